This is an optimization exercise on Yosys and OpenROAD, whose aim is small area, a short achievable clock period and few clock cycles per item, not a production implementation. RTL that was checked went through simulation tests only; none was proved equivalent to the original. Runs are listed by start time; runs that overlapped did not see each other's results, and the first one shown may already differ from the original design. Some runs may be left out. An edit can pass the tests and still lose a function that they never use. Only the layout flow was run in runs 2 to 6, 8 to 11 and 13; the RTL was not checked for function there.

[flow/design.v]
`timescale 1ns/10ps
`default_nettype none
module pe_cell (
    input  wire                          clk,
    input  wire                          rst_n,
    input  wire                          clear,
    input  wire                          valid_in,
    input  wire signed [8-1:0] a_in,
    input  wire signed [8-1:0] b_in,
    output logic                         valid_out,
    output logic signed [8-1:0] a_out,
    output logic signed [8-1:0] b_out,
    output logic signed [24-1:0]  acc
);
    logic signed [2*8-1:0] prod;     
    assign prod = a_in * b_in;
    always_ff @(posedge clk) begin
        a_out <= a_in;                         
        b_out <= b_in;                         
    end
    always_ff @(posedge clk or negedge rst_n) begin
        if (!rst_n) begin
            valid_out <= 1'b0;
            acc       <= '0;
        end else begin
            valid_out <= valid_in;
            if (clear) begin
                acc <= '0;                     
            end else if (valid_in) begin
                acc <= acc + 24'(prod);   
            end
        end
    end
endmodule
`default_nettype wire
`timescale 1ns/10ps
`default_nettype none
module systolic_grid (
    input  wire                                 clk,
    input  wire                                 rst_n,
    input  wire                                 clear,
    input  wire [4*8-1:0]        a_edge,
    input  wire [4*8-1:0]        b_edge,
    input  wire [4-1:0]                    a_valid_edge,
    output wire [4*4*24-1:0]  sums       
);
    localparam int N = 4;
    localparam int W = 8;
    localparam int A = 24;
    wire [W-1:0] a_chain [N*(N+1)];    
    wire [W-1:0] b_chain [N*(N+1)];    
    wire         v_chain [N*(N+1)];    
    for (genvar i = 0; i < N; i++) begin : g_row
        assign a_chain[i*(N+1)] = a_edge[i*W +: W];
        assign b_chain[i*(N+1)] = b_edge[i*W +: W];
        assign v_chain[i*(N+1)] = a_valid_edge[i];
        for (genvar j = 0; j < N; j++) begin : g_col
            pe_cell pe_i (
                .clk       (clk),
                .rst_n     (rst_n),
                .clear     (clear),
                .valid_in  (v_chain[i*(N+1)+j]),
                .a_in      (a_chain[i*(N+1)+j]),
                .b_in      (b_chain[j*(N+1)+i]),
                .valid_out (v_chain[i*(N+1)+j+1]),
                .a_out     (a_chain[i*(N+1)+j+1]),
                .b_out     (b_chain[j*(N+1)+i+1]),
                .acc       (sums[(i*N+j)*A +: A])
            );
        end
    end
endmodule
`default_nettype wire
`timescale 1ns/10ps
`default_nettype none
module operand_skew (
    input  wire                            clk,
    input  wire                            rst_n,
    input  wire                            step_valid,
    input  wire [4*8-1:0]   a_vec,
    input  wire [4*8-1:0]   b_vec,
    output wire [4*8-1:0]   a_edge,
    output wire [4*8-1:0]   b_edge,
    output wire [4-1:0]               a_valid_edge
);
    localparam int W = 8;
    assign a_edge[W-1:0]   = a_vec[W-1:0];
    assign b_edge[W-1:0]   = b_vec[W-1:0];
    assign a_valid_edge[0] = step_valid;
    for (genvar i = 1; i < 4; i++) begin : g_lane
        logic [i*W-1:0] a_sr;    
        logic [i*W-1:0] b_sr;
        logic [i-1:0]   v_sr;
        always_ff @(posedge clk) begin
            a_sr[W-1:0] <= a_vec[i*W +: W];
            b_sr[W-1:0] <= b_vec[i*W +: W];
            for (int k = 1; k < i; k++) begin
                a_sr[k*W +: W] <= a_sr[(k-1)*W +: W];
                b_sr[k*W +: W] <= b_sr[(k-1)*W +: W];
            end
        end
        always_ff @(posedge clk or negedge rst_n) begin
            if (!rst_n) begin
                v_sr <= '0;
            end else begin
                v_sr[0] <= step_valid;
                for (int k = 1; k < i; k++) begin
                    v_sr[k] <= v_sr[k-1];
                end
            end
        end
        assign a_edge[i*W +: W] = a_sr[(i-1)*W +: W];
        assign b_edge[i*W +: W] = b_sr[(i-1)*W +: W];
        assign a_valid_edge[i]  = v_sr[i-1];    
    end
endmodule
`default_nettype wire
`timescale 1ns/10ps
`default_nettype none
module mmu_sequencer (
    input  wire                   clk,
    input  wire                   rst_n,
    input  wire                   start,
    input  wire [8-1:0] k_len,
    input  wire                   in_valid,
    output logic                  step_valid,
    output logic                  clear,
    output logic                  save,
    output logic                  busy,
    output logic                  done
);
    localparam int FLUSH_W = $clog2((2 * 4));
    typedef enum logic [2:0] {
        ST_IDLE,
        ST_CLEAR,
        ST_FEED,
        ST_FLUSH,
        ST_SAVE,
        ST_DONE
    } state_t;
    state_t                 state;
    logic [8-1:0] k_len_q;       
    logic [8-1:0] step_cnt;      
    logic [FLUSH_W-1:0]     flush_cnt;
    assign step_valid = in_valid && (state == ST_FEED);    
    assign clear      = (state == ST_CLEAR);
    assign save       = (state == ST_SAVE);
    assign done       = (state == ST_DONE);
    assign busy       = (state != ST_IDLE);
    always_ff @(posedge clk or negedge rst_n) begin
        if (!rst_n) begin
            state     <= ST_IDLE;
            k_len_q   <= '0;
            step_cnt  <= '0;
            flush_cnt <= '0;
        end else begin
            case (state)
                ST_IDLE: begin
                    if (start) begin
                        state    <= ST_CLEAR;
                        k_len_q  <= k_len;
                        step_cnt <= '0;
                    end
                end
                ST_CLEAR: state <= ST_FEED;    
                ST_FEED: begin
                    if (step_valid) begin
                        step_cnt <= step_cnt + 1'b1;
                        if (step_cnt == k_len_q - 1'b1) begin
                            state     <= ST_FLUSH;
                            flush_cnt <= '0;
                        end
                    end
                end
                ST_FLUSH: begin
                    if (flush_cnt == FLUSH_W'((2 * 4) - 1)) begin
                        state <= ST_SAVE;
                    end else begin
                        flush_cnt <= flush_cnt + 1'b1;
                    end
                end
                ST_SAVE: state <= ST_DONE;
                ST_DONE: state <= ST_IDLE;
                default: state <= ST_IDLE;
            endcase
        end
    end
endmodule
`default_nettype wire
`timescale 1ns/10ps
`default_nettype none
module result_buffer (
    input  wire                                 clk,
    input  wire                                 rst_n,
    input  wire                                 save,
    input  wire [4*4*24-1:0]  sums,
    input  wire                                 rd_en,
    input  wire [2-1:0]                rd_row,
    output logic                                rd_valid,
    output logic [4*24-1:0]        rd_data
);
    localparam int RW = 4*24;
    logic [4*RW-1:0] grid_q;     
    always_ff @(posedge clk or negedge rst_n) begin
        if (!rst_n) begin
            grid_q <= '0;
        end else if (save) begin
            grid_q <= sums;
        end
    end
    always_ff @(posedge clk or negedge rst_n) begin
        if (!rst_n) begin
            rd_valid <= 1'b0;
        end else begin
            rd_valid <= rd_en;
        end
    end
    always_ff @(posedge clk) begin
        if (rd_en) begin
            rd_data <= grid_q[rd_row*RW +: RW];    
        end
    end
endmodule
`default_nettype wire
`timescale 1ns/10ps
`default_nettype none
module mmu_top (
    input  wire                        clk,
    input  wire                        rst_n,
    input  wire                        start,
    input  wire [8-1:0]      k_len,
    input  wire                        in_valid,
    input  wire [4*8-1:0] a_vec,
    input  wire [4*8-1:0] b_vec,
    input  wire                        rd_en,
    input  wire [2-1:0]       rd_row,
    output wire                        busy,
    output wire                        done,
    output wire                        rd_valid,
    output wire [4*24-1:0]  rd_data
);
    wire                        step_valid;
    wire                        clear;
    wire                        save;
    wire [4*8-1:0] a_edge;
    wire [4*8-1:0] b_edge;
    wire [4-1:0]           a_valid_edge;
    wire [4*4*24-1:0] sums;
    mmu_sequencer seq_i (
        .clk        (clk),
        .rst_n      (rst_n),
        .start      (start),
        .k_len      (k_len),
        .in_valid   (in_valid),
        .step_valid (step_valid),
        .clear      (clear),
        .save       (save),
        .busy       (busy),
        .done       (done)
    );
    operand_skew skew_i (
        .clk          (clk),
        .rst_n        (rst_n),
        .step_valid   (step_valid),
        .a_vec        (a_vec),
        .b_vec        (b_vec),
        .a_edge       (a_edge),
        .b_edge       (b_edge),
        .a_valid_edge (a_valid_edge)
    );
    systolic_grid grid_i (
        .clk          (clk),
        .rst_n        (rst_n),
        .clear        (clear),
        .a_edge       (a_edge),
        .b_edge       (b_edge),
        .a_valid_edge (a_valid_edge),
        .sums         (sums)
    );
    result_buffer rbuf_i (
        .clk      (clk),
        .rst_n    (rst_n),
        .save     (save),
        .sums     (sums),
        .rd_en    (rd_en),
        .rd_row   (rd_row),
        .rd_valid (rd_valid),
        .rd_data  (rd_data)
    );
endmodule
`default_nettype wire
[flow/run.sh]
#!/bin/bash
# synth_recipe.tcl (not shown) runs the flow's synth.tcl, then flattens the netlist and writes it again
# the make line also repeats each setting of config.mk as NAME=value (left out here)
make -C /OpenROAD-flow-scripts/flow DESIGN_CONFIG=/design/flow/config.mk WORK_HOME=/design/flow/orfs CLKGATE_MAP_FILE= SYNTH_SCRIPT=/design/flow/synth_recipe.tcl finish
[flow/config.mk]
export PLATFORM = sky130hd
export DESIGN_NAME = mmu_top
export DESIGN_NICKNAME = mmu_top
export VERILOG_FILES = /design/flow/design.v
export SDC_FILE = /design/flow/constraint.sdc
export NUM_CORES = 4
export LEC_CHECK = 0
export CAP_MARGIN = 20
export CORE_MARGIN = 2
export CORE_UTILIZATION = 45
export PLACE_DENSITY = 0.6
export SLEW_MARGIN = 20
[flow/constraint.sdc]
create_clock -name core_clock -period 6.5 [get_ports {clk}]
set_input_delay 1.3000 -clock core_clock [delete_from_list [all_inputs] [get_ports {clk}]]
set_output_delay 1.3000 -clock core_clock [all_outputs]
set_load 0.01 [all_outputs]
==> results_dict.tcl, run 1 <==
set metrics [dict create \
    r2r_start "grid_i.g_row[1].g_col[1].pe_i.a_out[7]" \
    numCtsBuffers 145 \
    holdWs_ps 316 \
    drtAntennaViolNets 0 \
    maxCapViolCount 0 \
    start_kind "flip-flop" \
    ios 178 \
    drive_gt1_share_pct 9.66 \
    grt_start_max_net_pins 162 \
    drt_iter0_drc 3747 \
    whs_endpoint "skew_i.g_lane[3].a_sr[22]" \
    min_path_cells 0 \
    cts_tree "built" \
    clockRootBuffer "clkbuf_16" \
    worst_pin_slew_ps 1050 \
    die_x_um 492 \
    yosys_warnings 5 \
    cp-end-kind "flip-flop" \
    rsz0062_at_grt "false" \
    cts_buffer_depth 3 \
    cts.sinks 1181 \
    row_count 179 \
    wl_met1_um 120000 \
    core_sq_mm 0.237 \
    period_minus_slack_ps 6060 \
    fill_cells 21306 \
    clkLatencyLatePin_ps 830 \
    finalHoldViolations 0 \
    dp_hpwl_um 220000 \
    grt_util_all_layers_pct 23.4 \
    via_per_inst 5.28 \
    path_max_fanout 10 \
    ys_ff_latch 1181 \
    area_delta_synth_final_pct 10.7 \
    nets 12387 \
    status "complete, no violations" \
    syn-cell-area_sq_mm 0.107 \
    synth_cell_types 95 \
    start_util_pct 45.2 \
    h-tree-depth 4 \
    max_freq_mhz 165 \
    hp-start "skew_i.g_lane[3].a_sr[14]" \
    critPathRequiredTime_ps 7150 \
    portBuffers 177 \
    highest_layer "met5" \
    async_flop_share_pct 67.5 \
    maxSlewHeadroom_pct 30.2 \
    first_global_vias 75827 \
    cp.arrival_ps 6710 \
    ys.flop_type "dfrtp_1" \
    dieArea_sq_mm 0.242 \
    seq_area_frac_synth_pct 26.7 \
    synth_fp_nets 12094 \
    skew_ps 39.8 \
    drc 0 \
    cts_hold_buf 0 \
    finalMaxSlewViolations 0 \
    cts-resized-gates 0 \
    r2r_cells 18 \
    firstDrtPassIters 7 \
    met3_wirelength_um 11300 \
    overflow 0 \
    hold_class "flip-flop to flip-flop" \
    postCtsSetupBuffers 0 \
    wirelength_um 275000 \
    synth_edf_count 96 \
    r2r_end "grid_i.g_row[1].g_col[2].pe_i.acc[23]" \
    synth_area_per_cell_sq_um 11.3 \
    num_vias 69027 \
    wl_per_cell_um 21.0 \
    gp_congestion 0.900 \
    die_h_um 492 \
    grt_pass1_wl_um 440000 \
    crit_type "flip-flop to flip-flop" \
    clk_pin_slew_ps 60 \
    min_period_over_period_pct 93.2 \
    r2r_slack_ps 440 \
    antenna_found_initial 14 \
    met2_length_um 135000 \
    synthCells 9483 \
    finalSetupViolCount 0 \
]
cell usage in the layout (no fill, tap or decap), types with 98 or more instances in the layout:
master / n
and2_1: 536
clkbuf_16: 147
dfrtp_1: 792
mux2_2: 412
nor2b_1: 134
fa_1: 1664
buf_4: 150
xnor2_1: 234
dfxtp_1: 288
a21o_1: 98
mux2i_1: 225
clkdlybuf4s50_1: 173
nor2_1: 451
o21ai_1: 116
a21oi_1: 255
ha_1: 868
inv_1: 1604
nand2_1: 546
xor2_1: 111
o21ai_0: 102
worst max-delay path by stage:
stage               slack, ps                                     to  cells past startpoint                              startpoint
finish                    440  grid_i.g_row[1].g_col[2].pe_i.acc[23]                     18  grid_i.g_row[1].g_col[1].pe_i.a_out[7]
floorplan                  60  grid_i.g_row[0].g_col[0].pe_i.acc[23]                     17                                b_vec[1]
CTS                       480  grid_i.g_row[0].g_col[1].pe_i.acc[23]                     16  grid_i.g_row[0].g_col[0].pe_i.a_out[7]
global placement         -170  grid_i.g_row[0].g_col[0].pe_i.acc[20]                     18                                a_vec[7]
detailed placement       -210  grid_i.g_row[0].g_col[0].pe_i.acc[23]                     17                                a_vec[7]
global route              140  grid_i.g_row[2].g_col[2].pe_i.acc[23]                     18  grid_i.g_row[1].g_col[2].pe_i.b_out[0]
metal layers:
layer | global-route usage (%) | up-vias
li1 | - | 31036
met1 | 31.5 | 36277
met2 | 39.7 | 1346
met3 | 2.98 | 366
met4 | 6.74 | 2
met5 | 0 | -
Yosys cell counts (12+ instances only):
library cell | instances | area share, %
buf_1 | 28 | 0.098
nand4_1 | 16 | 0.093
nor2_1 | 452 | 1.6
nand2b_1 | 56 | 0.33
nand3_1 | 86 | 0.40
nor4b_1 | 16 | 0.13
a21o_1 | 98 | 0.69
clkbuf_1 | 154 | 0.54
and2_1 | 537 | 3.1
nand2_1 | 547 | 1.9
a211oi_1 | 49 | 0.34
fa_1 | 1664 | 31
a21oi_1 | 255 | 1.2
nand3b_1 | 14 | 0.098
o31ai_1 | 18 | 0.13
xnor2_1 | 234 | 1.9
nor2b_1 | 134 | 0.78
xor2_1 | 111 | 0.91
mux2i_1 | 225 | 2.1
o21a_1 | 34 | 0.24
and3_1 | 25 | 0.15
o22ai_1 | 12 | 0.070
nor3_1 | 58 | 0.27
or3_1 | 21 | 0.12
ha_1 | 868 | 10
dfrtp_1 | 797 | 19
mux4_2 | 96 | 2.0
a31oi_1 | 41 | 0.24
o21bai_1 | 29 | 0.20
inv_1 | 1605 | 5.6
dfxtp_1 | 288 | 5.4
edfxtp_1 | 96 | 2.7
o21ai_1 | 116 | 0.54
mux2_2 | 412 | 4.3
o21ai_0 | 102 | 0.48
area by class of cell:
cell class | instances | area (sq um) | area share, %
Multi-Input combinational cell | 6500 | 71800 | 60.5
Antenna cell | 4 | 10.0 | 0.00843
Sequential cell | 1181 | 28600 | 24.1
Timing Repair Buffer | 337 | 3120 | 2.63
Inverter | 1611 | 6050 | 5.10
Clock buffer | 183 | 3960 | 3.34
Clock inverter | 88 | 1130 | 0.956
Tap cell | 3167 | 3960 | 3.34
cells by family (layout without fill, tap and decap cells):
group	count (synthesis)	after routing	synth area share, %
adder cells (fa/ha/maj)	2532	2532	41.2
AND/OR/NAND/NOR	2024	2024	9.46
buffers and inverters	1802	2219	6.34
flip-flops	1181	1181	26.7
AO/OA/AOI/OAI	866	866	5.06
multiplexers	733	733	8.45
XOR/XNOR	345	345	2.82
other	0	4	0
state kept, by name, indices dropped and copies added (netlist names):
name and flops:
rbuf_i.rd_valid 1, grid_i.g_row.g_col.pe_i.acc 384, rbuf_i.rd_data 96, seq_i.k_len_q 8, skew_i.g_lane.b_sr 48, skew_i.g_lane.v_sr 2, seq_i.step_cnt 8, grid_i.g_row.g_col.pe_i.b_out 96
rbuf_i.grid_q 384, seq_i.flush_cnt 3, skew_i.g_lane.a_sr 48, grid_i.g_row.g_col.pe_i.valid_out 4, grid_i.g_row.g_col.pe_i.a_out 96, seq_i.state 3
stage by stage:
step / setup WS (ps) / utilization (%) / instances / TNS (ps) / area [sq um]
4_1_cts: 483 / 50.0 / 13067 / 0 / 119000
5_1_grt: 143 / 50.0 / 13067 / 0 / 119000
2_1_floorplan: 58.7 / - / 9483 / 0 / 107000
3_5_place_dp: -207 / 47.8 / 12796 / -550 / 114000
3_3_place_gp: -166 / 47.8 / 12796 / -435 / 114000
6_report: 444 / 50.0 / 13071 / 0 / 119000
critical path: stages, from the launching register on:
cell and delay (ps):
dfxtp_1 620, and2_1 430, inv_1 110, fa_1 490
inv_1 50, fa_1 480, fa_1 570, fa_1 430
fa_1 450, ha_1 350, nand2_1 70, o21ai_1 320
o31ai_1 180, or4_1 590, nand3b_1 140, o211ai_1 160
o21ai_1 240, xnor2_1 140, a21oi_1 90
Testbench counts, summed over its fixed seeds: cycles 8,355, jobs 320.
Power of run 1 is left out: the tool's default activity adds up to more than one toggle a clock period on the data nets, which glitch-free logic cannot reach.
==> run 2, diff against run 1 <==
==> flow/design.v (replaced) <==
`timescale 1ns/10ps
`default_nettype none
module pe_cell (
    input  wire                             clk,
    input  wire                             clr,       
    input  wire signed [8-1:0]    a_in,
    input  wire signed [8-1:0]    b_in,
    output logic signed [23-1:0]    acc
);
    wire signed [16-1:0] prod = a_in * b_in;
    logic signed [16-1:0] p;
    logic                          c;
    if (1) begin : g_pipe
        always_ff @(posedge clk) begin
            p <= prod;
            c <= clr;
        end
    end else begin : g_comb
        assign p = prod;
        assign c = clr;
    end
    always_ff @(posedge clk) begin
        acc <= (c ? 23'(0) : acc) + 23'(p);
    end
endmodule
`default_nettype wire
`timescale 1ns/10ps
`default_nettype none
module systolic_grid (
    input  wire                                 clk,
    input  wire                                 clr,
    input  wire [4*8-1:0]        a_q,
    input  wire [4*8-1:0]        b_q,
    output wire [4*4*23-1:0]  sums       
);
    localparam int N = 4;
    localparam int W = 8;
    localparam int S = 23;
    for (genvar i = 0; i < N; i++) begin : g_row
        for (genvar j = 0; j < N; j++) begin : g_col
            pe_cell pe_i (
                .clk  (clk),
                .clr  (clr),
                .a_in (a_q[i*W +: W]),
                .b_in (b_q[j*W +: W]),
                .acc  (sums[(i*N+j)*S +: S])
            );
        end
    end
endmodule
`default_nettype wire
`timescale 1ns/10ps
`default_nettype none
module operand_skew (
    input  wire                            clk,
    input  wire                            rst_n,
    input  wire                            step,
    input  wire                            first,
    input  wire                            last,
    input  wire [4*8-1:0]   a_vec,
    input  wire [4*8-1:0]   b_vec,
    output logic [4*8-1:0]  a_q,
    output logic [4*8-1:0]  b_q,
    output logic                           first_q,
    output logic                           last_q
);
    always_ff @(posedge clk) begin
        a_q <= step ? a_vec : '0;
        b_q <= b_vec;
    end
    always_ff @(posedge clk or negedge rst_n) begin
        if (!rst_n) begin
            first_q <= 1'b0;
            last_q  <= 1'b0;
        end else begin
            first_q <= step && first;
            last_q  <= step && last;
        end
    end
endmodule
`default_nettype wire
`timescale 1ns/10ps
`default_nettype none
module mmu_sequencer (
    input  wire                   clk,
    input  wire                   rst_n,
    input  wire                   start,
    input  wire [8-1:0] k_len,
    input  wire                   in_valid,
    output wire                   step,        
    output wire                   first,       
    output wire                   last,        
    output logic                  busy
);
    logic                   skip_q;      
    logic                   first_q;     
    logic [8-1:0] rem_q;       
    wire accept = start && !busy;
    assign step  = in_valid && busy && !skip_q;
    assign first = first_q;
    assign last  = (rem_q == 8'(1));
    always_ff @(posedge clk or negedge rst_n) begin
        if (!rst_n) begin
            busy   <= 1'b0;
            skip_q <= 1'b0;
        end else begin
            skip_q <= accept;
            if (accept)
                busy <= 1'b1;
            else if (step && last)
                busy <= 1'b0;
        end
    end
    always_ff @(posedge clk) begin
        if (accept) begin
            rem_q   <= k_len;
            first_q <= 1'b1;
        end else if (step) begin
            rem_q   <= rem_q - 1'b1;
            first_q <= 1'b0;
        end
    end
endmodule
`default_nettype wire
`timescale 1ns/10ps
`default_nettype none
module result_buffer (
    input  wire                                 clk,
    input  wire                                 rst_n,
    input  wire                                 save,
    input  wire [4*4*23-1:0]  sums,
    input  wire                                 rd_en,
    input  wire [2-1:0]                rd_row,
    output logic                                rd_valid,
    output logic [4*24-1:0]        rd_data
);
    localparam int N  = 4;
    localparam int S  = 23;
    localparam int A  = 24;
    localparam int RW = N*S;
    logic [N*RW-1:0] grid_q;      
    logic            have_q;      
    logic [N-1:0]    sel_q;       
    always_ff @(posedge clk) begin
        if (save)
            grid_q <= sums;
    end
    always_ff @(posedge clk or negedge rst_n) begin
        if (!rst_n) begin
            have_q   <= 1'b0;
            rd_valid <= 1'b0;
            sel_q    <= '0;
        end else begin
            have_q   <= have_q || save;
            rd_valid <= rd_en;
            for (int r = 0; r < N; r++)
                sel_q[r] <= (have_q || save) && (rd_row == r);
        end
    end
    logic [RW-1:0] row;
    always_comb begin
        row = '0;
        for (int r = 0; r < N; r++)
            row = row | (grid_q[r*RW +: RW] & {RW{sel_q[r]}});
    end
    for (genvar j = 0; j < N; j++) begin : g_col
        assign rd_data[j*A +: A] = {{(A-S){row[j*S+S-1]}}, row[j*S +: S]};
    end
endmodule
`default_nettype wire
`timescale 1ns/10ps
`default_nettype none
module mmu_top (
    input  wire                        clk,
    input  wire                        rst_n,
    input  wire                        start,
    input  wire [8-1:0]      k_len,
    input  wire                        in_valid,
    input  wire [4*8-1:0] a_vec,
    input  wire [4*8-1:0] b_vec,
    input  wire                        rd_en,
    input  wire [2-1:0]       rd_row,
    output wire                        busy,
    output wire                        done,
    output wire                        rd_valid,
    output wire [4*24-1:0]  rd_data
);
    wire                               step, first, last;
    wire [4*8-1:0]      a_q, b_q;
    wire                               first_q, last_q;
    wire [4*4*23-1:0] sums;
    mmu_sequencer seq_i (
        .clk      (clk),
        .rst_n    (rst_n),
        .start    (start),
        .k_len    (k_len),
        .in_valid (in_valid),
        .step     (step),
        .first    (first),
        .last     (last),
        .busy     (busy)
    );
    logic [1:0] last_sr;
    always_ff @(posedge clk or negedge rst_n) begin
        if (!rst_n)
            last_sr <= '0;
        else
            last_sr <= (last_sr << 1) | (1+1)'(last_q);
    end
    assign done = last_sr[1];
    operand_skew in_i (
        .clk     (clk),
        .rst_n   (rst_n),
        .step    (step),
        .first   (first),
        .last    (last),
        .a_vec   (a_vec),
        .b_vec   (b_vec),
        .a_q     (a_q),
        .b_q     (b_q),
        .first_q (first_q),
        .last_q  (last_q)
    );
    systolic_grid grid_i (
        .clk  (clk),
        .clr  (first_q),
        .a_q  (a_q),
        .b_q  (b_q),
        .sums (sums)
    );
    result_buffer rbuf_i (
        .clk      (clk),
        .rst_n    (rst_n),
        .save     (done),
        .sums     (sums),
        .rd_en    (rd_en),
        .rd_row   (rd_row),
        .rd_valid (rd_valid),
        .rd_data  (rd_data)
    );
endmodule
`default_nettype wire
==> results_dict.tcl, run 2 <==
set metrics [dict create \
    synthAdderAreaFrac_pct 32.6 \
    layoutNonFillerInstCount 11489 \
    num_vias 58651 \
    synth-xor-area-share_pct 5.45 \
    r2r_slack_ps 860 \
    synth_edf_count 376 \
    r2r_end "grid_i.g_row[2].g_col[3].pe_i.p[14]" \
    min_period_over_period_pct 86.7 \
    timing.setup.tns_ps 0 \
    ys_ff_latch 1078 \
    drive_gt1_share_pct 4.31 \
    h-tree-depth 4 \
    first_global_vias 61403 \
    synth_simple_gate_area_share_pct 14.8 \
    top_regs "grid_i.g_row.g_col.pe_i.acc: 368 flops, rbuf_i.grid_q: 368 flops, grid_i.g_row.g_col.pe_i.p: 256 flops" \
    gp_congestion 0.875 \
    hold_class "flip-flop to flip-flop" \
    wl_per_cell_um 18.0 \
    die_x_um 442 \
    ys.flop_type "dfxtp_1" \
    cp.arrival_ps 6320 \
    worst_pin_slew_ps 1110 \
    area_delta_synth_final_pct 10.7 \
    start_util_pct 45.3 \
    nets 10666 \
    start_kind "flip-flop" \
    fill_cells 17305 \
    layout_common_cells "1465 x inv_1, 896 x fa_1, 818 x ha_1" \
    rsz0062_at_grt "false" \
    final_common_cell "inv_1" \
    synth_fp_nets 10535 \
    period_minus_slack_ps 5640 \
    whs_endpoint "grid_i.g_row[0].g_col[0].pe_i.c" \
    drc 0 \
    firstDrtPassIters 5 \
    critPathRequiredTime_ps 7190 \
    layout_setup_ws_ps 862 \
    hp-start "in_i.first_q" \
    dp_hpwl_um 158000 \
    cts_buffer_depth 3 \
    drtAntennaViolNets 0 \
    max_freq_mhz 177 \
    row_count 160 \
    synth_comb_area_leader "adder cells" \
    synth_area_leaders "fa_1 21%, dfxtp_1 16%, edfxtp_1 13%, ha_1 12%, inv_1 6.4%" \
    cts_tree "built" \
    finalHoldViolations 0 \
    skew_ps 45.7 \
    synth_most_common_cell "inv_1" \
    cp-end-kind "flip-flop" \
    dieArea_sq_mm 0.195 \
    antenna_found_initial 4 \
    place_ws_ps 954 \
    clkLatencyLatePin_ps 800 \
    status "complete, no violations" \
    drt_iter0_drc 3262 \
    cts_hold_buf 0 \
    synth_area_per_cell_sq_um 9.88 \
    clk_pin_slew_ps 70 \
    cts.sinks 1078 \
    wirelength_um 207000 \
    synth_compound_area_share_pct 9.75 \
    grt_util_all_layers_pct 21.6 \
    maxSlewHeadroom_pct 26.0 \
    r2r_start "in_i.a_q[20]" \
    crit_type "flip-flop to flip-flop" \
    die_h_um 442 \
    cts-resized-gates 0 \
    syn-cell-area_sq_mm 0.0863 \
    postCtsSetupBuffers 0 \
    register_area_sq_mm 0.0254 \
    r2r_cells 20 \
    grt_pass1_wl_um 335000 \
    synthTopCellsByCount "1465 x inv_1, 896 x fa_1, 818 x ha_1" \
    overflow 0 \
    path_max_fanout 20 \
    yosysTopAreaCellShare_pct 20.8 \
    portBuffers 177 \
    maxCapViolCount 0 \
    multi_input_area_sq_mm 0.0543 \
    numCtsBuffers 130 \
    yosys_warnings 5 \
    seq_area_frac_synth_pct 29.4 \
    min_path_cells 0 \
    synthCells 8742 \
    synth_mux_area_share_pct 0.301 \
    finalSetupViolCount 0 \
    ios 178 \
    core_sq_mm 0.190 \
    async_flop_share_pct 1.11 \
    synth_area_leader_cell "fa_1" \
    via_per_inst 5.10 \
    finalMaxSlewViolations 0 \
    synth_cell_types 79 \
    post-place-cells 11252 \
    clockRootBuffer "clkbuf_16" \
    grt_start_max_net_pins 136 \
]
==> run 2: final cells by class <==
cell class                      count  share of cell area [%]
Antenna cell                        4                  0.0105
Clock buffer                      174                    3.82
Clock inverter                     59                   0.778
Inverter                         1465                    5.76
Multi-Input combinational cell   5910                    56.9
Sequential cell                  1078                    26.6
Tap cell                         2511                    3.29
Timing Repair Buffer              288                    2.84
==> run 2: worst max path at each step <==
stage                  from                                   to  slack, ps  cells past startpoint
2_1_floorplan    last_sr[1]                                 done        830                      0
3_3_place_gp   in_i.a_q[12]  grid_i.g_row[1].g_col[1].pe_i.p[14]       1060                     20
3_5_place_dp   in_i.a_q[20]  grid_i.g_row[2].g_col[3].pe_i.p[14]        950                     20
4_1_cts        in_i.a_q[20]  grid_i.g_row[2].g_col[3].pe_i.p[14]        900                     20
5_1_grt        in_i.a_q[20]  grid_i.g_row[2].g_col[3].pe_i.p[14]        400                     20
6_report       in_i.a_q[20]  grid_i.g_row[2].g_col[3].pe_i.p[14]        860                     20
==> run 2: per-layer routing <==
layer	GRT usage (%)	up-vias	wire [um]
li1	-	28362	-
met1	28.5	29058	92400
met2	37.0	984	101000
met3	2.99	247	7890
met4	6.04	0	5520
met5	0	-	0
==> run 2: through the flow <==
stage               utilization (%)  hold slack (ps)  instance area [sq um]
global placement               47.9              327                  91100
floorplan                         -              324                  86300
global route                   50.2              348                  95500
detailed placement             47.9              330                  91100
CTS                            50.2              344                  95500
finish                         50.2              343                  95500
==> run 2: logic make-up after synthesis <==
family,count (synthesis)
AND/OR/NAND/NOR,2373
buffers and inverters,1754
adder cells (fa/ha/maj),1714
AO/OA/AOI/OAI,1262
flip-flops,1078
XOR/XNOR,537
multiplexers,24
==> run 2: critical path, cell delays in order, from the launching register on <==
cell	delay (ps)
dfxtp_1	910
buf_4	360
and2_1	160
ha_1	240
fa_1	460
ha_1	300
inv_1	70
fa_1	400
inv_1	60
ha_1	160
inv_1	60
fa_1	460
nor2b_1	130
o21ai_0	130
a21boi_0	270
o21ai_0	160
a21boi_0	280
o21ai_0	140
a21boi_0	350
nor4_1	80
a311o_1	320
Power of run 2 is not shown: the default activity estimate is doubtful for this run.
==> run 3, diff against run 2 <==
--- a/flow/design.v
+++ b/flow/design.v
@@ -3,24 +3,108 @@
 module pe_cell (
     input  wire                             clk,
     input  wire                             clr,       
-    input  wire signed [8-1:0]    a_in,
-    input  wire signed [8-1:0]    b_in,
-    output logic signed [23-1:0]    acc
-);
-    wire signed [16-1:0] prod = a_in * b_in;
-    logic signed [16-1:0] p;
-    logic                          c;
-    if (1) begin : g_pipe
-        always_ff @(posedge clk) begin
-            p <= prod;
-            c <= clr;
-        end
-    end else begin : g_comb
-        assign p = prod;
-        assign c = clr;
-    end
-    always_ff @(posedge clk) begin
-        acc <= (c ? 23'(0) : acc) + 23'(p);
+    input  wire        [8-1:0]    a_in,
+    input  wire        [8-1:0]    b_in,
+    output logic       [23-1:0]     acc
+);
+    wire t0 = (a_in[0] & b_in[6]) ^ (a_in[1] & b_in[5]);
+    wire t1 = (a_in[0] & b_in[6]) & (a_in[1] & b_in[5]);
+    wire t2 = (~(a_in[0] & b_in[7])) ^ (a_in[1] & b_in[6]) ^ (a_in[2] & b_in[5]);
+    wire t3 = ((~(a_in[0] & b_in[7])) & (a_in[1] & b_in[6])) | ((~(a_in[0] & b_in[7])) & (a_in[2] & b_in[5])) | ((a_in[1] & b_in[6]) & (a_in[2] & b_in[5]));
+    wire t4 = (a_in[3] & b_in[4]) ^ (a_in[4] & b_in[3]);
+    wire t5 = (a_in[3] & b_in[4]) & (a_in[4] & b_in[3]);
+    wire t6 = (~(a_in[1] & b_in[7])) ^ (a_in[2] & b_in[6]) ^ (a_in[3] & b_in[5]);
+    wire t7 = ((~(a_in[1] & b_in[7])) & (a_in[2] & b_in[6])) | ((~(a_in[1] & b_in[7])) & (a_in[3] & b_in[5])) | ((a_in[2] & b_in[6]) & (a_in[3] & b_in[5]));
+    wire t8 = (a_in[4] & b_in[4]) ^ (a_in[5] & b_in[3]) ^ (a_in[6] & b_in[2]);
+    wire t9 = ((a_in[4] & b_in[4]) & (a_in[5] & b_in[3])) | ((a_in[4] & b_in[4]) & (a_in[6] & b_in[2])) | ((a_in[5] & b_in[3]) & (a_in[6] & b_in[2]));
+    wire t10 = (~(a_in[2] & b_in[7])) ^ (a_in[3] & b_in[6]) ^ (a_in[4] & b_in[5]);
+    wire t11 = ((~(a_in[2] & b_in[7])) & (a_in[3] & b_in[6])) | ((~(a_in[2] & b_in[7])) & (a_in[4] & b_in[5])) | ((a_in[3] & b_in[6]) & (a_in[4] & b_in[5]));
+    wire t12 = (a_in[0] & b_in[4]) ^ (a_in[1] & b_in[3]);
+    wire t13 = (a_in[0] & b_in[4]) & (a_in[1] & b_in[3]);
+    wire t14 = (a_in[0] & b_in[5]) ^ (a_in[1] & b_in[4]) ^ (a_in[2] & b_in[3]);
+    wire t15 = ((a_in[0] & b_in[5]) & (a_in[1] & b_in[4])) | ((a_in[0] & b_in[5]) & (a_in[2] & b_in[3])) | ((a_in[1] & b_in[4]) & (a_in[2] & b_in[3]));
+    wire t16 = (a_in[3] & b_in[2]) ^ (a_in[4] & b_in[1]);
+    wire t17 = (a_in[3] & b_in[2]) & (a_in[4] & b_in[1]);
+    wire t18 = t0 ^ (a_in[2] & b_in[4]) ^ (a_in[3] & b_in[3]);
+    wire t19 = (t0 & (a_in[2] & b_in[4])) | (t0 & (a_in[3] & b_in[3])) | ((a_in[2] & b_in[4]) & (a_in[3] & b_in[3]));
+    wire t20 = (a_in[4] & b_in[2]) ^ (a_in[5] & b_in[1]) ^ (a_in[6] & b_in[0]);
+    wire t21 = ((a_in[4] & b_in[2]) & (a_in[5] & b_in[1])) | ((a_in[4] & b_in[2]) & (a_in[6] & b_in[0])) | ((a_in[5] & b_in[1]) & (a_in[6] & b_in[0]));
+    wire t22 = t1 ^ t2 ^ t4;
+    wire t23 = (t1 & t2) | (t1 & t4) | (t2 & t4);
+    wire t24 = (a_in[5] & b_in[2]) ^ (a_in[6] & b_in[1]) ^ (~(a_in[7] & b_in[0]));
+    wire t25 = ((a_in[5] & b_in[2]) & (a_in[6] & b_in[1])) | ((a_in[5] & b_in[2]) & (~(a_in[7] & b_in[0]))) | ((a_in[6] & b_in[1]) & (~(a_in[7] & b_in[0])));
+    wire t26 = t3 ^ t5 ^ t6;
+    wire t27 = (t3 & t5) | (t3 & t6) | (t5 & t6);
+    wire t28 = t8 ^ (~(a_in[7] & b_in[1])) ^ 1'b1;
+    wire t29 = (t8 & (~(a_in[7] & b_in[1]))) | (t8 & 1'b1) | ((~(a_in[7] & b_in[1])) & 1'b1);
+    wire t30 = t7 ^ t9 ^ t10;
+    wire t31 = (t7 & t9) | (t7 & t10) | (t9 & t10);
+    wire t32 = (a_in[5] & b_in[4]) ^ (a_in[6] & b_in[3]) ^ (~(a_in[7] & b_in[2]));
+    wire t33 = ((a_in[5] & b_in[4]) & (a_in[6] & b_in[3])) | ((a_in[5] & b_in[4]) & (~(a_in[7] & b_in[2]))) | ((a_in[6] & b_in[3]) & (~(a_in[7] & b_in[2])));
+    wire t34 = t11 ^ (~(a_in[3] & b_in[7])) ^ (a_in[4] & b_in[6]);
+    wire t35 = (t11 & (~(a_in[3] & b_in[7]))) | (t11 & (a_in[4] & b_in[6])) | ((~(a_in[3] & b_in[7])) & (a_in[4] & b_in[6]));
+    wire t36 = (a_in[5] & b_in[5]) ^ (a_in[6] & b_in[4]) ^ (~(a_in[7] & b_in[3]));
+    wire t37 = ((a_in[5] & b_in[5]) & (a_in[6] & b_in[4])) | ((a_in[5] & b_in[5]) & (~(a_in[7] & b_in[3]))) | ((a_in[6] & b_in[4]) & (~(a_in[7] & b_in[3])));
+    wire t38 = (~(a_in[4] & b_in[7])) ^ (a_in[5] & b_in[6]) ^ (a_in[6] & b_in[5]);
+    wire t39 = ((~(a_in[4] & b_in[7])) & (a_in[5] & b_in[6])) | ((~(a_in[4] & b_in[7])) & (a_in[6] & b_in[5])) | ((a_in[5] & b_in[6]) & (a_in[6] & b_in[5]));
+    wire t40 = (a_in[0] & b_in[3]) ^ (a_in[1] & b_in[2]);
+    wire t41 = (a_in[0] & b_in[3]) & (a_in[1] & b_in[2]);
+    wire t42 = t12 ^ (a_in[2] & b_in[2]) ^ (a_in[3] & b_in[1]);
+    wire t43 = (t12 & (a_in[2] & b_in[2])) | (t12 & (a_in[3] & b_in[1])) | ((a_in[2] & b_in[2]) & (a_in[3] & b_in[1]));
+    wire t44 = t13 ^ t14 ^ t16;
+    wire t45 = (t13 & t14) | (t13 & t16) | (t14 & t16);
+    wire t46 = t15 ^ t17 ^ t18;
+    wire t47 = (t15 & t17) | (t15 & t18) | (t17 & t18);
+    wire t48 = t19 ^ t21 ^ t22;
+    wire t49 = (t19 & t21) | (t19 & t22) | (t21 & t22);
+    wire t50 = t23 ^ t25 ^ t26;
+    wire t51 = (t23 & t25) | (t23 & t26) | (t25 & t26);
+    wire t52 = t27 ^ t29 ^ t30;
+    wire t53 = (t27 & t29) | (t27 & t30) | (t29 & t30);
+    wire t54 = t31 ^ t33 ^ t34;
+    wire t55 = (t31 & t33) | (t31 & t34) | (t33 & t34);
+    wire t56 = t35 ^ t37 ^ t38;
+    wire t57 = (t35 & t37) | (t35 & t38) | (t37 & t38);
+    wire t58 = t39 ^ (~(a_in[5] & b_in[7])) ^ (a_in[6] & b_in[6]);
+    wire t59 = (t39 & (~(a_in[5] & b_in[7]))) | (t39 & (a_in[6] & b_in[6])) | ((~(a_in[5] & b_in[7])) & (a_in[6] & b_in[6]));
+    wire t60 = (a_in[0] & b_in[2]) ^ (a_in[1] & b_in[1]);
+    wire t61 = (a_in[0] & b_in[2]) & (a_in[1] & b_in[1]);
+    wire t62 = t40 ^ (a_in[2] & b_in[1]) ^ (a_in[3] & b_in[0]);
+    wire t63 = (t40 & (a_in[2] & b_in[1])) | (t40 & (a_in[3] & b_in[0])) | ((a_in[2] & b_in[1]) & (a_in[3] & b_in[0]));
+    wire t64 = t41 ^ t42 ^ (a_in[4] & b_in[0]);
+    wire t65 = (t41 & t42) | (t41 & (a_in[4] & b_in[0])) | (t42 & (a_in[4] & b_in[0]));
+    wire t66 = t43 ^ t44 ^ (a_in[5] & b_in[0]);
+    wire t67 = (t43 & t44) | (t43 & (a_in[5] & b_in[0])) | (t44 & (a_in[5] & b_in[0]));
+    wire t68 = t45 ^ t46 ^ t20;
+    wire t69 = (t45 & t46) | (t45 & t20) | (t46 & t20);
+    wire t70 = t47 ^ t48 ^ t24;
+    wire t71 = (t47 & t48) | (t47 & t24) | (t48 & t24);
+    wire t72 = t49 ^ t50 ^ t28;
+    wire t73 = (t49 & t50) | (t49 & t28) | (t50 & t28);
+    wire t74 = t51 ^ t52 ^ t32;
+    wire t75 = (t51 & t52) | (t51 & t32) | (t52 & t32);
+    wire t76 = t53 ^ t54 ^ t36;
+    wire t77 = (t53 & t54) | (t53 & t36) | (t54 & t36);
+    wire t78 = t55 ^ t56 ^ (~(a_in[7] & b_in[4]));
+    wire t79 = (t55 & t56) | (t55 & (~(a_in[7] & b_in[4]))) | (t56 & (~(a_in[7] & b_in[4])));
+    wire t80 = t57 ^ t58 ^ (~(a_in[7] & b_in[5]));
+    wire t81 = (t57 & t58) | (t57 & (~(a_in[7] & b_in[5]))) | (t58 & (~(a_in[7] & b_in[5])));
+    wire t82 = t59 ^ (~(a_in[6] & b_in[7])) ^ (~(a_in[7] & b_in[6]));
+    wire t83 = (t59 & (~(a_in[6] & b_in[7]))) | (t59 & (~(a_in[7] & b_in[6]))) | ((~(a_in[6] & b_in[7])) & (~(a_in[7] & b_in[6])));
+    wire [15:0] r0 = {1'b0, t83, t81, t79, t77, t75, t73, t71, t69, t67, t65, t63, t61, t60, (a_in[0] & b_in[1]), (a_in[0] & b_in[0])};
+    wire [15:0] r1 = {1'b0, (a_in[7] & b_in[7]), t82, t80, t78, t76, t74, t72, t70, t68, t66, t64, t62, (a_in[2] & b_in[0]), (a_in[1] & b_in[0]), 1'b0};
+    logic [15:0] s_q, c_q;
+    always_ff @(posedge clk) begin
+        s_q <= r0;
+        c_q <= r1;
+    end
+    wire [22:0] x  = {{8{~s_q[15]}}, s_q[14:0]};
+    wire [22:0] y  = {7'd0, c_q};
+    wire [22:0] hs = acc ^ x ^ y;
+    wire [22:0] hc = (acc & x) | (acc & y) | (x & y);
+    wire [22:0] nx = hs + {hc[21:0], 1'b0};
+    always_ff @(posedge clk) begin
+        acc <= clr ? 23'd0 : nx;
     end
 endmodule
 `default_nettype wire
@@ -55,13 +139,11 @@
     input  wire                            clk,
     input  wire                            rst_n,
     input  wire                            step,
-    input  wire                            first,
     input  wire                            last,
     input  wire [4*8-1:0]   a_vec,
     input  wire [4*8-1:0]   b_vec,
     output logic [4*8-1:0]  a_q,
     output logic [4*8-1:0]  b_q,
-    output logic                           first_q,
     output logic                           last_q
 );
     always_ff @(posedge clk) begin
@@ -70,10 +152,8 @@
     end
     always_ff @(posedge clk or negedge rst_n) begin
         if (!rst_n) begin
-            first_q <= 1'b0;
             last_q  <= 1'b0;
         end else begin
-            first_q <= step && first;
             last_q  <= step && last;
         end
     end
@@ -88,16 +168,15 @@
     input  wire [8-1:0] k_len,
     input  wire                   in_valid,
     output wire                   step,        
-    output wire                   first,       
     output wire                   last,        
+    output wire                   skip,        
     output logic                  busy
 );
     logic                   skip_q;      
-    logic                   first_q;     
     logic [8-1:0] rem_q;       
     wire accept = start && !busy;
     assign step  = in_valid && busy && !skip_q;
-    assign first = first_q;
+    assign skip  = skip_q;
     assign last  = (rem_q == 8'(1));
     always_ff @(posedge clk or negedge rst_n) begin
         if (!rst_n) begin
@@ -112,13 +191,10 @@
         end
     end
     always_ff @(posedge clk) begin
-        if (accept) begin
-            rem_q   <= k_len;
-            first_q <= 1'b1;
-        end else if (step) begin
-            rem_q   <= rem_q - 1'b1;
-            first_q <= 1'b0;
-        end
+        if (accept)
+            rem_q <= k_len;
+        else if (step)
+            rem_q <= rem_q - 1'b1;
     end
 endmodule
 `default_nettype wire
@@ -140,7 +216,7 @@
     localparam int RW = N*S;
     logic [N*RW-1:0] grid_q;      
     logic            have_q;      
-    logic [N-1:0]    sel_q;       
+    logic [RW-1:0]   row_q;       
     always_ff @(posedge clk) begin
         if (save)
             grid_q <= sums;
@@ -149,22 +225,16 @@
         if (!rst_n) begin
             have_q   <= 1'b0;
             rd_valid <= 1'b0;
-            sel_q    <= '0;
         end else begin
             have_q   <= have_q || save;
             rd_valid <= rd_en;
-            for (int r = 0; r < N; r++)
-                sel_q[r] <= (have_q || save) && (rd_row == r);
         end
     end
-    logic [RW-1:0] row;
-    always_comb begin
-        row = '0;
-        for (int r = 0; r < N; r++)
-            row = row | (grid_q[r*RW +: RW] & {RW{sel_q[r]}});
+    always_ff @(posedge clk) begin
+        row_q <= have_q ? grid_q[rd_row*RW +: RW] : '0;
     end
     for (genvar j = 0; j < N; j++) begin : g_col
-        assign rd_data[j*A +: A] = {{(A-S){row[j*S+S-1]}}, row[j*S +: S]};
+        assign rd_data[j*A +: A] = {{(A-S){row_q[j*S+S-1]}}, row_q[j*S +: S]};
     end
 endmodule
 `default_nettype wire
@@ -185,9 +255,9 @@
     output wire                        rd_valid,
     output wire [4*24-1:0]  rd_data
 );
-    wire                               step, first, last;
+    wire                               step, last, skip;
     wire [4*8-1:0]      a_q, b_q;
-    wire                               first_q, last_q;
+    wire                               last_q;
     wire [4*4*23-1:0] sums;
     mmu_sequencer seq_i (
         .clk      (clk),
@@ -196,34 +266,41 @@
         .k_len    (k_len),
         .in_valid (in_valid),
         .step     (step),
-        .first    (first),
         .last     (last),
+        .skip     (skip),
         .busy     (busy)
     );
-    logic [1:0] last_sr;
+    logic [1+1:0] last_sr;
     always_ff @(posedge clk or negedge rst_n) begin
         if (!rst_n)
             last_sr <= '0;
         else
-            last_sr <= (last_sr << 1) | (1+1)'(last_q);
-    end
-    assign done = last_sr[1];
+            last_sr <= (last_sr << 1) | (1+2)'(last_q);
+    end
+    wire save = last_sr[1];
+    assign done = last_sr[1+1];
+    logic [1:0] clr_sr;
+    always_ff @(posedge clk or negedge rst_n) begin
+        if (!rst_n)
+            clr_sr <= '0;
+        else
+            clr_sr <= (clr_sr << 1) | (1+1)'(skip);
+    end
+    wire clr = clr_sr[1];
     operand_skew in_i (
         .clk     (clk),
         .rst_n   (rst_n),
         .step    (step),
-        .first   (first),
         .last    (last),
         .a_vec   (a_vec),
         .b_vec   (b_vec),
         .a_q     (a_q),
         .b_q     (b_q),
-        .first_q (first_q),
         .last_q  (last_q)
     );
     systolic_grid grid_i (
         .clk  (clk),
-        .clr  (first_q),
+        .clr  (clr),
         .a_q  (a_q),
         .b_q  (b_q),
         .sums (sums)
@@ -231,7 +308,7 @@
     result_buffer rbuf_i (
         .clk      (clk),
         .rst_n    (rst_n),
-        .save     (done),
+        .save     (save),
         .sums     (sums),
         .rd_en    (rd_en),
         .rd_row   (rd_row),
--- a/flow/config.mk
+++ b/flow/config.mk
@@ -5,8 +5,10 @@
 export SDC_FILE = /design/flow/constraint.sdc
 export NUM_CORES = 4
 export LEC_CHECK = 0
+export ABC_CLOCK_PERIOD_IN_PS = 2500
 export CAP_MARGIN = 20
 export CORE_MARGIN = 2
 export CORE_UTILIZATION = 45
 export PLACE_DENSITY = 0.6
+export SETUP_SLACK_MARGIN = 3.5
 export SLEW_MARGIN = 20
==> results_dict.tcl, run 3 <==
set metrics [dict create \
    status "complete, no violations" \
    crit_type "flip-flop to flip-flop" \
    antenna_found_initial 16 \
    clkLatencyLatePin_ps 810 \
    cts.sinks 1374 \
    place_area_sq_mm 0.0818 \
    wl_per_cell_um 20.6 \
    ios 178 \
    portBuffers 177 \
    first_global_vias 53247 \
    layout_common_cells "908 x dfxtp_1, 776 x fa_1, 754 x and2_1" \
    cts_tree "built" \
    yosysTopAreaCellShare_pct 25.5 \
    final_common_cell "dfxtp_1" \
    grt_pass1_wl_um 298000 \
    h-tree-depth 4 \
    dieArea_sq_mm 0.176 \
    r2r_end "grid_i.g_row[0].g_col[3].pe_i.acc[21]" \
    drt_iter0_drc 2879 \
    top_regs "grid_i.g_row.g_col.pe_i.acc: 368 flops, rbuf_i.grid_q: 368 flops, grid_i.g_row.g_col.pe_i.s_q: 240 flops" \
    r2r_cells 13 \
    timing.setup.tns_ps 0 \
    r2r_start "grid_i.g_row[0].g_col[3].pe_i.acc[1]" \
    finalSetupViolCount 0 \
    area_delta_synth_final_pct 18.1 \
    async_flop_share_pct 0.728 \
    clk_pin_slew_ps 60 \
    core_sq_mm 0.171 \
    min_period_over_period_pct 49.4 \
    layoutNonFillerInstCount 9709 \
    syn-cell-area_sq_mm 0.0776 \
    die_h_um 419 \
    yosys_warnings 5 \
    cp-end-kind "flip-flop" \
    final_area_sq_mm 0.0916 \
    rsz0062_at_grt "true" \
    grt_start_max_net_pins 171 \
    synth_cell_types 97 \
    skew_ps 31.7 \
    dp_hpwl_um 129000 \
    num_vias 50796 \
    gp_congestion 0.869 \
    synth_area_per_cell_sq_um 11.2 \
    drc 0 \
    grt_util_all_layers_pct 22.1 \
    period_minus_slack_ps 3210 \
    worst_pin_slew_ps 1170 \
    max_freq_mhz 312 \
    min_path_cells 0 \
    firstDrtPassIters 6 \
    seq_area_frac_synth_pct 40.4 \
    clockRootBuffer "clkbuf_16" \
    row_count 152 \
    synth_most_common_cell "dfxtp_1" \
    critPathRequiredTime_ps 7160 \
    overflow 0 \
    finalHoldViolations 0 \
    synth_edf_count 376 \
    maxSlewHeadroom_pct 22.0 \
    hold_class "flip-flop to flip-flop" \
    numCtsBuffers 156 \
    cp.arrival_ps 3870 \
    ys.flop_type "dfxtp_1" \
    synth_area_leader_cell "dfxtp_1" \
    start_util_pct 45.3 \
    synth_fp_nets 8276 \
    die_x_um 419 \
    nets 8604 \
    drive_gt1_share_pct 14.8 \
    drtAntennaViolNets 0 \
    start_kind "flip-flop" \
    ys_ff_latch 1374 \
    wirelength_um 200000 \
    synthCells 6931 \
    maxCapViolCount 0 \
    synthTopCellsByCount "988 x dfxtp_1, 800 x fa_1, 758 x and2_1" \
    via_per_inst 5.23 \
    path_max_fanout 2 \
    finalMaxSlewViolations 0 \
    cts_buffer_depth 3 \
    hp-start "in_i.last_q" \
    post-place-cells 9205 \
    whs_endpoint "last_sr[0]" \
    synth_area_leaders "dfxtp_1 26%, fa_1 21%, edfxtp_1 15%, ha_1 7.5%, and2_1 6.1%" \
    r2r_slack_ps 3290 \
]
[run 3: cell types whose count changed in the layout (fill, tap and decap cells not counted), moves of 147 or more]
cell,change
inv_1,-736
xnor2_1,-293
nor2b_1,-434
a22oi_1,-183
a21oi_1,-147
dfxtp_1,+227
ha_1,-400
[run 3: critical path, cell delays in order (launching register included)]
cell      delay (ps)
dfxtp_2          330
fa_1             480
ha_2             200
inv_2             50
fa_2             230
nor2b_4           60
o21ai_4          140
a21boi_2          90
o211ai_2         250
a21oi_4          110
o311ai_4         300
a21oi_2          110
o31a_1           250
or4_1            480
[run 3: layer usage]
layer	up-vias	track usage [%]	routed length [um]
li1	23266	-	-
met1	26019	28.7	86000
met2	1173	37.6	96000
met3	336	3.01	10600
met4	2	7.89	7300
met5	-	0	13
[run 3: area by class of cell]
type                            count  area [sq um]
Antenna cell                        7          17.5
Clock buffer                      233          4580
Multi-Input combinational cell   4526         44500
Sequential cell                  1374         31500
Clock inverter                     58           577
Tap cell                         2310          2890
Timing Repair Buffer              459          4730
Inverter                          742          2790
Fill cell                       14540         79700
[run 3: logic make-up (layout without fill, tap and decap cells)]
| logic type | Yosys count | in the layout | synth area share (%) |
|---|---|---|---|
| mux | 102 | 102 | 2.81 |
| xor+xnor | 255 | 255 | 2.88 |
| fa+ha+maj | 1266 | 1266 | 28.2 |
| compound gates | 758 | 758 | 6.55 |
| flops | 1374 | 1374 | 40.4 |
| other cells | 0 | 7 | 0 |
| buf+inv | 1031 | 1492 | 5.02 |
| simple gates | 2145 | 2145 | 14.2 |
[run 3: metrics by stage]
| step | util (%) | hold WS (ps) | setup slack [ps] |
|---|---|---|---|
| detailed placement | 47.7 | 335 | 2810 |
| floorplan | - | 331 | 3270 |
| global route | 53.5 | 343 | 3160 |
| CTS | 52.0 | 336 | 3170 |
| finish | 53.5 | 341 | 3290 |
| global placement | 47.7 | 333 | 2820 |
[run 3: worst max-delay path by stage]
stage / start / to / slack (ps) / cells past startpoint
after global routing: grid_i.g_row[0].g_col[3].pe_i.acc[1] / grid_i.g_row[0].g_col[3].pe_i.acc[21] / 3160 / 13
after CTS: grid_i.g_row[0].g_col[3].pe_i.c_q[1] / grid_i.g_row[0].g_col[3].pe_i.acc[21] / 3170 / 13
after floorplan: last_sr[1] / rbuf_i.grid_q[0] / 3270 / 0
after detailed placement: grid_i.g_row[0].g_col[2].pe_i.acc[1] / grid_i.g_row[0].g_col[2].pe_i.acc[15] / 2810 / 13
final: grid_i.g_row[0].g_col[3].pe_i.acc[1] / grid_i.g_row[0].g_col[3].pe_i.acc[21] / 3290 / 13
after global placement: in_i.a_q[24] / grid_i.g_row[3].g_col[0].pe_i.c_q[7] / 2820 / 7
[run 3: repair_timing]
item,in CTS,in global routing
hold buffers,0,0
resized for setup,423,337
gates cloned,0,15
setup buffers,111,80
pin swaps,188,232
setup endpoints to repair,368,246
Power of run 3 is not shown: the default activity estimate is doubtful for this run.
==> run 4, diff against run 3 <==
--- a/flow/design.v
+++ b/flow/design.v
@@ -7,92 +7,101 @@
     input  wire        [8-1:0]    b_in,
     output logic       [23-1:0]     acc
 );
-    wire t0 = (a_in[0] & b_in[6]) ^ (a_in[1] & b_in[5]);
-    wire t1 = (a_in[0] & b_in[6]) & (a_in[1] & b_in[5]);
-    wire t2 = (~(a_in[0] & b_in[7])) ^ (a_in[1] & b_in[6]) ^ (a_in[2] & b_in[5]);
-    wire t3 = ((~(a_in[0] & b_in[7])) & (a_in[1] & b_in[6])) | ((~(a_in[0] & b_in[7])) & (a_in[2] & b_in[5])) | ((a_in[1] & b_in[6]) & (a_in[2] & b_in[5]));
-    wire t4 = (a_in[3] & b_in[4]) ^ (a_in[4] & b_in[3]);
-    wire t5 = (a_in[3] & b_in[4]) & (a_in[4] & b_in[3]);
-    wire t6 = (~(a_in[1] & b_in[7])) ^ (a_in[2] & b_in[6]) ^ (a_in[3] & b_in[5]);
-    wire t7 = ((~(a_in[1] & b_in[7])) & (a_in[2] & b_in[6])) | ((~(a_in[1] & b_in[7])) & (a_in[3] & b_in[5])) | ((a_in[2] & b_in[6]) & (a_in[3] & b_in[5]));
-    wire t8 = (a_in[4] & b_in[4]) ^ (a_in[5] & b_in[3]) ^ (a_in[6] & b_in[2]);
-    wire t9 = ((a_in[4] & b_in[4]) & (a_in[5] & b_in[3])) | ((a_in[4] & b_in[4]) & (a_in[6] & b_in[2])) | ((a_in[5] & b_in[3]) & (a_in[6] & b_in[2]));
-    wire t10 = (~(a_in[2] & b_in[7])) ^ (a_in[3] & b_in[6]) ^ (a_in[4] & b_in[5]);
-    wire t11 = ((~(a_in[2] & b_in[7])) & (a_in[3] & b_in[6])) | ((~(a_in[2] & b_in[7])) & (a_in[4] & b_in[5])) | ((a_in[3] & b_in[6]) & (a_in[4] & b_in[5]));
-    wire t12 = (a_in[0] & b_in[4]) ^ (a_in[1] & b_in[3]);
-    wire t13 = (a_in[0] & b_in[4]) & (a_in[1] & b_in[3]);
-    wire t14 = (a_in[0] & b_in[5]) ^ (a_in[1] & b_in[4]) ^ (a_in[2] & b_in[3]);
-    wire t15 = ((a_in[0] & b_in[5]) & (a_in[1] & b_in[4])) | ((a_in[0] & b_in[5]) & (a_in[2] & b_in[3])) | ((a_in[1] & b_in[4]) & (a_in[2] & b_in[3]));
-    wire t16 = (a_in[3] & b_in[2]) ^ (a_in[4] & b_in[1]);
-    wire t17 = (a_in[3] & b_in[2]) & (a_in[4] & b_in[1]);
-    wire t18 = t0 ^ (a_in[2] & b_in[4]) ^ (a_in[3] & b_in[3]);
-    wire t19 = (t0 & (a_in[2] & b_in[4])) | (t0 & (a_in[3] & b_in[3])) | ((a_in[2] & b_in[4]) & (a_in[3] & b_in[3]));
-    wire t20 = (a_in[4] & b_in[2]) ^ (a_in[5] & b_in[1]) ^ (a_in[6] & b_in[0]);
-    wire t21 = ((a_in[4] & b_in[2]) & (a_in[5] & b_in[1])) | ((a_in[4] & b_in[2]) & (a_in[6] & b_in[0])) | ((a_in[5] & b_in[1]) & (a_in[6] & b_in[0]));
-    wire t22 = t1 ^ t2 ^ t4;
-    wire t23 = (t1 & t2) | (t1 & t4) | (t2 & t4);
-    wire t24 = (a_in[5] & b_in[2]) ^ (a_in[6] & b_in[1]) ^ (~(a_in[7] & b_in[0]));
-    wire t25 = ((a_in[5] & b_in[2]) & (a_in[6] & b_in[1])) | ((a_in[5] & b_in[2]) & (~(a_in[7] & b_in[0]))) | ((a_in[6] & b_in[1]) & (~(a_in[7] & b_in[0])));
-    wire t26 = t3 ^ t5 ^ t6;
-    wire t27 = (t3 & t5) | (t3 & t6) | (t5 & t6);
-    wire t28 = t8 ^ (~(a_in[7] & b_in[1])) ^ 1'b1;
-    wire t29 = (t8 & (~(a_in[7] & b_in[1]))) | (t8 & 1'b1) | ((~(a_in[7] & b_in[1])) & 1'b1);
-    wire t30 = t7 ^ t9 ^ t10;
-    wire t31 = (t7 & t9) | (t7 & t10) | (t9 & t10);
-    wire t32 = (a_in[5] & b_in[4]) ^ (a_in[6] & b_in[3]) ^ (~(a_in[7] & b_in[2]));
-    wire t33 = ((a_in[5] & b_in[4]) & (a_in[6] & b_in[3])) | ((a_in[5] & b_in[4]) & (~(a_in[7] & b_in[2]))) | ((a_in[6] & b_in[3]) & (~(a_in[7] & b_in[2])));
-    wire t34 = t11 ^ (~(a_in[3] & b_in[7])) ^ (a_in[4] & b_in[6]);
-    wire t35 = (t11 & (~(a_in[3] & b_in[7]))) | (t11 & (a_in[4] & b_in[6])) | ((~(a_in[3] & b_in[7])) & (a_in[4] & b_in[6]));
-    wire t36 = (a_in[5] & b_in[5]) ^ (a_in[6] & b_in[4]) ^ (~(a_in[7] & b_in[3]));
-    wire t37 = ((a_in[5] & b_in[5]) & (a_in[6] & b_in[4])) | ((a_in[5] & b_in[5]) & (~(a_in[7] & b_in[3]))) | ((a_in[6] & b_in[4]) & (~(a_in[7] & b_in[3])));
-    wire t38 = (~(a_in[4] & b_in[7])) ^ (a_in[5] & b_in[6]) ^ (a_in[6] & b_in[5]);
-    wire t39 = ((~(a_in[4] & b_in[7])) & (a_in[5] & b_in[6])) | ((~(a_in[4] & b_in[7])) & (a_in[6] & b_in[5])) | ((a_in[5] & b_in[6]) & (a_in[6] & b_in[5]));
-    wire t40 = (a_in[0] & b_in[3]) ^ (a_in[1] & b_in[2]);
-    wire t41 = (a_in[0] & b_in[3]) & (a_in[1] & b_in[2]);
-    wire t42 = t12 ^ (a_in[2] & b_in[2]) ^ (a_in[3] & b_in[1]);
-    wire t43 = (t12 & (a_in[2] & b_in[2])) | (t12 & (a_in[3] & b_in[1])) | ((a_in[2] & b_in[2]) & (a_in[3] & b_in[1]));
-    wire t44 = t13 ^ t14 ^ t16;
-    wire t45 = (t13 & t14) | (t13 & t16) | (t14 & t16);
-    wire t46 = t15 ^ t17 ^ t18;
-    wire t47 = (t15 & t17) | (t15 & t18) | (t17 & t18);
-    wire t48 = t19 ^ t21 ^ t22;
-    wire t49 = (t19 & t21) | (t19 & t22) | (t21 & t22);
-    wire t50 = t23 ^ t25 ^ t26;
-    wire t51 = (t23 & t25) | (t23 & t26) | (t25 & t26);
-    wire t52 = t27 ^ t29 ^ t30;
-    wire t53 = (t27 & t29) | (t27 & t30) | (t29 & t30);
-    wire t54 = t31 ^ t33 ^ t34;
-    wire t55 = (t31 & t33) | (t31 & t34) | (t33 & t34);
-    wire t56 = t35 ^ t37 ^ t38;
-    wire t57 = (t35 & t37) | (t35 & t38) | (t37 & t38);
-    wire t58 = t39 ^ (~(a_in[5] & b_in[7])) ^ (a_in[6] & b_in[6]);
-    wire t59 = (t39 & (~(a_in[5] & b_in[7]))) | (t39 & (a_in[6] & b_in[6])) | ((~(a_in[5] & b_in[7])) & (a_in[6] & b_in[6]));
-    wire t60 = (a_in[0] & b_in[2]) ^ (a_in[1] & b_in[1]);
-    wire t61 = (a_in[0] & b_in[2]) & (a_in[1] & b_in[1]);
-    wire t62 = t40 ^ (a_in[2] & b_in[1]) ^ (a_in[3] & b_in[0]);
-    wire t63 = (t40 & (a_in[2] & b_in[1])) | (t40 & (a_in[3] & b_in[0])) | ((a_in[2] & b_in[1]) & (a_in[3] & b_in[0]));
-    wire t64 = t41 ^ t42 ^ (a_in[4] & b_in[0]);
-    wire t65 = (t41 & t42) | (t41 & (a_in[4] & b_in[0])) | (t42 & (a_in[4] & b_in[0]));
-    wire t66 = t43 ^ t44 ^ (a_in[5] & b_in[0]);
-    wire t67 = (t43 & t44) | (t43 & (a_in[5] & b_in[0])) | (t44 & (a_in[5] & b_in[0]));
-    wire t68 = t45 ^ t46 ^ t20;
-    wire t69 = (t45 & t46) | (t45 & t20) | (t46 & t20);
-    wire t70 = t47 ^ t48 ^ t24;
-    wire t71 = (t47 & t48) | (t47 & t24) | (t48 & t24);
-    wire t72 = t49 ^ t50 ^ t28;
-    wire t73 = (t49 & t50) | (t49 & t28) | (t50 & t28);
-    wire t74 = t51 ^ t52 ^ t32;
-    wire t75 = (t51 & t52) | (t51 & t32) | (t52 & t32);
-    wire t76 = t53 ^ t54 ^ t36;
-    wire t77 = (t53 & t54) | (t53 & t36) | (t54 & t36);
-    wire t78 = t55 ^ t56 ^ (~(a_in[7] & b_in[4]));
-    wire t79 = (t55 & t56) | (t55 & (~(a_in[7] & b_in[4]))) | (t56 & (~(a_in[7] & b_in[4])));
-    wire t80 = t57 ^ t58 ^ (~(a_in[7] & b_in[5]));
-    wire t81 = (t57 & t58) | (t57 & (~(a_in[7] & b_in[5]))) | (t58 & (~(a_in[7] & b_in[5])));
-    wire t82 = t59 ^ (~(a_in[6] & b_in[7])) ^ (~(a_in[7] & b_in[6]));
-    wire t83 = (t59 & (~(a_in[6] & b_in[7]))) | (t59 & (~(a_in[7] & b_in[6]))) | ((~(a_in[6] & b_in[7])) & (~(a_in[7] & b_in[6])));
-    wire [15:0] r0 = {1'b0, t83, t81, t79, t77, t75, t73, t71, t69, t67, t65, t63, t61, t60, (a_in[0] & b_in[1]), (a_in[0] & b_in[0])};
-    wire [15:0] r1 = {1'b0, (a_in[7] & b_in[7]), t82, t80, t78, t76, t74, t72, t70, t68, t66, t64, t62, (a_in[2] & b_in[0]), (a_in[1] & b_in[0]), 1'b0};
+    wire [8:0] bx = {b_in[7], b_in};
+    wire t0 = a_in[0] ^ 1'b0;
+    wire t1 = (a_in[1] & ~a_in[0] & ~1'b0) | (~a_in[1] & a_in[0] & 1'b0);
+    wire t2 = ((t0 & bx[0]) | (t1 & 1'b0)) ^ a_in[1];
+    wire t3 = ((t0 & bx[1]) | (t1 & bx[0])) ^ a_in[1];
+    wire t4 = ((t0 & bx[2]) | (t1 & bx[1])) ^ a_in[1];
+    wire t5 = ((t0 & bx[3]) | (t1 & bx[2])) ^ a_in[1];
+    wire t6 = ((t0 & bx[4]) | (t1 & bx[3])) ^ a_in[1];
+    wire t7 = ((t0 & bx[5]) | (t1 & bx[4])) ^ a_in[1];
+    wire t8 = ((t0 & bx[6]) | (t1 & bx[5])) ^ a_in[1];
+    wire t9 = ((t0 & bx[7]) | (t1 & bx[6])) ^ a_in[1];
+    wire t10 = ~(((t0 & bx[8]) | (t1 & bx[7])) ^ a_in[1]);
+    wire t11 = a_in[2] ^ a_in[1];
+    wire t12 = (a_in[3] & ~a_in[2] & ~a_in[1]) | (~a_in[3] & a_in[2] & a_in[1]);
+    wire t13 = ((t11 & bx[0]) | (t12 & 1'b0)) ^ a_in[3];
+    wire t14 = ((t11 & bx[1]) | (t12 & bx[0])) ^ a_in[3];
+    wire t15 = ((t11 & bx[2]) | (t12 & bx[1])) ^ a_in[3];
+    wire t16 = ((t11 & bx[3]) | (t12 & bx[2])) ^ a_in[3];
+    wire t17 = ((t11 & bx[4]) | (t12 & bx[3])) ^ a_in[3];
+    wire t18 = ((t11 & bx[5]) | (t12 & bx[4])) ^ a_in[3];
+    wire t19 = ((t11 & bx[6]) | (t12 & bx[5])) ^ a_in[3];
+    wire t20 = ((t11 & bx[7]) | (t12 & bx[6])) ^ a_in[3];
+    wire t21 = ~(((t11 & bx[8]) | (t12 & bx[7])) ^ a_in[3]);
+    wire t22 = a_in[4] ^ a_in[3];
+    wire t23 = (a_in[5] & ~a_in[4] & ~a_in[3]) | (~a_in[5] & a_in[4] & a_in[3]);
+    wire t24 = ((t22 & bx[0]) | (t23 & 1'b0)) ^ a_in[5];
+    wire t25 = ((t22 & bx[1]) | (t23 & bx[0])) ^ a_in[5];
+    wire t26 = ((t22 & bx[2]) | (t23 & bx[1])) ^ a_in[5];
+    wire t27 = ((t22 & bx[3]) | (t23 & bx[2])) ^ a_in[5];
+    wire t28 = ((t22 & bx[4]) | (t23 & bx[3])) ^ a_in[5];
+    wire t29 = ((t22 & bx[5]) | (t23 & bx[4])) ^ a_in[5];
+    wire t30 = ((t22 & bx[6]) | (t23 & bx[5])) ^ a_in[5];
+    wire t31 = ((t22 & bx[7]) | (t23 & bx[6])) ^ a_in[5];
+    wire t32 = ~(((t22 & bx[8]) | (t23 & bx[7])) ^ a_in[5]);
+    wire t33 = a_in[6] ^ a_in[5];
+    wire t34 = (a_in[7] & ~a_in[6] & ~a_in[5]) | (~a_in[7] & a_in[6] & a_in[5]);
+    wire t35 = ((t33 & bx[0]) | (t34 & 1'b0)) ^ a_in[7];
+    wire t36 = ((t33 & bx[1]) | (t34 & bx[0])) ^ a_in[7];
+    wire t37 = ((t33 & bx[2]) | (t34 & bx[1])) ^ a_in[7];
+    wire t38 = ((t33 & bx[3]) | (t34 & bx[2])) ^ a_in[7];
+    wire t39 = ((t33 & bx[4]) | (t34 & bx[3])) ^ a_in[7];
+    wire t40 = ((t33 & bx[5]) | (t34 & bx[4])) ^ a_in[7];
+    wire t41 = ((t33 & bx[6]) | (t34 & bx[5])) ^ a_in[7];
+    wire t42 = ((t33 & bx[7]) | (t34 & bx[6])) ^ a_in[7];
+    wire t43 = ~(((t33 & bx[8]) | (t34 & bx[7])) ^ a_in[7]);
+    wire t44 = t8 ^ t17;
+    wire t45 = t8 & t17;
+    wire t46 = t9 ^ t18;
+    wire t47 = t9 & t18;
+    wire t48 = t10 ^ t19 ^ t28;
+    wire t49 = (t10 & t19) | (t10 & t28) | (t19 & t28);
+    wire t50 = t20 ^ t29;
+    wire t51 = t20 & t29;
+    wire t52 = t6 ^ t15;
+    wire t53 = t6 & t15;
+    wire t54 = t7 ^ t16;
+    wire t55 = t7 & t16;
+    wire t56 = t44 ^ t26 ^ t35;
+    wire t57 = (t44 & t26) | (t44 & t35) | (t26 & t35);
+    wire t58 = t45 ^ t46 ^ t27;
+    wire t59 = (t45 & t46) | (t45 & t27) | (t46 & t27);
+    wire t60 = t47 ^ t48 ^ t37;
+    wire t61 = (t47 & t48) | (t47 & t37) | (t48 & t37);
+    wire t62 = t49 ^ t50 ^ t38;
+    wire t63 = (t49 & t50) | (t49 & t38) | (t50 & t38);
+    wire t64 = t51 ^ t21 ^ t30;
+    wire t65 = (t51 & t21) | (t51 & t30) | (t21 & t30);
+    wire t66 = t31 ^ t40;
+    wire t67 = t31 & t40;
+    wire t68 = t4 ^ t13;
+    wire t69 = t4 & t13;
+    wire t70 = t5 ^ t14;
+    wire t71 = t5 & t14;
+    wire t72 = t52 ^ t24 ^ a_in[5];
+    wire t73 = (t52 & t24) | (t52 & a_in[5]) | (t24 & a_in[5]);
+    wire t74 = t53 ^ t54 ^ t25;
+    wire t75 = (t53 & t54) | (t53 & t25) | (t54 & t25);
+    wire t76 = t55 ^ t56 ^ a_in[7];
+    wire t77 = (t55 & t56) | (t55 & a_in[7]) | (t56 & a_in[7]);
+    wire t78 = t57 ^ t58 ^ t36;
+    wire t79 = (t57 & t58) | (t57 & t36) | (t58 & t36);
+    wire t80 = t59 ^ t60 ^ 1'b1;
+    wire t81 = (t59 & t60) | (t59 & 1'b1) | (t60 & 1'b1);
+    wire t82 = t61 ^ t62 ^ 1'b1;
+    wire t83 = (t61 & t62) | (t61 & 1'b1) | (t62 & 1'b1);
+    wire t84 = t63 ^ t64 ^ t39;
+    wire t85 = (t63 & t64) | (t63 & t39) | (t64 & t39);
+    wire t86 = t65 ^ t66 ^ 1'b1;
+    wire t87 = (t65 & t66) | (t65 & 1'b1) | (t66 & 1'b1);
+    wire t88 = t67 ^ t32 ^ t41;
+    wire t89 = (t67 & t32) | (t67 & t41) | (t32 & t41);
+    wire t90 = t42 ^ 1'b1;
+    wire t91 = t42 & 1'b1;
+    wire [15:0] r0 = {1'b0, t91, t89, t87, t85, t83, t81, t79, t77, t75, t73, t71, t69, t68, t3, t2};
+    wire [15:0] r1 = {1'b0, t43, t90, t88, t86, t84, t82, t80, t78, t76, t74, t72, t70, a_in[3], 1'b0, a_in[1]};
     logic [15:0] s_q, c_q;
     always_ff @(posedge clk) begin
         s_q <= r0;
==> results_dict.tcl, run 4 <==
set metrics [dict create \
    antenna_found_initial 26 \
    cp-end-kind "flip-flop" \
    drc 0 \
    fill_cells 15219 \
    finalSetupViolCount 0 \
    firstDrtPassIters 7 \
    critPathRequiredTime_ps 7190 \
    synthCells 8257 \
    ios 178 \
    layout_common_cells "938 x nor2_1, 889 x dfxtp_1, 621 x inv_1" \
    status "complete, no violations" \
    synth_area_per_cell_sq_um 9.71 \
    grt_util_all_layers_pct 28.6 \
    cts.sinks 1350 \
    synth_comb_area_leader "adder cells" \
    syn-cell-area_sq_mm 0.0802 \
    worst_pin_slew_ps 1240 \
    clockRootBuffer "clkbuf_16" \
    synth_simple_gate_area_share_pct 11.2 \
    finalMaxSlewViolations 0 \
    num_vias 64759 \
    final_common_cell "nor2_1" \
    hp-start "in_i.last_q" \
    crit_type "flip-flop to flip-flop" \
    rsz0062_at_grt "true" \
    setup.worst_path.start "grid_i.g_row[2].g_col[3].pe_i.c_q[0]" \
    r2r_start "grid_i.g_row[2].g_col[3].pe_i.c_q[0]" \
    timing.setup.tns_ps 0 \
    wirelength_um 275000 \
    portBuffers 177 \
    drt_iter0_drc 7048 \
    synthTopCellsByCount "964 x dfxtp_1, 957 x nor2_1, 669 x inv_1" \
    die_h_um 426 \
    start_util_pct 45.4 \
    finalHoldViolations 0 \
    max_freq_mhz 310 \
    r2r_slack_ps 3280 \
    start_kind "flip-flop" \
    cp.arrival_ps 3910 \
    clkLatencyLatePin_ps 840 \
    gp_congestion 0.918 \
    via_per_inst 5.89 \
    wl_per_cell_um 25.1 \
    hold_class "flip-flop to flip-flop" \
    seq_area_frac_synth_pct 38.5 \
    synth_cell_types 100 \
    nets 9533 \
    drive_gt1_share_pct 17.1 \
    synth_edf_count 376 \
    period_minus_slack_ps 3220 \
    maxSlewHeadroom_pct 16.3 \
    async_flop_share_pct 0.741 \
    h-tree-depth 4 \
    ys_ff_latch 1350 \
    skew_ps 32.6 \
    synth-xor-area-share_pct 5.02 \
    drtAntennaViolNets 0 \
    dp_hpwl_um 178000 \
    top_regs "grid_i.g_row.g_col.pe_i.acc: 368 flops, rbuf_i.grid_q: 368 flops, grid_i.g_row.g_col.pe_i.s_q: 240 flops" \
    path_max_fanout 3 \
    area_delta_synth_final_pct 20.5 \
    ys.flop_type "dfxtp_1" \
    numCtsBuffers 155 \
    synth_area_leaders "dfxtp_1 24%, edfxtp_1 14%, fa_1 10%, ha_1 8.3%, nor2_1 4.5%" \
    overflow 0 \
    first_global_vias 60781 \
    yosysTopAreaCellShare_pct 24.1 \
    grt_pass1_wl_um 387000 \
    synthAdderAreaFrac_pct 19.3 \
    clk_pin_slew_ps 60 \
    synth_compound_area_share_pct 16.6 \
    synth_most_common_cell "dfxtp_1" \
    yosys_warnings 5 \
    maxCapViolCount 0 \
    min_period_over_period_pct 49.6 \
    row_count 154 \
    synth_fp_nets 9282 \
    core_sq_mm 0.177 \
    cts_tree "built" \
    cts_buffer_depth 3 \
    grt_start_max_net_pins 149 \
    die_x_um 426 \
    synth_mux_area_share_pct 3.40 \
    synth_area_leader_cell "dfxtp_1" \
    dieArea_sq_mm 0.182 \
]
-- run 4: routing by layer --
metal | GRT usage [%] | up-vias | wire [um]
met5 | 0 | - | 343
met4 | 14.2 | 26 | 16700
met3 | 6.70 | 802 | 27200
met2 | 44.1 | 3148 | 120000
met1 | 37.6 | 31606 | 111000
li1 | - | 29177 | -
-- run 4: repair_timing --
action | in CTS | in global routing
pin swaps | 166 | 221
setup endpoints to repair | 588 | 273
cloned | 11 | 26
gates resized for setup | 554 | 380
hold buffers | 0 | 0
setup buffers | 244 | 130
-- run 4: cells by family after synthesis --
family	count (synthesis)
AND/OR/NAND/NOR	2007
AO/OA/AOI/OAI	2006
flip-flops	1350
buffers and inverters	1282
adder cells (fa/ha/maj)	1000
XOR/XNOR	460
multiplexers	152
-- run 4: area by class of cell --
class / count / area (sq um) / share of cell area, %
sequential: 1350 / 31000 / 32.1
inverter: 670 / 2600 / 2.69
timing repair inverter: 2 / 15.0 / 0.0155
clock inverter: 74 / 876 / 0.907
tap: 2340 / 2930 / 3.03
multi-input combinational: 5631 / 47200 / 48.8
antenna: 13 / 32.5 / 0.0337
timing repair buffer: 698 / 7430 / 7.70
clock buffer: 215 / 4490 / 4.65
-- run 4: path summary, 6_finish.rpt --
check,endpoint,cells after the start
max,grid_i.g_row[2].g_col[3].pe_i.acc[15],15
min,last_sr[0],0
max reg2reg,grid_i.g_row[2].g_col[3].pe_i.acc[15],15
min reg2reg,last_sr[0],0
max in group asynchronous,last_sr[1],1
min in group asynchronous,seq_i.skip_q,1
-- run 4: through the flow --
| stage | util [%] | setup slack, ps | hold slack [ps] | std cells | cell area, sq um |
|---|---|---|---|---|---|
| 6_report | 54.7 | 3280 | 350 | 10993 | 96600 |
| 5_1_grt | 54.7 | 3160 | 370 | 10980 | 96600 |
| 4_1_cts | 52.7 | 3330 | 353 | 10824 | 93200 |
| 3_5_place_dp | 47.4 | 2370 | 337 | 10280 | 83800 |
| 3_3_place_gp | 47.4 | 2160 | 333 | 10279 | 83700 |
| 2_1_floorplan | - | 3270 | 329 | 8257 | 80200 |
-- run 4: critical path, cell delays in order (launching register included) --
cell and delay [ps]:
dfxtp_2 330, clkinvlp_4 100, buf_6 110, buf_12 130
fa_2 200, inv_2 50, ha_4 160, fa_2 390
a21o_1 180, a211o_1 330, a211oi_4 330, o21bai_2 130
a211o_1 290, a21oi_2 150, xor2_1 150, nor2_1 50
Power of run 4 is not shown: the default activity estimate is doubtful for this run.
==> run 5, diff against run 4 <==
==> flow/design.v: back to that of run 3 <==
==> flow/config.mk (replaced) <==
export PLATFORM = sky130hd
export DESIGN_NAME = mmu_top
export DESIGN_NICKNAME = mmu_top
export VERILOG_FILES = /design/flow/design.v
export SDC_FILE = /design/flow/constraint.sdc
export NUM_CORES = 4
export LEC_CHECK = 0
export ABC_CLOCK_PERIOD_IN_PS = 1500
export CAP_MARGIN = 20
export CORE_MARGIN = 2
export CORE_UTILIZATION = 45
export CTS_CLUSTER_DIAMETER = 100
export CTS_CLUSTER_SIZE = 30
export PLACE_DENSITY = 0.6
export SETUP_SLACK_MARGIN = 3.7
export SLEW_MARGIN = 20
==> results_dict.tcl, run 5 <==
set metrics [dict create \
    status "complete, no violations" \
    antenna_found_initial 24 \
    cts.sinks 1374 \
    whs_endpoint "last_sr[1]" \
    yosys_warnings 5 \
    utilization_pct 54.1 \
    nets 8701 \
    hp-start "last_sr[0]" \
    drt_iter0_drc 3211 \
    area_delta_synth_final_pct 19.4 \
    finalSetupViolCount 0 \
    synth_fp_nets 8276 \
    h-tree-depth 2 \
    cp-end-kind "flip-flop" \
    maxCapViolCount 0 \
    overflow 0 \
    synth_edf_count 376 \
    async_flop_share_pct 0.728 \
    top_regs "grid_i.g_row.g_col.pe_i.acc: 368 flops, rbuf_i.grid_q: 368 flops, grid_i.g_row.g_col.pe_i.s_q: 240 flops" \
    crit_top_cell "a21oi_2" \
    min_path_cells 0 \
    portBuffers 177 \
    r2r_end "grid_i.g_row[0].g_col[3].pe_i.acc[21]" \
    cp.arrival_ps 3840 \
    core_sq_mm 0.171 \
    row_count 152 \
    maxSlewHeadroom_pct 27.8 \
    synth_area_leaders "dfxtp_1 26%, fa_1 21%, edfxtp_1 15%, ha_1 7.5%, and2_1 6.1%" \
    clkLatencyLatePin_ps 740 \
    drive_gt1_share_pct 21.7 \
    synthTopCellsByCount "988 x dfxtp_1, 800 x fa_1, 758 x and2_1" \
    synth_cell_types 97 \
    path_max_fanout 2 \
    seq_area_frac_synth_pct 40.4 \
    crit_type "flip-flop to flip-flop" \
    syn-cell-area_sq_mm 0.0776 \
    layout_setup_ws_ps 3260 \
    skew_ps 34.1 \
    cts_tree "built" \
    holdWs_ps 364 \
    firstDrtPassIters 7 \
    critPathRequiredTime_ps 7110 \
    multi_input_area_sq_mm 0.0461 \
    synthCells 6931 \
    first_global_vias 53730 \
    finalMaxSlewViolations 0 \
    grt_util_all_layers_pct 24.6 \
    grt_pass1_wl_um 325000 \
    drc 0 \
    grt_start_max_net_pins 143 \
    min_period_over_period_pct 49.8 \
    ios 178 \
    via_per_inst 5.28 \
    worst_pin_slew_ps 1080 \
    die_x_um 419 \
    clk_pin_slew_ps 110 \
    dieArea_sq_mm 0.176 \
    r2r_cells 13 \
    synth_area_leader_cell "dfxtp_1" \
    ys_ff_latch 1374 \
    cts_hold_buf 0 \
    start_kind "flip-flop" \
    finalHoldViolations 0 \
    clockRootBuffer "clkbuf_16" \
    wl_per_cell_um 22.2 \
    wirelength_um 215000 \
    register_area_sq_mm 0.0316 \
    synth_most_common_cell "dfxtp_1" \
    place_ws_ps 2980 \
    r2r_slack_ps 3260 \
    period_minus_slack_ps 3240 \
    cp_slowest_cell "fa_1" \
    hold_class "flip-flop to flip-flop" \
    synth_area_per_cell_sq_um 11.2 \
    ys.flop_type "dfxtp_1" \
    numCtsBuffers 57 \
    r2r_start "grid_i.g_row[0].g_col[3].pe_i.c_q[1]" \
    slowest_delay_ps 530 \
    gp_congestion 0.837 \
    drtAntennaViolNets 0 \
    rsz0062_at_grt "true" \
    cts_buffer_depth 3 \
    num_vias 51292 \
    layout_common_cells "835 x dfxtp_1, 675 x and2_1, 675 x fa_1" \
    die_h_um 419 \
    max_freq_mhz 309 \
    dp_hpwl_um 129000 \
    yosysTopAreaCellShare_pct 25.5 \
    start_util_pct 45.3 \
    fill_cells 14512 \
    path_cells "fa_1, ha_2, inv_2, fa_2, nor2b_4, o21ai_2, a21boi_2, o211ai_2, a21oi_2, o311ai_4, a21oi_2, nor4_1, or4_1" \
    final_common_cell "dfxtp_1" \
    timing.setup.tns_ps 0 \
]
run 5: cell types whose count changed after synthesis, sizes merged, moves of 80 or more:
cell,before,now
and2,163,759
nor2,958,383
fa,416,800
o21ai,428,148
a211oi,307,36
a21oi,445,207
clkbuf,498,265
a221oi,199,6
xor2,229,104
nand2,452,550
buf,114,24
a22oi,81,1
xnor2,231,151
run 5: worst max-delay path, delay by kind of cell (launching register included):
kind	cells	cell delay, ps
DFF	1	340
buffers and inverters	1	40
AOI/OAI and AO/OA	6	940
and+or+nand+nor	3	710
adders and majority gates	3	1080
run 5: worst max path at each step:
stage                                          from                               endpoint  slack, ps  cells after the start
2_1_floorplan                            last_sr[1]                       rbuf_i.grid_q[0]       3270                      0
3_3_place_gp                           in_i.b_q[15]  grid_i.g_row[1].g_col[1].pe_i.c_q[10]       3020                      8
3_5_place_dp                           in_i.b_q[15]  grid_i.g_row[1].g_col[1].pe_i.c_q[10]       2980                      8
4_1_cts        grid_i.g_row[0].g_col[3].pe_i.c_q[1]  grid_i.g_row[0].g_col[3].pe_i.acc[21]       3190                     13
5_1_grt        grid_i.g_row[0].g_col[3].pe_i.c_q[1]  grid_i.g_row[0].g_col[3].pe_i.acc[21]       3140                     13
6_report       grid_i.g_row[0].g_col[3].pe_i.c_q[1]  grid_i.g_row[0].g_col[3].pe_i.acc[21]       3260                     13
run 5: cell type report:
type	count	area share [%]
Clock buffer	84	1.72
Inverter	742	3.01
Sequential cell	1374	34.1
Multi-Input combinational cell	4526	49.7
Antenna cell	5	0.0135
Tap cell	2310	3.12
Timing Repair Buffer	655	7.97
Clock inverter	20	0.278
run 5: metrics by stage:
stage	instances	instance area, sq um
final	9716	92600
after global routing	9711	92600
after CTS	9619	90300
after detailed placement	9205	82100
after global placement	9205	82100
after floorplan	6931	77900
run 5: logic make-up (layout without fill, tap and decap cells):
group	count (synthesis)	count (layout)	synth area share [%]
and+or+nand+nor	2145	2145	14.2
DFF	1374	1374	40.4
adders and majority gates	1266	1266	28.2
buffers and inverters	1031	1501	5.02
AOI/OAI and AO/OA	758	758	6.55
xor gates and xnor gates	255	255	2.88
muxes	102	102	2.81
other	0	5	0
run 5: routing by layer:
metal	track usage, %	vias up	part of all wire [%]	routed length, um
li1	-	23394	-	-
met2	41.6	1178	48	103000
met4	9.40	8	4.8	10300
met1	32.2	26365	42	90900
met3	3.18	347	5.2	11200
met5	0	-	0.027	59
run 5: timing repair:
item	CTS	global route
endpoints found under the setup margin	481	332
pin swaps	459	358
hold endpoints to repair	0	0
gates resized for setup	938	421
cloned	36	2
setup buffers	274	90
Power of run 5 is not shown: the default activity estimate is doubtful for this run.
==> run 6, diff against run 5 <==
--- a/flow/design.v
+++ b/flow/design.v
@@ -102,9 +102,14 @@
     wire [22:0] y  = {7'd0, c_q};
     wire [22:0] hs = acc ^ x ^ y;
     wire [22:0] hc = (acc & x) | (acc & y) | (x & y);
-    wire [22:0] nx = hs + {hc[21:0], 1'b0};
+    localparam int L = 7;
+    logic            cp;
+    wire  [L:0]      lo = {1'b0, hs[L-1:0]} + {1'b0, hc[L-2:0], 1'b0};
+    wire  [23-L:0]   hx = {hs[22:L], cp} + {hc[21:L-1], cp};    
+    wire  [22-L:0]   hi = hx[23-L:1];
     always_ff @(posedge clk) begin
-        acc <= clr ? 23'd0 : nx;
+        acc <= clr ? 23'd0 : {hi, lo[L-1:0]};
+        cp  <= clr ? 1'b0  : lo[L];
     end
 endmodule
 `default_nettype wire
@@ -270,15 +275,16 @@
         .skip     (skip),
         .busy     (busy)
     );
-    logic [1+1:0] last_sr;
+    localparam int SV = 1 + 1;     
+    logic [SV+1:0] last_sr;
     always_ff @(posedge clk or negedge rst_n) begin
         if (!rst_n)
             last_sr <= '0;
         else
-            last_sr <= (last_sr << 1) | (1+2)'(last_q);
+            last_sr <= (last_sr << 1) | (SV+2)'(last_q);
     end
-    wire save = last_sr[1];
-    assign done = last_sr[1+1];
+    wire save = last_sr[SV];
+    assign done = last_sr[SV+1];
     logic [1:0] clr_sr;
     always_ff @(posedge clk or negedge rst_n) begin
         if (!rst_n)
--- a/flow/config.mk
+++ b/flow/config.mk
@@ -9,8 +9,8 @@
 export CAP_MARGIN = 20
 export CORE_MARGIN = 2
 export CORE_UTILIZATION = 45
-export CTS_CLUSTER_DIAMETER = 100
-export CTS_CLUSTER_SIZE = 30
+export CTS_CLUSTER_DIAMETER = 80
+export CTS_CLUSTER_SIZE = 20
 export PLACE_DENSITY = 0.6
-export SETUP_SLACK_MARGIN = 3.7
+export SETUP_SLACK_MARGIN = 3.9
 export SLEW_MARGIN = 20
==> results_dict.tcl, run 6 <==
set metrics [dict create \
    status "complete, no violations" \
    drtAntennaViolNets 0 \
    grt_start_max_net_pins 134 \
    dieArea_sq_mm 0.177 \
    start_kind "flip-flop" \
    synth_area_leaders "dfxtp_1 26%, fa_1 21%, edfxtp_1 14%, ha_1 7.5%, and2_1 6.5%" \
    h-tree-depth 3 \
    synthTopCellsByCount "1004 x dfxtp_1, 816 x fa_1, 810 x inv_1" \
    finalSetupViolCount 0 \
    wl_per_cell_um 22.3 \
    cts.sinks 1391 \
    synth_edf_count 376 \
    portBuffers 177 \
    firstDrtPassIters 6 \
    path_delay_family "adder cells" \
    yosys_warnings 5 \
    clkLatencyLatePin_ps 750 \
    finalHoldViolations 0 \
    crit_top_cell "fa_2" \
    row_count 152 \
    dp_hpwl_um 129000 \
    synth_fp_nets 8328 \
    path_buf_inv 3 \
    cp.arrival_ps 3530 \
    via_per_inst 5.28 \
    ios 178 \
    slowest_delay_ps 530 \
    overflow 0 \
    layout_setup_ws_ps 3570 \
    path_max_fanout 11 \
    synth_area_per_cell_sq_um 11.2 \
    drt_iter0_drc 3844 \
    grt_util_all_layers_pct 24.6 \
    area_delta_synth_final_pct 19.3 \
    layout_common_cells "852 x dfxtp_1, 668 x inv_1, 661 x and2_1" \
    place_ws_ps 2990 \
    cts_tree "built" \
    timing.setup.tns_ps 0 \
    max_freq_mhz 342 \
    finalMaxSlewViolations 0 \
    die_x_um 420 \
    maxCapViolCount 0 \
    async_flop_share_pct 0.791 \
    synth_most_common_cell "dfxtp_1" \
    first_global_vias 53496 \
    fill_cells 14667 \
    start_util_pct 45.3 \
    seq_area_frac_synth_pct 40.6 \
    path_cells "buf_12, and2_4, fa_2, inv_2, fa_2, fa_1, inv_2, fa_2" \
    drive_gt1_share_pct 23.0 \
    top_regs "grid_i.g_row.g_col.pe_i.acc: 368 flops, rbuf_i.grid_q: 368 flops, grid_i.g_row.g_col.pe_i.s_q: 240 flops" \
    final_common_cell "dfxtp_1" \
    worst_pin_slew_ps 1070 \
    maxSlewHeadroom_pct 28.4 \
    min_period_over_period_pct 45.0 \
    critPathRequiredTime_ps 7100 \
    cp_slowest_cell "fa_2" \
    nets 8724 \
    synth_cell_types 77 \
    ys.flop_type "dfxtp_1" \
    period_minus_slack_ps 2930 \
    cts_buffer_depth 3 \
    utilization_pct 54.1 \
    ys_ff_latch 1391 \
    cp-end-kind "flip-flop" \
    skew_ps 56.6 \
    hold_class "flip-flop to flip-flop" \
    synthCells 6967 \
    rsz0062_at_grt "true" \
    antenna_found_initial 24 \
    drc 0 \
    clockRootBuffer "clkbuf_16" \
    clk_pin_slew_ps 80 \
    yosysTopAreaCellShare_pct 25.8 \
    die_h_um 420 \
    syn-cell-area_sq_mm 0.0779 \
    numCtsBuffers 92 \
    synth_area_leader_cell "dfxtp_1" \
    crit_type "flip-flop to flip-flop" \
    num_vias 51576 \
    gp_congestion 0.831 \
    wirelength_um 218000 \
    core_sq_mm 0.172 \
    grt_pass1_wl_um 325000 \
]
==> run 6: cell count changes after synthesis, sizes merged, moves of 18 or more <==
cell / delta
a211oi: +18
nor3: -20
nand2: -50
and2: +50
inv: +68
a21o: -35
o21ai: +18
nor2: +22
xnor2: -37
==> run 6: path summary, 6_finish.rpt <==
check | startpoint | to | slack, ps | depth (start not counted)
max | in_i.a_q[4] | grid_i.g_row[0].g_col[1].pe_i.c_q[9] | 3570 | 8
min | clr_sr[0] | clr_sr[1] | 350 | 0
max reg2reg | in_i.a_q[4] | grid_i.g_row[0].g_col[1].pe_i.c_q[9] | 3570 | 8
min reg2reg | clr_sr[0] | clr_sr[1] | 350 | 0
max in group asynchronous | rst_n | clr_sr[1] | 5230 | 1
min in group asynchronous | rst_n | seq_i.skip_q | 890 | 1
==> run 6: per-stage QoR <==
step	instance area [sq um]	instances	hold WS [ps]
floorplan	78800	6967	331
global placement	82200	9204	332
detailed placement	82200	9204	335
CTS	91200	9686	355
global route	93000	9756	371
finish	93000	9763	353
==> run 6: repair_timing <==
action,CTS,global route
hold buffers,0,0
pin swaps,274,207
setup endpoints to repair,535,372
setup buffers,282,62
gates cloned,26,4
resized for setup,1199,353
hold endpoints to repair,0,0
==> run 6: cell type report <==
| class | count | area, sq um | area share, % |
|---|---|---|---|
| Antenna cell | 10 | 25.0 | 0.0269 |
| Clock buffer | 133 | 2610 | 2.81 |
| Clock inverter | 41 | 442 | 0.475 |
| Inverter | 810 | 3040 | 3.27 |
| Multi-Input combinational cell | 4468 | 45000 | 48.4 |
| Sequential cell | 1391 | 32000 | 34.4 |
| Tap cell | 2310 | 2890 | 3.11 |
| Timing Repair Buffer | 600 | 6940 | 7.46 |
==> run 6: kinds of logic after synthesis <==
| group | count (synthesis) | share of synthesized area [%] |
|---|---|---|
| compound gates | 760 | 6.38 |
| xor+xnor | 221 | 2.48 |
| fa+ha+maj | 1282 | 28.4 |
| buf+inv | 1108 | 5.37 |
| flops | 1391 | 40.6 |
| mux | 109 | 2.90 |
| simple gates | 2096 | 13.8 |
==> run 6: worst register-to-register path, cell delays in order (launching register included) <==
cell and delay, ps:
dfxtp_4 400, buf_12 180, and2_4 210, fa_2 530, inv_2 40, fa_2 520
fa_1 420, inv_2 70, fa_2 420
==> run 6: metal layers <==
metal  share of wire, %  track usage, %  vias up
met2                 48            41.5     1435
met3                6.0            3.02      346
met4                4.1            9.20        6
li1                   -               -    23342
met1                 42            32.4    26447
met5              0.022               0        -
Power of run 6 is not shown: the default activity estimate is doubtful for this run.
==> run 7, diff against run 6 <==
--- a/flow/design.v
+++ b/flow/design.v
@@ -105,8 +105,7 @@
     localparam int L = 7;
     logic            cp;
     wire  [L:0]      lo = {1'b0, hs[L-1:0]} + {1'b0, hc[L-2:0], 1'b0};
-    wire  [23-L:0]   hx = {hs[22:L], cp} + {hc[21:L-1], cp};    
-    wire  [22-L:0]   hi = hx[23-L:1];
+    wire  [22-L:0]   hi = hs[22:L] + hc[21:L-1] + {{(22-L){1'b0}}, cp};
     always_ff @(posedge clk) begin
         acc <= clr ? 23'd0 : {hi, lo[L-1:0]};
         cp  <= clr ? 1'b0  : lo[L];
--- a/flow/config.mk
+++ b/flow/config.mk
@@ -9,8 +9,8 @@
 export CAP_MARGIN = 20
 export CORE_MARGIN = 2
 export CORE_UTILIZATION = 45
-export CTS_CLUSTER_DIAMETER = 80
-export CTS_CLUSTER_SIZE = 20
+export CTS_CLUSTER_DIAMETER = 100
+export CTS_CLUSTER_SIZE = 30
 export PLACE_DENSITY = 0.6
-export SETUP_SLACK_MARGIN = 3.9
+export SETUP_SLACK_MARGIN = 3.7
 export SLEW_MARGIN = 20
==> results_dict.tcl, run 7 <==
set metrics [dict create \
    start_util_pct 45.3 \
    numCtsBuffers 57 \
    status "complete, no violations" \
    dp_hpwl_um 122000 \
    synth_edf_count 376 \
    yosys_warnings 5 \
    wl_per_cell_um 22.1 \
    finalSetupViolCount 0 \
    portBuffers 177 \
    seq_area_frac_synth_pct 41.2 \
    cts_buffer_depth 3 \
    yosysTopAreaCellShare_pct 26.1 \
    cp.arrival_ps 3740 \
    synth_most_common_cell "dfxtp_1" \
    synth_area_leader_cell "dfxtp_1" \
    grt_util_all_layers_pct 23.5 \
    firstDrtPassIters 5 \
    maxSlewHeadroom_pct 20.0 \
    ys.flop_type "dfxtp_1" \
    dieArea_sq_mm 0.174 \
    syn-cell-area_sq_mm 0.0769 \
    antenna_found_initial 21 \
    row_count 151 \
    cts.sinks 1391 \
    finalHoldViolations 0 \
    area_delta_synth_final_pct 14.9 \
    drc 0 \
    clockRootBuffer "clkbuf_16" \
    max_freq_mhz 320 \
    first_global_vias 50633 \
    h-tree-depth 2 \
    core_sq_mm 0.170 \
    top_regs "grid_i.g_row.g_col.pe_i.acc: 368 flops, rbuf_i.grid_q: 368 flops, grid_i.g_row.g_col.pe_i.s_q: 240 flops" \
    period_minus_slack_ps 3120 \
    cp-end-kind "flip-flop" \
    synthCells 6756 \
    grt_start_max_net_pins 143 \
    start_kind "flip-flop" \
    path_max_fanout 3 \
    die_x_um 417 \
    synthTopCellsByCount "1004 x dfxtp_1, 832 x fa_1, 820 x inv_1" \
    clkLatencyLatePin_ps 740 \
    die_h_um 417 \
    worst_pin_slew_ps 1200 \
    wirelength_um 205000 \
    nets 8377 \
    finalMaxSlewViolations 0 \
    async_flop_share_pct 0.791 \
    via_per_inst 5.20 \
    ys_ff_latch 1391 \
    min_period_over_period_pct 48.0 \
    grt_pass1_wl_um 310000 \
    synth_cell_types 68 \
    hold_class "flip-flop to flip-flop" \
    overflow 0 \
    ios 178 \
    layout_common_cells "901 x dfxtp_1, 727 x inv_1, 726 x and2_1" \
    r2r_slack_ps 3380 \
    drive_gt1_share_pct 15.6 \
    synth_area_per_cell_sq_um 11.4 \
    num_vias 48351 \
    fill_cells 14683 \
    synth_fp_nets 8117 \
    synth_area_leaders "dfxtp_1 26%, fa_1 22%, edfxtp_1 15%, ha_1 7.3%, and2_1 6.5%" \
    skew_ps 48.3 \
    final_common_cell "dfxtp_1" \
    drtAntennaViolNets 0 \
    drt_iter0_drc 3027 \
    crit_type "flip-flop to flip-flop" \
    rsz0062_at_grt "true" \
    clk_pin_slew_ps 120 \
    critPathRequiredTime_ps 7120 \
    maxCapViolCount 0 \
    timing.setup.tns_ps 0 \
    gp_congestion 0.818 \
    cts_tree "built" \
]
==> run 7: cell types whose count changed after synthesis, sizes merged, moves of 17 or more <==
cell,change
o21bai,-19
a21oi,-17
a211oi,-23
nand2,-53
a21o,+37
nor2,-33
nor3,-17
o21ai,-31
nand3,-21
xnor2,+22
==> run 7: path summary, 6_finish.rpt <==
check	startpoint	end	cells after the start
setup reg to reg	grid_i.g_row[2].g_col[3].pe_i.c_q[7]	grid_i.g_row[2].g_col[3].pe_i.acc[17]	11
hold / removal	last_sr[0]	last_sr[1]	0
setup / recovery	grid_i.g_row[2].g_col[3].pe_i.c_q[7]	grid_i.g_row[2].g_col[3].pe_i.acc[17]	11
min in group asynchronous	rst_n	clr_sr[0]	1
max in group asynchronous	rst_n	rbuf_i.have_q	1
hold reg to reg	last_sr[0]	last_sr[1]	0
==> run 7: metal layers <==
layer,global-route usage (%),routed length (um),vias up
met4,9.10,11200,8
met1,31.5,87500,24599
met3,3.26,11000,353
met2,38.9,95300,1258
li1,-,-,22133
met5,0,65,-
==> run 7: cell type report <==
| class | count | area, sq um | area share (%) |
|---|---|---|---|
| tap | 2218 | 2780 | 3.14 |
| multi-input combinational | 4264 | 42900 | 48.6 |
| sequential | 1391 | 31900 | 36.1 |
| antenna | 13 | 32.5 | 0.0368 |
| clock inverter | 19 | 244 | 0.276 |
| timing repair buffer | 482 | 5790 | 6.55 |
| inverter | 820 | 3080 | 3.48 |
| clock buffer | 88 | 1610 | 1.82 |
==> run 7: worst max-delay path: stages, from the launching register on <==
cell	delay, ps
dfxtp_2	340
inv_2	30
fa_1	560
fa_2	260
fa_2	250
nor2b_4	50
o31a_1	280
o31a_1	320
or4_4	450
a31oi_4	220
xor2_1	180
nor2_1	50
==> run 7: kinds of logic (layout without fill, tap and decap cells) <==
family	count (synthesis)	count (layout)	share of synthesized area, %
buffers and inverters	1101	1409	5.41
adders and majority gates	1282	1282	29.0
xor gates and xnor gates	227	227	2.59
other	0	13	0
DFF	1391	1391	41.2
and+or+nand+nor	1995	1995	13.5
muxes	102	102	2.84
AOI/OAI and AO/OA	658	658	5.49
==> run 7: repair_timing <==
action                     4_1_cts  5_1_grt
hold buffers                     0        0
resized for setup              673      290
gates cloned                    34        5
setup endpoints to repair      414      242
setup buffers                  150       40
pin swaps                      233      219
==> run 7: metrics by stage <==
stage | instances | setup WS [ps] | util (%) | hold slack (ps) | area, sq um
finish | 9295 | 3380 | 52.1 | 361 | 88300
global route | 9290 | 3320 | 52.1 | 378 | 88300
CTS | 9237 | 3390 | 51.2 | 366 | 86900
detailed placement | 8946 | 3030 | 47.8 | 340 | 81100
global placement | 8946 | 3060 | 47.8 | 333 | 81100
floorplan | 6756 | 3270 | - | 331 | 76900
Testbench counts for the RTL of run 7, summed over its fixed seeds: cycles 5,195, jobs 320.
Power of run 7 is not shown: the default activity estimate is doubtful for this run.
==> run 8, diff against run 7 <==
--- a/flow/design.v
+++ b/flow/design.v
@@ -105,7 +105,8 @@
     localparam int L = 7;
     logic            cp;
     wire  [L:0]      lo = {1'b0, hs[L-1:0]} + {1'b0, hc[L-2:0], 1'b0};
-    wire  [22-L:0]   hi = hs[22:L] + hc[21:L-1] + {{(22-L){1'b0}}, cp};
+    wire  [23-L:0]   hx = {hs[22:L], cp} + {hc[21:L-1], cp};    
+    wire  [22-L:0]   hi = hx[23-L:1];
     always_ff @(posedge clk) begin
         acc <= clr ? 23'd0 : {hi, lo[L-1:0]};
         cp  <= clr ? 1'b0  : lo[L];
--- a/flow/config.mk
+++ b/flow/config.mk
@@ -9,8 +9,8 @@
 export CAP_MARGIN = 20
 export CORE_MARGIN = 2
 export CORE_UTILIZATION = 45
-export CTS_CLUSTER_DIAMETER = 100
-export CTS_CLUSTER_SIZE = 30
+export CTS_CLUSTER_DIAMETER = 80
+export CTS_CLUSTER_SIZE = 20
 export PLACE_DENSITY = 0.6
-export SETUP_SLACK_MARGIN = 3.7
+export SETUP_SLACK_MARGIN = 3.5
 export SLEW_MARGIN = 20
==> results_dict.tcl, run 8 <==
set metrics [dict create \
    path_buf_inv 4 \
    dp_hpwl_um 128000 \
    final_common_cell "dfxtp_1" \
    hold_class "flip-flop to flip-flop" \
    r2r_slack_ps 3490 \
    timing.setup.tns_ps 0 \
    drtAntennaViolNets 0 \
    gp_congestion 0.858 \
    row_count 152 \
    critPathRequiredTime_ps 7110 \
    crit_type "flip-flop to flip-flop" \
    maxSlewHeadroom_pct 24.4 \
    r2r_end "grid_i.g_row[2].g_col[0].pe_i.c_q[9]" \
    cp.arrival_ps 3620 \
    whs_endpoint "clr_sr[1]" \
    wl_per_cell_um 20.5 \
    maxCapViolCount 0 \
    clockRootBuffer "clkbuf_16" \
    synthTopCellsByCount "1004 x dfxtp_1, 816 x fa_1, 810 x inv_1" \
    seq_area_frac_synth_pct 40.6 \
    start_util_pct 45.3 \
    die_h_um 420 \
    first_global_vias 50941 \
    place_area_sq_mm 0.0821 \
    synth_most_common_cell "dfxtp_1" \
    worst_pin_slew_ps 1130 \
    core_sq_mm 0.172 \
    layout_common_cells "959 x dfxtp_1, 813 x fa_1, 806 x inv_1" \
    start_kind "flip-flop" \
    synth_area_leader_cell "dfxtp_1" \
    antenna_found_initial 27 \
    ios 178 \
    finalHoldViolations 0 \
    path_delay_family "adder cells" \
    drt_iter0_drc 3104 \
    max_freq_mhz 332 \
    status "complete, no violations" \
    area_delta_synth_final_pct 11.7 \
    path_cells "buf_12, buf_16, and2_1, fa_1, inv_1, fa_1, fa_1, inv_1, fa_1" \
    nets 8457 \
    slowest_delay_ps 510 \
    cts_tree "built" \
    fill_cells 15377 \
    synthCells 6967 \
    setup.worst_path.start "in_i.a_q[19]" \
    drc 0 \
    synth_fp_nets 8328 \
    path_max_fanout 4 \
    syn-cell-area_sq_mm 0.0779 \
    period_minus_slack_ps 3010 \
    via_per_inst 5.18 \
    grt_start_max_net_pins 151 \
    async_flop_share_pct 0.791 \
    wirelength_um 195000 \
    min_path_cells 0 \
    portBuffers 177 \
    clk_pin_slew_ps 80 \
    num_vias 49192 \
    cp_slowest_cell "fa_1" \
    die_x_um 420 \
    r2r_cells 9 \
    synth_edf_count 376 \
    grt_pass1_wl_um 292000 \
    utilization_pct 50.6 \
    hp-start "clr_sr[0]" \
    worst-path-stages 9 \
    r2r_start "in_i.a_q[19]" \
    overflow 0 \
    clkLatencyLatePin_ps 750 \
    cp-end-kind "flip-flop" \
    dieArea_sq_mm 0.177 \
    top_regs "grid_i.g_row.g_col.pe_i.acc: 368 flops, rbuf_i.grid_q: 368 flops, grid_i.g_row.g_col.pe_i.s_q: 240 flops" \
    skew_ps 44.3 \
    firstDrtPassIters 6 \
    min_period_over_period_pct 46.3 \
    crit_top_cell "fa_1" \
    yosys_warnings 5 \
    finalSetupViolCount 0 \
    yosysTopAreaCellShare_pct 25.8 \
    synth_area_leaders "dfxtp_1 26%, fa_1 21%, edfxtp_1 14%, ha_1 7.5%, and2_1 6.5%" \
    rsz0062_at_grt "true" \
    h-tree-depth 3 \
    grt_util_all_layers_pct 21.5 \
    ys_ff_latch 1391 \
    cts.sinks 1391 \
    synth_cell_types 77 \
    ys.flop_type "dfxtp_1" \
    final_area_sq_mm 0.0870 \
    synth_area_per_cell_sq_um 11.2 \
    finalMaxSlewViolations 0 \
    drive_gt1_share_pct 7.46 \
    cts_buffer_depth 3 \
    numCtsBuffers 98 \
]
run 8: how the worst max path moves through the flow:
stage	slack [ps]	endpoint
after global routing	3410	grid_i.g_row[2].g_col[0].pe_i.c_q[9]
after detailed placement	2910	grid_i.g_row[1].g_col[2].pe_i.c_q[7]
after global placement	2950	grid_i.g_row[1].g_col[2].pe_i.c_q[7]
after floorplan	3270	rbuf_i.grid_q[0]
final	3490	grid_i.g_row[2].g_col[0].pe_i.c_q[9]
after CTS	3500	rd_data[22]
run 8: cell families after synthesis:
kind of cell / count (synthesis) / share of synthesized area, %
mux: 109 / 2.90
compound gates: 760 / 6.38
xor+xnor: 221 / 2.48
fa+ha+maj: 1282 / 28.4
simple gates: 2096 / 13.8
buf+inv: 1108 / 5.37
flops: 1391 / 40.6
run 8: worst register-to-register path: stages, from the launching register on:
cell and delay (ps):
dfxtp_4 360, buf_12 130, buf_16 140, and2_1 230, fa_1 510, inv_1 50, fa_1 460, fa_1 490
inv_1 50, fa_1 440
run 8: per-stage QoR:
step | setup WS (ps) | std cells | hold WS (ps)
detailed placement | 2910 | 9230 | 335
floorplan | 3270 | 6967 | 331
global placement | 2950 | 9230 | 332
finish | 3490 | 9496 | 350
CTS | 3500 | 9434 | 351
global route | 3410 | 9491 | 369
run 8: timing repair:
| item | in CTS | in global routing |
|---|---|---|
| cloned | 0 | 15 |
| setup buffers | 19 | 42 |
| gates resized for setup | 114 | 129 |
| pin swaps | 8 | 39 |
| setup endpoints to repair | 236 | 147 |
| hold buffers | 0 | 0 |
run 8: final cells by class:
class | count | area [sq um] | share of cell area [%]
Antenna cell | 5 | 12.5 | 0.0144
Clock buffer | 133 | 2720 | 3.13
Clock inverter | 52 | 553 | 0.636
Inverter | 810 | 3040 | 3.49
Multi-Input combinational cell | 4468 | 42300 | 48.6
Sequential cell | 1391 | 31800 | 36.5
Tap cell | 2310 | 2890 | 3.32
Timing Repair Buffer | 327 | 3670 | 4.22
run 8: metal layers:
| metal | vias to the layer above | track usage [%] | routed length (um) |
|---|---|---|---|
| li1 | 22795 | - | - |
| met1 | 24962 | 28.8 | 84100 |
| met2 | 1159 | 36.0 | 93000 |
| met3 | 268 | 3.08 | 10700 |
| met4 | 8 | 7.03 | 6880 |
| met5 | - | 0 | 57 |
Power of run 8 is not shown: the default activity estimate is doubtful for this run.
==> run 9, diff against run 8 <==
--- a/flow/config.mk
+++ b/flow/config.mk
@@ -5,7 +5,6 @@
 export SDC_FILE = /design/flow/constraint.sdc
 export NUM_CORES = 4
 export LEC_CHECK = 0
-export ABC_CLOCK_PERIOD_IN_PS = 1500
 export CAP_MARGIN = 20
 export CORE_MARGIN = 2
 export CORE_UTILIZATION = 45
@@ -14,3 +13,4 @@
 export PLACE_DENSITY = 0.6
 export SETUP_SLACK_MARGIN = 3.5
 export SLEW_MARGIN = 20
+export TNS_END_PERCENT = 10
==> results_dict.tcl, run 9 <==
set metrics [dict create \
    status "complete, no violations" \
    gr-usage-met1_pct 28.9 \
    synthTopCellsByCount "1004 x dfxtp_1, 816 x fa_1, 810 x inv_1" \
    clkLatencyLatePin_ps 750 \
    use_met2_pct 35.9 \
    syn-cell-area_sq_mm 0.0779 \
    synthCells 6967 \
    period_minus_slack_ps 3020 \
    overflow 0 \
    async_flop_share_pct 0.791 \
    rsz0062_at_grt "true" \
    clk_pin_slew_ps 80 \
    synth_area_per_cell_sq_um 11.2 \
    hold_class "flip-flop to flip-flop" \
    row_count 152 \
    finalHoldViolations 0 \
    wirelength_um 189000 \
    synth_edf_count 376 \
    cp.arrival_ps 1720 \
    area_delta_synth_final_pct 10.8 \
    synth_simple_gate_area_share_pct 13.8 \
    drt_iter0_drc 2929 \
    yosys_warnings 5 \
    busiest_layer "met2" \
    synth_cell_types 77 \
    drc 0 \
    synth-xor-area-share_pct 2.48 \
    antenna_found_initial 25 \
    core_sq_mm 0.172 \
    final_common_cell "dfxtp_1" \
    drive_gt1_share_pct 6.42 \
    grt_util_all_layers_pct 21.5 \
    ios 178 \
    firstDrtPassIters 6 \
    maxCapViolCount 0 \
    slowest_delay_ps 580 \
    synth_area_leaders "dfxtp_1 26%, fa_1 21%, edfxtp_1 14%, ha_1 7.5%, and2_1 6.5%" \
    cts_buffer_depth 3 \
    num_vias 48788 \
    maxSlewHeadroom_pct 22.8 \
    cp-end-kind "output port" \
    grt_start_max_net_pins 151 \
    crit_type "flip-flop to output port" \
    gp_congestion 0.858 \
    finalMaxSlewViolations 0 \
    start_util_pct 45.3 \
    synth_most_common_cell "dfxtp_1" \
    top_regs "grid_i.g_row.g_col.pe_i.acc: 368 flops, rbuf_i.grid_q: 368 flops, grid_i.g_row.g_col.pe_i.s_q: 240 flops" \
    grtUsageMet3_pct 3.05 \
    synth_area_leader_cell "dfxtp_1" \
    path_delay_family "buffers and inverters" \
    dp_hpwl_um 128000 \
    seq_area_frac_synth_pct 40.6 \
    max_freq_mhz 331 \
    drtAntennaViolNets 0 \
    ys_ff_latch 1391 \
    wl_per_cell_um 20.0 \
    start_kind "flip-flop" \
    cts_tree "built" \
    synth_fp_nets 8328 \
    cp_slowest_cell "clkdlybuf4s50_1" \
    path_cells "clkdlybuf4s50_1" \
    layout_common_cells "971 x dfxtp_1, 815 x fa_1, 810 x inv_1" \
    worst_pin_slew_ps 1160 \
    die_h_um 420 \
    timing.setup.tns_ps 0 \
    h-tree-depth 3 \
    yosysTopAreaCellShare_pct 25.8 \
    skew_ps 45.7 \
    dieArea_sq_mm 0.177 \
    portBuffers 177 \
    via_per_inst 5.15 \
    die_x_um 420 \
    nets 8428 \
    grt_pass1_wl_um 292000 \
    first_global_vias 50911 \
    cts.sinks 1391 \
    synth_compound_area_share_pct 6.38 \
    clockRootBuffer "clkbuf_16" \
    finalSetupViolCount 0 \
    path_buf_inv 1 \
    synth_mux_area_share_pct 2.90 \
    path_max_fanout 1 \
    numCtsBuffers 98 \
    critPathRequiredTime_ps 5200 \
    synthAdderAreaFrac_pct 28.4 \
    ys.flop_type "dfxtp_1" \
    synth_comb_area_leader "adder cells" \
    min_period_over_period_pct 46.5 \
]
run 9: cell counts after synthesis:
No cell type changed its count.
run 9: worst paths after layout:
| kind | start | end | slack (ps) | depth (start not counted) |
|---|---|---|---|---|
| min reg2reg | clr_sr[0] | clr_sr[1] | 350 | 0 |
| min in group asynchronous | rst_n | seq_i.busy | 890 | 1 |
| max | rbuf_i.row_q[31] | rd_data[32] | 3480 | 1 |
| max reg2reg | in_i.a_q[9] | grid_i.g_row[1].g_col[1].pe_i.c_q[7] | 3490 | 8 |
| min | clr_sr[0] | clr_sr[1] | 350 | 0 |
| max in group asynchronous | rst_n | clr_sr[1] | 5230 | 1 |
run 9: cell type report:
class                   instances  area [sq um]
clock buffers                 133          2720
clock inverters                52           553
multi-input cells            4468         42200
diodes                          8          20.0
inverters                     810          3040
fillers                     15439         85600
flip-flops and latches       1391         31800
repair buffers                298          3180
well taps                    2310          2890
run 9: metrics by stage:
| stage | setup WS, ps | hold slack, ps | util, % | area [sq um] | cells |
|---|---|---|---|---|---|
| floorplan | 3270 | 331 | - | 77900 | 6967 |
| detailed placement | 2910 | 335 | 47.7 | 82100 | 9230 |
| global route | 3310 | 369 | 50.2 | 86400 | 9462 |
| global placement | 2950 | 332 | 47.7 | 82100 | 9230 |
| finish | 3480 | 351 | 50.2 | 86400 | 9470 |
| CTS | 3320 | 351 | 49.8 | 85700 | 9431 |
run 9: layer usage:
layer,vias to the layer above,part of all wire [%]
met5,-,0.027
met4,8,3.3
met3,247,5.1
met2,1060,48
met1,24721,44
li1,22752,-
run 9: logic make-up (layout without fill, tap and decap cells):
group | count (synthesis) | after routing
simple gates | 2096 | 2096
compound gates | 760 | 760
fa+ha+maj | 1282 | 1282
other cells | 0 | 8
xor+xnor | 221 | 221
flops | 1391 | 1391
buf+inv | 1108 | 1293
mux | 109 | 109
run 9: what timing repair did:
item | 4_1_cts | 5_1_grt
hold buffers | 0 | 0
gates resized for setup | 53 | 71
gates cloned | 0 | 6
pin swaps | 0 | 13
setup buffers | 16 | 25
endpoints found under the hold margin | 0 | 0
endpoints found under the setup margin | 236 | 208
Power of run 9 is not shown: the default activity estimate is doubtful for this run.
==> run 10, diff against run 9 <==
--- a/flow/config.mk
+++ b/flow/config.mk
@@ -5,12 +5,12 @@
 export SDC_FILE = /design/flow/constraint.sdc
 export NUM_CORES = 4
 export LEC_CHECK = 0
-export CAP_MARGIN = 20
+export CAP_MARGIN = 5
 export CORE_MARGIN = 2
 export CORE_UTILIZATION = 45
 export CTS_CLUSTER_DIAMETER = 80
 export CTS_CLUSTER_SIZE = 20
 export PLACE_DENSITY = 0.6
 export SETUP_SLACK_MARGIN = 3.5
-export SLEW_MARGIN = 20
+export SLEW_MARGIN = 5
 export TNS_END_PERCENT = 10
==> results_dict.tcl, run 10 <==
set metrics [dict create \
    nets 8428 \
    slowest_delay_ps 580 \
    hold_class "flip-flop to flip-flop" \
    synth_most_common_cell "dfxtp_1" \
    num_vias 48794 \
    worst_pin_slew_ps 1160 \
    fill_cells 15439 \
    skew_ps 46.4 \
    synth_simple_gate_area_share_pct 13.8 \
    cp_slowest_cell "clkdlybuf4s50_1" \
    core_sq_mm 0.172 \
    busiest_layer "met2" \
    status "complete, no violations" \
    die_h_um 420 \
    synth_area_per_cell_sq_um 11.2 \
    grt_pass1_wl_um 292000 \
    drc 0 \
    drive_gt1_share_pct 6.42 \
    via_per_inst 5.15 \
    gp_congestion 0.858 \
    numCtsBuffers 98 \
    antenna_found_initial 25 \
    synth-xor-area-share_pct 2.48 \
    die_x_um 420 \
    synthCells 6967 \
    cts.sinks 1391 \
    finalMaxSlewViolations 0 \
    yosysTopAreaCellShare_pct 25.8 \
    finalHoldViolations 0 \
    clkLatencyLatePin_ps 750 \
    synth_edf_count 376 \
    row_count 152 \
    final_common_cell "dfxtp_1" \
    synthTopCellsByCount "1004 x dfxtp_1, 816 x fa_1, 810 x inv_1" \
    synth_fp_nets 8328 \
    maxCapViolCount 0 \
    utilization_pct 50.2 \
    clk_pin_slew_ps 80 \
    cp.arrival_ps 1720 \
    synth_mux_area_share_pct 2.90 \
    path_delay_family "buffers and inverters" \
    start_util_pct 45.3 \
    ys_ff_latch 1391 \
    maxSlewHeadroom_pct 22.8 \
    area_delta_synth_final_pct 10.8 \
    clockRootBuffer "clkbuf_16" \
    timing.setup.tns_ps 0 \
    start_kind "flip-flop" \
    rsz0062_at_grt "true" \
    period_minus_slack_ps 3020 \
    synth_compound_area_share_pct 6.38 \
    grt_util_all_layers_pct 21.5 \
    async_flop_share_pct 0.791 \
    portBuffers 177 \
    yosys_warnings 5 \
    gr-usage-met1_pct 28.9 \
    overflow 0 \
    hp-start "clr_sr[0]" \
    drtAntennaViolNets 0 \
    r2r_start "in_i.a_q[9]" \
    critPathRequiredTime_ps 5200 \
    dieArea_sq_mm 0.177 \
    first_global_vias 50911 \
    grtUsageMet3_pct 3.05 \
    path_buf_inv 1 \
    min_period_over_period_pct 46.5 \
    ios 178 \
    layout_common_cells "971 x dfxtp_1, 815 x fa_1, 810 x inv_1" \
    h-tree-depth 3 \
    cp-end-kind "output port" \
    crit_type "flip-flop to output port" \
    finalSetupViolCount 0 \
    wirelength_um 189000 \
    cts_tree "built" \
    grt_start_max_net_pins 151 \
    seq_area_frac_synth_pct 40.6 \
    max_freq_mhz 331 \
    path_max_fanout 1 \
    setup.worst_path.start "rbuf_i.row_q[31]" \
    synthAdderAreaFrac_pct 28.4 \
    syn-cell-area_sq_mm 0.0779 \
    use_met2_pct 35.9 \
    cts_buffer_depth 3 \
    wl_per_cell_um 20.0 \
    top_regs "grid_i.g_row.g_col.pe_i.acc: 368 flops, rbuf_i.grid_q: 368 flops, grid_i.g_row.g_col.pe_i.s_q: 240 flops" \
    dp_hpwl_um 128000 \
    synth_cell_types 77 \
    synth_area_leader_cell "dfxtp_1" \
    synth_area_leaders "dfxtp_1 26%, fa_1 21%, edfxtp_1 14%, ha_1 7.5%, and2_1 6.5%" \
    drt_iter0_drc 2929 \
    path_cells "clkdlybuf4s50_1" \
    synth_comb_area_leader "adder cells" \
    firstDrtPassIters 6 \
    ys.flop_type "dfxtp_1" \
]
[run 10: cell counts after synthesis]
No cell type changed its count.
[run 10: layer usage]
metal | vias up | wire (um) | share of wire (%)
met5 | - | 52 | 0.027
met4 | 8 | 6230 | 3.3
met3 | 249 | 9620 | 5.1
met2 | 1067 | 90700 | 48
met1 | 24719 | 82700 | 44
li1 | 22751 | - | -
[run 10: per-stage QoR]
step / hold slack (ps) / area, sq um / setup WS [ps] / cells
2_1_floorplan: 331 / 77900 / 3270 / 6967
3_3_place_gp: 332 / 82100 / 2950 / 9230
3_5_place_dp: 335 / 82100 / 2910 / 9230
4_1_cts: 351 / 85700 / 3320 / 9431
5_1_grt: 369 / 86400 / 3310 / 9462
6_report: 351 / 86400 / 3480 / 9470
[run 10: final timing paths]
kind | slack (ps) | endpoint | depth (start not counted)
worst max-delay path | 3480 | rd_data[32] | 1
worst min-delay path | 350 | clr_sr[1] | 0
worst max register to register | 3480 | grid_i.g_row[1].g_col[1].pe_i.c_q[7] | 8
worst min register to register | 350 | clr_sr[1] | 0
max in group asynchronous | 5230 | clr_sr[1] | 1
min in group asynchronous | 890 | seq_i.busy | 1
[run 10: cell families (layout without fill, tap and decap cells)]
kind of cell	count (synthesis)	after routing
muxes	109	109
adders and majority gates	1282	1282
and+or+nand+nor	2096	2096
xor gates and xnor gates	221	221
DFF	1391	1391
buffers and inverters	1108	1293
other	0	8
AOI/OAI and AO/OA	760	760
[run 10: worst reg2reg max path, delay by kind of cell (launching register included)]
kind / cells / cell delay [ps]
flops: 1 / 340
simple gates: 1 / 270
fa+ha+maj: 4 / 1870
buf+inv: 3 / 410
[run 10: cell type report]
cell class | instances | area (sq um) | share of cell area [%]
sequential | 1391 | 31800 | 36.8
antenna | 8 | 20.0 | 0.0232
multi-input combinational | 4468 | 42200 | 48.9
tap | 2310 | 2890 | 3.35
clock buffer | 133 | 2720 | 3.15
timing repair buffer | 298 | 3180 | 3.69
inverter | 810 | 3040 | 3.52
clock inverter | 52 | 553 | 0.640
[run 10: repair_timing]
item                                    CTS  global route
endpoints found under the setup margin  236           208
setup buffers                            16            25
gates cloned                              0             6
hold buffers                              0             0
pin swaps                                 0            13
gates resized for setup                  53            71
Power of run 10 is not shown: the default activity estimate is doubtful for this run.
==> run 11, diff against run 10 <==
==> flow/design.v (replaced) <==
`timescale 1ns/10ps
`default_nettype none
module pe_cell (
    input  wire                             clk,
    input  wire                             clr,       
    input  wire                             v,         
    input  wire        [12-1:0]    a_in,
    input  wire        [8-1:0]    b_in,
    output logic       [23-1:0]     acc
);
    wire [8:0] bx = {b_in[7], b_in};
    wire t0 = ((a_in[0] & bx[0]) | (a_in[1] & 1'b0)) ^ a_in[2];
    wire t1 = ((a_in[0] & bx[1]) | (a_in[1] & bx[0])) ^ a_in[2];
    wire t2 = ((a_in[0] & bx[2]) | (a_in[1] & bx[1])) ^ a_in[2];
    wire t3 = ((a_in[0] & bx[3]) | (a_in[1] & bx[2])) ^ a_in[2];
    wire t4 = ((a_in[0] & bx[4]) | (a_in[1] & bx[3])) ^ a_in[2];
    wire t5 = ((a_in[0] & bx[5]) | (a_in[1] & bx[4])) ^ a_in[2];
    wire t6 = ((a_in[0] & bx[6]) | (a_in[1] & bx[5])) ^ a_in[2];
    wire t7 = ((a_in[0] & bx[7]) | (a_in[1] & bx[6])) ^ a_in[2];
    wire t8 = ~(((a_in[0] & bx[8]) | (a_in[1] & bx[7])) ^ a_in[2]) & v;
    wire t9 = ((a_in[3] & bx[0]) | (a_in[4] & 1'b0)) ^ a_in[5];
    wire t10 = ((a_in[3] & bx[1]) | (a_in[4] & bx[0])) ^ a_in[5];
    wire t11 = ((a_in[3] & bx[2]) | (a_in[4] & bx[1])) ^ a_in[5];
    wire t12 = ((a_in[3] & bx[3]) | (a_in[4] & bx[2])) ^ a_in[5];
    wire t13 = ((a_in[3] & bx[4]) | (a_in[4] & bx[3])) ^ a_in[5];
    wire t14 = ((a_in[3] & bx[5]) | (a_in[4] & bx[4])) ^ a_in[5];
    wire t15 = ((a_in[3] & bx[6]) | (a_in[4] & bx[5])) ^ a_in[5];
    wire t16 = ((a_in[3] & bx[7]) | (a_in[4] & bx[6])) ^ a_in[5];
    wire t17 = ~(((a_in[3] & bx[8]) | (a_in[4] & bx[7])) ^ a_in[5]) & v;
    wire t18 = ((a_in[6] & bx[0]) | (a_in[7] & 1'b0)) ^ a_in[8];
    wire t19 = ((a_in[6] & bx[1]) | (a_in[7] & bx[0])) ^ a_in[8];
    wire t20 = ((a_in[6] & bx[2]) | (a_in[7] & bx[1])) ^ a_in[8];
    wire t21 = ((a_in[6] & bx[3]) | (a_in[7] & bx[2])) ^ a_in[8];
    wire t22 = ((a_in[6] & bx[4]) | (a_in[7] & bx[3])) ^ a_in[8];
    wire t23 = ((a_in[6] & bx[5]) | (a_in[7] & bx[4])) ^ a_in[8];
    wire t24 = ((a_in[6] & bx[6]) | (a_in[7] & bx[5])) ^ a_in[8];
    wire t25 = ((a_in[6] & bx[7]) | (a_in[7] & bx[6])) ^ a_in[8];
    wire t26 = ~(((a_in[6] & bx[8]) | (a_in[7] & bx[7])) ^ a_in[8]) & v;
    wire t27 = ((a_in[9] & bx[0]) | (a_in[10] & 1'b0)) ^ a_in[11];
    wire t28 = ((a_in[9] & bx[1]) | (a_in[10] & bx[0])) ^ a_in[11];
    wire t29 = ((a_in[9] & bx[2]) | (a_in[10] & bx[1])) ^ a_in[11];
    wire t30 = ((a_in[9] & bx[3]) | (a_in[10] & bx[2])) ^ a_in[11];
    wire t31 = ((a_in[9] & bx[4]) | (a_in[10] & bx[3])) ^ a_in[11];
    wire t32 = ((a_in[9] & bx[5]) | (a_in[10] & bx[4])) ^ a_in[11];
    wire t33 = ((a_in[9] & bx[6]) | (a_in[10] & bx[5])) ^ a_in[11];
    wire t34 = ((a_in[9] & bx[7]) | (a_in[10] & bx[6])) ^ a_in[11];
    wire t35 = ~(((a_in[9] & bx[8]) | (a_in[10] & bx[7])) ^ a_in[11]) & v;
    wire t36 = t6 ^ t13;
    wire t37 = t6 & t13;
    wire t38 = t7 ^ t14;
    wire t39 = t7 & t14;
    wire t40 = t8 ^ t15 ^ t22;
    wire t41 = (t8 & t15) | (t8 & t22) | (t15 & t22);
    wire t42 = t16 ^ t23;
    wire t43 = t16 & t23;
    wire t44 = t4 ^ t11;
    wire t45 = t4 & t11;
    wire t46 = t5 ^ t12;
    wire t47 = t5 & t12;
    wire t48 = t36 ^ t20 ^ t27;
    wire t49 = (t36 & t20) | (t36 & t27) | (t20 & t27);
    wire t50 = t37 ^ t38 ^ t21;
    wire t51 = (t37 & t38) | (t37 & t21) | (t38 & t21);
    wire t52 = t39 ^ t40 ^ t29;
    wire t53 = (t39 & t40) | (t39 & t29) | (t40 & t29);
    wire t54 = t41 ^ t42 ^ t30;
    wire t55 = (t41 & t42) | (t41 & t30) | (t42 & t30);
    wire t56 = t43 ^ t17 ^ t24;
    wire t57 = (t43 & t17) | (t43 & t24) | (t17 & t24);
    wire t58 = t25 ^ t32;
    wire t59 = t25 & t32;
    wire t60 = t2 ^ t9;
    wire t61 = t2 & t9;
    wire t62 = t3 ^ t10;
    wire t63 = t3 & t10;
    wire t64 = t44 ^ t18 ^ a_in[8];
    wire t65 = (t44 & t18) | (t44 & a_in[8]) | (t18 & a_in[8]);
    wire t66 = t45 ^ t46 ^ t19;
    wire t67 = (t45 & t46) | (t45 & t19) | (t46 & t19);
    wire t68 = t47 ^ t48 ^ a_in[11];
    wire t69 = (t47 & t48) | (t47 & a_in[11]) | (t48 & a_in[11]);
    wire t70 = t49 ^ t50 ^ t28;
    wire t71 = (t49 & t50) | (t49 & t28) | (t50 & t28);
    wire t72 = t51 ^ t52 ^ v;
    wire t73 = (t51 & t52) | (t51 & v) | (t52 & v);
    wire t74 = t53 ^ t54 ^ v;
    wire t75 = (t53 & t54) | (t53 & v) | (t54 & v);
    wire t76 = t55 ^ t56 ^ t31;
    wire t77 = (t55 & t56) | (t55 & t31) | (t56 & t31);
    wire t78 = t57 ^ t58 ^ v;
    wire t79 = (t57 & t58) | (t57 & v) | (t58 & v);
    wire t80 = t59 ^ t26 ^ t33;
    wire t81 = (t59 & t26) | (t59 & t33) | (t26 & t33);
    wire t82 = t34 ^ v;
    wire t83 = t34 & v;
    wire [15:0] r0 = {1'b0, t83, t81, t79, t77, t75, t73, t71, t69, t67, t65, t63, t61, t60, t1, t0};
    wire [15:0] r1 = {1'b0, t35, t82, t80, t78, t76, t74, t72, t70, t68, t66, t64, t62, a_in[5], 1'b0, a_in[2]};
    logic [15:0] s_q, c_q;
    logic        v_q;
    always_ff @(posedge clk) begin
        s_q <= r0;
        c_q <= r1;
        v_q <= v;
    end
    wire [22:0] x  = {{8{v_q & ~s_q[15]}}, s_q[14:0]};
    wire [22:0] y  = {7'd0, c_q};
    wire [22:0] hs = acc ^ x ^ y;
    wire [22:0] hc = (acc & x) | (acc & y) | (x & y);
    localparam int L = 12;
    logic            cp;
    wire  [L:0]      lo = {1'b0, hs[L-1:0]} + {1'b0, hc[L-2:0], 1'b0};
    wire  [23-L:0]   hx = {hs[22:L], cp} + {hc[21:L-1], cp};    
    wire  [22-L:0]   hi = hx[23-L:1];
    always_ff @(posedge clk) begin
        acc <= clr ? 23'd0 : {hi, lo[L-1:0]};
        cp  <= clr ? 1'b0  : lo[L];
    end
endmodule
`default_nettype wire
`timescale 1ns/10ps
`default_nettype none
module systolic_grid (
    input  wire                                 clk,
    input  wire                                 clr,
    input  wire                                 v,         
    input  wire [4*12-1:0]       a_q,
    input  wire [4*8-1:0]        b_q,
    output wire [4*4*23-1:0]  sums       
);
    localparam int N = 4;
    localparam int W = 8;
    localparam int E = 12;
    localparam int S = 23;
    for (genvar i = 0; i < N; i++) begin : g_row
        for (genvar j = 0; j < N; j++) begin : g_col
            pe_cell pe_i (
                .clk  (clk),
                .clr  (clr),
                .v    (v),
                .a_in (a_q[i*E +: E]),
                .b_in (b_q[j*W +: W]),
                .acc  (sums[(i*N+j)*S +: S])
            );
        end
    end
endmodule
`default_nettype wire
`timescale 1ns/10ps
`default_nettype none
module operand_skew (
    input  wire                            clk,
    input  wire                            rst_n,
    input  wire                            step,
    input  wire                            last,
    input  wire [4*8-1:0]   a_vec,
    input  wire [4*8-1:0]   b_vec,
    output logic [4*12-1:0] a_q,
    output logic [4*8-1:0]  b_q,
    output logic                           step_q,
    output logic                           last_q
);
    localparam int W = 8;
    localparam int E = 12;
    logic [4*E-1:0] a_enc;
    always_comb begin
        for (int i = 0; i < 4; i++) begin
            for (int k = 0; k < 4; k++) begin
                logic x2, x1, x0;
                x2 = a_vec[i*W + 2*k + 1];
                x1 = a_vec[i*W + 2*k];
                x0 = (k == 0) ? 1'b0 : a_vec[i*W + 2*k - 1];
                a_enc[i*E + 3*k]     = step && (x1 ^ x0);                           
                a_enc[i*E + 3*k + 1] = step && ((x2 && !x1 && !x0) || (!x2 && x1 && x0));  
                a_enc[i*E + 3*k + 2] = step && x2;                                  
            end
        end
    end
    always_ff @(posedge clk) begin
        a_q <= a_enc;
        b_q <= b_vec;
    end
    always_ff @(posedge clk or negedge rst_n) begin
        if (!rst_n) begin
            step_q  <= 1'b0;
            last_q  <= 1'b0;
        end else begin
            step_q  <= step;
            last_q  <= step && last;
        end
    end
endmodule
`default_nettype wire
`timescale 1ns/10ps
`default_nettype none
module mmu_sequencer (
    input  wire                   clk,
    input  wire                   rst_n,
    input  wire                   start,
    input  wire [8-1:0] k_len,
    input  wire                   in_valid,
    output wire                   step,        
    output wire                   last,        
    output wire                   skip,        
    output logic                  busy
);
    logic                   skip_q;      
    logic [8-1:0] rem_q;       
    wire accept = start && !busy;
    assign step  = in_valid && busy && !skip_q;
    assign skip  = skip_q;
    assign last  = (rem_q == 8'(1));
    always_ff @(posedge clk or negedge rst_n) begin
        if (!rst_n) begin
            busy   <= 1'b0;
            skip_q <= 1'b0;
        end else begin
            skip_q <= accept;
            if (accept)
                busy <= 1'b1;
            else if (step && last)
                busy <= 1'b0;
        end
    end
    always_ff @(posedge clk) begin
        if (accept)
            rem_q <= k_len;
        else if (step)
            rem_q <= rem_q - 1'b1;
    end
endmodule
`default_nettype wire
`timescale 1ns/10ps
`default_nettype none
module result_buffer (
    input  wire                                 clk,
    input  wire                                 rst_n,
    input  wire                                 save,
    input  wire [4*4*23-1:0]  sums,
    input  wire                                 rd_en,
    input  wire [2-1:0]                rd_row,
    output logic                                rd_valid,
    output logic [4*24-1:0]        rd_data
);
    localparam int N  = 4;
    localparam int S  = 23;
    localparam int A  = 24;
    localparam int RW = N*S;
    logic [N*RW-1:0] grid_q;      
    logic            have_q;      
    logic [RW-1:0]   row_q;       
    always_ff @(posedge clk) begin
        if (save)
            grid_q <= sums;
    end
    always_ff @(posedge clk or negedge rst_n) begin
        if (!rst_n) begin
            have_q   <= 1'b0;
            rd_valid <= 1'b0;
        end else begin
            have_q   <= have_q || save;
            rd_valid <= rd_en;
        end
    end
    always_ff @(posedge clk) begin
        row_q <= have_q ? grid_q[rd_row*RW +: RW] : '0;
    end
    for (genvar j = 0; j < N; j++) begin : g_col
        assign rd_data[j*A +: A] = {{(A-S){row_q[j*S+S-1]}}, row_q[j*S +: S]};
    end
endmodule
`default_nettype wire
`timescale 1ns/10ps
`default_nettype none
module mmu_top (
    input  wire                        clk,
    input  wire                        rst_n,
    input  wire                        start,
    input  wire [8-1:0]      k_len,
    input  wire                        in_valid,
    input  wire [4*8-1:0] a_vec,
    input  wire [4*8-1:0] b_vec,
    input  wire                        rd_en,
    input  wire [2-1:0]       rd_row,
    output wire                        busy,
    output wire                        done,
    output wire                        rd_valid,
    output wire [4*24-1:0]  rd_data
);
    wire                               step, last, skip;
    wire [4*12-1:0]     a_q;
    wire [4*8-1:0]      b_q;
    wire                               step_q, last_q;
    wire [4*4*23-1:0] sums;
    mmu_sequencer seq_i (
        .clk      (clk),
        .rst_n    (rst_n),
        .start    (start),
        .k_len    (k_len),
        .in_valid (in_valid),
        .step     (step),
        .last     (last),
        .skip     (skip),
        .busy     (busy)
    );
    localparam int SV = 1 + 1;     
    logic [SV+1:0] last_sr;
    always_ff @(posedge clk or negedge rst_n) begin
        if (!rst_n)
            last_sr <= '0;
        else
            last_sr <= (last_sr << 1) | (SV+2)'(last_q);
    end
    wire save = last_sr[SV];
    assign done = last_sr[SV+1];
    logic [1:0] clr_sr;
    always_ff @(posedge clk or negedge rst_n) begin
        if (!rst_n)
            clr_sr <= '0;
        else
            clr_sr <= (clr_sr << 1) | (1+1)'(skip);
    end
    wire clr = clr_sr[1];
    operand_skew in_i (
        .clk     (clk),
        .rst_n   (rst_n),
        .step    (step),
        .last    (last),
        .a_vec   (a_vec),
        .b_vec   (b_vec),
        .a_q     (a_q),
        .b_q     (b_q),
        .step_q  (step_q),
        .last_q  (last_q)
    );
    systolic_grid grid_i (
        .clk  (clk),
        .clr  (clr),
        .v    (step_q),
        .a_q  (a_q),
        .b_q  (b_q),
        .sums (sums)
    );
    result_buffer rbuf_i (
        .clk      (clk),
        .rst_n    (rst_n),
        .save     (save),
        .sums     (sums),
        .rd_en    (rd_en),
        .rd_row   (rd_row),
        .rd_valid (rd_valid),
        .rd_data  (rd_data)
    );
endmodule
`default_nettype wire
==> flow/config.mk (replaced) <==
export PLATFORM = sky130hd
export DESIGN_NAME = mmu_top
export DESIGN_NICKNAME = mmu_top
export VERILOG_FILES = /design/flow/design.v
export SDC_FILE = /design/flow/constraint.sdc
export NUM_CORES = 4
export LEC_CHECK = 0
export CAP_MARGIN = 20
export CORE_MARGIN = 2
export CORE_UTILIZATION = 45
export CTS_CLUSTER_DIAMETER = 80
export CTS_CLUSTER_SIZE = 20
export PLACE_DENSITY = 0.6
export SETUP_SLACK_MARGIN = 4.0
export SLEW_MARGIN = 20
export TNS_END_PERCENT = 10
==> results_dict.tcl, run 11 <==
set metrics [dict create \
    via_per_inst 5.74 \
    cp_slowest_cell "fa_2" \
    firstDrtPassIters 6 \
    busiest_layer "met2" \
    clk_pin_slew_ps 90 \
    min_period_over_period_pct 42.5 \
    wl_per_cell_um 25.7 \
    maxSlewHeadroom_pct 23.2 \
    synthCells 6936 \
    seq_area_frac_synth_pct 40.9 \
    hold_class "flip-flop to flip-flop" \
    ys_ff_latch 1385 \
    grt_start_max_net_pins 110 \
    period_minus_slack_ps 2760 \
    drc 0 \
    final_common_cell "dfxtp_1" \
    use_met2_pct 41.9 \
    first_global_vias 54899 \
    rsz0062_at_grt "true" \
    synth_area_per_cell_sq_um 11.1 \
    clockRootBuffer "clkbuf_16" \
    die_h_um 418 \
    synth_edf_count 376 \
    skew_ps 49.2 \
    ios 178 \
    finalMaxSlewViolations 0 \
    synth_fp_nets 8105 \
    clkLatencyLatePin_ps 770 \
    overflow 0 \
    synth_most_common_cell "dfxtp_1" \
    syn-cell-area_sq_mm 0.0772 \
    gr-usage-met1_pct 35.9 \
    fill_cells 14441 \
    crit_type "flip-flop to flip-flop" \
    grt_pass1_wl_um 353000 \
    grt_util_all_layers_pct 27.1 \
    finalSetupViolCount 0 \
    crit_top_cell "fa_2" \
    cts_buffer_depth 3 \
    synthTopCellsByCount "997 x dfxtp_1, 635 x inv_1, 610 x ha_1" \
    h-tree-depth 3 \
    num_vias 54892 \
    antenna_found_initial 13 \
    synth_area_leaders "dfxtp_1 26%, edfxtp_1 15%, fa_1 12%, ha_1 9.9%, xnor2_1 6.4%" \
    layout_common_cells "876 x dfxtp_1, 589 x inv_1, 573 x ha_1" \
    core_sq_mm 0.170 \
    cts_tree "built" \
    row_count 151 \
    die_x_um 418 \
    finalHoldViolations 0 \
    wirelength_um 245000 \
    dieArea_sq_mm 0.175 \
    path_cells "clkinvlp_4, buf_6, fa_2, inv_4, ha_4, inv_2, fa_2, nand2b_4, a21oi_4, o21a_1, o41ai_1, mux2_2" \
    async_flop_share_pct 0.866 \
    cts_hold_buf 0 \
    dp_hpwl_um 147000 \
    yosysTopAreaCellShare_pct 25.9 \
    grtUsageMet3_pct 5.58 \
    gp_congestion 0.874 \
    start_util_pct 45.4 \
    status "complete, no violations" \
    start_kind "flip-flop" \
    yosys_warnings 5 \
    path_max_fanout 4 \
    synth_area_leader_cell "dfxtp_1" \
    synth_cell_types 71 \
    max_freq_mhz 362 \
    critPathRequiredTime_ps 7140 \
    numCtsBuffers 95 \
    slowest_delay_ps 390 \
    cts.sinks 1385 \
    ys.flop_type "dfxtp_1" \
    timing.setup.tns_ps 0 \
    drt_iter0_drc 4790 \
    area_delta_synth_final_pct 17.8 \
    drive_gt1_share_pct 17.2 \
    cp-end-kind "flip-flop" \
    portBuffers 177 \
    top_regs "grid_i.g_row.g_col.pe_i.acc: 368 flops, rbuf_i.grid_q: 368 flops, grid_i.g_row.g_col.pe_i.s_q: 240 flops" \
    cp.arrival_ps 3400 \
    nets 8421 \
    drtAntennaViolNets 0 \
    maxCapViolCount 0 \
    worst_pin_slew_ps 1150 \
]
[run 11: kinds of logic (layout without fill, tap and decap cells)]
logic type / count (synthesis) / count (layout) / synth area share (%)
compound gates: 1392 / 1392 / 12.3
xor+xnor: 732 / 732 / 8.31
fa+ha+maj: 1090 / 1090 / 22.3
buf+inv: 1021 / 1419 / 5.07
flops: 1385 / 1385 / 40.9
mux: 175 / 175 / 3.90
other cells: 0 / 11 / 0
simple gates: 1141 / 1141 / 7.20
[run 11: through the flow]
stage               setup slack, ps  instance area [sq um]  utilization (%)  hold WS [ps]  std cells
floorplan                      3270                  77200                -           326       6936
global placement               2890                  81200             47.8           333       9060
detailed placement             2860                  81200             47.8           335       9060
CTS                            3710                  88900             52.4           343       9486
global route                   3630                  90900             53.5           354       9557
finish                         3740                  90900             53.5           337       9563
[run 11: worst max-delay path, delay by kind of cell (launching register included)]
family          cells  cell delay (ps)
compound gates      3              440
fa+ha+maj           3              890
buf+inv             4              490
flops               1              350
mux                 1              270
simple gates        1              170
[run 11: path summary, 6_finish.rpt]
| kind | to | depth (start not counted) | slack [ps] | start |
|---|---|---|---|---|
| worst max-delay path | grid_i.g_row[2].g_col[1].pe_i.acc[9] | 12 | 3740 | grid_i.g_row[2].g_col[0].pe_i.c_q[0] |
| worst min-delay path | last_sr[2] | 0 | 340 | last_sr[1] |
| worst max register to register | grid_i.g_row[2].g_col[1].pe_i.acc[9] | 12 | 3740 | grid_i.g_row[2].g_col[0].pe_i.c_q[0] |
| worst min register to register | last_sr[2] | 0 | 340 | last_sr[1] |
| max in group asynchronous | in_i.step_q | 1 | 5020 | rst_n |
| min in group asynchronous | last_sr[3] | 1 | 930 | rst_n |
[run 11: final cells by class]
type / instances / area, sq um / area share [%]
Inverter: 639 / 2440 / 2.68
Clock buffer: 130 / 2600 / 2.86
Tap cell: 2218 / 2780 / 3.05
Sequential cell: 1385 / 31900 / 35.0
Antenna cell: 11 / 27.5 / 0.0303
Timing Repair Buffer: 601 / 7170 / 7.89
Clock inverter: 49 / 561 / 0.616
Multi-Input combinational cell: 4530 / 43500 / 47.8
[run 11: timing repair]
action | in CTS | in global routing
setup endpoints to repair | 603 | 600
gates cloned | 41 | 9
hold endpoints to repair | 0 | 0
pin swaps | 130 | 155
resized for setup | 612 | 329
setup buffers | 206 | 57
[run 11: per-layer routing]
layer / routed length, um / part of all wire (%)
met5: 14 / 0.0057
met1: 101000 / 41
met2: 109000 / 44
met3: 20600 / 8.4
met4: 15000 / 6.1
Power of run 11 is not shown: the default activity estimate is doubtful for this run.
==> run 12, diff against run 11 <==
--- a/flow/design.v
+++ b/flow/design.v
@@ -3,7 +3,6 @@
 module pe_cell (
     input  wire                             clk,
     input  wire                             clr,       
-    input  wire                             v,         
     input  wire        [12-1:0]    a_in,
     input  wire        [8-1:0]    b_in,
     output logic       [23-1:0]     acc
@@ -17,7 +16,7 @@
     wire t5 = ((a_in[0] & bx[5]) | (a_in[1] & bx[4])) ^ a_in[2];
     wire t6 = ((a_in[0] & bx[6]) | (a_in[1] & bx[5])) ^ a_in[2];
     wire t7 = ((a_in[0] & bx[7]) | (a_in[1] & bx[6])) ^ a_in[2];
-    wire t8 = ~(((a_in[0] & bx[8]) | (a_in[1] & bx[7])) ^ a_in[2]) & v;
+    wire t8 = ~(((a_in[0] & bx[8]) | (a_in[1] & bx[7])) ^ a_in[2]);
     wire t9 = ((a_in[3] & bx[0]) | (a_in[4] & 1'b0)) ^ a_in[5];
     wire t10 = ((a_in[3] & bx[1]) | (a_in[4] & bx[0])) ^ a_in[5];
     wire t11 = ((a_in[3] & bx[2]) | (a_in[4] & bx[1])) ^ a_in[5];
@@ -26,7 +25,7 @@
     wire t14 = ((a_in[3] & bx[5]) | (a_in[4] & bx[4])) ^ a_in[5];
     wire t15 = ((a_in[3] & bx[6]) | (a_in[4] & bx[5])) ^ a_in[5];
     wire t16 = ((a_in[3] & bx[7]) | (a_in[4] & bx[6])) ^ a_in[5];
-    wire t17 = ~(((a_in[3] & bx[8]) | (a_in[4] & bx[7])) ^ a_in[5]) & v;
+    wire t17 = ~(((a_in[3] & bx[8]) | (a_in[4] & bx[7])) ^ a_in[5]);
     wire t18 = ((a_in[6] & bx[0]) | (a_in[7] & 1'b0)) ^ a_in[8];
     wire t19 = ((a_in[6] & bx[1]) | (a_in[7] & bx[0])) ^ a_in[8];
     wire t20 = ((a_in[6] & bx[2]) | (a_in[7] & bx[1])) ^ a_in[8];
@@ -35,7 +34,7 @@
     wire t23 = ((a_in[6] & bx[5]) | (a_in[7] & bx[4])) ^ a_in[8];
     wire t24 = ((a_in[6] & bx[6]) | (a_in[7] & bx[5])) ^ a_in[8];
     wire t25 = ((a_in[6] & bx[7]) | (a_in[7] & bx[6])) ^ a_in[8];
-    wire t26 = ~(((a_in[6] & bx[8]) | (a_in[7] & bx[7])) ^ a_in[8]) & v;
+    wire t26 = ~(((a_in[6] & bx[8]) | (a_in[7] & bx[7])) ^ a_in[8]);
     wire t27 = ((a_in[9] & bx[0]) | (a_in[10] & 1'b0)) ^ a_in[11];
     wire t28 = ((a_in[9] & bx[1]) | (a_in[10] & bx[0])) ^ a_in[11];
     wire t29 = ((a_in[9] & bx[2]) | (a_in[10] & bx[1])) ^ a_in[11];
@@ -44,7 +43,7 @@
     wire t32 = ((a_in[9] & bx[5]) | (a_in[10] & bx[4])) ^ a_in[11];
     wire t33 = ((a_in[9] & bx[6]) | (a_in[10] & bx[5])) ^ a_in[11];
     wire t34 = ((a_in[9] & bx[7]) | (a_in[10] & bx[6])) ^ a_in[11];
-    wire t35 = ~(((a_in[9] & bx[8]) | (a_in[10] & bx[7])) ^ a_in[11]) & v;
+    wire t35 = ~(((a_in[9] & bx[8]) | (a_in[10] & bx[7])) ^ a_in[11]);
     wire t36 = t6 ^ t13;
     wire t37 = t6 & t13;
     wire t38 = t7 ^ t14;
@@ -81,32 +80,30 @@
     wire t69 = (t47 & t48) | (t47 & a_in[11]) | (t48 & a_in[11]);
     wire t70 = t49 ^ t50 ^ t28;
     wire t71 = (t49 & t50) | (t49 & t28) | (t50 & t28);
-    wire t72 = t51 ^ t52 ^ v;
-    wire t73 = (t51 & t52) | (t51 & v) | (t52 & v);
-    wire t74 = t53 ^ t54 ^ v;
-    wire t75 = (t53 & t54) | (t53 & v) | (t54 & v);
+    wire t72 = t51 ^ t52 ^ 1'b1;
+    wire t73 = (t51 & t52) | (t51 & 1'b1) | (t52 & 1'b1);
+    wire t74 = t53 ^ t54 ^ 1'b1;
+    wire t75 = (t53 & t54) | (t53 & 1'b1) | (t54 & 1'b1);
     wire t76 = t55 ^ t56 ^ t31;
     wire t77 = (t55 & t56) | (t55 & t31) | (t56 & t31);
-    wire t78 = t57 ^ t58 ^ v;
-    wire t79 = (t57 & t58) | (t57 & v) | (t58 & v);
+    wire t78 = t57 ^ t58 ^ 1'b1;
+    wire t79 = (t57 & t58) | (t57 & 1'b1) | (t58 & 1'b1);
     wire t80 = t59 ^ t26 ^ t33;
     wire t81 = (t59 & t26) | (t59 & t33) | (t26 & t33);
-    wire t82 = t34 ^ v;
-    wire t83 = t34 & v;
+    wire t82 = t34 ^ 1'b1;
+    wire t83 = t34 & 1'b1;
     wire [15:0] r0 = {1'b0, t83, t81, t79, t77, t75, t73, t71, t69, t67, t65, t63, t61, t60, t1, t0};
     wire [15:0] r1 = {1'b0, t35, t82, t80, t78, t76, t74, t72, t70, t68, t66, t64, t62, a_in[5], 1'b0, a_in[2]};
     logic [15:0] s_q, c_q;
-    logic        v_q;
     always_ff @(posedge clk) begin
         s_q <= r0;
         c_q <= r1;
-        v_q <= v;
     end
-    wire [22:0] x  = {{8{v_q & ~s_q[15]}}, s_q[14:0]};
+    wire [22:0] x  = {{8{~s_q[15]}}, s_q[14:0]};
     wire [22:0] y  = {7'd0, c_q};
     wire [22:0] hs = acc ^ x ^ y;
     wire [22:0] hc = (acc & x) | (acc & y) | (x & y);
-    localparam int L = 12;
+    localparam int L = 7;
     logic            cp;
     wire  [L:0]      lo = {1'b0, hs[L-1:0]} + {1'b0, hc[L-2:0], 1'b0};
     wire  [23-L:0]   hx = {hs[22:L], cp} + {hc[21:L-1], cp};    
@@ -122,7 +119,6 @@
 module systolic_grid (
     input  wire                                 clk,
     input  wire                                 clr,
-    input  wire                                 v,         
     input  wire [4*12-1:0]       a_q,
     input  wire [4*8-1:0]        b_q,
     output wire [4*4*23-1:0]  sums       
@@ -136,7 +132,6 @@
             pe_cell pe_i (
                 .clk  (clk),
                 .clr  (clr),
-                .v    (v),
                 .a_in (a_q[i*E +: E]),
                 .b_in (b_q[j*W +: W]),
                 .acc  (sums[(i*N+j)*S +: S])
@@ -156,7 +151,6 @@
     input  wire [4*8-1:0]   b_vec,
     output logic [4*12-1:0] a_q,
     output logic [4*8-1:0]  b_q,
-    output logic                           step_q,
     output logic                           last_q
 );
     localparam int W = 8;
@@ -181,10 +175,8 @@
     end
     always_ff @(posedge clk or negedge rst_n) begin
         if (!rst_n) begin
-            step_q  <= 1'b0;
             last_q  <= 1'b0;
         end else begin
-            step_q  <= step;
             last_q  <= step && last;
         end
     end
@@ -289,7 +281,7 @@
     wire                               step, last, skip;
     wire [4*12-1:0]     a_q;
     wire [4*8-1:0]      b_q;
-    wire                               step_q, last_q;
+    wire                               last_q;
     wire [4*4*23-1:0] sums;
     mmu_sequencer seq_i (
         .clk      (clk),
@@ -329,13 +321,11 @@
         .b_vec   (b_vec),
         .a_q     (a_q),
         .b_q     (b_q),
-        .step_q  (step_q),
         .last_q  (last_q)
     );
     systolic_grid grid_i (
         .clk  (clk),
         .clr  (clr),
-        .v    (step_q),
         .a_q  (a_q),
         .b_q  (b_q),
         .sums (sums)
==> flow/config.mk (replaced) <==
export PLATFORM = sky130hd
export DESIGN_NAME = mmu_top
export DESIGN_NICKNAME = mmu_top
export VERILOG_FILES = /design/flow/design.v
export SDC_FILE = /design/flow/constraint.sdc
export NUM_CORES = 4
export LEC_CHECK = 0
export ABC_CLOCK_PERIOD_IN_PS = 1500
export CAP_MARGIN = 20
export CORE_MARGIN = 2
export CORE_UTILIZATION = 45
export CTS_CLUSTER_DIAMETER = 80
export CTS_CLUSTER_SIZE = 20
export PLACE_DENSITY = 0.6
export SETUP_SLACK_MARGIN = 3.9
export SLEW_MARGIN = 20
==> results_dict.tcl, run 12 <==
set metrics [dict create \
    async_flop_share_pct 0.795 \
    maxCapViolCount 0 \
    die_h_um 411 \
    synth_area_leaders "dfxtp_1 27%, edfxtp_1 15%, fa_1 12%, ha_1 8.9%, xnor2_1 7.9%" \
    cts_buffer_depth 3 \
    synth_area_per_cell_sq_um 10.9 \
    period_minus_slack_ps 2800 \
    timing.setup.tns_ps 0 \
    finalHoldViolations 0 \
    rsz0062_at_grt "true" \
    path_max_fanout 3 \
    synthTopCellsByCount "996 x dfxtp_1, 745 x inv_1, 670 x xnor2_1" \
    via_per_inst 5.45 \
    wirelength_um 201000 \
    synth_most_common_cell "dfxtp_1" \
    num_vias 50258 \
    row_count 149 \
    clk_pin_slew_ps 80 \
    yosysTopAreaCellShare_pct 26.7 \
    dieArea_sq_mm 0.169 \
    synthCells 6827 \
    clkLatencyLatePin_ps 730 \
    drive_gt1_share_pct 15.6 \
    area_delta_synth_final_pct 14.4 \
    maxSlewHeadroom_pct 28.5 \
    first_global_vias 49984 \
    finalSetupViolCount 0 \
    firstDrtPassIters 25 \
    antenna_found_initial 20 \
    yosys_warnings 5 \
    die_x_um 411 \
    synth_edf_count 376 \
    seq_area_frac_synth_pct 42.2 \
    dp_hpwl_um 131000 \
    fill_cells 14431 \
    crit_type "flip-flop to flip-flop" \
    cp.arrival_ps 3400 \
    holdWs_ps 356 \
    hold_class "flip-flop to flip-flop" \
    h-tree-depth 3 \
    nets 7999 \
    numCtsBuffers 94 \
    status "complete, no violations" \
    gp_congestion 0.857 \
    synth_cell_types 84 \
    layout_common_cells "853 x dfxtp_1, 707 x inv_1, 660 x xnor2_1" \
    final_common_cell "dfxtp_1" \
    worst_pin_slew_ps 1070 \
    drc 0 \
    critPathRequiredTime_ps 7100 \
    cts.sinks 1383 \
    drtAntennaViolNets 0 \
    skew_ps 37.4 \
    start_util_pct 45.3 \
    top_regs "grid_i.g_row.g_col.pe_i.acc: 368 flops, rbuf_i.grid_q: 368 flops, grid_i.g_row.g_col.pe_i.s_q: 240 flops" \
    ios 178 \
    cp-end-kind "flip-flop" \
    grt_start_max_net_pins 158 \
    syn-cell-area_sq_mm 0.0747 \
    synth_area_leader_cell "dfxtp_1" \
    cts_tree "built" \
    ys.flop_type "dfxtp_1" \
    core_sq_mm 0.165 \
    drt_iter0_drc 3565 \
    grt_pass1_wl_um 298000 \
    ys_ff_latch 1383 \
    finalMaxSlewViolations 0 \
    overflow 0 \
    wl_per_cell_um 21.7 \
    cts_hold_buf 0 \
    clockRootBuffer "clkbuf_16" \
    max_freq_mhz 357 \
    min_period_over_period_pct 43.1 \
    start_kind "flip-flop" \
    grt_util_all_layers_pct 22.9 \
    synth_fp_nets 7868 \
    portBuffers 177 \
]
==> run 12: worst paths after layout <==
check / cells after the start / slack, ps / start / endpoint
min in group asynchronous: 1 / 930 / rst_n / rbuf_i.have_q
worst max-delay path: 10 / 3700 / grid_i.g_row[3].g_col[0].pe_i.acc[7] / grid_i.g_row[3].g_col[0].pe_i.acc[22]
worst max register to register: 10 / 3700 / grid_i.g_row[3].g_col[0].pe_i.acc[7] / grid_i.g_row[3].g_col[0].pe_i.acc[22]
worst min register to register: 0 / 360 / last_sr[1] / last_sr[2]
worst min-delay path: 0 / 360 / last_sr[1] / last_sr[2]
max in group asynchronous: 1 / 5150 / rst_n / clr_sr[1]
==> run 12: repair_timing <==
item                                    in CTS  in global routing
pin swaps                                  138                197
setup buffers                               77                 57
resized for setup                          781                371
hold endpoints to repair                     0                  0
endpoints found under the setup margin     452                236
gates cloned                                 0                  8
==> run 12: kinds of logic after synthesis <==
kind of cell | synth area share [%]
and+or+nand+nor | 6.82
adders and majority gates | 20.5
muxes | 3.05
buffers and inverters | 5.74
DFF | 42.2
AOI/OAI and AO/OA | 11.7
xor gates and xnor gates | 10.0
==> run 12: layout make-up <==
class,count,area (sq um),share of cell area (%)
antenna,1,2.50,0.00293
clock buffer,133,2690,3.15
clock inverter,44,468,0.547
inverter,749,2830,3.31
multi-input combinational,4312,40900,47.8
sequential,1383,31800,37.2
tap,2189,2740,3.20
timing repair buffer,418,4090,4.78
==> run 12: routing by layer <==
metal | up-vias | GRT usage (%) | routed length, um
met5 | - | 0 | 103
met4 | 16 | 6.32 | 6000
met3 | 293 | 3.17 | 13200
met2 | 1529 | 37.2 | 92400
met1 | 25096 | 32.1 | 88800
li1 | 23324 | - | -
==> run 12: stage by stage <==
stage,worst slack [ps],cells,cell area (sq um),util [%]
after floorplan,3270,6827,74700,-
after global routing,3570,9228,85500,51.8
after CTS,3670,9163,83400,50.6
after global placement,2980,8909,78600,47.6
final,3700,9229,85500,51.8
after detailed placement,2950,8909,78600,47.6
==> run 12: critical path, cell delays in order, from the launching register on <==
cell and delay (ps):
dfxtp_2 340, inv_2 40, fa_2 590, fa_2 210
and2b_1 200, o31a_1 300, o21ai_1 180, a31o_1 250
o31ai_4 80, o21bai_1 170, mux2_1 340
Testbench counts for the RTL of run 12, summed over its fixed seeds: cycles 5,195, jobs 320.
Power of run 12 is not shown: the default activity estimate is doubtful for this run.
==> run 13, diff against run 12 <==
--- a/flow/design.v
+++ b/flow/design.v
@@ -3,6 +3,7 @@
 module pe_cell (
     input  wire                             clk,
     input  wire                             clr,       
+    input  wire                             v,         
     input  wire        [12-1:0]    a_in,
     input  wire        [8-1:0]    b_in,
     output logic       [23-1:0]     acc
@@ -16,7 +17,7 @@
     wire t5 = ((a_in[0] & bx[5]) | (a_in[1] & bx[4])) ^ a_in[2];
     wire t6 = ((a_in[0] & bx[6]) | (a_in[1] & bx[5])) ^ a_in[2];
     wire t7 = ((a_in[0] & bx[7]) | (a_in[1] & bx[6])) ^ a_in[2];
-    wire t8 = ~(((a_in[0] & bx[8]) | (a_in[1] & bx[7])) ^ a_in[2]);
+    wire t8 = ~(((a_in[0] & bx[8]) | (a_in[1] & bx[7])) ^ a_in[2]) & v;
     wire t9 = ((a_in[3] & bx[0]) | (a_in[4] & 1'b0)) ^ a_in[5];
     wire t10 = ((a_in[3] & bx[1]) | (a_in[4] & bx[0])) ^ a_in[5];
     wire t11 = ((a_in[3] & bx[2]) | (a_in[4] & bx[1])) ^ a_in[5];
@@ -25,7 +26,7 @@
     wire t14 = ((a_in[3] & bx[5]) | (a_in[4] & bx[4])) ^ a_in[5];
     wire t15 = ((a_in[3] & bx[6]) | (a_in[4] & bx[5])) ^ a_in[5];
     wire t16 = ((a_in[3] & bx[7]) | (a_in[4] & bx[6])) ^ a_in[5];
-    wire t17 = ~(((a_in[3] & bx[8]) | (a_in[4] & bx[7])) ^ a_in[5]);
+    wire t17 = ~(((a_in[3] & bx[8]) | (a_in[4] & bx[7])) ^ a_in[5]) & v;
     wire t18 = ((a_in[6] & bx[0]) | (a_in[7] & 1'b0)) ^ a_in[8];
     wire t19 = ((a_in[6] & bx[1]) | (a_in[7] & bx[0])) ^ a_in[8];
     wire t20 = ((a_in[6] & bx[2]) | (a_in[7] & bx[1])) ^ a_in[8];
@@ -34,7 +35,7 @@
     wire t23 = ((a_in[6] & bx[5]) | (a_in[7] & bx[4])) ^ a_in[8];
     wire t24 = ((a_in[6] & bx[6]) | (a_in[7] & bx[5])) ^ a_in[8];
     wire t25 = ((a_in[6] & bx[7]) | (a_in[7] & bx[6])) ^ a_in[8];
-    wire t26 = ~(((a_in[6] & bx[8]) | (a_in[7] & bx[7])) ^ a_in[8]);
+    wire t26 = ~(((a_in[6] & bx[8]) | (a_in[7] & bx[7])) ^ a_in[8]) & v;
     wire t27 = ((a_in[9] & bx[0]) | (a_in[10] & 1'b0)) ^ a_in[11];
     wire t28 = ((a_in[9] & bx[1]) | (a_in[10] & bx[0])) ^ a_in[11];
     wire t29 = ((a_in[9] & bx[2]) | (a_in[10] & bx[1])) ^ a_in[11];
@@ -43,7 +44,7 @@
     wire t32 = ((a_in[9] & bx[5]) | (a_in[10] & bx[4])) ^ a_in[11];
     wire t33 = ((a_in[9] & bx[6]) | (a_in[10] & bx[5])) ^ a_in[11];
     wire t34 = ((a_in[9] & bx[7]) | (a_in[10] & bx[6])) ^ a_in[11];
-    wire t35 = ~(((a_in[9] & bx[8]) | (a_in[10] & bx[7])) ^ a_in[11]);
+    wire t35 = ~(((a_in[9] & bx[8]) | (a_in[10] & bx[7])) ^ a_in[11]) & v;
     wire t36 = t6 ^ t13;
     wire t37 = t6 & t13;
     wire t38 = t7 ^ t14;
@@ -80,37 +81,181 @@
     wire t69 = (t47 & t48) | (t47 & a_in[11]) | (t48 & a_in[11]);
     wire t70 = t49 ^ t50 ^ t28;
     wire t71 = (t49 & t50) | (t49 & t28) | (t50 & t28);
-    wire t72 = t51 ^ t52 ^ 1'b1;
-    wire t73 = (t51 & t52) | (t51 & 1'b1) | (t52 & 1'b1);
-    wire t74 = t53 ^ t54 ^ 1'b1;
-    wire t75 = (t53 & t54) | (t53 & 1'b1) | (t54 & 1'b1);
+    wire t72 = t51 ^ t52 ^ v;
+    wire t73 = (t51 & t52) | (t51 & v) | (t52 & v);
+    wire t74 = t53 ^ t54 ^ v;
+    wire t75 = (t53 & t54) | (t53 & v) | (t54 & v);
     wire t76 = t55 ^ t56 ^ t31;
     wire t77 = (t55 & t56) | (t55 & t31) | (t56 & t31);
-    wire t78 = t57 ^ t58 ^ 1'b1;
-    wire t79 = (t57 & t58) | (t57 & 1'b1) | (t58 & 1'b1);
+    wire t78 = t57 ^ t58 ^ v;
+    wire t79 = (t57 & t58) | (t57 & v) | (t58 & v);
     wire t80 = t59 ^ t26 ^ t33;
     wire t81 = (t59 & t26) | (t59 & t33) | (t26 & t33);
-    wire t82 = t34 ^ 1'b1;
-    wire t83 = t34 & 1'b1;
+    wire t82 = t34 ^ v;
+    wire t83 = t34 & v;
     wire [15:0] r0 = {1'b0, t83, t81, t79, t77, t75, t73, t71, t69, t67, t65, t63, t61, t60, t1, t0};
     wire [15:0] r1 = {1'b0, t35, t82, t80, t78, t76, t74, t72, t70, t68, t66, t64, t62, a_in[5], 1'b0, a_in[2]};
     logic [15:0] s_q, c_q;
+    logic        v_q;
     always_ff @(posedge clk) begin
         s_q <= r0;
         c_q <= r1;
+        v_q <= v;
     end
-    wire [22:0] x  = {{8{~s_q[15]}}, s_q[14:0]};
+    wire [22:0] x  = {{8{v_q & ~s_q[15]}}, s_q[14:0]};
     wire [22:0] y  = {7'd0, c_q};
     wire [22:0] hs = acc ^ x ^ y;
     wire [22:0] hc = (acc & x) | (acc & y) | (x & y);
-    localparam int L = 7;
-    logic            cp;
-    wire  [L:0]      lo = {1'b0, hs[L-1:0]} + {1'b0, hc[L-2:0], 1'b0};
-    wire  [23-L:0]   hx = {hs[22:L], cp} + {hc[21:L-1], cp};    
-    wire  [22-L:0]   hi = hx[23-L:1];
+    localparam int L = 12;
+    logic cp;
+    wire t10000 = hs[0] ^ 1'b0;
+    wire t10001 = hs[1] ^ hc[0];
+    wire t10002 = hs[2] ^ hc[1];
+    wire t10003 = hs[3] ^ hc[2];
+    wire t10004 = hs[4] ^ hc[3];
+    wire t10005 = hs[5] ^ hc[4];
+    wire t10006 = hs[6] ^ hc[5];
+    wire t10007 = hs[7] ^ hc[6];
+    wire t10008 = hs[8] ^ hc[7];
+    wire t10009 = hs[9] ^ hc[8];
+    wire t10010 = hs[10] ^ hc[9];
+    wire t10011 = hs[11] ^ hc[10];
+    wire t10012 = hs[0] & 1'b0;
+    wire t10013 = hs[1] & hc[0];
+    wire t10014 = hs[2] & hc[1];
+    wire t10015 = hs[3] & hc[2];
+    wire t10016 = hs[4] & hc[3];
+    wire t10017 = hs[5] & hc[4];
+    wire t10018 = hs[6] & hc[5];
+    wire t10019 = hs[7] & hc[6];
+    wire t10020 = hs[8] & hc[7];
+    wire t10021 = hs[9] & hc[8];
+    wire t10022 = hs[10] & hc[9];
+    wire t10023 = hs[11] & hc[10];
+    wire t10024 = t10013 | (t10001 & t10012);
+    wire t10025 = t10001 & t10000;
+    wire t10026 = t10015 | (t10003 & t10014);
+    wire t10027 = t10003 & t10002;
+    wire t10028 = t10017 | (t10005 & t10016);
+    wire t10029 = t10005 & t10004;
+    wire t10030 = t10019 | (t10007 & t10018);
+    wire t10031 = t10007 & t10006;
+    wire t10032 = t10021 | (t10009 & t10020);
+    wire t10033 = t10009 & t10008;
+    wire t10034 = t10023 | (t10011 & t10022);
+    wire t10035 = t10011 & t10010;
+    wire t10036 = t10014 | (t10002 & t10024);
+    wire t10037 = t10002 & t10025;
+    wire t10038 = t10026 | (t10027 & t10024);
+    wire t10039 = t10027 & t10025;
+    wire t10040 = t10018 | (t10006 & t10028);
+    wire t10041 = t10006 & t10029;
+    wire t10042 = t10030 | (t10031 & t10028);
+    wire t10043 = t10031 & t10029;
+    wire t10044 = t10022 | (t10010 & t10032);
+    wire t10045 = t10010 & t10033;
+    wire t10046 = t10034 | (t10035 & t10032);
+    wire t10047 = t10035 & t10033;
+    wire t10048 = t10016 | (t10004 & t10038);
+    wire t10049 = t10004 & t10039;
+    wire t10050 = t10028 | (t10029 & t10038);
+    wire t10051 = t10029 & t10039;
+    wire t10052 = t10040 | (t10041 & t10038);
+    wire t10053 = t10041 & t10039;
+    wire t10054 = t10042 | (t10043 & t10038);
+    wire t10055 = t10043 & t10039;
+    wire t10056 = t10020 | (t10008 & t10054);
+    wire t10057 = t10008 & t10055;
+    wire t10058 = t10032 | (t10033 & t10054);
+    wire t10059 = t10033 & t10055;
+    wire t10060 = t10044 | (t10045 & t10054);
+    wire t10061 = t10045 & t10055;
+    wire t10062 = t10046 | (t10047 & t10054);
+    wire t10063 = t10047 & t10055;
+    wire t10064 = t10001 ^ t10012;
+    wire t10065 = t10002 ^ t10024;
+    wire t10066 = t10003 ^ t10036;
+    wire t10067 = t10004 ^ t10038;
+    wire t10068 = t10005 ^ t10048;
+    wire t10069 = t10006 ^ t10050;
+    wire t10070 = t10007 ^ t10052;
+    wire t10071 = t10008 ^ t10054;
+    wire t10072 = t10009 ^ t10056;
+    wire t10073 = t10010 ^ t10058;
+    wire t10074 = t10011 ^ t10060;
+    wire t10075 = hs[12] ^ hc[11];
+    wire t10076 = hs[13] ^ hc[12];
+    wire t10077 = hs[14] ^ hc[13];
+    wire t10078 = hs[15] ^ hc[14];
+    wire t10079 = hs[16] ^ hc[15];
+    wire t10080 = hs[17] ^ hc[16];
+    wire t10081 = hs[18] ^ hc[17];
+    wire t10082 = hs[19] ^ hc[18];
+    wire t10083 = hs[20] ^ hc[19];
+    wire t10084 = hs[21] ^ hc[20];
+    wire t10085 = hs[22] ^ hc[21];
+    wire t10086 = hs[12] & hc[11];
+    wire t10087 = hs[13] & hc[12];
+    wire t10088 = hs[14] & hc[13];
+    wire t10089 = hs[15] & hc[14];
+    wire t10090 = hs[16] & hc[15];
+    wire t10091 = hs[17] & hc[16];
+    wire t10092 = hs[18] & hc[17];
+    wire t10093 = hs[19] & hc[18];
+    wire t10094 = hs[20] & hc[19];
+    wire t10095 = hs[21] & hc[20];
+    wire t10096 = hs[22] & hc[21];
+    wire t10097 = t10086 | (t10075 & cp);
+    wire t10098 = t10087 | (t10076 & t10097);
+    wire t10099 = t10076 & t10075;
+    wire t10100 = t10089 | (t10078 & t10088);
+    wire t10101 = t10078 & t10077;
+    wire t10102 = t10091 | (t10080 & t10090);
+    wire t10103 = t10080 & t10079;
+    wire t10104 = t10093 | (t10082 & t10092);
+    wire t10105 = t10082 & t10081;
+    wire t10106 = t10095 | (t10084 & t10094);
+    wire t10107 = t10084 & t10083;
+    wire t10108 = t10088 | (t10077 & t10098);
+    wire t10109 = t10077 & t10099;
+    wire t10110 = t10100 | (t10101 & t10098);
+    wire t10111 = t10101 & t10099;
+    wire t10112 = t10092 | (t10081 & t10102);
+    wire t10113 = t10081 & t10103;
+    wire t10114 = t10104 | (t10105 & t10102);
+    wire t10115 = t10105 & t10103;
+    wire t10116 = t10096 | (t10085 & t10106);
+    wire t10117 = t10085 & t10107;
+    wire t10118 = t10090 | (t10079 & t10110);
+    wire t10119 = t10079 & t10111;
+    wire t10120 = t10102 | (t10103 & t10110);
+    wire t10121 = t10103 & t10111;
+    wire t10122 = t10112 | (t10113 & t10110);
+    wire t10123 = t10113 & t10111;
+    wire t10124 = t10114 | (t10115 & t10110);
+    wire t10125 = t10115 & t10111;
+    wire t10126 = t10094 | (t10083 & t10124);
+    wire t10127 = t10083 & t10125;
+    wire t10128 = t10106 | (t10107 & t10124);
+    wire t10129 = t10107 & t10125;
+    wire t10130 = t10116 | (t10117 & t10124);
+    wire t10131 = t10117 & t10125;
+    wire t10132 = t10075 ^ cp;
+    wire t10133 = t10076 ^ t10097;
+    wire t10134 = t10077 ^ t10098;
+    wire t10135 = t10078 ^ t10108;
+    wire t10136 = t10079 ^ t10110;
+    wire t10137 = t10080 ^ t10118;
+    wire t10138 = t10081 ^ t10120;
+    wire t10139 = t10082 ^ t10122;
+    wire t10140 = t10083 ^ t10124;
+    wire t10141 = t10084 ^ t10126;
+    wire t10142 = t10085 ^ t10128;
+    wire lo_co = t10062;
+    wire [22:0] nx = {t10142, t10141, t10140, t10139, t10138, t10137, t10136, t10135, t10134, t10133, t10132, t10074, t10073, t10072, t10071, t10070, t10069, t10068, t10067, t10066, t10065, t10064, t10000};
     always_ff @(posedge clk) begin
-        acc <= clr ? 23'd0 : {hi, lo[L-1:0]};
-        cp  <= clr ? 1'b0  : lo[L];
+        acc <= clr ? 23'd0 : nx;
+        cp  <= clr ? 1'b0  : lo_co;
     end
 endmodule
 `default_nettype wire
@@ -119,6 +264,7 @@
 module systolic_grid (
     input  wire                                 clk,
     input  wire                                 clr,
+    input  wire                                 v,         
     input  wire [4*12-1:0]       a_q,
     input  wire [4*8-1:0]        b_q,
     output wire [4*4*23-1:0]  sums       
@@ -132,6 +278,7 @@
             pe_cell pe_i (
                 .clk  (clk),
                 .clr  (clr),
+                .v    (v),
                 .a_in (a_q[i*E +: E]),
                 .b_in (b_q[j*W +: W]),
                 .acc  (sums[(i*N+j)*S +: S])
@@ -151,6 +298,7 @@
     input  wire [4*8-1:0]   b_vec,
     output logic [4*12-1:0] a_q,
     output logic [4*8-1:0]  b_q,
+    output logic                           step_q,
     output logic                           last_q
 );
     localparam int W = 8;
@@ -175,8 +323,10 @@
     end
     always_ff @(posedge clk or negedge rst_n) begin
         if (!rst_n) begin
+            step_q  <= 1'b0;
             last_q  <= 1'b0;
         end else begin
+            step_q  <= step;
             last_q  <= step && last;
         end
     end
@@ -281,7 +431,7 @@
     wire                               step, last, skip;
     wire [4*12-1:0]     a_q;
     wire [4*8-1:0]      b_q;
-    wire                               last_q;
+    wire                               step_q, last_q;
     wire [4*4*23-1:0] sums;
     mmu_sequencer seq_i (
         .clk      (clk),
@@ -321,11 +471,13 @@
         .b_vec   (b_vec),
         .a_q     (a_q),
         .b_q     (b_q),
+        .step_q  (step_q),
         .last_q  (last_q)
     );
     systolic_grid grid_i (
         .clk  (clk),
         .clr  (clr),
+        .v    (step_q),
         .a_q  (a_q),
         .b_q  (b_q),
         .sums (sums)
==> flow/config.mk (replaced) <==
export PLATFORM = sky130hd
export DESIGN_NAME = mmu_top
export DESIGN_NICKNAME = mmu_top
export VERILOG_FILES = /design/flow/design.v
export SDC_FILE = /design/flow/constraint.sdc
export NUM_CORES = 4
export LEC_CHECK = 0
export CAP_MARGIN = 20
export CORE_MARGIN = 2
export CORE_UTILIZATION = 45
export CTS_CLUSTER_DIAMETER = 80
export CTS_CLUSTER_SIZE = 20
export PLACE_DENSITY = 0.6
export SETUP_SLACK_MARGIN = 3.85
export SLEW_MARGIN = 20
export TNS_END_PERCENT = 10
==> results_dict.tcl, run 13 <==
set metrics [dict create \
    status "complete, no violations" \
    clkLatencyLatePin_ps 750 \
    clk_pin_slew_ps 90 \
    holdWs_ps 357 \
    numCtsBuffers 99 \
    die_h_um 411 \
    finalHoldViolations 0 \
    ys.flop_type "dfxtp_1" \
    worst_pin_slew_ps 1090 \
    via_per_inst 5.54 \
    drc 0 \
    nets 7706 \
    start_util_pct 45.3 \
    maxCapViolCount 0 \
    overflow 0 \
    cts.sinks 1385 \
    grt_pass1_wl_um 315000 \
    crit_top_cell "fa_2" \
    skew_ps 44.0 \
    cts_buffer_depth 3 \
    slowest_delay_ps 540 \
    finalSetupViolCount 0 \
    dp_hpwl_um 131000 \
    top_regs "grid_i.g_row.g_col.pe_i.acc: 368 flops, rbuf_i.grid_q: 368 flops, grid_i.g_row.g_col.pe_i.s_q: 240 flops" \
    synth_area_leader_cell "dfxtp_1" \
    cts_tree "built" \
    critPathRequiredTime_ps 7090 \
    min_period_over_period_pct 48.1 \
    synth_area_leaders "dfxtp_1 27%, fa_1 15%, edfxtp_1 15%, ha_1 9.7%, xnor2_1 6.8%" \
    hold_class "flip-flop to flip-flop" \
    synthTopCellsByCount "997 x dfxtp_1, 583 x xnor2_1, 578 x ha_1" \
    timing.setup.tns_ps 0 \
    finalMaxSlewViolations 0 \
    synthCells 6241 \
    grt_start_max_net_pins 136 \
    synth_edf_count 376 \
    start_kind "flip-flop" \
    grt_util_all_layers_pct 24.9 \
    wl_per_cell_um 24.4 \
    synth_most_common_cell "dfxtp_1" \
    row_count 149 \
    synth_fp_nets 7474 \
    period_minus_slack_ps 3130 \
    path_buf_inv 1 \
    firstDrtPassIters 5 \
    h-tree-depth 3 \
    rsz0062_at_grt "true" \
    path_delay_family "adder cells" \
    path_cells "fa_1, inv_2, fa_2, fa_2, nor2b_4, o211ai_2, a21oi_2, a211o_1, a21oi_2, fa_2, nor2_1" \
    antenna_found_initial 13 \
    fill_cells 14237 \
    ys_ff_latch 1385 \
    drive_gt1_share_pct 14.3 \
    first_global_vias 49798 \
    cp.arrival_ps 3720 \
    clockRootBuffer "clkbuf_16" \
    path_max_fanout 2 \
    num_vias 48445 \
    max_freq_mhz 320 \
    synth_area_per_cell_sq_um 12.0 \
    synth_cell_types 54 \
    wirelength_um 213000 \
    syn-cell-area_sq_mm 0.0746 \
    final_common_cell "dfxtp_1" \
    layout_common_cells "907 x dfxtp_1, 581 x xnor2_1, 572 x ha_1" \
    yosys_warnings 5 \
    core_sq_mm 0.165 \
    drtAntennaViolNets 0 \
    maxSlewHeadroom_pct 27.5 \
    crit_type "flip-flop to flip-flop" \
    drt_iter0_drc 3675 \
    gp_congestion 0.843 \
    yosysTopAreaCellShare_pct 26.7 \
    area_delta_synth_final_pct 14.9 \
    die_x_um 411 \
    dieArea_sq_mm 0.169 \
    cts_hold_buf 0 \
    ios 178 \
    portBuffers 177 \
    cp-end-kind "flip-flop" \
    async_flop_share_pct 0.866 \
    seq_area_frac_synth_pct 42.3 \
    cp_slowest_cell "fa_1" \
]
-- run 13: worst paths after layout --
| kind | from | endpoint | slack, ps | cells after the start |
|---|---|---|---|---|
| worst max-delay path | grid_i.g_row[2].g_col[0].pe_i.c_q[12] | grid_i.g_row[2].g_col[0].pe_i.acc[20] | 3370 | 11 |
| worst min-delay path | in_i.last_q | last_sr[0] | 360 | 0 |
| worst max register to register | grid_i.g_row[2].g_col[0].pe_i.c_q[12] | grid_i.g_row[2].g_col[0].pe_i.acc[20] | 3370 | 11 |
| worst min register to register | in_i.last_q | last_sr[0] | 360 | 0 |
| max in group asynchronous | rst_n | in_i.step_q | 5020 | 1 |
| min in group asynchronous | rst_n | seq_i.skip_q | 970 | 1 |
-- run 13: logic make-up (layout without fill, tap and decap cells) --
logic type / after synthesis / count (layout) / share of synthesized area [%]
compound gates: 970 / 970 / 8.93
xor+xnor: 729 / 729 / 8.56
fa+ha+maj: 1154 / 1154 / 25.1
buf+inv: 834 / 1148 / 4.49
flops: 1385 / 1385 / 42.3
mux: 148 / 148 / 3.62
other cells: 0 / 2 / 0
simple gates: 1021 / 1021 / 6.98
-- run 13: layout make-up --
type / count / area, sq um / share of cell area (%)
Tap cell: 2189 / 2740 / 3.19
Sequential cell: 1385 / 31800 / 37.0
Antenna cell: 2 / 5.00 / 0.00584
Clock inverter: 53 / 593 / 0.692
Timing Repair Buffer: 504 / 5830 / 6.80
Inverter: 461 / 1750 / 2.04
Multi-Input combinational cell: 4022 / 40300 / 47.0
Clock buffer: 130 / 2750 / 3.21
-- run 13: per-layer routing --
layer  up-vias  share of wire, %  GRT usage [%]  routed length [um]
met5         -             0.022              0                  46
met4         6               5.0           10.4               10600
met3       459               7.5           4.30               16000
met2      1814                45           39.7               97000
met1     24415                42           33.5               89600
li1      21751                 -              -                   -
-- run 13: per-stage QoR --
stage / worst slack [ps] / instance area, sq um / instances / utilization [%]
4_1_cts: 3340 / 84500 / 8675 / 51.3
2_1_floorplan: 3270 / 74600 / 6241 / -
3_3_place_gp: 2890 / 78400 / 8324 / 47.5
6_report: 3370 / 85800 / 8746 / 52.0
5_1_grt: 3250 / 85800 / 8744 / 52.0
3_5_place_dp: 2830 / 78400 / 8325 / 47.6
-- run 13: repair_timing --
action                                  4_1_cts  5_1_grt
resized for setup                           296      164
cloned                                       13       10
setup buffers                               154       59
pin swaps                                   163       93
endpoints found under the setup margin      578      452
Power of run 13 is not shown: the default activity estimate is doubtful for this run.
==> run 14, diff against run 13 <==
==> flow/design.v: back to that of run 12 <==
--- a/flow/config.mk
+++ b/flow/config.mk
@@ -11,6 +11,6 @@
 export CTS_CLUSTER_DIAMETER = 80
 export CTS_CLUSTER_SIZE = 20
 export PLACE_DENSITY = 0.6
-export SETUP_SLACK_MARGIN = 3.85
+export SETUP_SLACK_MARGIN = 3.65
 export SLEW_MARGIN = 20
 export TNS_END_PERCENT = 10
==> results_dict.tcl, run 14 <==
set metrics [dict create \
    status "complete, no violations" \
    grt_pass1_wl_um 296000 \
    synthCells 6827 \
    layoutNonFillerInstCount 9119 \
    hp-start "in_i.last_q" \
    antenna_found_initial 15 \
    setup.worst_path.start "rbuf_i.row_q[79]" \
    r2r_end "grid_i.g_row[3].g_col[2].pe_i.acc[15]" \
    first_global_vias 50287 \
    start_kind "flip-flop" \
    start_util_pct 45.3 \
    finalHoldViolations 0 \
    r2r_start "grid_i.g_row[3].g_col[2].pe_i.acc[7]" \
    wirelength_um 192000 \
    gp_congestion 0.878 \
    r2r_slack_ps 3590 \
    row_count 149 \
    worst_pin_slew_ps 1040 \
    ys.flop_type "dfxtp_1" \
    crit_type "flip-flop to output port" \
    drt_iter0_drc 3207 \
    yosysTopAreaCellShare_pct 26.7 \
    r2r_cells 11 \
    async_flop_share_pct 0.795 \
    maxSlewHeadroom_pct 30.8 \
    final_common_cell "dfxtp_1" \
    drc 0 \
    path_buf_inv 1 \
    rsz0062_at_grt "true" \
    clkLatencyLatePin_ps 720 \
    overflow 0 \
    critPathRequiredTime_ps 5200 \
    area_delta_synth_final_pct 10.3 \
    top_regs "grid_i.g_row.g_col.pe_i.acc: 368 flops, rbuf_i.grid_q: 368 flops, grid_i.g_row.g_col.pe_i.s_q: 240 flops" \
    drtAntennaViolNets 0 \
    post-place-cells 8908 \
    layout_common_cells "948 x dfxtp_1, 744 x inv_1, 670 x xnor2_1" \
    nets 7881 \
    synthTopCellsByCount "996 x dfxtp_1, 745 x inv_1, 670 x xnor2_1" \
    fill_cells 14832 \
    firstDrtPassIters 26 \
    cp.arrival_ps 1690 \
    portBuffers 177 \
    die_h_um 411 \
    synth_cell_types 84 \
    cp-end-kind "output port" \
    synth_edf_count 376 \
    timing.setup.tns_ps 0 \
    slowest_delay_ps 570 \
    cts_tree "built" \
    synth_area_leaders "dfxtp_1 27%, edfxtp_1 15%, fa_1 12%, ha_1 8.9%, xnor2_1 7.9%" \
    cts_buffer_depth 3 \
    num_vias 49272 \
    wl_per_cell_um 21.0 \
    yosys_warnings 5 \
    finalMaxSlewViolations 0 \
    crit_end "rd_data[82]" \
    synth_fp_nets 7868 \
    path_cells "clkdlybuf4s50_1" \
    syn-cell-area_sq_mm 0.0747 \
    die_x_um 411 \
    path_max_fanout 1 \
    ios 178 \
    dieArea_sq_mm 0.169 \
    synth_most_common_cell "dfxtp_1" \
    cp_slowest_cell "clkdlybuf4s50_1" \
    maxCapViolCount 0 \
    dp_hpwl_um 131000 \
    skew_ps 36.5 \
    synth_area_per_cell_sq_um 10.9 \
    hold_class "flip-flop to flip-flop" \
    core_sq_mm 0.165 \
    synth_area_leader_cell "dfxtp_1" \
    clk_pin_slew_ps 80 \
    max_freq_mhz 334 \
    drive_gt1_share_pct 7.44 \
    via_per_inst 5.40 \
    seq_area_frac_synth_pct 42.2 \
    period_minus_slack_ps 2990 \
    cts.sinks 1383 \
    worst-path-stages 1 \
    grt_start_max_net_pins 142 \
    min_period_over_period_pct 46.0 \
    clockRootBuffer "clkbuf_16" \
    grt_util_all_layers_pct 22.7 \
    ys_ff_latch 1383 \
    h-tree-depth 3 \
    cts_hold_buf 0 \
    numCtsBuffers 96 \
    finalSetupViolCount 0 \
    path_delay_family "buffers and inverters" \
]
-- run 14: changes by cell type in the layout (fill, tap and decap cells not counted), sizes merged, moves of 87 or more --
cell   previous run  this run
inv             478       776
buf             306       123
nor2            316       464
fa              576       432
o21ai           129       225
xnor2           583       670
-- run 14: final cells by class --
cell class	instances	area, sq um	area share [%]
Tap cell	2189	2740	3.32
Inverter	749	2810	3.41
Timing Repair Buffer	298	2740	3.33
Antenna cell	8	20.0	0.0243
Clock buffer	132	2740	3.32
Multi-Input combinational cell	4312	39200	47.5
Clock inverter	48	568	0.689
Sequential cell	1383	31600	38.4
-- run 14: worst min-delay path by stage --
stage / to / slack [ps] / cells after the start
floorplan: grid_i.g_row[0].g_col[0].pe_i.c_q[0] / 330 / 0
global placement: last_sr[1] / 330 / 0
detailed placement: last_sr[0] / 340 / 0
CTS: last_sr[0] / 360 / 0
global route: clr_sr[1] / 370 / 0
finish: last_sr[0] / 350 / 0
-- run 14: metrics by stage --
| stage | worst slack, ps | instance area [sq um] | hold WS (ps) | utilization, % |
|---|---|---|---|---|
| 6_report | 3510 | 82400 | 354 | 49.9 |
| 5_1_grt | 3450 | 82400 | 366 | 49.9 |
| 4_1_cts | 3430 | 81900 | 356 | 49.6 |
| 3_5_place_dp | 2990 | 78500 | 336 | 47.6 |
| 3_3_place_gp | 3010 | 78500 | 332 | 47.6 |
| 2_1_floorplan | 3270 | 74700 | 329 | - |
-- run 14: what timing repair did --
item,in CTS,in global routing
pin swaps,0,46
setup endpoints to repair,176,265
resized for setup,38,71
setup buffers,0,22
-- run 14: routing by layer --
layer	track usage [%]	wire, um
met2	37.1	89100
met5	0	83
met3	3.62	11700
met1	30.8	84900
met4	7.14	5790
-- run 14: logic make-up (layout without fill, tap and decap cells) --
| group | Yosys count | after routing | share of synthesized area (%) |
|---|---|---|---|
| xor gates and xnor gates | 854 | 854 | 10.0 |
| other | 0 | 8 | 0 |
| muxes | 110 | 110 | 3.05 |
| AOI/OAI and AO/OA | 1290 | 1290 | 11.7 |
| and+or+nand+nor | 1096 | 1096 | 6.82 |
| adders and majority gates | 962 | 962 | 20.5 |
| DFF | 1383 | 1383 | 42.2 |
| buffers and inverters | 1132 | 1227 | 5.74 |
-- run 14: worst register-to-register path, stage by stage (launching register included) --
cell and delay (ps):
dfxtp_1 330, inv_1 60, fa_1 530, inv_1 60
ha_1 290, a211oi_1 240, nor2_1 120, o31a_1 330
o22ai_1 410, o21ai_0 190, xnor2_1 170, nor2_1 50
Testbench counts for the RTL of run 14, summed over its fixed seeds: cycles 5,195, jobs 320.
Power of run 14 is not shown: the default activity estimate is doubtful for this run.
==> run 15, diff against run 14 <==
--- a/flow/config.mk
+++ b/flow/config.mk
@@ -7,10 +7,10 @@
 export LEC_CHECK = 0
 export CAP_MARGIN = 20
 export CORE_MARGIN = 2
-export CORE_UTILIZATION = 45
+export CORE_UTILIZATION = 55
 export CTS_CLUSTER_DIAMETER = 80
 export CTS_CLUSTER_SIZE = 20
-export PLACE_DENSITY = 0.6
+export PLACE_DENSITY = 0.7
 export SETUP_SLACK_MARGIN = 3.65
 export SLEW_MARGIN = 20
 export TNS_END_PERCENT = 10
==> results_dict.tcl, run 15 <==
set metrics [dict create \
    whs_endpoint "last_sr[0]" \
    finalMaxSlewViolations 0 \
    synth_area_leaders "dfxtp_1 27%, edfxtp_1 15%, fa_1 12%, ha_1 8.9%, xnor2_1 7.9%" \
    synth_simple_gate_area_share_pct 6.82 \
    via_per_inst 5.71 \
    yosysTopAreaCellShare_pct 26.7 \
    worst_pin_slew_ps 1090 \
    die_h_um 373 \
    maxCapViolCount 0 \
    grtUsageMet3_pct 3.78 \
    path_cells "clkdlybuf4s50_1" \
    clkLatencyLatePin_ps 710 \
    dp_hpwl_um 124000 \
    rsz0062_at_grt "true" \
    row_count 135 \
    layout_common_cells "953 x dfxtp_1, 743 x inv_1, 670 x xnor2_1" \
    cts_buffer_depth 3 \
    place_area_sq_mm 0.0780 \
    wirelength_um 183000 \
    busiest_layer "met2" \
    ios 178 \
    syn-cell-area_sq_mm 0.0747 \
    hold_class "flip-flop to flip-flop" \
    r2r_slack_ps 3540 \
    r2r_start "in_i.a_q[44]" \
    skew_ps 28.4 \
    die_x_um 373 \
    synth_compound_area_share_pct 11.7 \
    r2r_end "grid_i.g_row[3].g_col[0].pe_i.c_q[10]" \
    first_global_vias 50664 \
    grt_start_max_net_pins 152 \
    final_area_sq_mm 0.0811 \
    h-tree-depth 3 \
    async_flop_share_pct 0.795 \
    min_path_cells 0 \
    gr-usage-met1_pct 35.7 \
    num_vias 49500 \
    synth-xor-area-share_pct 10.0 \
    period_minus_slack_ps 3020 \
    overflow 0 \
    ys_ff_latch 1383 \
    finalSetupViolCount 0 \
    path_delay_family "buffers and inverters" \
    synth_mux_area_share_pct 3.05 \
    dieArea_sq_mm 0.139 \
    final_common_cell "dfxtp_1" \
    synth_cell_types 84 \
    cp.arrival_ps 1720 \
    numCtsBuffers 84 \
    timing.setup.tns_ps 0 \
    grt_pass1_wl_um 285000 \
    seq_area_frac_synth_pct 42.2 \
    hp-start "in_i.last_q" \
    ys.flop_type "dfxtp_1" \
    cts_tree "built" \
    status "complete, no violations" \
    antenna_found_initial 9 \
    synth_area_leader_cell "dfxtp_1" \
    start_util_pct 55.3 \
    synth_most_common_cell "dfxtp_1" \
    path_buf_inv 1 \
    drc 0 \
    min_period_over_period_pct 46.5 \
    use_met2_pct 43.8 \
    drtAntennaViolNets 0 \
    finalHoldViolations 0 \
    synthTopCellsByCount "996 x dfxtp_1, 745 x inv_1, 670 x xnor2_1" \
    yosys_warnings 5 \
    core_sq_mm 0.135 \
    cts.sinks 1383 \
    drt_iter0_drc 3448 \
    area_delta_synth_final_pct 8.63 \
    wl_per_cell_um 21.1 \
    start_kind "flip-flop" \
    maxSlewHeadroom_pct 27.1 \
    critPathRequiredTime_ps 5200 \
    portBuffers 177 \
    clk_pin_slew_ps 90 \
    nets 7857 \
    path_max_fanout 1 \
    max_freq_mhz 331 \
    synthCells 6827 \
    drive_gt1_share_pct 6.64 \
    clockRootBuffer "clkbuf_16" \
    cp-end-kind "output port" \
    gp_congestion 0.880 \
    synth_comb_area_leader "adder cells" \
    synth_area_per_cell_sq_um 10.9 \
    synthAdderAreaFrac_pct 20.5 \
    synth_edf_count 376 \
    top_regs "grid_i.g_row.g_col.pe_i.acc: 368 flops, rbuf_i.grid_q: 368 flops, grid_i.g_row.g_col.pe_i.s_q: 240 flops" \
    synth_fp_nets 7868 \
    r2r_cells 5 \
    firstDrtPassIters 6 \
    crit_type "flip-flop to output port" \
    grt_util_all_layers_pct 26.6 \
    slowest_delay_ps 580 \
    cp_slowest_cell "clkdlybuf4s50_1" \
]
==> run 15: cells by family (layout without fill, tap and decap cells) <==
kind of cell,after synthesis,after routing
flops,1383,1383
compound gates,1290,1290
buf+inv,1132,1187
simple gates,1096,1096
fa+ha+maj,962,962
xor+xnor,854,854
mux,110,110
other cells,0,1
==> run 15: layout make-up <==
class                           instances  area, sq um
Inverter                              749         2810
Sequential cell                      1383        31600
Timing Repair Buffer                  286         2680
Fill cell                           11042        54000
Multi-Input combinational cell       4312        39200
Clock buffer                          138         2570
Tap cell                             1781         2230
Clock inverter                         14          110
Antenna cell                            1         2.50
==> run 15: what timing repair did <==
| item | 4_1_cts | 5_1_grt |
|---|---|---|
| setup buffers | 0 | 15 |
| pin swaps | 0 | 42 |
| setup endpoints to repair | 177 | 257 |
| hold buffers | 0 | 0 |
| gates resized for setup | 36 | 69 |
==> run 15: routing by layer <==
layer | up-vias | part of all wire, % | wire (um)
li1 | 22981 | - | -
met1 | 24728 | 43 | 77900
met2 | 1462 | 47 | 85900
met3 | 325 | 6.5 | 11900
met4 | 4 | 3.8 | 6850
met5 | - | 0.015 | 27
==> run 15: worst max path at each step <==
stage                     cells past startpoint  slack (ps)                               endpoint                             startpoint
after floorplan                               0        3270                       rbuf_i.grid_q[0]                             last_sr[2]
after global placement                        4        3060                       rbuf_i.row_q[61]                              rd_row[1]
after detailed placement                      4        3000                       rbuf_i.row_q[53]                              rd_row[1]
after CTS                                     1        3420                             rd_data[2]                        rbuf_i.row_q[2]
after global routing                          9        3440  grid_i.g_row[2].g_col[1].pe_i.acc[21]  grid_i.g_row[2].g_col[1].pe_i.acc[14]
final                                         1        3480                             rd_data[1]                        rbuf_i.row_q[1]
==> run 15: metrics by stage <==
stage	worst slack, ps	utilization, %	hold WS (ps)	instances
3_5_place_dp	3000	57.7	336	8496
5_1_grt	3440	60.0	373	8663
3_3_place_gp	3060	57.7	331	8496
2_1_floorplan	3270	-	329	6827
4_1_cts	3420	59.7	355	8648
6_report	3480	60.0	353	8664
Power of run 15 is not shown: the default activity estimate is doubtful for this run.
==> run 16, diff against run 15 <==
--- a/flow/config.mk
+++ b/flow/config.mk
@@ -11,6 +11,6 @@
 export CTS_CLUSTER_DIAMETER = 80
 export CTS_CLUSTER_SIZE = 20
 export PLACE_DENSITY = 0.7
-export SETUP_SLACK_MARGIN = 3.65
+export SETUP_SLACK_MARGIN = 3.9
 export SLEW_MARGIN = 20
 export TNS_END_PERCENT = 10
==> results_dict.tcl, run 16 <==
set metrics [dict create \
    status "complete, no violations" \
    ios 178 \
    clkLatencyLatePin_ps 710 \
    portBuffers 177 \
    r2r_cells 11 \
    grt_util_all_layers_pct 26.8 \
    multi_input_area_sq_mm 0.0399 \
    synth_most_common_cell "dfxtp_1" \
    numCtsBuffers 84 \
    synth_area_leader_cell "dfxtp_1" \
    top_regs "grid_i.g_row.g_col.pe_i.acc: 368 flops, rbuf_i.grid_q: 368 flops, grid_i.g_row.g_col.pe_i.s_q: 240 flops" \
    clockRootBuffer "clkbuf_16" \
    via_per_inst 5.74 \
    min_path_cells 0 \
    async_flop_share_pct 0.795 \
    yosysTopAreaCellShare_pct 26.7 \
    layout_common_cells "919 x dfxtp_1, 727 x inv_1, 670 x xnor2_1" \
    firstDrtPassIters 7 \
    r2r_slack_ps 3650 \
    cp-end-kind "flip-flop" \
    clk_pin_slew_ps 90 \
    synth_area_leaders "dfxtp_1 27%, edfxtp_1 15%, fa_1 12%, ha_1 8.9%, xnor2_1 7.9%" \
    dp_hpwl_um 124000 \
    synth_fp_nets 7868 \
    layoutNonFillerInstCount 8710 \
    start_kind "flip-flop" \
    path_max_fanout 4 \
    cts_hold_buf 0 \
    antenna_found_initial 8 \
    register_area_sq_mm 0.0317 \
    crit_top_cell "inv_2" \
    synth_area_per_cell_sq_um 10.9 \
    worst-path-stages 11 \
    gp_congestion 0.880 \
    synth_edf_count 376 \
    drc 0 \
    ys.flop_type "dfxtp_1" \
    slowest_delay_ps 580 \
    grt_pass1_wl_um 287000 \
    crit_type "flip-flop to flip-flop" \
    drtAntennaViolNets 0 \
    yosys_warnings 5 \
    worst_pin_slew_ps 1090 \
    final_common_cell "dfxtp_1" \
    h-tree-depth 3 \
    path_cells "inv_2, fa_1, inv_2, ha_4, a211oi_4, nor2_2, o21a_2, o41ai_4, buf_4, xor2_1, nor2_1" \
    grt_start_max_net_pins 152 \
    n_antenna_cell 0 \
    die_h_um 373 \
    cts_tree "built" \
    drt_iter0_drc 3513 \
    synthCells 6827 \
    min_period_over_period_pct 43.8 \
    critPathRequiredTime_ps 7040 \
    synthTopCellsByCount "996 x dfxtp_1, 745 x inv_1, 670 x xnor2_1" \
    cts_buffer_depth 3 \
    post-place-cells 8496 \
    nets 7904 \
    ys_ff_latch 1383 \
    maxCapViolCount 0 \
    die_x_um 373 \
    hold_class "flip-flop to flip-flop" \
    cts.sinks 1383 \
    skew_ps 30.4 \
    wl_per_cell_um 21.3 \
    num_vias 49958 \
    row_count 135 \
    start_util_pct 55.3 \
    finalSetupViolCount 0 \
    cp_slowest_cell "fa_1" \
    period_minus_slack_ps 2850 \
    max_freq_mhz 351 \
    drive_gt1_share_pct 9.81 \
    first_global_vias 50969 \
    overflow 0 \
    wirelength_um 185000 \
    fill_cells 10917 \
    timing.setup.tns_ps 0 \
    rsz0062_at_grt "true" \
    finalMaxSlewViolations 0 \
    path_delay_family "compound AO/OA/AOI/OAI gates" \
    layout_setup_ws_ps 3650 \
    dieArea_sq_mm 0.139 \
    syn-cell-area_sq_mm 0.0747 \
    holdWs_ps 353 \
    path_buf_inv 3 \
    cp.arrival_ps 3390 \
    synth_cell_types 84 \
    finalHoldViolations 0 \
    maxSlewHeadroom_pct 27.2 \
    seq_area_frac_synth_pct 42.2 \
    place_ws_ps 3000 \
    area_delta_synth_final_pct 9.98 \
    core_sq_mm 0.135 \
]
==> run 16: worst paths after layout <==
| check | from | end |
|---|---|---|
| max | grid_i.g_row[3].g_col[0].pe_i.acc[7] | grid_i.g_row[3].g_col[0].pe_i.acc[13] |
| min | in_i.last_q | last_sr[0] |
| max reg2reg | grid_i.g_row[3].g_col[0].pe_i.acc[7] | grid_i.g_row[3].g_col[0].pe_i.acc[13] |
| min reg2reg | in_i.last_q | last_sr[0] |
| max in group asynchronous | rst_n | rbuf_i.have_q |
| min in group asynchronous | rst_n | in_i.last_q |
==> run 16: metrics by stage <==
| step | area [sq um] | utilization (%) |
|---|---|---|
| after floorplan | 74700 | - |
| after global placement | 78000 | 57.7 |
| after detailed placement | 78000 | 57.7 |
| after CTS | 81100 | 60.0 |
| after global routing | 82200 | 60.8 |
| final | 82200 | 60.8 |
==> run 16: repair_timing <==
item                                    4_1_cts  5_1_grt
hold endpoints to repair                      0        0
gates resized for setup                     319      183
pin swaps                                    42      129
endpoints found under the setup margin      394      431
setup buffers                                23       39
==> run 16: routing by layer <==
layer / part of all wire (%) / up-vias / global-route usage (%)
met5: 0.015 / - / 0
met4: 3.6 / 4 / 10.0
met3: 6.8 / 320 / 3.95
met2: 47 / 1520 / 44.3
met1: 42 / 25032 / 35.8
li1: - / 23082 / -
==> run 16: logic make-up (layout without fill, tap and decap cells) <==
logic type | count (synthesis) | in the layout | share of synthesized area [%]
muxes | 110 | 110 | 3.05
buffers and inverters | 1132 | 1234 | 5.74
adders and majority gates | 962 | 962 | 20.5
xor gates and xnor gates | 854 | 854 | 10.0
DFF | 1383 | 1383 | 42.2
and+or+nand+nor | 1096 | 1096 | 6.82
AOI/OAI and AO/OA | 1290 | 1290 | 11.7
==> run 16: layout make-up <==
class | instances | share of cell area, %
multi-input combinational | 4312 | 48.6
inverter | 749 | 3.42
sequential | 1383 | 38.6
clock buffer | 138 | 3.13
clock inverter | 14 | 0.134
timing repair buffer | 333 | 3.46
tap | 1781 | 2.71
Power of run 16 is not shown: the default activity estimate is doubtful for this run.
==> run 17, diff against run 16 <==
--- a/flow/config.mk
+++ b/flow/config.mk
@@ -13,4 +13,3 @@
 export PLACE_DENSITY = 0.7
 export SETUP_SLACK_MARGIN = 3.9
 export SLEW_MARGIN = 20
-export TNS_END_PERCENT = 10
==> results_dict.tcl, run 17 <==
set metrics [dict create \
    status "complete, no violations" \
    min_period_over_period_pct 42.9 \
    path_buf_inv 1 \
    ios 178 \
    cp.arrival_ps 3390 \
    cp-end-kind "flip-flop" \
    period_minus_slack_ps 2790 \
    r2r_cells 10 \
    slowest_delay_ps 520 \
    async_flop_share_pct 0.795 \
    die_h_um 373 \
    rsz0062_at_grt "true" \
    antenna_found_initial 10 \
    numCtsBuffers 88 \
    maxCapViolCount 0 \
    area_delta_synth_final_pct 12.4 \
    cts_hold_buf 0 \
    nets 7966 \
    syn-cell-area_sq_mm 0.0747 \
    num_vias 50769 \
    wl_per_cell_um 21.8 \
    drt_iter0_drc 3964 \
    grt_util_all_layers_pct 27.2 \
    critPathRequiredTime_ps 7100 \
    dieArea_sq_mm 0.139 \
    overflow 0 \
    max_freq_mhz 358 \
    crit_type "flip-flop to flip-flop" \
    die_x_um 373 \
    clkLatencyLatePin_ps 720 \
    gp_congestion 0.884 \
    path_cells "inv_2, fa_1, fa_2, and2b_2, o31a_1, o21ai_2, a31o_4, o31ai_4, o21bai_1, mux2_1" \
    synth_fp_nets 7868 \
    firstDrtPassIters 6 \
    start_util_pct 55.3 \
    path_delay_family "adder cells" \
    grt_start_max_net_pins 178 \
    maxSlewHeadroom_pct 22.9 \
    finalMaxSlewViolations 0 \
    synthTopCellsByCount "996 x dfxtp_1, 745 x inv_1, 670 x xnor2_1" \
    row_count 135 \
    synthCells 6827 \
    dp_hpwl_um 125000 \
    synth_area_leader_cell "dfxtp_1" \
    yosysTopAreaCellShare_pct 26.7 \
    core_sq_mm 0.135 \
    via_per_inst 5.78 \
    hold_class "flip-flop to flip-flop" \
    timing.setup.tns_ps 0 \
    ys.flop_type "dfxtp_1" \
    ys_ff_latch 1383 \
    h-tree-depth 3 \
    path_max_fanout 3 \
    min_path_cells 0 \
    drive_gt1_share_pct 14.4 \
    portBuffers 177 \
    synth_area_leaders "dfxtp_1 27%, edfxtp_1 15%, fa_1 12%, ha_1 8.9%, xnor2_1 7.9%" \
    skew_ps 33.2 \
    top_regs "grid_i.g_row.g_col.pe_i.acc: 368 flops, rbuf_i.grid_q: 368 flops, grid_i.g_row.g_col.pe_i.s_q: 240 flops" \
    worst-path-stages 10 \
    final_common_cell "dfxtp_1" \
    synth_edf_count 376 \
    drc 0 \
    yosys_warnings 5 \
    synth_cell_types 84 \
    r2r_slack_ps 3710 \
    cp_slowest_cell "fa_1" \
    clk_pin_slew_ps 90 \
    wirelength_um 191000 \
    start_kind "flip-flop" \
    first_global_vias 50870 \
    cts_buffer_depth 3 \
    synth_area_per_cell_sq_um 10.9 \
    clockRootBuffer "clkbuf_16" \
    layout_common_cells "862 x dfxtp_1, 714 x inv_1, 666 x xnor2_1" \
    grt_pass1_wl_um 291000 \
    drtAntennaViolNets 0 \
    worst_pin_slew_ps 1160 \
    finalHoldViolations 0 \
    cts_tree "built" \
    synth_most_common_cell "dfxtp_1" \
    finalSetupViolCount 0 \
    cts.sinks 1383 \
    seq_area_frac_synth_pct 42.2 \
]
run 17: area by class of cell:
type	instances	area (sq um)
Fill cell	10648	51100
Multi-Input combinational cell	4312	40700
Sequential cell	1383	31800
Timing Repair Buffer	391	3630
Inverter	749	2820
Clock buffer	137	2510
Tap cell	1781	2230
Clock inverter	26	287
Antenna cell	1	2.50
run 17: final timing paths:
kind,start,end
worst max register to register,grid_i.g_row[3].g_col[0].pe_i.c_q[7],grid_i.g_row[3].g_col[0].pe_i.acc[22]
max in group asynchronous,rst_n,rbuf_i.have_q
worst max-delay path,grid_i.g_row[3].g_col[0].pe_i.c_q[7],grid_i.g_row[3].g_col[0].pe_i.acc[22]
worst min register to register,last_sr[0],last_sr[1]
worst min-delay path,last_sr[0],last_sr[1]
min in group asynchronous,rst_n,rbuf_i.rd_valid
run 17: cell families after synthesis:
family / after synthesis / share of synthesized area [%]
AOI/OAI and AO/OA: 1290 / 11.7
buffers and inverters: 1132 / 5.74
DFF: 1383 / 42.2
and+or+nand+nor: 1096 / 6.82
muxes: 110 / 3.05
adders and majority gates: 962 / 20.5
xor gates and xnor gates: 854 / 10.0
run 17: worst reg2reg max path, cell delays in order (launching register included):
cell and delay, ps:
dfxtp_2 320, inv_2 30, fa_1 520, fa_2 370, and2b_2 240, o31a_1 220
o21ai_2 90, a31o_4 260, o31ai_4 210, o21bai_1 110, mux2_1 310
run 17: metal layers:
metal  up-vias  GRT usage (%)  wire, um
met5         -              0        99
met4        16           9.59      6480
met2      1701           44.4     89300
met1     25463           37.2     81800
li1      23259              -         -
met3       330           3.70     13600
run 17: repair_timing:
| item | in CTS | in global routing |
|---|---|---|
| pin swaps | 143 | 174 |
| gates resized for setup | 691 | 362 |
| endpoints found under the setup margin | 411 | 225 |
| setup buffers | 73 | 44 |
| cloned | 0 | 3 |
run 17: per-stage QoR:
step / util, % / hold WS, ps / setup slack (ps) / cells / instance area, sq um
after floorplan: - / 329 / 3270 / 6827 / 74700
after detailed placement: 57.7 / 338 / 3070 / 8496 / 78000
after global placement: 57.7 / 332 / 3100 / 8496 / 78000
final: 62.2 / 356 / 3710 / 8780 / 84000
after CTS: 60.9 / 358 / 3650 / 8732 / 82300
after global routing: 62.2 / 361 / 3610 / 8779 / 84000
Power of run 17 is left out: the tool's default activity adds up to more than one toggle a clock period on the data nets, which glitch-free logic cannot reach.
==> run 18, diff against run 17 <==
--- a/flow/config.mk
+++ b/flow/config.mk
@@ -7,9 +7,9 @@
 export LEC_CHECK = 0
 export CAP_MARGIN = 20
 export CORE_MARGIN = 2
-export CORE_UTILIZATION = 55
+export CORE_UTILIZATION = 62
 export CTS_CLUSTER_DIAMETER = 80
 export CTS_CLUSTER_SIZE = 20
-export PLACE_DENSITY = 0.7
+export PLACE_DENSITY = 0.75
 export SETUP_SLACK_MARGIN = 3.9
 export SLEW_MARGIN = 20
==> results_dict.tcl, run 18 <==
set metrics [dict create \
    firstDrtPassIters 5 \
    gp_congestion 0.884 \
    ys.flop_type "dfxtp_1" \
    die_x_um 351 \
    first_global_vias 50773 \
    crit_top_cell "fa_2" \
    clk_pin_slew_ps 80 \
    rsz0062_at_grt "true" \
    timing.setup.tns_ps 0 \
    cp.arrival_ps 3360 \
    layoutNonFillerInstCount 8584 \
    maxSlewHeadroom_pct 28.7 \
    die_h_um 351 \
    h-tree-depth 3 \
    via_per_inst 5.92 \
    drtAntennaViolNets 0 \
    grt_pass1_wl_um 283000 \
    ios 178 \
    numCtsBuffers 82 \
    yosysTopAreaCellShare_pct 26.7 \
    cp_slowest_cell "fa_2" \
    skew_ps 30.5 \
    layout_common_cells "870 x dfxtp_1, 714 x inv_1, 663 x xnor2_1" \
    status "complete, no violations" \
    start_kind "flip-flop" \
    crit_type "flip-flop to flip-flop" \
    overflow 0 \
    final_common_cell "dfxtp_1" \
    r2r_slack_ps 3700 \
    cts_hold_buf 0 \
    maxCapViolCount 0 \
    dieArea_sq_mm 0.123 \
    nets 7948 \
    final_area_sq_mm 0.0835 \
    synth_most_common_cell "dfxtp_1" \
    drive_gt1_share_pct 13.6 \
    utilization_pct 69.8 \
    drc 0 \
    portBuffers 177 \
    row_count 127 \
    core_sq_mm 0.120 \
    clockRootBuffer "clkbuf_16" \
    grt_start_max_net_pins 186 \
    max_freq_mhz 357 \
    cts.sinks 1383 \
    critPathRequiredTime_ps 7060 \
    wl_met1_um 76900 \
    path_max_fanout 3 \
    period_minus_slack_ps 2800 \
    antenna_found_initial 8 \
    async_flop_share_pct 0.795 \
    cts_tree "built" \
    met2_length_um 89500 \
    yosys_warnings 5 \
    clkLatencyLatePin_ps 690 \
    synthCells 6827 \
    synth_fp_nets 7868 \
    grt_util_all_layers_pct 29.7 \
    hold_class "flip-flop to flip-flop" \
    area_delta_synth_final_pct 11.8 \
    slowest_delay_ps 490 \
    synth_cell_types 84 \
    cts_buffer_depth 3 \
    met3_wirelength_um 14800 \
    cp-end-kind "flip-flop" \
    wl_per_cell_um 22.0 \
    post-place-cells 8325 \
    top_regs "grid_i.g_row.g_col.pe_i.acc: 368 flops, rbuf_i.grid_q: 368 flops, grid_i.g_row.g_col.pe_i.s_q: 240 flops" \
    synth_area_leader_cell "dfxtp_1" \
    drt_iter0_drc 4229 \
    min_period_over_period_pct 43.1 \
    finalSetupViolCount 0 \
    synth_area_leaders "dfxtp_1 27%, edfxtp_1 15%, fa_1 12%, ha_1 8.9%, xnor2_1 7.9%" \
    worst_pin_slew_ps 1070 \
    finalHoldViolations 0 \
    synthTopCellsByCount "996 x dfxtp_1, 745 x inv_1, 670 x xnor2_1" \
    path_cells "inv_2, fa_2, fa_2, and2b_1, o31a_1, o21ai_2, a31o_4, o31ai_4, o21bai_1, mux2_1" \
    start_util_pct 62.4 \
    syn-cell-area_sq_mm 0.0747 \
    dp_hpwl_um 121000 \
    place_area_sq_mm 0.0778 \
    synth_edf_count 376 \
    wirelength_um 189000 \
    ys_ff_latch 1383 \
    num_vias 50817 \
    seq_area_frac_synth_pct 42.2 \
    highest_layer "met4" \
    finalMaxSlewViolations 0 \
    synth_area_per_cell_sq_um 10.9 \
]
==> run 18: cell counts after synthesis <==
No cell type changed its count.
==> run 18: what timing repair did <==
| action | CTS | global route |
|---|---|---|
| setup buffers | 54 | 50 |
| setup endpoints to repair | 447 | 323 |
| cloned | 0 | 5 |
| pin swaps | 138 | 168 |
| resized for setup | 628 | 371 |
==> run 18: metrics by stage <==
stage / worst slack (ps) / hold WS (ps)
final: 3700 / 346
after global routing: 3590 / 369
after CTS: 3660 / 348
after detailed placement: 2980 / 335
after global placement: 3010 / 333
after floorplan: 3270 / 329
==> run 18: critical path: cells and delay by family (launching register included) <==
kind,cells,cell delay [ps]
AO/OA/AOI/OAI,5,900
adder cells (fa/ha/maj),2,850
buffers and inverters,1,40
flip-flops,1,340
multiplexers,1,310
AND/OR/NAND/NOR,1,240
==> run 18: path summary, 6_finish.rpt <==
path / start / to / cells past startpoint
setup / recovery: grid_i.g_row[3].g_col[0].pe_i.acc[7] / grid_i.g_row[3].g_col[0].pe_i.acc[22] / 10
hold / removal: in_i.last_q / last_sr[0] / 0
max in group asynchronous: rst_n / last_sr[2] / 1
hold reg to reg: in_i.last_q / last_sr[0] / 0
setup reg to reg: grid_i.g_row[3].g_col[0].pe_i.acc[7] / grid_i.g_row[3].g_col[0].pe_i.acc[22] / 10
min in group asynchronous: rst_n / last_sr[0] / 1
==> run 18: final cells by class <==
class,instances,area [sq um]
antenna,1,2.50
clock buffer,134,2370
clock inverter,14,130
fill,8549,36100
inverter,749,2820
multi-input combinational,4312,40700
sequential,1383,31800
tap,1612,2020
timing repair buffer,379,3740
==> run 18: metal layers <==
| metal | up-vias | GRT usage [%] |
|---|---|---|
| li1 | 23186 | - |
| met1 | 25381 | 40.0 |
| met2 | 1849 | 49.3 |
| met3 | 401 | 4.40 |
| met4 | 0 | 10.1 |
| met5 | - | 0 |
==> run 18: logic make-up after synthesis <==
| kind of cell | count (synthesis) | share of synthesized area [%] |
|---|---|---|
| buf+inv | 1132 | 5.74 |
| mux | 110 | 3.05 |
| flops | 1383 | 42.2 |
| compound gates | 1290 | 11.7 |
| xor+xnor | 854 | 10.0 |
| fa+ha+maj | 962 | 20.5 |
| simple gates | 1096 | 6.82 |
Power of run 18 is left out for the same reason.

what the ideal ports hide:
In the flow no input, the clock included, has a driving cell. The finished layouts below were timed again as built, in two steps. Step 1 (the two cells are an assumption about what drives the block):
set clk [get_ports {clk}]
set_driving_cell -lib_cell sky130_fd_sc_hd__clkbuf_16 $clk
set_driving_cell -lib_cell sky130_fd_sc_hd__buf_2 [delete_from_list [all_inputs] $clk]
Step 2, shift: input delay + t, output delay - t, t = (earliest + latest rising clock arrival at the registers) / 2. This alone moves slack from input paths to output paths. Slacks: ideal ports / drivers / drivers and shift; pairs: ideal ports / drivers.
run | t, ns | slack for setup (ns) | clock arrival spread, ns | worst slew at a driven data input, ns | pins driven straight from the clock port
run 1 | 0.893 | 0.444 / 0.444 / -0.207 | 0.043 / 0.043 | 0.08 | 1
run 2 | 0.853 | 0.862 / 0.862 / 0.862 | 0.046 / 0.047 | 0.07 | 1
run 3 | 0.885 | 3.292 / 3.292 / 3.206 | 0.033 / 0.033 | 0.10 | 1
run 4 | 0.910 | 3.277 / 3.277 / 2.903 | 0.042 / 0.042 | 0.09 | 1
run 5 | 0.816 | 3.262 / 3.262 / 3.149 | 0.036 / 0.036 | 0.07 | 1
run 6 | 0.800 | 3.573 / 3.573 / 3.214 | 0.063 / 0.063 | 0.05 | 1
run 7 | 0.800 | 3.380 / 3.380 / 2.978 | 0.048 / 0.048 | 0.04 | 1
run 8 | 0.813 | 3.491 / 3.482 / 3.197 | 0.046 / 0.046 | 0.09 | 1
run 9 | 0.805 | 3.476 / 3.399 / 3.202 | 0.047 / 0.047 | 0.09 | 1
run 10 | 0.806 | 3.476 / 3.399 / 3.202 | 0.048 / 0.048 | 0.09 | 1
run 11 | 0.845 | 3.736 / 3.671 / 3.038 | 0.055 / 0.055 | 0.20 | 1
run 12 | 0.792 | 3.700 / 3.700 / 3.302 | 0.039 / 0.039 | 0.10 | 1
run 13 | 0.809 | 3.372 / 3.372 / 2.824 | 0.050 / 0.049 | 0.13 | 1
run 14 | 0.786 | 3.510 / 3.430 / 3.152 | 0.039 / 0.039 | 0.12 | 1
run 15 | 0.778 | 3.476 / 3.396 / 2.978 | 0.035 / 0.034 | 0.08 | 1
run 16 | 0.780 | 3.651 / 3.651 / 2.992 | 0.036 / 0.036 | 0.07 | 1
run 17 | 0.790 | 3.709 / 3.709 / 3.302 | 0.034 / 0.035 | 0.12 | 1
run 18 | 0.760 | 3.702 / 3.702 / 3.269 | 0.040 / 0.040 | 0.06 | 1
Met with ideal ports but missed after step 2: setup timing in run 1. For run 11, which loses most, drivers alone change the setup slack by -0.065 ns; drivers and shift together by -0.698 ns.
